This is an optimization exercise on Yosys and OpenROAD, whose aim is small area, not a production implementation. Only simulation tests tie the RTL to the original design; equivalence was not proved. Runs are listed by start time; runs that overlapped did not see each other's results, and the first one shown may already differ from the original design. The series may have gaps, and a smaller design here may also do less where the tests do not look.

==> flow/design.v <==
package sobel_pkg;
  localparam int PIX_W_DEF = 8;
  localparam int WIN_W     = 9 * PIX_W_DEF;
  localparam int TAP_TL = 8;
  localparam int TAP_TM = 7;
  localparam int TAP_TR = 6;
  localparam int TAP_ML = 5;
  localparam int TAP_MM = 4;
  localparam int TAP_MR = 3;
  localparam int TAP_BL = 2;
  localparam int TAP_BM = 1;
  localparam int TAP_BR = 0;
  function automatic logic [PIX_W_DEF-1:0] win_tap(input logic [WIN_W-1:0] win,
                                                   input int              k);
    win_tap = win[k*PIX_W_DEF +: PIX_W_DEF];
  endfunction
endpackage
module line_delay
#(
  parameter int DEPTH = 128,
  parameter int PIX_W = sobel_pkg::PIX_W_DEF
) (
  input  logic             clk,
  input  logic             rst,
  input  logic             en_i,
  input  logic [PIX_W-1:0] din_i,
  output logic [PIX_W-1:0] dout_o
);
  localparam int PTR_W = (DEPTH > 1) ? $clog2(DEPTH) : 1;
  logic [PIX_W-1:0] mem_q [DEPTH];
  logic [PTR_W-1:0] ptr_q;
  logic [PTR_W-1:0] ptr_d;
  assign dout_o = mem_q[ptr_q];
  always_comb begin
    ptr_d = ptr_q;
    if (en_i) begin
      ptr_d = (ptr_q == PTR_W'(DEPTH - 1)) ? '0 : ptr_q + PTR_W'(1);
    end
  end
  always_ff @(posedge clk) begin
    if (rst) begin
      ptr_q <= '0;
    end else begin
      ptr_q <= ptr_d;
    end
  end
  always_ff @(posedge clk) begin
    if (en_i && !rst) begin
      mem_q[ptr_q] <= din_i;
    end
  end
endmodule
module sobel_window_reader
#(
  parameter int IMG_W = 128,
  parameter int IMG_H = 128,
  parameter int PIX_W = sobel_pkg::PIX_W_DEF
) (
  input  logic                 clk,
  input  logic                 rst,
  input  logic                 pix_valid_i,
  input  logic [7:0]           pix_i,
  output logic [71:0]          win_o,
  output logic                 win_valid_o,
  output logic                 frame_done_o,
  output logic [6:0]           row_o,
  output logic [6:0]           col_o
);
  localparam int CW = (IMG_W > 1) ? $clog2(IMG_W) : 1;
  localparam int RW = (IMG_H > 1) ? $clog2(IMG_H) : 1;
  logic             acc;
  logic [PIX_W-1:0] a_out;
  logic [PIX_W-1:0] b_out;
  logic [CW-1:0]    col_cnt_q, col_cnt_d;
  logic [RW-1:0]    row_cnt_q, row_cnt_d;
  logic             last_col, last_row, in_window;
  logic [PIX_W-1:0] tap_q [9];
  logic [PIX_W-1:0] tap_d [9];
  logic             win_valid_q, win_valid_d;
  logic             frame_done_q, frame_done_d;
  logic [RW-1:0]    row_out_q;
  logic [CW-1:0]    col_out_q;
  assign acc = pix_valid_i;
  line_delay #(.DEPTH(IMG_W), .PIX_W(PIX_W)) u_delay_a (
    .clk    (clk),
    .rst    (rst),
    .en_i   (acc),
    .din_i  (pix_i),
    .dout_o (a_out)
  );
  line_delay #(.DEPTH(IMG_W), .PIX_W(PIX_W)) u_delay_b (
    .clk    (clk),
    .rst    (rst),
    .en_i   (acc),
    .din_i  (a_out),
    .dout_o (b_out)
  );
  always_comb begin
    last_col  = (col_cnt_q == CW'(IMG_W - 1));
    last_row  = (row_cnt_q == RW'(IMG_H - 1));
    in_window = (row_cnt_q >= RW'(2)) && (col_cnt_q >= CW'(2));
    col_cnt_d = col_cnt_q;
    row_cnt_d = row_cnt_q;
    if (acc) begin
      if (last_col) begin
        col_cnt_d = '0;
        row_cnt_d = last_row ? '0 : row_cnt_q + RW'(1);
      end else begin
        col_cnt_d = col_cnt_q + CW'(1);
      end
    end
    win_valid_d  = acc && in_window;
    frame_done_d = acc && last_col && last_row;
  end
  always_comb begin
    tap_d[sobel_pkg::TAP_TL] = tap_q[sobel_pkg::TAP_TM];
    tap_d[sobel_pkg::TAP_TM] = tap_q[sobel_pkg::TAP_TR];
    tap_d[sobel_pkg::TAP_TR] = b_out;
    tap_d[sobel_pkg::TAP_ML] = tap_q[sobel_pkg::TAP_MM];
    tap_d[sobel_pkg::TAP_MM] = tap_q[sobel_pkg::TAP_MR];
    tap_d[sobel_pkg::TAP_MR] = a_out;
    tap_d[sobel_pkg::TAP_BL] = tap_q[sobel_pkg::TAP_BM];
    tap_d[sobel_pkg::TAP_BM] = tap_q[sobel_pkg::TAP_BR];
    tap_d[sobel_pkg::TAP_BR] = pix_i;
  end
  always_ff @(posedge clk) begin
    if (rst) begin
      col_cnt_q    <= '0;
      row_cnt_q    <= '0;
      win_valid_q  <= 1'b0;
      frame_done_q <= 1'b0;
      row_out_q    <= '0;
      col_out_q    <= '0;
      for (int i = 0; i < 9; i++) begin
        tap_q[i] <= '0;
      end
    end else begin
      col_cnt_q    <= col_cnt_d;
      row_cnt_q    <= row_cnt_d;
      win_valid_q  <= win_valid_d;
      frame_done_q <= frame_done_d;
      if (acc) begin
        for (int i = 0; i < 9; i++) begin
          tap_q[i] <= tap_d[i];
        end
      end
      if (win_valid_d) begin
        row_out_q <= row_cnt_q - RW'(1);
        col_out_q <= col_cnt_q - CW'(1);
      end
    end
  end
  assign win_o        = {tap_q[sobel_pkg::TAP_TL], tap_q[sobel_pkg::TAP_TM], tap_q[sobel_pkg::TAP_TR],
                             tap_q[sobel_pkg::TAP_ML], tap_q[sobel_pkg::TAP_MM], tap_q[sobel_pkg::TAP_MR],
                             tap_q[sobel_pkg::TAP_BL], tap_q[sobel_pkg::TAP_BM], tap_q[sobel_pkg::TAP_BR]};
  assign win_valid_o  = win_valid_q;
  assign frame_done_o = frame_done_q;
  assign row_o        = row_out_q;
  assign col_o        = col_out_q;
endmodule
==> flow/run.sh <==
#!/bin/bash
# synth_recipe.tcl (not shown) runs the flow's synth.tcl, then flattens the netlist and writes it again
# the make line also repeats each setting of config.mk as NAME=value (left out here)
make -C /OpenROAD-flow-scripts/flow DESIGN_CONFIG=/design/flow/config.mk WORK_HOME=/design/flow/orfs CLKGATE_MAP_FILE= SYNTH_SCRIPT=/design/flow/synth_recipe.tcl finish
==> flow/config.mk <==
export PLATFORM = sky130hd
export DESIGN_NAME = sobel_window_reader
export DESIGN_NICKNAME = sobel_window_reader
export VERILOG_FILES = /design/flow/design.v
export SDC_FILE = /design/flow/constraint.sdc
export NUM_CORES = 4
export LEC_CHECK = 0
export CAP_MARGIN = 20
export CORE_MARGIN = 2
export CORE_UTILIZATION = 40
export SLEW_MARGIN = 20
==> flow/constraint.sdc <==
create_clock -name core_clock -period 5.0 [get_ports {clk}]
set_input_delay 1.0000 -clock core_clock [delete_from_list [all_inputs] [get_ports {clk}]]
set_output_delay 1.0000 -clock core_clock [all_outputs]
set_load 0.01 [all_outputs]
==> summary.md, run 1 <==
| Metric | Value |
|---|---|
| Syn Area/Cell | 18.14 µm² |
| WP buf/inv | 2 |
| GR Util All Layers | 20.91% |
| Crit path max-delay family | compound AO/OA/AOI/OAI gates |
| Post_cts resized | 0 |
| Synthesis Warnings | 4 |
| Max Cap Violations | 0 |
| Starting density of the core | 40.33% |
| Worst-margin pin slew | 1.130 ns |
| Metal2 WL | 107,800 µm |
| Largest cells by area after synthesis | edfxtp_1 73%, mux4_2 4.4%, dfxtp_1 2.9% |
| Post CTS Setup Buffer Count | 0 |
| DIE HEIGHT | 461.6 µm |
| Core footprint | 207,700 µm² |
| Worst-Skew Late Latency | 0.87 ns |
| Hold-fix buffers at CTS | 0 |
| Filler cell count | 17,670 |
| Clock buffer depth | 3 |
| Routability cong. | 0.8645 |
| Worst hold path class | register to register |
| Vias in the first global route | 44,790 |
| Yosys reg bits | 2,171 |
| Number of synthesized flops with an enable pin | 2,048 |
| CP cell instances | buf_4, nor3b_2, buf_12, a22oi_1, a41oi_1, or3_1, a31oi_1, a311oi_1 |
| Min Tclk post-route | 4.437 ns |
| Die width | 461.6 µm |
| R2r setup slk | 0.56 ns |
| Highest-delay cell along the critical path | a41oi_1 |
| HPWL Detailed | 135,500 µm |
| Antenna violations before repair | 1 |
| Syn_nets | 4,635 |
| Outcome | timing/DRC/antenna clean |
| Critical path class | register to register |
| Total grt overflow | 0 |
| Area of the mapped netlist | 83,750 µm² |
| Sink Count | 2,171 |
| Ys flop type | edfxtp_1 |
| Final hold vios | 0 |
| CTS root buffer | clkbuf_16 |
| R2r startpoint | u_delay_b.ptr_q[2] |
| Crit. End Element | register |
| Slew Limit Fails | 0 |
| Worst EP required | 5.68 ns |
| Async SR Flop Fraction | 0% |
| Count of input and output buffers | 98 |
| Area grow syn2layout | 13.40% |
| R2r endpoint | tap_q[6][7] |
| Average routed wire per standard cell | 29.07 µm |
| Antenna viol nets, final | 0 |
| Final nets | 4,813 |
| TNS Setup | 0 ns |
| CTS Buf Count | 216 |
| Gate Count Post-Synth | 4,616 |
| Post-synth top area cell | edfxtp_1 |
| Crit path to | tap_q[6][7] |
| M1 WL | 92,350 µm |
| IO Pins | 99 |
| Max Used Layer | met4 |
| Initial drt markers | 5,104 |
| Layout cell share with drive strength beyond 1 | 15.02% |
| Crit. Startpoint | u_delay_b.ptr_q[2] |
| Setup crit start kind | register |
| CTS tree | built |
| RSZ-0062 raised after global routing | false |
| CP peak stage delay | 0.88 ns |
| H-tree lvl count | 4 |
| WP depth | 8 |
| Fmax | 0.2254 GHz |
| Yosys cell types | 89 |
| Slew headroom | 24.68% |
| Drt drc | 0 |
| Total Wirelength | 225,800 µm |
| Crit share post-route | 88.75% |
| Clk slew on worst S/H paths | 0.06 ns |
| Most frequent cells in the layout | 2,048 x edfxtp_1, 410 x nor2_1, 327 x a22oi_1 |
| DR vias | 45,790 |
| Worst reg2reg path depth | 8 |
| Via density | 5.894 |
| Largest net degree at the start of global routing | 129 |
| Top cell type's share of synthesized area | 73.43% |
| CP max FO | 71 |
| Die area | 213,100 µm² |
| Setup violators final | 0 |
| Most common cell after layout, fill and taps aside | edfxtp_1 |
| Met3 WL | 16,900 µm |
| DRT Pass-1 Iters | 6 |
| Arr. time, crit path | 5.12 ns |
| Num rows | 167 |
| Post-synthesis sequential area ratio | 76.37% |
| Clock Skews | 0.04967 ns |
| First-pass GRT wire length | 325,100 µm |
## per-stage QoR
| stage | util (%) | worst slack [ns] | instance area, µm² | instances | hold WS (ns) |
|---|---|---|---|---|---|
| 6_report | 45.73 | 0.5627 | 94970 | 7769 | 0.4941 |
| 5_1_grt | 45.73 | 0.6472 | 94970 | 7768 | 0.5278 |
| 4_1_cts | 45.71 | 0.5597 | 94930 | 7766 | 0.4952 |
| 3_5_place_dp | 42.43 | 0.5761 | 88130 | 7363 | 0.4804 |
| 3_3_place_gp | 42.43 | 0.5991 | 88120 | 7363 | 0.4729 |
| 2_1_floorplan | - | 0.8789 | 83810 | 4616 | 0.4957 |
## worst register-to-register path: stages, from the launching register on
cell and delay (ns):
dfxtp_4 0.82, buf_4 0.44, nor3b_2 0.37, buf_12 0.44, a22oi_1 0.17, a41oi_1 0.88, or3_1 0.43, a31oi_1 0.12
a311oi_1 0.59
## cell usage after synthesis (all sizes together), types with 32 or more instances
cell type / number
edfxtp: 2048
nand2: 118
o221ai: 40
mux4: 209
a22oi: 327
nor2b: 33
buf: 198
o21ai: 32
a221oi: 72
nand3: 38
nor2: 417
a41oi: 40
a21oi: 54
nor3: 32
dfxtp: 123
o22ai: 52
clkbuf: 108
mux2i: 170
mux2: 53
a22o: 40
a31oi: 47
## layout make-up
type | count | area [µm²] | share of cell area [%]
Clock inverter | 109 | 919.6 | 0.9683
Antenna cell | 2 | 5.005 | 0.005270
Inverter | 14 | 52.55 | 0.05533
Sequential cell | 2171 | 63990 | 67.37
Timing Repair Buffer | 267 | 2590 | 2.727
Tap cell | 2788 | 3488 | 3.673
Clock buffer | 294 | 5881 | 6.192
Multi-Input combinational cell | 2124 | 18050 | 19.01
## registers in the layout (all words and copies together), names as in the netlist, named ones only
name,flops
row_cnt_q,7
frame_done_q,1
win_valid_q,1
col_cnt_q,7
tap_q,72
row_out_q,7
u_delay_b.mem_q,1024
u_delay_a.mem_q,1024
u_delay_b.ptr_q,7
col_out_q,7
u_delay_a.ptr_q,7
## how the worst min path moves through the flow
stage | startpoint | endpoint | depth (start not counted)
6_report | tap_q[2][6] | tap_q[2][6] | 2
2_1_floorplan | col_cnt_q[6] | col_cnt_q[6] | 2
4_1_cts | tap_q[8][5] | tap_q[8][5] | 2
3_5_place_dp | tap_q[2][6] | tap_q[2][6] | 2
5_1_grt | tap_q[5][4] | tap_q[5][4] | 2
3_3_place_gp | tap_q[2][4] | tap_q[2][4] | 2
## cell families after synthesis
| group | synth area share (%) |
|---|---|
| compound gates | 7.716 |
| xor+xnor | 0.3242 |
| fa+ha+maj | 0.1195 |
| buf+inv | 2.244 |
| flops | 76.37 |
| mux | 8.566 |
| simple gates | 4.662 |
## per-layer routing
metal	vias to the layer above	GRT usage [%]
li1	19380	-
met1	23900	28.68
met2	2043	33.35
met3	461	3.760
met4	0	7.919
met5	-	0
Power of run 1 is not shown: the default activity estimate is doubtful for this run.
==> run 2, diff against run 1 <==
==> flow/design.v (replaced) <==
package sobel_pkg;
  localparam int PIX_W_DEF = 8;
  localparam int WIN_W     = 9 * PIX_W_DEF;
  localparam int TAP_TL = 8;
  localparam int TAP_TM = 7;
  localparam int TAP_TR = 6;
  localparam int TAP_ML = 5;
  localparam int TAP_MM = 4;
  localparam int TAP_MR = 3;
  localparam int TAP_BL = 2;
  localparam int TAP_BM = 1;
  localparam int TAP_BR = 0;
  function automatic logic [PIX_W_DEF-1:0] win_tap(input logic [WIN_W-1:0] win,
                                                   input int              k);
    win_tap = win[k*PIX_W_DEF +: PIX_W_DEF];
  endfunction
endpackage
module line_delay
#(
  parameter int DEPTH = 125,
  parameter int PIX_W = sobel_pkg::PIX_W_DEF
) (
  input  logic             clk,
  input  logic             en_i,
  input  logic [PIX_W-1:0] din_i,
  output logic [PIX_W-1:0] dout_o
);
  logic [PIX_W-1:0] sr_q [DEPTH];
  always_ff @(posedge clk) begin
    if (en_i) begin
      sr_q[0] <= din_i;
      for (int i = 1; i < DEPTH; i++) begin
        sr_q[i] <= sr_q[i-1];
      end
    end
  end
  assign dout_o = sr_q[DEPTH-1];
endmodule
module sobel_window_reader
#(
  parameter int IMG_W = 128,
  parameter int IMG_H = 128,
  parameter int PIX_W = sobel_pkg::PIX_W_DEF
) (
  input  logic                 clk,
  input  logic                 rst,
  input  logic                 pix_valid_i,
  input  logic [7:0]           pix_i,
  output logic [71:0]          win_o,
  output logic                 win_valid_o,
  output logic                 frame_done_o,
  output logic [6:0]           row_o,
  output logic [6:0]           col_o
);
  localparam int CW = (IMG_W > 1) ? $clog2(IMG_W) : 1;
  localparam int RW = (IMG_H > 1) ? $clog2(IMG_H) : 1;
  logic             en;
  logic [PIX_W-1:0] tap_q [9];
  logic [PIX_W-1:0] a_out;
  logic [PIX_W-1:0] b_out;
  logic [CW-1:0]    col_q;
  logic [RW-1:0]    row_q;
  logic             acc_q;
  assign en = pix_valid_i;
  line_delay #(.DEPTH(IMG_W - 3), .PIX_W(PIX_W)) u_delay_a (
    .clk    (clk),
    .en_i   (en),
    .din_i  (tap_q[sobel_pkg::TAP_BL]),
    .dout_o (a_out)
  );
  line_delay #(.DEPTH(IMG_W - 3), .PIX_W(PIX_W)) u_delay_b (
    .clk    (clk),
    .en_i   (en),
    .din_i  (tap_q[sobel_pkg::TAP_ML]),
    .dout_o (b_out)
  );
  always_ff @(posedge clk) begin
    if (en) begin
      tap_q[sobel_pkg::TAP_TL] <= tap_q[sobel_pkg::TAP_TM];
      tap_q[sobel_pkg::TAP_TM] <= tap_q[sobel_pkg::TAP_TR];
      tap_q[sobel_pkg::TAP_TR] <= b_out;
      tap_q[sobel_pkg::TAP_ML] <= tap_q[sobel_pkg::TAP_MM];
      tap_q[sobel_pkg::TAP_MM] <= tap_q[sobel_pkg::TAP_MR];
      tap_q[sobel_pkg::TAP_MR] <= a_out;
      tap_q[sobel_pkg::TAP_BL] <= tap_q[sobel_pkg::TAP_BM];
      tap_q[sobel_pkg::TAP_BM] <= tap_q[sobel_pkg::TAP_BR];
      tap_q[sobel_pkg::TAP_BR] <= pix_i;
    end
  end
  always_ff @(posedge clk) begin
    if (rst) begin
      col_q <= CW'(IMG_W - 2);
      row_q <= RW'(IMG_H - 2);
      acc_q <= 1'b0;
    end else begin
      acc_q <= en;
      if (en) begin
        col_q <= col_q + CW'(1);
        if (col_q == CW'(IMG_W - 2)) begin
          row_q <= row_q + RW'(1);
        end
      end
    end
  end
  assign win_valid_o  = acc_q && (col_q != '0) && (col_q != CW'(IMG_W - 1))
                              && (row_q != '0) && (row_q != RW'(IMG_H - 1));
  assign frame_done_o = acc_q && (col_q == CW'(IMG_W - 2)) && (row_q == RW'(IMG_H - 2));
  assign row_o        = row_q;
  assign col_o        = col_q;
  assign win_o        = {tap_q[sobel_pkg::TAP_TL], tap_q[sobel_pkg::TAP_TM], tap_q[sobel_pkg::TAP_TR],
                         tap_q[sobel_pkg::TAP_ML], tap_q[sobel_pkg::TAP_MM], tap_q[sobel_pkg::TAP_MR],
                         tap_q[sobel_pkg::TAP_BL], tap_q[sobel_pkg::TAP_BM], tap_q[sobel_pkg::TAP_BR]};
endmodule
==> run 2 against run 1 <==
Compared with the run above:
- synthesized area is 25% lower
- sequential share of layout area is 18 points higher
- worst setup slack better by 0.67 ns
- worst hold slack worse by 0.10 ns
- clock skew is 0.015 ns lower
- first-iteration DRC count is 62% lower
- critical path depth is 2 lower
- global-route usage is 12 points lower
- maximum frequency is 18% higher
- still clean on timing, DRC and antenna
==> summary.md, run 2 <==
| Metric | Value |
|---|---|
| Slew Limit Fails | 0 (unchanged) |
| Filler cell count | 12,520 (was 17,670) |
| RSZ-0062 raised after global routing | false (unchanged) |
| Post-synthesis sequential area ratio | 99.12% (was 76.37%) |
| DR vias | 21,160 (was 45,790) |
| R2r endpoint | row_q[3] (was tap_q[6][7]) |
| Post_cts resized | 0 (unchanged) |
| Placed insts | 4,355 (was 7,363) |
| Adder-Cell Fraction of Synth Area | 0.1190% (was 0.1195%) |
| Syn Area/Cell | 29.08 µm² (was 18.14 µm²) |
| GR Util All Layers | 8.964% (was 20.91%) |
| DIE HEIGHT | 401.1 µm (was 461.6 µm) |
| Biggest regs | u_delay_a.sr_q (1000), u_delay_b.sr_q (1000), tap_q (72) (was u_delay_a.mem_q (1024), u_delay_b.mem_q (1024), tap_q (72)) |
| Worst EP required | 4.00 ns (was 5.68 ns) |
| Die area | 160,900 µm² (was 213,100 µm²) |
| Number of synthesized flops with an enable pin | 2,072 (was 2,048) |
| Crit share post-route | 75.37% (was 88.75%) |
| Syn_nets | 2,186 (was 4,635) |
| Antenna viol nets, final | 0 (unchanged) |
| Arr. time, crit path | 2.77 ns (was 5.12 ns) |
| Outcome | timing/DRC/antenna clean (unchanged) |
| Critical path class | register to primary output (was register to register) |
| Largest family of logic cells by synthesized area | simple AND/OR/NAND/NOR gates (was multiplexers) |
| Count of input and output buffers | 98 (unchanged) |
| Antenna violations before repair | 0 (was 1) |
| R2r setup slk | 3.27 ns (was 0.56 ns) |
| Area of the mapped netlist | 63,080 µm² (was 83,750 µm²) |
| R2r startpoint | col_q[3] (was u_delay_b.ptr_q[2]) |
| Mux contribution to synthesized area | 0.04761% (was 8.566%) |
| Sink Count | 2,087 (was 2,171) |
| Hold-fix buffers at CTS | 0 (unchanged) |
| Crit. End Element | primary output (was register) |
| H-tree lvl count | 4 (unchanged) |
| Worst-margin pin slew | 1.068 ns (was 1.130 ns) |
| Hold path start | u_delay_a.sr_q[92][3] (was tap_q[2][6]) |
| Setup crit start kind | register (unchanged) |
| Post-synth top area cell | edfxtp_1 (unchanged) |
| Top-count cell post-synth | edfxtp_1 (unchanged) |
| Core footprint | 156,400 µm² (was 207,700 µm²) |
| Hold path cells | 0 (was 2) |
| Simple-gate share of the synthesized area | 0.5098% (was 4.662%) |
| IO Pins | 99 (unchanged) |
| Yosys cell types | 32 (was 89) |
| Top post-synthesis cells by count | 2,072 x edfxtp_1, 15 x dfxtp_1, 11 x nand3_1 (was 2,048 x edfxtp_1, 417 x nor2_1, 327 x a22oi_1) |
| Via density | 4.475 (was 5.894) |
| Top cell type's share of synthesized area | 98.64% (was 73.43%) |
| First-pass GRT wire length | 117,300 µm (was 325,100 µm) |
| CTS root buffer | clkbuf_16 (unchanged) |
| Largest cells by area after synthesis | edfxtp_1 99%, dfxtp_1 0.48%, ha_1 0.12% (was edfxtp_1 73%, mux4_2 4.4%, dfxtp_1 2.9%) |
| Antenna Diode Count | 0 (was 2) |
| WHS Endpoint | u_delay_a.sr_q[93][3] (was tap_q[2][6]) |
| Synthesis Warnings | 5 (was 4) |
| Area grow syn2layout | 16.40% (was 13.40%) |
| Complex-gate fraction of the synthesized area | 0.07934% (was 7.716%) |
| CTS tree | built (unchanged) |
| Worst reg2reg path depth | 3 (was 8) |
| DRT Pass-1 Iters | 5 (was 6) |
| Total grt overflow | 0 (unchanged) |
| TNS Setup | 0 ns (unchanged) |
| Gate Count Post-Synth | 2,169 (was 4,616) |
| Initial drt markers | 1,949 (was 5,104) |
| Most frequent cells in the layout | 2,072 x edfxtp_1, 202 x clkbuf_16, 97 x clkdlybuf4s50_1 (was 2,048 x edfxtp_1, 410 x nor2_1, 327 x a22oi_1) |
| HPWL Detailed | 30,090 µm (was 135,500 µm) |
| Most common cell after layout, fill and taps aside | edfxtp_1 (unchanged) |
| Starting density of the core | 40.33% (about the same) |
| Die width | 401.1 µm (was 461.6 µm) |
| CTS Buf Count | 201 (was 216) |
| Clock Skews | 0.03478 ns (was 0.04967 ns) |
| Post-Layout Cell Count | 4,728 (was 7,769) |
| Total Wirelength | 74,110 µm (was 225,800 µm) |
| Register area | 62,520 µm² (was 63,990 µm²) |
| Worst-Skew Late Latency | 0.80 ns (was 0.87 ns) |
| Slew headroom | 28.81% (was 24.68%) |
| Layout cell share with drive strength beyond 1 | 11.84% (was 15.02%) |
| CP max FO | 6 (was 71) |
| Area of the multi-input gates | 511.7 µm² (was 18,050 µm²) |
| Average routed wire per standard cell | 15.68 µm (was 29.07 µm) |
| Worst hold path class | register to register (unchanged) |
| Clock buffer depth | 3 (unchanged) |
| Yosys reg bits | 2,087 (was 2,171) |
| Final hold vios | 0 (unchanged) |
| Min Tclk post-route | 3.768 ns (was 4.437 ns) |
| Final nets | 2,517 (was 4,813) |
| Largest net degree at the start of global routing | 163 (was 129) |
| Routability cong. | 0.7377 (was 0.8645) |
| Vias in the first global route | 20,940 (was 44,790) |
| Clk slew on worst S/H paths | 0.06 ns (about the same) |
| Ys flop type | edfxtp_1 (unchanged) |
| Async SR Flop Fraction | 0% (unchanged) |
| Xor/xnor share of the synthesized area | 0.05554% (was 0.3242%) |
| Max Cap Violations | 0 (unchanged) |
| Setup violators final | 0 (unchanged) |
| Fmax | 0.2654 GHz (was 0.2254 GHz) |
| Post CTS Setup Buffer Count | 0 (unchanged) |
| Num rows | 145 (was 167) |
| Drt drc | 0 (unchanged) |
-- run 2: layout make-up --
class,instances,share of cell area (%)
Tap cell,2058,3.507
Multi-Input combinational cell,73,0.6970
Clock buffer,240,7.079
Clock inverter,133,1.616
Inverter,6,0.03067
Timing Repair Buffer,131,1.919
Sequential cell,2087,85.15
-- run 2: worst max-delay path, stage by stage, from the launching register on --
cell             delay [ns]
dfxtp_1                0.46
inv_1                  0.12
ha_1                   0.21
or4b_1                 0.18
nor3_1                 0.05
nor4_1                 0.37
clkdlybuf4s50_1        0.61
-- run 2: metal layers --
metal	track usage, %	vias to the layer above	wire length (µm)
met2	11.62	445	30410
met5	0	-	0
li1	-	9550	-
met1	13.77	10950	37560
met3	2.669	209	3871
met4	4.184	0	2268
-- run 2: logic make-up (layout without fill, tap and decap cells) --
logic type	Yosys count	after routing
muxes	3	3
AOI/OAI and AO/OA	9	9
buffers and inverters	9	510
DFF	2087	2087
xor gates and xnor gates	4	4
and+or+nand+nor	51	51
adders and majority gates	6	6
-- run 2: how the worst max path moves through the flow --
stage | start | endpoint | slack [ns] | cells past startpoint
after global placement | col_q[0] | win_valid_o | 2.13 | 6
after CTS | col_q[0] | win_valid_o | 1.15 | 6
after detailed placement | col_q[0] | win_valid_o | 2.06 | 6
after global routing | col_q[0] | win_valid_o | 1.13 | 6
after floorplan | col_q[0] | win_valid_o | 2.65 | 5
final | col_q[0] | win_valid_o | 1.23 | 6
-- run 2: through the flow --
stage | setup WS [ns] | utilization (%) | hold WS [ns] | area [µm²]
floorplan | 2.653 | - | 0.4003 | 63080
global placement | 2.130 | 42.87 | 0.4003 | 67040
detailed placement | 2.055 | 42.87 | 0.4045 | 67040
CTS | 1.147 | 46.95 | 0.3904 | 73420
global route | 1.133 | 46.95 | 0.4060 | 73420
finish | 1.232 | 46.95 | 0.3893 | 73420
Power of run 2 is not shown: the default activity estimate is doubtful for this run.
==> run 3, diff against run 2 <==
--- a/flow/design.v
+++ b/flow/design.v
@@ -23,2 +23,3 @@
   input  logic             clk,
+  input  logic             rst,
   input  logic             en_i,
@@ -28,8 +29,8 @@
   logic [PIX_W-1:0] sr_q [DEPTH];
+  logic [PIX_W-1:0] keep_w;
+  assign keep_w = {PIX_W{!rst}};
   always_ff @(posedge clk) begin
-    if (en_i) begin
-      sr_q[0] <= din_i;
-      for (int i = 1; i < DEPTH; i++) begin
-        sr_q[i] <= sr_q[i-1];
-      end
+    sr_q[0] <= en_i ? din_i : (sr_q[0] & keep_w);
+    for (int i = 1; i < DEPTH; i++) begin
+      sr_q[i] <= en_i ? sr_q[i-1] : (sr_q[i] & keep_w);
     end
@@ -58,2 +59,3 @@
   logic [PIX_W-1:0] tap_q [9];
+  logic [PIX_W-1:0] tap_d [9];
   logic [PIX_W-1:0] a_out;
@@ -66,2 +68,3 @@
     .clk    (clk),
+    .rst    (rst),
     .en_i   (en),
@@ -72,2 +75,3 @@
     .clk    (clk),
+    .rst    (rst),
     .en_i   (en),
@@ -76,13 +80,16 @@
   );
+  always_comb begin
+    tap_d[sobel_pkg::TAP_TL] = tap_q[sobel_pkg::TAP_TM];
+    tap_d[sobel_pkg::TAP_TM] = tap_q[sobel_pkg::TAP_TR];
+    tap_d[sobel_pkg::TAP_TR] = b_out;
+    tap_d[sobel_pkg::TAP_ML] = tap_q[sobel_pkg::TAP_MM];
+    tap_d[sobel_pkg::TAP_MM] = tap_q[sobel_pkg::TAP_MR];
+    tap_d[sobel_pkg::TAP_MR] = a_out;
+    tap_d[sobel_pkg::TAP_BL] = tap_q[sobel_pkg::TAP_BM];
+    tap_d[sobel_pkg::TAP_BM] = tap_q[sobel_pkg::TAP_BR];
+    tap_d[sobel_pkg::TAP_BR] = pix_i;
+  end
   always_ff @(posedge clk) begin
-    if (en) begin
-      tap_q[sobel_pkg::TAP_TL] <= tap_q[sobel_pkg::TAP_TM];
-      tap_q[sobel_pkg::TAP_TM] <= tap_q[sobel_pkg::TAP_TR];
-      tap_q[sobel_pkg::TAP_TR] <= b_out;
-      tap_q[sobel_pkg::TAP_ML] <= tap_q[sobel_pkg::TAP_MM];
-      tap_q[sobel_pkg::TAP_MM] <= tap_q[sobel_pkg::TAP_MR];
-      tap_q[sobel_pkg::TAP_MR] <= a_out;
-      tap_q[sobel_pkg::TAP_BL] <= tap_q[sobel_pkg::TAP_BM];
-      tap_q[sobel_pkg::TAP_BM] <= tap_q[sobel_pkg::TAP_BR];
-      tap_q[sobel_pkg::TAP_BR] <= pix_i;
+    for (int i = 0; i < 9; i++) begin
+      tap_q[i] <= en ? tap_d[i] : (tap_q[i] & {PIX_W{!rst}});
     end
==> run 3 against run 2 <==
Compared with the run above:
- still clean
- via count grew 70%
- critical path depth did not move
- worst hold slack gained 0.061 ns
- non-clock buffer count rose by 10
- critical endpoint unchanged
==> summary.md, run 3 <==
| Metric | Value |
|---|---|
| Area grow syn2layout | 13.62% (was 16.40%) |
| Fmax | 0.2707 GHz (was 0.2654 GHz) |
| WP buf/inv | 2 (unchanged) |
| Area of the mapped netlist | 62,790 µm² (was 63,080 µm²) |
| Async SR Flop Fraction | 0% (unchanged) |
| Worst EP required | 4.00 ns (about the same) |
| Crit share post-route | 73.88% (was 75.37%) |
| First-pass GRT wire length | 168,800 µm (was 117,300 µm) |
| Top post-synthesis cells by count | 2,087 x dfxtp_1, 2,070 x a22o_1, 321 x buf_2 (was 2,072 x edfxtp_1, 15 x dfxtp_1, 11 x nand3_1) |
| Outcome | timing/DRC/antenna clean (unchanged) |
| Crit. End Element | primary output (unchanged) |
| Syn Area/Cell | 13.34 µm² (was 29.08 µm²) |
| Final hold vios | 0 (unchanged) |
| Top-count cell post-synth | dfxtp_1 (was edfxtp_1) |
| Highest-delay cell along the critical path | or4b_2 (was clkdlybuf4s50_1) |
| Largest cells by area after synthesis | dfxtp_1 67%, a22o_1 29%, buf_2 2.6% (was edfxtp_1 99%, dfxtp_1 0.48%, ha_1 0.12%) |
| Most common cell after layout, fill and taps aside | dfxtp_1 (was edfxtp_1) |
| Number of synthesized flops with an enable pin | 0 (was 2,072) |
| R2r setup slk | 3.37 ns (was 3.27 ns) |
| Clock Skews | 0.03620 ns (was 0.03478 ns) |
| Sink Count | 2,087 (unchanged) |
| WP depth | 6 (unchanged) |
| Antenna violations before repair | 0 (unchanged) |
| CTS Buf Count | 198 (was 201) |
| H-tree lvl count | 4 (unchanged) |
| Hold path start | u_delay_a.sr_q[44][0] (was u_delay_a.sr_q[92][3]) |
| Num rows | 145 (unchanged) |
| Slew headroom | 28.30% (was 28.81%) |
| Worst hold path class | register to register (unchanged) |
| Worst reg2reg path depth | 5 (was 3) |
| Post-synthesis sequential area ratio | 66.54% (was 99.12%) |
| GR Util All Layers | 11.85% (was 8.964%) |
| Total grt overflow | 0 (unchanged) |
| CTS root buffer | clkbuf_16 (unchanged) |
| Vias in the first global route | 34,680 (was 20,940) |
| Drt drc | 0 (unchanged) |
| Yosys cell types | 33 (was 32) |
| Die area | 160,200 µm² (was 160,900 µm²) |
| WHS Endpoint | u_delay_a.sr_q[45][0] (was u_delay_a.sr_q[93][3]) |
| Antenna viol nets, final | 0 (unchanged) |
| Starting density of the core | 40.24% (was 40.33%) |
| RSZ-0062 raised after global routing | false (unchanged) |
| Worst-margin pin slew | 1.075 ns (was 1.068 ns) |
| Post CTS Setup Buffer Count | 0 (unchanged) |
| Critical path class | register to primary output (unchanged) |
| Setup violators final | 0 (unchanged) |
| Biggest regs | u_delay_a.sr_q (1000), u_delay_b.sr_q (1000), tap_q (72) (unchanged) |
| Core footprint | 156,000 µm² (was 156,400 µm²) |
| Clk slew on worst S/H paths | 0.06 ns (about the same) |
| HPWL Detailed | 48,210 µm (was 30,090 µm) |
| Min Tclk post-route | 3.694 ns (was 3.768 ns) |
| CTS tree | built (unchanged) |
| CP cell instances | inv_1, ha_1, or4b_2, nor3_1, nor4_1, clkdlybuf4s50_1 (was inv_1, ha_1, or4b_1, nor3_1, nor4_1, clkdlybuf4s50_1) |
| TNS Setup | 0 ns (unchanged) |
| Worst-Skew Late Latency | 0.80 ns (about the same) |
| Setup crit start kind | register (unchanged) |
| Gate Count Post-Synth | 4,707 (was 2,169) |
| Hold-fix buffers at CTS | 0 (unchanged) |
| Top cell type's share of synthesized area | 66.54% (was 98.64%) |
| DIE HEIGHT | 400.2 µm (was 401.1 µm) |
| Antenna Diode Count | 0 (unchanged) |
| Routability cong. | 0.6809 (was 0.7377) |
| Post_cts resized | 0 (unchanged) |
| Total Wirelength | 98,010 µm (was 74,110 µm) |
| Final nets | 4,601 (was 2,517) |
| Most frequent cells in the layout | 2,087 x dfxtp_1, 2,070 x a22o_1, 202 x clkbuf_16 (was 2,072 x edfxtp_1, 202 x clkbuf_16, 97 x clkdlybuf4s50_1) |
| Die width | 400.2 µm (was 401.1 µm) |
| Arr. time, crit path | 2.69 ns (was 2.77 ns) |
| Hold path cells | 1 (was 0) |
| Ys flop type | dfxtp_1 (was edfxtp_1) |
| Average routed wire per standard cell | 14.41 µm (was 15.68 µm) |
| R2r endpoint | row_q[0] (was row_q[3]) |
| CP max FO | 5 (was 6) |
| Layout cell share with drive strength beyond 1 | 7.613% (was 11.84%) |
| IO Pins | 99 (unchanged) |
| Slew Limit Fails | 0 (unchanged) |
| Initial drt markers | 2,596 (was 1,949) |
| Count of input and output buffers | 98 (unchanged) |
| Synthesis Warnings | 7 (was 5) |
| Max Cap Violations | 0 (unchanged) |
| Syn_nets | 4,724 (was 2,186) |
| Clock buffer depth | 3 (unchanged) |
| Crit path max-delay family | simple AND/OR/NAND/NOR gates (was buffers and inverters) |
| Via density | 5.293 (was 4.475) |
| Largest net degree at the start of global routing | 257 (was 163) |
| DRT Pass-1 Iters | 5 (unchanged) |
| Post-synth top area cell | dfxtp_1 (was edfxtp_1) |
| CP peak stage delay | 0.57 ns (was 0.61 ns) |
| DR vias | 35,990 (was 21,160) |
| R2r startpoint | col_q[0] (was col_q[3]) |
| Yosys reg bits | 2,087 (unchanged) |
==> run 3: cell count changes in the layout (fill, tap and decap cells not counted), moves of 7 or more <==
cell / previous run / this run
edfxtp_1: 2072 / 0
clkbuf_1: 38 / 45
dfxtp_1: 15 / 2087
clkbuf_8: 0 / 49
clkinv_1: 59 / 0
buf_12: 13 / 21
a22o_1: 0 / 2070
==> run 3: cells by family after synthesis <==
logic type / share of synthesized area (%)
and+or+nand+nor: 0.5001
muxes: 0.08170
DFF: 66.54
AOI/OAI and AO/OA: 28.97
adders and majority gates: 0.1196
xor gates and xnor gates: 0.04185
buffers and inverters: 3.748
==> run 3: worst max-delay path by stage <==
stage | from | end | slack (ns)
6_report | row_q[0] | win_valid_o | 1.31
5_1_grt | row_q[0] | win_valid_o | 1.11
4_1_cts | row_q[0] | win_valid_o | 1.22
3_5_place_dp | rst | u_delay_a.sr_q[72][0] | 1.69
3_3_place_gp | rst | u_delay_a.sr_q[69][0] | 1.70
2_1_floorplan | row_q[0] | win_valid_o | 2.62
==> run 3: layout make-up <==
cell class / count / area (µm²)
clock buffer: 296 / 5898
tap: 2058 / 2575
multi-input combinational: 2149 / 18660
fill: 13790 / 84680
sequential: 2087 / 41780
inverter: 7 / 26.28
clock inverter: 62 / 823.3
timing repair buffer: 141 / 1584
==> run 3: per-layer routing <==
layer	share of wire, %	track usage, %	vias to the layer above
met1	53	16.69	17540
li1	-	-	17990
met5	0	0	-
met4	2.1	4.027	0
met3	3.0	2.595	167
met2	42	17.90	293
==> run 3: through the flow <==
stage	setup WS, ns	utilization [%]	hold slack, ns	cell area (µm²)	std cells
final	1.306	45.73	0.4504	71340	6800
after global placement	1.700	41.42	0.4527	64620	6442
after global routing	1.108	45.73	0.4443	71340	6800
after CTS	1.216	45.73	0.4360	71340	6800
after detailed placement	1.689	41.42	0.4537	64620	6442
after floorplan	2.618	-	0.4405	62790	4707
Power of run 3 is not shown: the default activity estimate is doubtful for this run.
==> run 4, diff against run 3 <==
--- a/flow/config.mk
+++ b/flow/config.mk
@@ -9,3 +9,6 @@
 export CORE_MARGIN = 2
-export CORE_UTILIZATION = 40
+export CORE_UTILIZATION = 70
+export CTS_BUF_LIST = sky130_fd_sc_hd__clkbuf_8
+export CTS_CLUSTER_DIAMETER = 60
+export CTS_CLUSTER_SIZE = 20
 export SLEW_MARGIN = 20
==> run 4 against run 3 <==
Compared with the run above:
- count of clock-buffer cells in the layout shrank 163
- still clean
- largest cell class unchanged
- clock skew shrank 0.013 ns
- highest routed layer unchanged
- worst hold slack gained 0.018 ns
- utilization grew 28 points
- worst setup slack lost 0.033 ns
==> summary.md, run 4 <==
| Metric | Value |
|---|---|
| Clock buffer depth | 3 (unchanged) |
| Ys flop type | dfxtp_1 (unchanged) |
| Number of synthesized flops with an enable pin | 0 (unchanged) |
| Max Used Layer | met4 (unchanged) |
| Slew Limit Fails | 0 (unchanged) |
| Final core utilization | 74.08% (was 45.73%) |
| Count of input and output buffers | 98 (unchanged) |
| R2r setup slk | 3.36 ns (was 3.37 ns) |
| M1 WL | 47,710 µm (was 51,790 µm) |
| Top-count cell post-synth | dfxtp_1 (unchanged) |
| Met3 WL | 2010 µm (was 2973 µm) |
| Post-synth top area cell | dfxtp_1 (unchanged) |
| R2r endpoint | row_q[0] (unchanged) |
| Setup crit start kind | register (unchanged) |
| Metal2 WL | 39,750 µm (was 41,170 µm) |
| Hold-fix buffers at CTS | 0 (unchanged) |
| Gate Count Post-Synth | 4,707 (unchanged) |
| Final hold vios | 0 (unchanged) |
| Worst EP required | 4.00 ns (about the same) |
| Synthesis Warnings | 7 (unchanged) |
| Post-route cell area | 65,670 µm² (was 71,340 µm²) |
| Largest net degree at the start of global routing | 236 (was 257) |
| Worst-Skew Late Latency | 0.80 ns (about the same) |
| Top post-synthesis cells by count | 2,087 x dfxtp_1, 2,070 x a22o_1, 321 x buf_2 (unchanged) |
| CTS root buffer | clkbuf_8 (was clkbuf_16) |
| Die width | 303.5 µm (was 400.2 µm) |
| WP buf/inv | 2 (unchanged) |
| Placed standard-cell area | 63,570 µm² (was 64,620 µm²) |
| Biggest regs | u_delay_a.sr_q (1000), u_delay_b.sr_q (1000), tap_q (72) (unchanged) |
| Starting density of the core | 70.83% (was 40.24%) |
| IO Pins | 99 (unchanged) |
| Most frequent cells in the layout | 2,087 x dfxtp_1, 2,070 x a22o_1, 133 x clkbuf_8 (was 2,087 x dfxtp_1, 2,070 x a22o_1, 202 x clkbuf_16) |
| CP cell instances | inv_1, ha_1, or4b_2, nor3_1, nor4_1, clkdlybuf4s50_1 (unchanged) |
| Yosys reg bits | 2,087 (unchanged) |
| DIE HEIGHT | 303.5 µm (was 400.2 µm) |
| GR Util All Layers | 19.23% (was 11.85%) |
| CTS tree | built (unchanged) |
| H-tree lvl count | 3 (was 4) |
| Highest-delay cell along the critical path | or4b_2 (unchanged) |
| Initial drt markers | 2,422 (was 2,596) |
| Crit. End Element | primary output (unchanged) |
| Layout cell share with drive strength beyond 1 | 4.550% (was 7.613%) |
| Async SR Flop Fraction | 0% (unchanged) |
| Num rows | 109 (was 145) |
| Antenna violations before repair | 1 (was 0) |
| Average routed wire per standard cell | 16.00 µm (was 14.41 µm) |
| Sink Count | 2,087 (unchanged) |
| Largest cells by area after synthesis | dfxtp_1 67%, a22o_1 29%, buf_2 2.6% (unchanged) |
| Setup violators final | 0 (unchanged) |
| Syn Area/Cell | 13.34 µm² (unchanged) |
| Routability cong. | 0.7554 (was 0.6809) |
| WHS Endpoint | u_delay_a.sr_q[96][7] (was u_delay_a.sr_q[45][0]) |
| Max Cap Violations | 0 (unchanged) |
| Clock Skews | 0.02324 ns (was 0.03620 ns) |
| Outcome | timing/DRC/antenna clean (unchanged) |
| Placed insts | 5,549 (was 6,442) |
| Yosys cell types | 33 (unchanged) |
| Top cell type's share of synthesized area | 66.54% (unchanged) |
| Crit path max-delay family | simple AND/OR/NAND/NOR gates (unchanged) |
| RSZ-0062 raised after global routing | false (unchanged) |
| Critical path class | register to primary output (unchanged) |
| Total Wirelength | 91,440 µm (was 98,010 µm) |
| Fmax | 0.2683 GHz (was 0.2707 GHz) |
| Worst reg2reg path depth | 5 (unchanged) |
| Antenna viol nets, final | 0 (unchanged) |
| Hold path start | u_delay_a.sr_q[95][7] (was u_delay_a.sr_q[44][0]) |
| CP peak stage delay | 0.58 ns (was 0.57 ns) |
| Die area | 92,110 µm² (was 160,200 µm²) |
| Post-Layout Cell Count | 5,715 (was 6,800) |
| DRT Pass-1 Iters | 8 (was 5) |
| Slew headroom | 29.07% (was 28.30%) |
| Crit share post-route | 74.55% (was 73.88%) |
| Core footprint | 88,650 µm² (was 156,000 µm²) |
| DR vias | 35,330 (was 35,990) |
| Vias in the first global route | 33,190 (was 34,680) |
| Hold path cells | 1 (unchanged) |
| Most common cell after layout, fill and taps aside | dfxtp_1 (unchanged) |
| Area grow syn2layout | 4.585% (was 13.62%) |
| Post-synthesis sequential area ratio | 66.54% (unchanged) |
| Min Tclk post-route | 3.727 ns (was 3.694 ns) |
| Area of the mapped netlist | 62,790 µm² (unchanged) |
| Worst hold path class | register to register (unchanged) |
| Final nets | 4,523 (was 4,601) |
| Post_cts resized | 0 (unchanged) |
| R2r startpoint | col_q[0] (unchanged) |
| Clk slew on worst S/H paths | 0.11 ns (was 0.06 ns) |
| CP max FO | 5 (unchanged) |
| First-pass GRT wire length | 156,300 µm (was 168,800 µm) |
| Syn_nets | 4,724 (unchanged) |
| CTS Buf Count | 120 (was 198) |
| HPWL Detailed | 48,920 µm (was 48,210 µm) |
| Arr. time, crit path | 2.73 ns (was 2.69 ns) |
| Worst-margin pin slew | 1.064 ns (was 1.075 ns) |
| Via density | 6.181 (was 5.293) |
| Total grt overflow | 0 (unchanged) |
| Drt drc | 0 (unchanged) |
| Post CTS Setup Buffer Count | 0 (unchanged) |
| TNS Setup | 0 ns (unchanged) |
-- run 4: cell counts after synthesis --
No cell type changed its count.
-- run 4: kinds of logic after synthesis --
logic type               after synthesis  share of synthesized area [%]
buffers and inverters                471                          3.748
multiplexers                           5                        0.08170
XOR/XNOR                               3                        0.04185
AO/OA/AOI/OAI                       2080                          28.97
adder cells (fa/ha/maj)                6                         0.1196
AND/OR/NAND/NOR                       55                         0.5001
flip-flops                          2087                          66.54
-- run 4: layout make-up --
class                           count  area (µm²)
Sequential cell                  2087       41780
Timing Repair Buffer              141        1647
Clock inverter                     32       269.0
Tap cell                         1165        1458
Multi-Input combinational cell   2149       18660
Clock buffer                      133        1831
Antenna cell                        1       2.502
Fill cell                        6048       22980
Inverter                            7       26.28
-- run 4: worst max-delay path by stage --
stage	start	to	cells past startpoint
2_1_floorplan	row_q[0]	win_valid_o	5
3_3_place_gp	rst	u_delay_b.sr_q[68][6]	5
3_5_place_dp	rst	u_delay_b.sr_q[56][0]	5
4_1_cts	row_q[0]	win_valid_o	6
5_1_grt	row_q[0]	win_valid_o	6
6_report	row_q[0]	win_valid_o	6
-- run 4: metrics by stage --
step | hold WS, ns | setup slack [ns]
after CTS | 0.4707 | 1.173
after global placement | 0.4525 | 1.628
after floorplan | 0.4405 | 2.618
after detailed placement | 0.4537 | 1.581
final | 0.4684 | 1.273
after global routing | 0.4849 | 1.076
-- run 4: per-layer routing --
metal / track usage [%] / vias up
met2: 30.79 / 232
met3: 3.091 / 123
met4: 5.299 / 0
li1: - / 17640
met1: 27.23 / 17330
met5: 0 / -
Power of run 4 is not shown: the default activity estimate is doubtful for this run.
==> run 5, diff against run 4 <==
--- a/flow/config.mk
+++ b/flow/config.mk
@@ -10,5 +10,5 @@
 export CORE_UTILIZATION = 70
-export CTS_BUF_LIST = sky130_fd_sc_hd__clkbuf_8
-export CTS_CLUSTER_DIAMETER = 60
-export CTS_CLUSTER_SIZE = 20
+export CTS_BUF_LIST = sky130_fd_sc_hd__clkbuf_4
+export CTS_CLUSTER_DIAMETER = 40
+export CTS_CLUSTER_SIZE = 12
 export SLEW_MARGIN = 20
==> run 5 against run 4 <==
Compared with the run above:
- highest routed layer unchanged
- non-clock buffer count is 1 higher
- worst hold slack got worse by 0.069 ns
- synthesized area stayed put
==> summary.md, run 5 <==
| Metric | Value |
|---|---|
| Outcome | timing/DRC/antenna clean (unchanged) |
| Setup violators final | 0 (unchanged) |
| Largest net degree at the start of global routing | 236 (unchanged) |
| CP max FO | 5 (unchanged) |
| H-tree lvl count | 4 (was 3) |
| Final hold vios | 0 (unchanged) |
| Initial drt markers | 2,483 (was 2,422) |
| CTS Buf Count | 202 (was 120) |
| R2r endpoint | row_q[0] (unchanged) |
| Top cell type's share of synthesized area | 66.54% (unchanged) |
| Antenna viol nets, final | 0 (unchanged) |
| Routability cong. | 0.7554 (unchanged) |
| Via density | 6.147 (was 6.181) |
| Fmax | 0.2490 GHz (was 0.2683 GHz) |
| DRT Pass-1 Iters | 7 (was 8) |
| Slew Limit Fails | 0 (unchanged) |
| Crit. Startpoint | row_q[0] (unchanged) |
| Crit path to | win_valid_o (unchanged) |
| Worst hold path class | input pin to register (was register to register) |
| Crit share post-route | 80.31% (was 74.55%) |
| Hold-fix buffers at CTS | 0 (unchanged) |
| R2r setup slk | 3.36 ns (about the same) |
| Most common cell after layout, fill and taps aside | dfxtp_1 (unchanged) |
| Num rows | 109 (unchanged) |
| Syn_nets | 4,724 (unchanged) |
| Worst EP required | 4.00 ns (about the same) |
| Count of input and output buffers | 98 (unchanged) |
| Worst-Skew Late Latency | 1.11 ns (was 0.80 ns) |
| Clk slew on worst S/H paths | 0.11 ns (about the same) |
| Core footprint | 88,650 µm² (unchanged) |
| Top post-synthesis cells by count | 2,087 x dfxtp_1, 2,070 x a22o_1, 321 x buf_2 (unchanged) |
| HPWL Detailed | 48,920 µm (unchanged) |
| Post CTS Setup Buffer Count | 0 (unchanged) |
| Min Tclk post-route | 4.015 ns (was 3.727 ns) |
| Synthesis Warnings | 7 (unchanged) |
| Worst reg2reg path depth | 5 (unchanged) |
| CTS root buffer | clkbuf_4 (was clkbuf_8) |
| Crit. End Element | primary output (unchanged) |
| Number of synthesized flops with an enable pin | 0 (unchanged) |
| Total Wirelength | 92,580 µm (was 91,440 µm) |
| Setup crit start kind | register (unchanged) |
| TNS Setup | 0 ns (unchanged) |
| Ys flop type | dfxtp_1 (unchanged) |
| Post_cts resized | 0 (unchanged) |
| DR vias | 35,810 (was 35,330) |
| Post-synthesis sequential area ratio | 66.54% (unchanged) |
| Average routed wire per standard cell | 15.89 µm (was 16.00 µm) |
| Yosys cell types | 33 (unchanged) |
| Antenna violations before repair | 2 (was 1) |
| Max Cap Violations | 0 (unchanged) |
| Post-synth top area cell | dfxtp_1 (unchanged) |
| R2r startpoint | col_q[0] (unchanged) |
| RSZ-0062 raised after global routing | false (unchanged) |
| Filler cell count | 6,154 (was 6,048) |
| Total grt overflow | 0 (unchanged) |
| Most frequent cells in the layout | 2,087 x dfxtp_1, 2,070 x a22o_1, 230 x clkbuf_4 (was 2,087 x dfxtp_1, 2,070 x a22o_1, 133 x clkbuf_8) |
| Async SR Flop Fraction | 0% (unchanged) |
| Largest cells by area after synthesis | dfxtp_1 67%, a22o_1 29%, buf_2 2.6% (unchanged) |
| Final nets | 4,606 (was 4,523) |
| Biggest regs | u_delay_a.sr_q (1000), u_delay_b.sr_q (1000), tap_q (72) (unchanged) |
| Yosys reg bits | 2,087 (unchanged) |
| IO Pins | 99 (unchanged) |
| Top-count cell post-synth | dfxtp_1 (unchanged) |
| Vias in the first global route | 33,830 (was 33,190) |
| Drt drc | 0 (unchanged) |
| Syn Area/Cell | 13.34 µm² (unchanged) |
| Sink Count | 2,087 (unchanged) |
| GR Util All Layers | 19.56% (was 19.23%) |
| Clock Skews | 0.03750 ns (was 0.02324 ns) |
| Die width | 303.5 µm (unchanged) |
| Gate Count Post-Synth | 4,707 (unchanged) |
| Slew headroom | 34.15% (was 29.07%) |
| Critical path class | register to primary output (unchanged) |
| Area grow syn2layout | 4.547% (was 4.585%) |
| Area of the mapped netlist | 62,790 µm² (unchanged) |
| First-pass GRT wire length | 158,000 µm (was 156,300 µm) |
| DIE HEIGHT | 303.5 µm (unchanged) |
| Clock buffer depth | 3 (unchanged) |
| CTS tree | built (unchanged) |
| Arr. time, crit path | 3.02 ns (was 2.73 ns) |
| Layout cell share with drive strength beyond 1 | 6.427% (was 4.550%) |
| Starting density of the core | 70.83% (unchanged) |
| Worst-margin pin slew | 0.9878 ns (was 1.064 ns) |
| Die area | 92,110 µm² (unchanged) |
==> run 5: cell types whose count changed in the layout (fill, tap and decap cells not counted), moves of 4 or more <==
cell | previous run | this run
clkbuf_4 | 0 | 230
clkbuf_8 | 133 | 0
clkinv_1 | 0 | 17
clkinvlp_4 | 6 | 2
diode_2 | 1 | 8
inv_1 | 13 | 7
==> run 5: worst min-delay path by stage <==
stage | depth (start not counted) | start | end
after detailed placement | 1 | u_delay_a.sr_q[79][3] | u_delay_a.sr_q[79][3]
after global placement | 1 | u_delay_a.sr_q[57][5] | u_delay_a.sr_q[57][5]
after global routing | 2 | pix_valid_i | acc_q
after CTS | 3 | pix_valid_i | col_q[1]
final | 3 | pix_valid_i | col_q[1]
after floorplan | 1 | u_delay_a.sr_q[100][0] | u_delay_a.sr_q[100][0]
==> run 5: metrics by stage <==
stage               setup slack, ns  util [%]  hold slack [ns]  area, µm²  instances
detailed placement            1.581     71.71           0.4537      63570       5549
floorplan                     2.618         -           0.4405      62790       4707
global route                 0.7544     74.04           0.3476      65640       5822
global placement              1.628     71.71           0.4525      63570       5549
CTS                          0.8246     74.00           0.2760      65600       5816
finish                       0.9845     74.05           0.3996      65650       5825
==> run 5: kinds of logic (layout without fill, tap and decap cells) <==
group           Yosys count  in the layout  share of synthesized area [%]
xor+xnor                  3              3                        0.04185
simple gates             55             55                         0.5001
fa+ha+maj                 6              6                         0.1196
other cells               0              8                              0
mux                       5              5                        0.08170
flops                  2087           2087                          66.54
buf+inv                 471            416                          3.748
compound gates         2080           2080                          28.97
==> run 5: layer usage <==
metal  share of wire (%)  global-route usage, %  routed length (µm)
met1                  52                  27.32               48050
met2                  43                  30.74               39970
met3                 2.9                  3.805                2675
met4                 2.0                  6.478                1878
met5                   0                      0                   0
==> run 5: layout make-up <==
class,count,area [µm²],area share (%)
well taps,1165,1458,2.220
clock inverters,37,304.0,0.4632
inverters,7,26.28,0.04003
multi-input cells,2149,18660,28.42
repair buffers,142,1674,2.550
flip-flops and latches,2087,41780,63.65
clock buffers,230,1727,2.630
diodes,8,20.02,0.03050
==> run 5: worst max-delay path, stage by stage (launching register included) <==
cell and delay (ns):
dfxtp_1 0.36, inv_1 0.11, ha_1 0.14, or4b_2 0.58
nor3_1 0.16, nor4_1 0.08, clkdlybuf4s50_1 0.49
Power of run 5 is not shown: the default activity estimate is doubtful for this run.
==> run 6, diff against run 5 <==
==> flow/flow/run.sh (new file) <==
#!/bin/bash
# The standard ORFS layout with three changes to how it is built:
#  - port buffers are buf_1 (the default pick is a 10 um2 delay buffer),
#  - CTS inserts no dummy loads,
#  - CTS uses clkbuf_8 sinks in clusters of at most 20 within 60 um.
# Everything else (synthesis, floorplan, power grid, tap cells, timing repair) is standard.sh.
set -euo pipefail
bash standard.sh \
  "BUFFER_PORTS_ARGS=-buffer_cell sky130_fd_sc_hd__buf_1" \
  "CTS_ARGS=-sink_clustering_enable -repair_clock_nets -dont_use_dummy_load -sink_clustering_size 36 -sink_clustering_max_diameter 60 -buf_list sky130_fd_sc_hd__clkbuf_16" \
  finish > flow_make.log 2>&1
==> flow/standard.sh (new file) <==
#!/bin/bash
# synth_recipe.tcl (not shown) runs the flow's synth.tcl, then flattens the netlist and writes it again
# the make line also repeats each setting of config.mk as NAME=value (left out here)
make -C /OpenROAD-flow-scripts/flow DESIGN_CONFIG=/design/flow/config.mk WORK_HOME=/design/flow/orfs CLKGATE_MAP_FILE= SYNTH_SCRIPT=/design/flow/synth_recipe.tcl "${@:-finish}"
--- a/flow/config.mk
+++ b/flow/config.mk
@@ -9,6 +9,4 @@
 export CORE_MARGIN = 2
-export CORE_UTILIZATION = 70
-export CTS_BUF_LIST = sky130_fd_sc_hd__clkbuf_4
-export CTS_CLUSTER_DIAMETER = 40
-export CTS_CLUSTER_SIZE = 12
+export CORE_UTILIZATION = 80
+export PLACE_DENSITY = 0.85
 export SLEW_MARGIN = 20
removed: flow/run.sh
==> run 6 against run 5 <==
Compared with the run above:
- worst setup slack better by 0.76 ns
- worst hold slack improved by 0.029 ns
- synthesized area stayed put
- die area shrank 12%
- global-route usage grew 3.7 points
- cell count down 5.3%
- maximum frequency up 23%
- routed wire length rose by 5.8%
- critical endpoint unchanged
- largest cell class unchanged
==> summary.md, run 6 <==
| Metric | Value |
|---|---|
| Outcome | timing/DRC/antenna clean (unchanged) |
| GR Util All Layers | 23.23% (was 19.56%) |
| Most frequent cells in the layout | 2,087 x dfxtp_1, 2,070 x a22o_1, 97 x buf_1 (was 2,087 x dfxtp_1, 2,070 x a22o_1, 230 x clkbuf_4) |
| Hold path cells | 1 (was 3) |
| R2r endpoint | row_q[0] (unchanged) |
| Worst EP required | 4.00 ns (about the same) |
| Num rows | 102 (was 109) |
| Core footprint | 77,590 µm² (was 88,650 µm²) |
| Top-count cell post-synth | dfxtp_1 (unchanged) |
| CTS Buf Count | 90 (was 202) |
| Worst reg2reg path depth | 5 (unchanged) |
| TNS Setup | 0 ns (unchanged) |
| Top post-synthesis cells by count | 2,087 x dfxtp_1, 2,070 x a22o_1, 321 x buf_2 (unchanged) |
| Setup crit start kind | register (unchanged) |
| CP max FO | 5 (unchanged) |
| Final core utilization | 83.79% (was 74.05%) |
| Routability cong. | 0.7565 (was 0.7554) |
| Clock buffer depth | 3 (unchanged) |
| Slew Limit Fails | 0 (unchanged) |
| Ys flop type | dfxtp_1 (unchanged) |
| Max Cap Violations | 0 (unchanged) |
| Max Used Layer | met4 (unchanged) |
| Hold-fix buffers at CTS | 0 (unchanged) |
| Area of the mapped netlist | 62,790 µm² (unchanged) |
| CTS tree | built (unchanged) |
| Most common cell after layout, fill and taps aside | dfxtp_1 (unchanged) |
| Gate Count Post-Synth | 4,707 (unchanged) |
| Total grt overflow | 0 (unchanged) |
| Antenna Diode Count | 0 (was 8) |
| Min Tclk post-route | 3.255 ns (was 4.015 ns) |
| Critical path class | register to primary output (unchanged) |
| Die area | 80,740 µm² (was 92,110 µm²) |
| Async SR Flop Fraction | 0% (unchanged) |
| Sink Count | 2,087 (unchanged) |
| Biggest regs | u_delay_a.sr_q (1000), u_delay_b.sr_q (1000), tap_q (72) (unchanged) |
| Final nets | 4,498 (was 4,606) |
| Number of synthesized flops with an enable pin | 0 (unchanged) |
| Post-synth top area cell | dfxtp_1 (unchanged) |
| Final hold vios | 0 (unchanged) |
| Crit. End Element | primary output (unchanged) |
| M1 WL | 49,100 µm (was 48,050 µm) |
| Fmax | 0.3072 GHz (was 0.2490 GHz) |
| Smallest hold slack | 0.4285 ns (was 0.3996 ns) |
| Largest cells by area after synthesis | dfxtp_1 67%, a22o_1 29%, buf_2 2.6% (unchanged) |
| Top cell type's share of synthesized area | 66.54% (unchanged) |
| Post_cts resized | 0 (unchanged) |
| RSZ-0062 raised after global routing | false (unchanged) |
| Worst setup margin | 1.745 ns (was 0.9845 ns) |
| Arr. time, crit path | 2.26 ns (was 3.02 ns) |
| Worst-Skew Late Latency | 0.68 ns (was 1.11 ns) |
| Post-Place Worst Slack | 1.794 ns (was 1.581 ns) |
| R2r setup slk | 3.31 ns (was 3.36 ns) |
| Clock Skews | 0.06252 ns (was 0.03750 ns) |
| Yosys reg bits | 2,087 (unchanged) |
| H-tree lvl count | 3 (was 4) |
| Met3 WL | 1814 µm (was 2675 µm) |
| Total Wirelength | 97,920 µm (was 92,580 µm) |
| Starting density of the core | 80.92% (was 70.83%) |
| Setup violators final | 0 (unchanged) |
| Worst-margin pin slew | 1.046 ns (was 0.9878 ns) |
| DIE HEIGHT | 284.2 µm (was 303.5 µm) |
| Crit share post-route | 65.10% (was 80.31%) |
| Drt drc | 0 (unchanged) |
| First-pass GRT wire length | 165,300 µm (was 158,000 µm) |
| Area grow syn2layout | 3.543% (was 4.547%) |
| Count of input and output buffers | 98 (unchanged) |
| Clk slew on worst S/H paths | 0.12 ns (was 0.11 ns) |
| Synthesis Warnings | 7 (unchanged) |
| Post CTS Setup Buffer Count | 0 (unchanged) |
| Metal2 WL | 45,360 µm (was 39,970 µm) |
| Post-synthesis sequential area ratio | 66.54% (unchanged) |
| HPWL Detailed | 52,960 µm (was 48,920 µm) |
| Vias in the first global route | 33,630 (was 33,830) |
| Antenna violations before repair | 0 (was 2) |
| Worst hold path class | register to register (was input pin to register) |
| Syn Area/Cell | 13.34 µm² (unchanged) |
| Antenna viol nets, final | 0 (unchanged) |
| DR vias | 35,680 (was 35,810) |
| Crit path to | win_valid_o (unchanged) |
| Initial drt markers | 2,509 (was 2,483) |
| Largest net degree at the start of global routing | 248 (was 236) |
| DRT Pass-1 Iters | 5 (was 7) |
| Slew headroom | 30.30% (was 34.15%) |
| Syn_nets | 4,724 (unchanged) |
| Die width | 284.2 µm (was 303.5 µm) |
| Via density | 6.465 (was 6.147) |
| Crit. Startpoint | row_q[0] (unchanged) |
| IO Pins | 99 (unchanged) |
| R2r startpoint | col_q[0] (unchanged) |
| Yosys cell types | 33 (unchanged) |
| Average routed wire per standard cell | 17.74 µm (was 15.89 µm) |
| Layout cell share with drive strength beyond 1 | 3.193% (was 6.427%) |
| CTS root buffer | clkbuf_16 (was clkbuf_4) |
run 6: worst max-delay path, stage by stage, from the launching register on:
cell     delay (ns)
dfxtp_1        0.35
inv_1          0.11
ha_1           0.14
or4b_2         0.58
nor3_1         0.19
nor4_1         0.08
buf_1          0.18
run 6: cell families after synthesis:
group           share of synthesized area, %
mux                                  0.08170
compound gates                         28.97
flops                                  66.54
buf+inv                                3.748
simple gates                          0.5001
xor+xnor                             0.04185
fa+ha+maj                             0.1196
run 6: per-layer routing:
layer,global-route usage (%),vias to the layer above
met5,0,-
met4,5.105,0
met3,2.697,112
met2,36.70,271
met1,34.72,17740
li1,-,17560
run 6: how the worst min path moves through the flow:
stage | start | end | slack, ns
6_report | u_delay_a.sr_q[116][3] | u_delay_a.sr_q[117][3] | 0.43
4_1_cts | u_delay_a.sr_q[116][3] | u_delay_a.sr_q[117][3] | 0.43
3_5_place_dp | u_delay_a.sr_q[108][0] | u_delay_a.sr_q[108][0] | 0.45
3_3_place_gp | tap_q[8][7] | tap_q[8][7] | 0.45
5_1_grt | u_delay_a.sr_q[116][3] | u_delay_a.sr_q[117][3] | 0.44
2_1_floorplan | u_delay_a.sr_q[100][0] | u_delay_a.sr_q[100][0] | 0.44
run 6: layout make-up:
class / instances / area, µm²
clock buffers: 90 / 2252
fillers: 4267 / 12580
inverters: 7 / 26.28
multi-input cells: 2149 / 18660
flip-flops and latches: 2087 / 41780
well taps: 1040 / 1301
repair buffers: 146 / 998.5
run 6: metrics by stage:
stage,instances,cell area [µm²]
after CTS,5519,65010
after detailed placement,5429,62760
after global placement,5429,62760
final,5519,65010
after global routing,5519,65010
after floorplan,4707,62790
Power of run 6 is not shown: the default activity estimate is doubtful for this run.
==> run 7, diff against run 6 <==
--- a/flow/flow/run.sh
+++ b/flow/flow/run.sh
@@ -9,3 +9,3 @@
   "BUFFER_PORTS_ARGS=-buffer_cell sky130_fd_sc_hd__buf_1" \
-  "CTS_ARGS=-sink_clustering_enable -repair_clock_nets -dont_use_dummy_load -sink_clustering_size 36 -sink_clustering_max_diameter 60 -buf_list sky130_fd_sc_hd__clkbuf_16" \
+  "CTS_ARGS=-sink_clustering_enable -repair_clock_nets -dont_use_dummy_load -sink_clustering_size 22 -sink_clustering_max_diameter 50 -buf_list sky130_fd_sc_hd__clkbuf_8" \
   finish > flow_make.log 2>&1
==> run 7 against run 6 <==
Compared with the run above:
- still clean
- maximum frequency fell by 4.5%
- first-iteration DRC count fell by 2.8%
- sequential share of layout area rose by 0.31 points
- flip-flop and latch count unchanged
- design area decreased by 0.48%
- via count increased by 0.31%
- die area is the same
- worst setup slack lost 0.15 ns
- routed wire length down 1.5%
- count of clock-buffer cells in the layout rose by 51
- register-to-register slack about the same
- synthesized area is the same
- critical endpoint unchanged
- largest cell class unchanged
==> summary.md, run 7 <==
| Metric | Value |
|---|---|
| Syn_nets | 4,724 (unchanged) |
| Die area | 80,740 µm² (unchanged) |
| Critical path class | register to primary output (unchanged) |
| Antenna viol nets, final | 0 (unchanged) |
| Min Tclk post-route | 3.409 ns (was 3.255 ns) |
| Yosys reg bits | 2,087 (unchanged) |
| CTS Buf Count | 141 (was 90) |
| Largest net degree at the start of global routing | 248 (unchanged) |
| Worst-Skew Late Latency | 0.83 ns (was 0.68 ns) |
| Synthesis Warnings | 7 (unchanged) |
| Final hold vios | 0 (unchanged) |
| Count of input and output buffers | 98 (unchanged) |
| CTS tree | built (unchanged) |
| Clock buffer depth | 3 (unchanged) |
| Top-count cell post-synth | dfxtp_1 (unchanged) |
| Most frequent cells in the layout | 2,087 x dfxtp_1, 2,070 x a22o_1, 141 x clkbuf_8 (was 2,087 x dfxtp_1, 2,070 x a22o_1, 97 x buf_1) |
| Core footprint | 77,590 µm² (unchanged) |
| Top cell type's share of synthesized area | 66.54% (unchanged) |
| Post-synthesis sequential area ratio | 66.54% (unchanged) |
| Top post-synthesis cells by count | 2,087 x dfxtp_1, 2,070 x a22o_1, 321 x buf_2 (unchanged) |
| Routability cong. | 0.7565 (unchanged) |
| Area grow syn2layout | 3.051% (was 3.543%) |
| Number of synthesized flops with an enable pin | 0 (unchanged) |
| Highest-delay cell along the critical path | or4b_2 (unchanged) |
| DIE HEIGHT | 284.2 µm (unchanged) |
| WP buf/inv | 2 (unchanged) |
| Total Wirelength | 96,410 µm (was 97,920 µm) |
| Sink Count | 2,087 (unchanged) |
| Most common cell after layout, fill and taps aside | dfxtp_1 (unchanged) |
| Gate Count Post-Synth | 4,707 (unchanged) |
| Average routed wire per standard cell | 17.30 µm (was 17.74 µm) |
| Area of the multi-input gates | 18,660 µm² (unchanged) |
| Post-Place Worst Slack | 1.794 ns (unchanged) |
| Die width | 284.2 µm (unchanged) |
| DRT Pass-1 Iters | 5 (unchanged) |
| Async SR Flop Fraction | 0% (unchanged) |
| CTS root buffer | clkbuf_8 (was clkbuf_16) |
| Hold-fix buffers at CTS | 0 (unchanged) |
| Max Cap Violations | 0 (unchanged) |
| Fmax | 0.2934 GHz (was 0.3072 GHz) |
| Worst hold path class | input pin to register (was register to register) |
| Drt drc | 0 (unchanged) |
| Smallest hold slack | 0.3968 ns (was 0.4285 ns) |
| RSZ-0062 raised after global routing | false (unchanged) |
| Clk slew on worst S/H paths | 0.12 ns (about the same) |
| TNS Setup | 0 ns (unchanged) |
| Total grt overflow | 0 (unchanged) |
| Setup crit start kind | register (unchanged) |
| Register area | 41,780 µm² (unchanged) |
| DR vias | 35,790 (was 35,680) |
| First-pass GRT wire length | 163,300 µm (was 165,300 µm) |
| GR Util All Layers | 23.01% (was 23.23%) |
| Clock Skews | 0.06931 ns (was 0.06252 ns) |
| Via density | 6.425 (was 6.465) |
| HPWL Detailed | 52,960 µm (unchanged) |
| Crit share post-route | 68.18% (was 65.10%) |
| Post CTS Setup Buffer Count | 0 (unchanged) |
| Final nets | 4,549 (was 4,498) |
| Slew headroom | 33.23% (was 30.30%) |
| Crit. End Element | primary output (unchanged) |
| CP max FO | 5 (unchanged) |
| Worst EP required | 4.00 ns (about the same) |
| Filler cell count | 4,387 (was 4,267) |
| Initial drt markers | 2,438 (was 2,509) |
| Yosys cell types | 33 (unchanged) |
| Ys flop type | dfxtp_1 (unchanged) |
| Outcome | timing/DRC/antenna clean (unchanged) |
| Vias in the first global route | 33,640 (was 33,630) |
| H-tree lvl count | 4 (was 3) |
| Num rows | 102 (unchanged) |
| Post_cts resized | 0 (unchanged) |
| CP cell instances | inv_1, ha_1, or4b_2, nor3_1, nor4_1, buf_1 (unchanged) |
| Setup violators final | 0 (unchanged) |
| Worst setup margin | 1.591 ns (was 1.745 ns) |
| Crit path max-delay family | simple AND/OR/NAND/NOR gates (unchanged) |
| Syn Area/Cell | 13.34 µm² (unchanged) |
| Layout cell share with drive strength beyond 1 | 4.283% (was 3.193%) |
| Starting density of the core | 80.92% (unchanged) |
| Worst-margin pin slew | 1.002 ns (was 1.046 ns) |
| IO Pins | 99 (unchanged) |
| Arr. time, crit path | 2.41 ns (was 2.26 ns) |
| Post-synth top area cell | dfxtp_1 (unchanged) |
| CP peak stage delay | 0.58 ns (about the same) |
| Largest cells by area after synthesis | dfxtp_1 67%, a22o_1 29%, buf_2 2.6% (unchanged) |
| Biggest regs | u_delay_a.sr_q (1000), u_delay_b.sr_q (1000), tap_q (72) (unchanged) |
| Slew Limit Fails | 0 (unchanged) |
| Antenna violations before repair | 1 (was 0) |
| Area of the mapped netlist | 62,790 µm² (unchanged) |
run 7: cell types whose count changed in the layout (fill, tap and decap cells not counted), sizes merged:
cell    delta
clkbuf    +51
diode      +1
run 7: per-layer routing:
metal  wire, µm  global-route usage [%]  share of wire (%)
met5          0                       0                  0
met4       1407                   5.539                1.5
met3       2255                   3.427                2.3
met2      44160                   35.45                 46
met1      48590                   34.49                 50
run 7: final cells by class:
type                       instances  area share (%)
sequential                      2087           64.57
antenna                            1        0.003867
tap                             1040           2.011
clock buffer                     141           2.999
multi-input combinational       2149           28.83
timing repair buffer             146           1.543
inverter                           7         0.04061
run 7: logic make-up (layout without fill, tap and decap cells):
group / count (synthesis) / count (layout) / synth area share, %
other cells: 0 / 1 / 0
compound gates: 2080 / 2080 / 28.97
buf+inv: 471 / 294 / 3.748
mux: 5 / 5 / 0.08170
simple gates: 55 / 55 / 0.5001
flops: 2087 / 2087 / 66.54
fa+ha+maj: 6 / 6 / 0.1196
xor+xnor: 3 / 3 / 0.04185
run 7: worst paths after layout:
path	startpoint	endpoint	slack, ns	depth (start not counted)
hold / removal	pix_i[5]	tap_q[0][5]	0.40	2
hold reg to reg	u_delay_a.sr_q[83][7]	u_delay_a.sr_q[84][7]	0.43	1
setup / recovery	row_q[0]	win_valid_o	1.59	6
setup reg to reg	col_q[0]	row_q[0]	3.32	5
run 7: through the flow:
stage / utilization (%) / area [µm²] / instances
after CTS: 83.38 / 64700 / 5570
after detailed placement: 80.88 / 62760 / 5429
final: 83.39 / 64710 / 5571
after floorplan: - / 62790 / 4707
after global placement: 80.88 / 62760 / 5429
after global routing: 83.39 / 64710 / 5571
Power of run 7 is not shown: the default activity estimate is doubtful for this run.
==> run 8, diff against run 7 <==
--- a/flow/flow/run.sh
+++ b/flow/flow/run.sh
@@ -9,3 +9,3 @@
   "BUFFER_PORTS_ARGS=-buffer_cell sky130_fd_sc_hd__buf_1" \
-  "CTS_ARGS=-sink_clustering_enable -repair_clock_nets -dont_use_dummy_load -sink_clustering_size 22 -sink_clustering_max_diameter 50 -buf_list sky130_fd_sc_hd__clkbuf_8" \
+  "CTS_ARGS=-sink_clustering_enable -repair_clock_nets -dont_use_dummy_load -sink_clustering_size 20 -sink_clustering_max_diameter 60 -buf_list sky130_fd_sc_hd__clkbuf_8" \
   finish > flow_make.log 2>&1
--- a/flow/config.mk
+++ b/flow/config.mk
@@ -9,4 +9,6 @@
 export CORE_MARGIN = 2
-export CORE_UTILIZATION = 80
-export PLACE_DENSITY = 0.85
+export CORE_UTILIZATION = 70
+export CTS_BUF_LIST = sky130_fd_sc_hd__clkbuf_8
+export CTS_CLUSTER_DIAMETER = 60
+export CTS_CLUSTER_SIZE = 20
 export SLEW_MARGIN = 20
==> run 8 against run 7 <==
Compared with the run above:
- maximum frequency increased by 0.22%
- global-route usage shrank 3.9 points
- clock skew increased by 0.00052 ns
- synthesized area did not move
- register-to-register slack is essentially flat
- via count shrank 1.1%
- worst setup slack improved by 0.0075 ns
- non-clock buffer count up 4
- first-iteration DRC count grew 6.2%
- routed wire length fell by 5.8%
==> summary.md, run 8 <==
| Metric | Value |
|---|---|
| Outcome | timing/DRC/antenna clean (unchanged) |
| R2r startpoint | col_q[0] (unchanged) |
| Average routed wire per standard cell | 15.96 µm (was 17.30 µm) |
| Worst-margin pin slew | 1.097 ns (was 1.002 ns) |
| Slew headroom | 26.88% (was 33.23%) |
| Count of input and output buffers | 98 (unchanged) |
| Register area | 41,780 µm² (unchanged) |
| Routability cong. | 0.7276 (was 0.7565) |
| Worst-Skew Late Latency | 0.80 ns (was 0.83 ns) |
| GR Util All Layers | 19.11% (was 23.01%) |
| Filler cell count | 6,220 (was 4,387) |
| Yosys cell types | 33 (unchanged) |
| H-tree lvl count | 4 (unchanged) |
| Setup crit start kind | register (unchanged) |
| First-pass GRT wire length | 155,000 µm (was 163,300 µm) |
| Crit. Startpoint | row_q[0] (unchanged) |
| IO Pins | 99 (unchanged) |
| Die width | 303.5 µm (was 284.2 µm) |
| Post-synthesis sequential area ratio | 66.54% (unchanged) |
| Crit share post-route | 68.03% (was 68.18%) |
| Area grow syn2layout | 3.240% (was 3.051%) |
| Largest net degree at the start of global routing | 255 (was 248) |
| DRT Pass-1 Iters | 5 (unchanged) |
| RSZ-0062 raised after global routing | false (unchanged) |
| Clock Skews | 0.06983 ns (was 0.06931 ns) |
| Worst EP required | 4.00 ns (about the same) |
| Drt drc | 0 (unchanged) |
| Vias in the first global route | 33,400 (was 33,640) |
| Yosys reg bits | 2,087 (unchanged) |
| CTS tree | built (unchanged) |
| Fmax | 0.2940 GHz (was 0.2934 GHz) |
| Top post-synthesis cells by count | 2,087 x dfxtp_1, 2,070 x a22o_1, 321 x buf_2 (unchanged) |
| Antenna violations before repair | 1 (unchanged) |
| Hold path start | u_delay_a.sr_q[9][1] (was pix_i[5]) |
| Post-synth top area cell | dfxtp_1 (unchanged) |
| Slew Limit Fails | 0 (unchanged) |
| Biggest regs | u_delay_a.sr_q (1000), u_delay_b.sr_q (1000), tap_q (72) (unchanged) |
| Via density | 6.220 (was 6.425) |
| CP peak stage delay | 0.58 ns (about the same) |
| Clk slew on worst S/H paths | 0.11 ns (was 0.12 ns) |
| Min Tclk post-route | 3.401 ns (was 3.409 ns) |
| Ys flop type | dfxtp_1 (unchanged) |
| Critical path class | register to primary output (unchanged) |
| Top-count cell post-synth | dfxtp_1 (unchanged) |
| HPWL Detailed | 48,110 µm (was 52,960 µm) |
| Async SR Flop Fraction | 0% (unchanged) |
| Highest-delay cell along the critical path | or4b_2 (unchanged) |
| Most frequent cells in the layout | 2,087 x dfxtp_1, 2,070 x a22o_1, 130 x clkbuf_8 (was 2,087 x dfxtp_1, 2,070 x a22o_1, 141 x clkbuf_8) |
| Number of synthesized flops with an enable pin | 0 (unchanged) |
| CTS root buffer | clkbuf_8 (unchanged) |
| Area of the mapped netlist | 62,790 µm² (unchanged) |
| Final hold vios | 0 (unchanged) |
| DIE HEIGHT | 303.5 µm (was 284.2 µm) |
| Post_cts resized | 0 (unchanged) |
| Post CTS Setup Buffer Count | 0 (unchanged) |
| Crit path max-delay family | simple AND/OR/NAND/NOR gates (unchanged) |
| Initial drt markers | 2,588 (was 2,438) |
| Largest cells by area after synthesis | dfxtp_1 67%, a22o_1 29%, buf_2 2.6% (unchanged) |
| Sink Count | 2,087 (unchanged) |
| Worst hold path class | register to register (was input pin to register) |
| Antenna viol nets, final | 0 (unchanged) |
| Area of the multi-input gates | 18,660 µm² (unchanged) |
| Clock buffer depth | 3 (unchanged) |
| Setup violators final | 0 (unchanged) |
| CP max FO | 5 (unchanged) |
| Max Cap Violations | 0 (unchanged) |
| Top cell type's share of synthesized area | 66.54% (unchanged) |
| Core footprint | 88,650 µm² (was 77,590 µm²) |
| Layout cell share with drive strength beyond 1 | 4.134% (was 4.283%) |
| Die area | 92,110 µm² (was 80,740 µm²) |
| Final nets | 4,542 (was 4,549) |
| DR vias | 35,390 (was 35,790) |
| Syn Area/Cell | 13.34 µm² (unchanged) |
| Hold-fix buffers at CTS | 0 (unchanged) |
| Total Wirelength | 90,820 µm (was 96,410 µm) |
| Arr. time, crit path | 2.40 ns (was 2.41 ns) |
| Synthesis Warnings | 7 (unchanged) |
| CTS Buf Count | 130 (was 141) |
| Total grt overflow | 0 (unchanged) |
| CP cell instances | inv_1, ha_1, or4b_2, nor3_1, nor4_1, buf_1 (unchanged) |
| Starting density of the core | 70.83% (was 80.92%) |
| Num rows | 109 (was 102) |
| Gate Count Post-Synth | 4,707 (unchanged) |
| Syn_nets | 4,724 (unchanged) |
| TNS Setup | 0 ns (unchanged) |
| WP buf/inv | 2 (unchanged) |
| Crit. End Element | primary output (unchanged) |
| Most common cell after layout, fill and taps aside | dfxtp_1 (unchanged) |
==> run 8: cell families (layout without fill, tap and decap cells) <==
family | after synthesis | in the layout | synth area share [%]
AO/OA/AOI/OAI | 2080 | 2080 | 28.97
other | 0 | 1 | 0
XOR/XNOR | 3 | 3 | 0.04185
flip-flops | 2087 | 2087 | 66.54
multiplexers | 5 | 5 | 0.08170
buffers and inverters | 471 | 287 | 3.748
adder cells (fa/ha/maj) | 6 | 6 | 0.1196
AND/OR/NAND/NOR | 55 | 55 | 0.5001
==> run 8: final timing paths <==
check	endpoint	depth (start not counted)	slack, ns
worst max-delay path	win_valid_o	6	1.60
worst min-delay path	u_delay_a.sr_q[10][1]	1	0.40
worst max register to register	row_q[0]	5	3.33
worst min register to register	u_delay_a.sr_q[10][1]	1	0.40
==> run 8: metal layers <==
| layer | wire, µm | global-route usage [%] | up-vias |
|---|---|---|---|
| met5 | 0 | 0 | - |
| met4 | 1812 | 5.649 | 0 |
| met3 | 2079 | 3.006 | 142 |
| met2 | 39420 | 30.51 | 274 |
| met1 | 47510 | 27.05 | 17320 |
| li1 | - | - | 17660 |
==> run 8: final cells by class <==
class | count | share of cell area (%)
repair buffers | 150 | 1.716
flip-flops and latches | 2087 | 64.45
inverters | 7 | 0.04053
clock buffers | 130 | 2.760
well taps | 1165 | 2.249
diodes | 1 | 0.003860
multi-input cells | 2149 | 28.78
==> run 8: per-stage QoR <==
step | std cells | util, % | hold WS [ns] | area (µm²) | setup WS (ns)
detailed placement | 5558 | 71.11 | 0.4537 | 63030 | 1.908
CTS | 5688 | 73.12 | 0.3289 | 64820 | 1.499
floorplan | 4707 | - | 0.4405 | 62790 | 2.618
global placement | 5558 | 71.11 | 0.4499 | 63030 | 1.950
global route | 5689 | 73.13 | 0.3651 | 64820 | 1.444
finish | 5689 | 73.13 | 0.4007 | 64820 | 1.599
==> run 8: worst reg2reg max path: cells and delay by family (launching register included) <==
family | cells | cell delay [ns]
DFF | 1 | 0.37
and+or+nand+nor | 2 | 0.54
muxes | 1 | 0.38
adders and majority gates | 1 | 0.18
buffers and inverters | 1 | 0.10
Power of run 8 is not shown: the default activity estimate is doubtful for this run.
==> run 9, diff against run 8 <==
--- a/flow/flow/run.sh
+++ b/flow/flow/run.sh
@@ -9,3 +9,3 @@
   "BUFFER_PORTS_ARGS=-buffer_cell sky130_fd_sc_hd__buf_1" \
-  "CTS_ARGS=-sink_clustering_enable -repair_clock_nets -dont_use_dummy_load -sink_clustering_size 20 -sink_clustering_max_diameter 60 -buf_list sky130_fd_sc_hd__clkbuf_8" \
+  "CTS_ARGS=-sink_clustering_enable -repair_clock_nets -dont_use_dummy_load -sink_clustering_size 12 -sink_clustering_max_diameter 40 -buf_list sky130_fd_sc_hd__clkbuf_4" \
   finish > flow_make.log 2>&1
--- a/flow/config.mk
+++ b/flow/config.mk
@@ -9,6 +9,3 @@
 export CORE_MARGIN = 2
-export CORE_UTILIZATION = 70
-export CTS_BUF_LIST = sky130_fd_sc_hd__clkbuf_8
-export CTS_CLUSTER_DIAMETER = 60
-export CTS_CLUSTER_SIZE = 20
+export CORE_UTILIZATION = 75
 export SLEW_MARGIN = 20
==> run 9 against run 8 <==
Compared with the run above:
- still clean on timing, DRC and antenna
- non-clock buffer count grew 5
- worst hold slack worse by 0.27 ns
- cell count is essentially flat
- design area decreased by 0.48%
- clock skew shrank 0.0081 ns
- critical path depth unchanged
- synthesized cell count is the same
- worst setup slack got worse by 0.31 ns
- flip-flop and latch count stayed put
- via count increased by 1.1%
==> summary.md, run 9 <==
| Metric | Value |
|---|---|
| Outcome | timing/DRC/antenna clean (unchanged) |
| WP buf/inv | 2 (unchanged) |
| Via density | 6.294 (was 6.220) |
| Num rows | 106 (was 109) |
| RSZ-0062 raised after global routing | false (unchanged) |
| Setup crit start kind | register (unchanged) |
| Most frequent cells in the layout | 2,087 x dfxtp_1, 2,070 x a22o_1, 203 x clkbuf_4 (was 2,087 x dfxtp_1, 2,070 x a22o_1, 130 x clkbuf_8) |
| CTS tree | built (unchanged) |
| Core footprint | 83,290 µm² (was 88,650 µm²) |
| Layout cell share with drive strength beyond 1 | 5.630% (was 4.134%) |
| Crit share post-route | 74.20% (was 68.03%) |
| Slew Limit Fails | 0 (unchanged) |
| Largest cells by area after synthesis | dfxtp_1 67%, a22o_1 29%, buf_2 2.6% (unchanged) |
| Synthesis Warnings | 7 (unchanged) |
| Initial drt markers | 2,161 (was 2,588) |
| TNS Setup | 0 ns (unchanged) |
| DRT Pass-1 Iters | 4 (was 5) |
| Area grow syn2layout | 2.740% (was 3.240%) |
| Count of input and output buffers | 98 (unchanged) |
| Final hold vios | 0 (unchanged) |
| Worst-margin pin slew | 1.243 ns (was 1.097 ns) |
| Sink Count | 2,087 (unchanged) |
| Area of the mapped netlist | 62,790 µm² (unchanged) |
| DIE HEIGHT | 293.3 µm (was 303.5 µm) |
| Slew headroom | 17.15% (was 26.88%) |
| Syn Area/Cell | 13.34 µm² (unchanged) |
| H-tree lvl count | 4 (unchanged) |
| CP max FO | 5 (unchanged) |
| Crit. End Element | primary output (unchanged) |
| IO Pins | 99 (unchanged) |
| Critical path class | register to primary output (unchanged) |
| Min Tclk post-route | 3.710 ns (was 3.401 ns) |
| Total grt overflow | 0 (unchanged) |
| DR vias | 35,790 (was 35,390) |
| Routability cong. | 0.7403 (was 0.7276) |
| GR Util All Layers | 20.89% (was 19.11%) |
| Drt drc | 0 (unchanged) |
| Gate Count Post-Synth | 4,707 (unchanged) |
| Clock buffer depth | 3 (unchanged) |
| Top-count cell post-synth | dfxtp_1 (unchanged) |
| Total Wirelength | 92,730 µm (was 90,820 µm) |
| Syn_nets | 4,724 (unchanged) |
| Top cell type's share of synthesized area | 66.54% (unchanged) |
| Post-synthesis sequential area ratio | 66.54% (unchanged) |
| Arr. time, crit path | 2.71 ns (was 2.40 ns) |
| Max Cap Violations | 0 (unchanged) |
| Antenna violations before repair | 2 (was 1) |
| Post_cts resized | 0 (unchanged) |
| Fmax | 0.2696 GHz (was 0.2940 GHz) |
| Die area | 86,050 µm² (was 92,110 µm²) |
| Biggest regs | u_delay_a.sr_q (1000), u_delay_b.sr_q (1000), tap_q (72) (unchanged) |
| Starting density of the core | 75.39% (was 70.83%) |
| Die width | 293.3 µm (was 303.5 µm) |
| Async SR Flop Fraction | 0% (unchanged) |
| Final nets | 4,619 (was 4,542) |
| Highest-delay cell along the critical path | or4b_2 (unchanged) |
| Worst EP required | 4.00 ns (about the same) |
| CP peak stage delay | 0.60 ns (was 0.58 ns) |
| Filler cell count | 5,393 (was 6,220) |
| Vias in the first global route | 34,120 (was 33,400) |
| Top post-synthesis cells by count | 2,087 x dfxtp_1, 2,070 x a22o_1, 321 x buf_2 (unchanged) |
| Yosys cell types | 33 (unchanged) |
| Post CTS Setup Buffer Count | 0 (unchanged) |
| Antenna viol nets, final | 0 (unchanged) |
| Clock Skews | 0.06170 ns (was 0.06983 ns) |
| CTS root buffer | clkbuf_4 (was clkbuf_8) |
| Worst hold path class | input pin to register (was register to register) |
| CTS Buf Count | 202 (was 130) |
| Most common cell after layout, fill and taps aside | dfxtp_1 (unchanged) |
| First-pass GRT wire length | 158,400 µm (was 155,000 µm) |
| Yosys reg bits | 2,087 (unchanged) |
| Worst-Skew Late Latency | 1.07 ns (was 0.80 ns) |
| Post-synth top area cell | dfxtp_1 (unchanged) |
| CP cell instances | inv_1, ha_1, or4b_2, nor3_1, nor4_1, buf_1 (unchanged) |
| Clk slew on worst S/H paths | 0.11 ns (about the same) |
| HPWL Detailed | 49,930 µm (was 48,110 µm) |
| Setup violators final | 0 (unchanged) |
| Largest net degree at the start of global routing | 259 (was 255) |
| Average routed wire per standard cell | 16.31 µm (was 15.96 µm) |
| Number of synthesized flops with an enable pin | 0 (unchanged) |
| Ys flop type | dfxtp_1 (unchanged) |
| Crit path max-delay family | simple AND/OR/NAND/NOR gates (unchanged) |
## run 9: kinds of logic after synthesis
logic type,after synthesis,share of synthesized area (%)
buffers and inverters,471,3.748
XOR/XNOR,3,0.04185
AO/OA/AOI/OAI,2080,28.97
flip-flops,2087,66.54
AND/OR/NAND/NOR,55,0.5001
adder cells (fa/ha/maj),6,0.1196
multiplexers,5,0.08170
## run 9: stage by stage
step	util [%]	area (µm²)	cells	hold WS (ns)	worst slack [ns]
after floorplan	-	62790	4707	0.4405	2.618
after global placement	75.55	62930	5473	0.4511	1.803
final	77.45	64510	5687	0.1304	1.290
after global routing	77.44	64500	5683	0.07097	1.135
after detailed placement	75.55	62930	5473	0.4537	1.763
after CTS	77.43	64490	5680	0.0004602	1.138
## run 9: final cells by class
type                            count  area (µm²)  area share [%]
Multi-Input combinational cell   2149       18660           28.92
Inverter                            7       26.28         0.04073
Tap cell                         1080        1351           2.095
Antenna cell                        7       17.52         0.02715
Clock buffer                      202        1516           2.351
Timing Repair Buffer              155        1162           1.802
Sequential cell                  2087       41780           64.76
## run 9: worst register-to-register path: stages (launching register included)
cell and delay [ns]:
dfxtp_1 0.38, inv_1 0.10, ha_1 0.19, nand2_1 0.13, nor3_1 0.38, mux2_2 0.38
## run 9: timing repair
item	in CTS	in global routing
hold buffers	5	0
hold endpoints to repair	5	0
setup endpoints to repair	0	0
## run 9: layer usage
layer	share of wire [%]	GRT usage (%)	up-vias	wire length [µm]
met5	0	0	-	0
met2	44	33.05	314	40700
met3	2.8	3.896	163	2599
met4	1.8	6.546	0	1674
li1	-	-	17880	-
met1	52	29.30	17430	47760
## run 9: worst paths after layout
path / cells after the start / startpoint / slack [ns] / to
hold / removal: 2 / pix_i[7] / 0.13 / tap_q[0][7]
setup reg to reg: 5 / col_q[0] / 3.33 / row_q[0]
hold reg to reg: 1 / u_delay_b.sr_q[87][2] / 0.42 / u_delay_b.sr_q[88][2]
setup / recovery: 6 / row_q[0] / 1.29 / win_valid_o
Power of run 9 is not shown: the default activity estimate is doubtful for this run.
==> run 10, diff against run 9 <==
--- a/flow/flow/run.sh
+++ b/flow/flow/run.sh
@@ -9,3 +9,3 @@
   "BUFFER_PORTS_ARGS=-buffer_cell sky130_fd_sc_hd__buf_1" \
-  "CTS_ARGS=-sink_clustering_enable -repair_clock_nets -dont_use_dummy_load -sink_clustering_size 12 -sink_clustering_max_diameter 40 -buf_list sky130_fd_sc_hd__clkbuf_4" \
+  "CTS_ARGS=-sink_clustering_enable -repair_clock_nets -dont_use_dummy_load -sink_clustering_size 20 -sink_clustering_max_diameter 60 -buf_list sky130_fd_sc_hd__clkbuf_8" \
   finish > flow_make.log 2>&1
--- a/flow/config.mk
+++ b/flow/config.mk
@@ -7,5 +7,5 @@
 export LEC_CHECK = 0
-export CAP_MARGIN = 20
+export CAP_MARGIN = 5
 export CORE_MARGIN = 2
-export CORE_UTILIZATION = 75
-export SLEW_MARGIN = 20
+export CORE_UTILIZATION = 70
+export SLEW_MARGIN = 5
==> run 10 against run 9 <==
Compared with the run above:
- largest cell class unchanged
- utilization down 4.3 points
- global-route usage is 1.8 points lower
- register-to-register slack about the same
- maximum frequency rose by 9.1%
- flip-flop and latch count unchanged
- first-iteration DRC count rose by 20%
- still clean on timing, DRC and antenna
- synthesized area stayed put
- design area grew 0.49%
- critical path depth unchanged
==> summary.md, run 10 <==
| Metric | Value |
|---|---|
| Syn_nets | 4,724 (unchanged) |
| Top cell type's share of synthesized area | 66.54% (unchanged) |
| Post CTS Setup Buffer Count | 0 (unchanged) |
| Worst EP required | 4.00 ns (about the same) |
| Biggest regs | u_delay_a.sr_q (1000), u_delay_b.sr_q (1000), tap_q (72) (unchanged) |
| Post-synth top area cell | dfxtp_1 (unchanged) |
| Critical path class | register to primary output (unchanged) |
| Syn Area/Cell | 13.34 µm² (unchanged) |
| Total Wirelength | 90,820 µm (was 92,730 µm) |
| Largest cells by area after synthesis | dfxtp_1 67%, a22o_1 29%, buf_2 2.6% (unchanged) |
| Complex-gate fraction of the synthesized area | 28.97% (unchanged) |
| Top-count cell post-synth | dfxtp_1 (unchanged) |
| Die width | 303.5 µm (was 293.3 µm) |
| Average routed wire per standard cell | 15.96 µm (was 16.31 µm) |
| Mux contribution to synthesized area | 0.08170% (unchanged) |
| DRT Pass-1 Iters | 5 (was 4) |
| Via density | 6.220 (was 6.294) |
| Largest net degree at the start of global routing | 255 (was 259) |
| Routability cong. | 0.7276 (was 0.7403) |
| Setup crit start kind | register (unchanged) |
| Max Cap Violations | 0 (unchanged) |
| Post_cts resized | 0 (unchanged) |
| Core footprint | 88,650 µm² (was 83,290 µm²) |
| Worst setup margin | 1.599 ns (was 1.290 ns) |
| Most frequent cells in the layout | 2,087 x dfxtp_1, 2,070 x a22o_1, 130 x clkbuf_8 (was 2,087 x dfxtp_1, 2,070 x a22o_1, 203 x clkbuf_4) |
| TNS Setup | 0 ns (unchanged) |
| Worst-Skew Late Latency | 0.80 ns (was 1.07 ns) |
| Final nets | 4,542 (was 4,619) |
| First-pass GRT wire length | 155,000 µm (was 158,400 µm) |
| Min Tclk post-route | 3.401 ns (was 3.710 ns) |
| R2r startpoint | col_q[0] (unchanged) |
| Setup violators final | 0 (unchanged) |
| Hold-fix buffers at CTS | 0 (was 5) |
| Initial drt markers | 2,588 (was 2,161) |
| CTS Buf Count | 130 (was 202) |
| Worst reg2reg path depth | 5 (unchanged) |
| Count of input and output buffers | 98 (unchanged) |
| RSZ-0062 raised after global routing | false (unchanged) |
| Post-synthesis sequential area ratio | 66.54% (unchanged) |
| Die area | 92,110 µm² (was 86,050 µm²) |
| Crit share post-route | 68.03% (was 74.20%) |
| Post-Place Worst Slack | 1.908 ns (was 1.763 ns) |
| R2r endpoint | row_q[0] (unchanged) |
| Arr. time, crit path | 2.40 ns (was 2.71 ns) |
| Synthesis Warnings | 7 (unchanged) |
| Vias in the first global route | 33,400 (was 34,120) |
| Smallest hold slack | 0.4007 ns (was 0.1304 ns) |
| Clock buffer depth | 3 (unchanged) |
| CTS root buffer | clkbuf_8 (was clkbuf_4) |
| WHS Endpoint | u_delay_a.sr_q[10][1] (was tap_q[0][7]) |
| Antenna viol nets, final | 0 (unchanged) |
| Clk slew on worst S/H paths | 0.11 ns (about the same) |
| Top post-synthesis cells by count | 2,087 x dfxtp_1, 2,070 x a22o_1, 321 x buf_2 (unchanged) |
| Simple-gate share of the synthesized area | 0.5002% (unchanged) |
| Slew headroom | 26.88% (was 17.15%) |
| Antenna violations before repair | 1 (was 2) |
| Hold path cells | 1 (was 2) |
| Num rows | 109 (was 106) |
| Total grt overflow | 0 (unchanged) |
| Adder-Cell Fraction of Synth Area | 0.1196% (unchanged) |
| Yosys cell types | 33 (unchanged) |
| Clock Skews | 0.06983 ns (was 0.06170 ns) |
| HPWL Detailed | 48,110 µm (was 49,930 µm) |
| Worst hold path class | register to register (was input pin to register) |
| CP max FO | 5 (unchanged) |
| Drt drc | 0 (unchanged) |
| Async SR Flop Fraction | 0% (unchanged) |
| DR vias | 35,390 (was 35,790) |
| Ys flop type | dfxtp_1 (unchanged) |
| Final core utilization | 73.13% (was 77.45%) |
| Outcome | timing/DRC/antenna clean (unchanged) |
| Largest family of logic cells by synthesized area | compound AO/OA/AOI/OAI gates (unchanged) |
| Slew Limit Fails | 0 (unchanged) |
| Most common cell after layout, fill and taps aside | dfxtp_1 (unchanged) |
| Fmax | 0.2940 GHz (was 0.2696 GHz) |
| Crit. End Element | primary output (unchanged) |
| H-tree lvl count | 4 (unchanged) |
| Number of synthesized flops with an enable pin | 0 (unchanged) |
| GR Util All Layers | 19.11% (was 20.89%) |
| Sink Count | 2,087 (unchanged) |
| Hold path start | u_delay_a.sr_q[9][1] (was pix_i[7]) |
| Gate Count Post-Synth | 4,707 (unchanged) |
| Starting density of the core | 70.83% (was 75.39%) |
| CTS tree | built (unchanged) |
| IO Pins | 99 (unchanged) |
| Xor/xnor share of the synthesized area | 0.04185% (unchanged) |
| Yosys reg bits | 2,087 (unchanged) |
| R2r setup slk | 3.33 ns (about the same) |
| Final hold vios | 0 (unchanged) |
| DIE HEIGHT | 303.5 µm (was 293.3 µm) |
| Worst-margin pin slew | 1.097 ns (was 1.243 ns) |
| Layout cell share with drive strength beyond 1 | 4.134% (was 5.630%) |
| Area grow syn2layout | 3.240% (was 2.740%) |
| Filler cell count | 6,220 (was 5,393) |
| Area of the mapped netlist | 62,790 µm² (unchanged) |
[run 10: cell counts after synthesis]
Identical to the previous run, type by type.
[run 10: area by class of cell]
type                            count  area [µm²]  area share, %
Sequential cell                  2087       41780          64.45
Multi-Input combinational cell   2149       18660          28.78
Clock buffer                      130        1789          2.760
Tap cell                         1165        1458          2.249
Timing Repair Buffer              150        1112          1.716
Inverter                            7       26.28        0.04053
Antenna cell                        1       2.502       0.003860
[run 10: cell families after synthesis]
family          count (synthesis)
fa+ha+maj                       6
mux                             5
compound gates               2080
xor+xnor                        3
flops                        2087
buf+inv                       471
simple gates                   55
[run 10: through the flow]
step	instances	instance area, µm²
finish	5689	64820
floorplan	4707	62790
detailed placement	5558	63030
global route	5689	64820
global placement	5558	63030
CTS	5688	64820
[run 10: how the worst max path moves through the flow]
stage | end | start | depth (start not counted) | slack, ns
global placement | u_delay_a.sr_q[45][3] | pix_valid_i | 5 | 1.95
global route | win_valid_o | row_q[0] | 6 | 1.44
finish | win_valid_o | row_q[0] | 6 | 1.60
floorplan | win_valid_o | row_q[0] | 5 | 2.62
CTS | win_valid_o | row_q[0] | 6 | 1.50
detailed placement | u_delay_a.sr_q[42][3] | pix_valid_i | 5 | 1.91
[run 10: per-layer routing]
metal	part of all wire (%)	track usage, %	vias up
met5	0	0	-
li1	-	-	17660
met2	43	30.51	274
met1	52	27.05	17320
met4	2.0	5.649	0
met3	2.3	3.006	142
[run 10: critical path, stage by stage, from the launching register on]
cell and delay (ns):
dfxtp_1 0.36, inv_1 0.11, ha_1 0.15, or4b_2 0.58, nor3_1 0.17, nor4_1 0.08, buf_1 0.15
Power of run 10 is not shown: the default activity estimate is doubtful for this run.
==> run 11, diff against run 10 <==
--- a/flow/flow/run.sh
+++ b/flow/flow/run.sh
@@ -9,3 +9,3 @@
   "BUFFER_PORTS_ARGS=-buffer_cell sky130_fd_sc_hd__buf_1" \
-  "CTS_ARGS=-sink_clustering_enable -repair_clock_nets -dont_use_dummy_load -sink_clustering_size 20 -sink_clustering_max_diameter 60 -buf_list sky130_fd_sc_hd__clkbuf_8" \
+  "CTS_ARGS=-sink_clustering_enable -repair_clock_nets -dont_use_dummy_load -sink_clustering_size 16 -sink_clustering_max_diameter 25 -buf_list sky130_fd_sc_hd__clkbuf_4" \
   finish > flow_make.log 2>&1
--- a/flow/config.mk
+++ b/flow/config.mk
@@ -7,5 +7,5 @@
 export LEC_CHECK = 0
-export CAP_MARGIN = 5
+export CAP_MARGIN = 20
 export CORE_MARGIN = 2
-export CORE_UTILIZATION = 70
-export SLEW_MARGIN = 5
+export CORE_UTILIZATION = 75
+export SLEW_MARGIN = 20
==> run 11 against run 10 <==
Compared with the run above:
- count of clock-buffer cells in the layout grew 251
- critical path type unchanged
- non-clock buffer count grew 6
- utilization grew 5.9 points
- largest cell class unchanged
- cell count grew 3.1%
- flip-flop and latch count is the same
- synthesized area is the same
- highest routed layer unchanged
- still clean
- global-route usage grew 2.3 points
- first-iteration DRC count shrank 13%
==> summary.md, run 11 <==
| Metric | Value |
|---|---|
| R2r endpoint | row_q[0] (unchanged) |
| Critical path class | register to primary output (unchanged) |
| Top post-synthesis cells by count | 2,087 x dfxtp_1, 2,070 x a22o_1, 321 x buf_2 (unchanged) |
| Largest net degree at the start of global routing | 259 (was 255) |
| Top-count cell post-synth | dfxtp_1 (unchanged) |
| Ys flop type | dfxtp_1 (unchanged) |
| Min Tclk post-route | 3.707 ns (was 3.401 ns) |
| RSZ-0062 raised after global routing | false (unchanged) |
| IO Pins | 99 (unchanged) |
| CTS Buf Count | 381 (was 130) |
| Antenna violations before repair | 2 (was 1) |
| Max Cap Violations | 0 (unchanged) |
| Core footprint | 83,290 µm² (was 88,650 µm²) |
| Syn_nets | 4,724 (unchanged) |
| DR vias | 36,620 (was 35,390) |
| R2r startpoint | col_q[0] (unchanged) |
| Final nets | 4,799 (was 4,542) |
| HPWL Detailed | 49,930 µm (was 48,110 µm) |
| Die width | 293.3 µm (was 303.5 µm) |
| WHS Endpoint | tap_q[0][2] (was u_delay_a.sr_q[10][1]) |
| Synthesis Warnings | 7 (unchanged) |
| Crit share post-route | 74.13% (was 68.03%) |
| H-tree lvl count | 5 (was 4) |
| Slew headroom | 22.99% (was 26.88%) |
| Yosys reg bits | 2,087 (unchanged) |
| Post-synth top area cell | dfxtp_1 (unchanged) |
| Total grt overflow | 0 (unchanged) |
| Clock buffer depth | 4 (was 3) |
| Routability cong. | 0.7403 (was 0.7276) |
| Worst reg2reg path depth | 5 (unchanged) |
| Hold path cells | 2 (was 1) |
| Outcome | timing/DRC/antenna clean (unchanged) |
| Biggest regs | u_delay_a.sr_q (1000), u_delay_b.sr_q (1000), tap_q (72) (unchanged) |
| Clk slew on worst S/H paths | 0.09 ns (was 0.11 ns) |
| Largest cells by area after synthesis | dfxtp_1 67%, a22o_1 29%, buf_2 2.6% (unchanged) |
| R2r setup slk | 3.34 ns (was 3.33 ns) |
| Drt drc | 0 (unchanged) |
| Top cell type's share of synthesized area | 66.54% (unchanged) |
| Sink Count | 2,087 (unchanged) |
| Vias in the first global route | 35,570 (was 33,400) |
| Async SR Flop Fraction | 0% (unchanged) |
| Area of the mapped netlist | 62,790 µm² (unchanged) |
| Slew Limit Fails | 0 (unchanged) |
| Most frequent cells in the layout | 2,087 x dfxtp_1, 2,070 x a22o_1, 382 x clkbuf_4 (was 2,087 x dfxtp_1, 2,070 x a22o_1, 130 x clkbuf_8) |
| Filler cell count | 5,225 (was 6,220) |
| Most common cell after layout, fill and taps aside | dfxtp_1 (unchanged) |
| Setup crit start kind | register (unchanged) |
| Worst hold path class | input pin to register (was register to register) |
| Antenna viol nets, final | 0 (unchanged) |
| CTS tree | built (unchanged) |
| CP max FO | 6 (was 5) |
| Worst EP required | 4.00 ns (about the same) |
| First-pass GRT wire length | 162,600 µm (was 155,000 µm) |
| Syn Area/Cell | 13.34 µm² (unchanged) |
| GR Util All Layers | 21.46% (was 19.11%) |
| Setup violators final | 0 (unchanged) |
| TNS Setup | 0 ns (unchanged) |
| CTS root buffer | clkbuf_4 (was clkbuf_8) |
| Post-synthesis sequential area ratio | 66.54% (unchanged) |
| Final hold vios | 0 (unchanged) |
| Starting density of the core | 75.39% (was 70.83%) |
| Die area | 86,050 µm² (was 92,110 µm²) |
| Count of input and output buffers | 98 (unchanged) |
| Hold path start | pix_i[2] (was u_delay_a.sr_q[9][1]) |
| Post CTS Setup Buffer Count | 0 (unchanged) |
| Via density | 6.244 (was 6.220) |
| Total Wirelength | 94,710 µm (was 90,820 µm) |
| Average routed wire per standard cell | 16.15 µm (was 15.96 µm) |
| Fmax | 0.2698 GHz (was 0.2940 GHz) |
| Layout cell share with drive strength beyond 1 | 9.163% (was 4.134%) |
| Area grow syn2layout | 4.888% (was 3.240%) |
| DIE HEIGHT | 293.3 µm (was 303.5 µm) |
| Gate Count Post-Synth | 4,707 (unchanged) |
| DRT Pass-1 Iters | 5 (unchanged) |
| Number of synthesized flops with an enable pin | 0 (unchanged) |
| Arr. time, crit path | 2.71 ns (was 2.40 ns) |
| Num rows | 106 (was 109) |
| Yosys cell types | 33 (unchanged) |
| Worst-margin pin slew | 1.155 ns (was 1.097 ns) |
| Worst-Skew Late Latency | 1.13 ns (was 0.80 ns) |
| Clock Skews | 0.07153 ns (was 0.06983 ns) |
| Initial drt markers | 2,255 (was 2,588) |
| Crit. End Element | primary output (unchanged) |
==> run 11: worst max-delay path: stages (launching register included) <==
cell     delay [ns]
dfxtp_1        0.38
inv_1          0.08
ha_1           0.13
or4b_2         0.60
nor3_1         0.16
nor4_1         0.10
buf_1          0.16
==> run 11: worst max path at each step <==
stage,startpoint,depth (start not counted),end
after global placement,pix_valid_i,5,u_delay_b.sr_q[50][2]
after floorplan,row_q[0],5,win_valid_o
after detailed placement,pix_valid_i,5,u_delay_b.sr_q[10][3]
after global routing,row_q[1],6,win_valid_o
final,row_q[1],6,win_valid_o
after CTS,row_q[0],6,win_valid_o
==> run 11: area by class of cell <==
type	count	area [µm²]	area share, %
Sequential cell	2087	41780	63.44
Multi-Input combinational cell	2149	18660	28.33
Clock buffer	381	2860	4.343
Tap cell	1080	1351	2.052
Timing Repair Buffer	156	1172	1.780
Inverter	7	26.28	0.03990
Antenna cell	5	12.51	0.01900
==> run 11: timing repair <==
action	in CTS	in global routing
resized for setup	0	0
hold endpoints to repair	6	0
setup endpoints to repair	0	0
hold buffers	6	0
==> run 11: cells by family after synthesis <==
kind of cell	synth area share [%]
compound gates	28.97
xor+xnor	0.04185
mux	0.08170
flops	66.54
fa+ha+maj	0.1196
simple gates	0.5001
buf+inv	3.748
==> run 11: stage by stage <==
| stage | setup slack, ns | utilization (%) | area [µm²] | hold WS (ns) | std cells |
|---|---|---|---|---|---|
| finish | 1.293 | 79.07 | 65860 | 0.1405 | 5865 |
| global route | 1.124 | 79.07 | 65850 | 0.07812 | 5863 |
| CTS | 1.157 | 79.06 | 65850 | 0.004929 | 5860 |
| detailed placement | 1.763 | 75.55 | 62930 | 0.4537 | 5473 |
| global placement | 1.803 | 75.55 | 62930 | 0.4511 | 5473 |
| floorplan | 2.618 | - | 62790 | 0.4405 | 4707 |
==> run 11: per-layer routing <==
layer / GRT usage (%) / up-vias / part of all wire (%)
met3: 4.349 / 141 / 2.6
met2: 33.62 / 356 / 45
met5: 0 / - / 0
li1: - / 18300 / -
met1: 29.50 / 17830 / 51
met4: 8.350 / 0 / 1.7
Power of run 11 is not shown: the default activity estimate is doubtful for this run.
==> run 12, diff against run 11 <==
==> flow/flow/run.sh (replaced) <==
#!/bin/bash
# The standard ORFS layout with three changes to how it is built:
#  - port buffers are buf_1 (the default pick is a 10 um2 delay buffer),
#  - CTS inserts no dummy loads,
#  - CTS uses clkbuf_4 buffers, sinks in clusters of at most 12 within 40 um.
# Everything else (synthesis, floorplan, power grid, tap cells, timing repair) is standard.sh.
set -euo pipefail
bash standard.sh \
  "BUFFER_PORTS_ARGS=-buffer_cell sky130_fd_sc_hd__buf_1" \
  "CTS_ARGS=-sink_clustering_enable -repair_clock_nets -dont_use_dummy_load -sink_clustering_size 12 -sink_clustering_max_diameter 40 -buf_list sky130_fd_sc_hd__clkbuf_4" \
  finish > flow_make.log 2>&1
==> run 12 against run 11 <==
Compared with the run above:
- worst setup slack worse by 0.0032 ns
- routed wire length down 2.1%
- global-route usage is 0.57 points lower
- flip-flop and latch count did not move
- still clean
- via count decreased by 2.3%
- worst hold slack worse by 0.010 ns
- synthesized area is the same
==> summary.md, run 12 <==
| Metric | Value |
|---|---|
| Area grow syn2layout | 2.740% (was 4.888%) |
| Post CTS Setup Buffer Count | 0 (unchanged) |
| Drt drc | 0 (unchanged) |
| Worst EP required | 4.00 ns (about the same) |
| Worst-Skew Late Latency | 1.07 ns (was 1.13 ns) |
| DIE HEIGHT | 293.3 µm (unchanged) |
| Core footprint | 83,290 µm² (unchanged) |
| Most common cell after layout, fill and taps aside | dfxtp_1 (unchanged) |
| Post-synth top area cell | dfxtp_1 (unchanged) |
| Slew headroom | 17.15% (was 22.99%) |
| Largest net degree at the start of global routing | 259 (unchanged) |
| Yosys cell types | 33 (unchanged) |
| GR Util All Layers | 20.89% (was 21.46%) |
| Slew Limit Fails | 0 (unchanged) |
| H-tree lvl count | 4 (was 5) |
| Final core utilization | 77.45% (was 79.07%) |
| Sink Count | 2,087 (unchanged) |
| Placed standard-cell area | 62,930 µm² (unchanged) |
| Routability cong. | 0.7403 (unchanged) |
| Num rows | 106 (unchanged) |
| Antenna violations before repair | 2 (unchanged) |
| First-pass GRT wire length | 158,400 µm (was 162,600 µm) |
| Number of synthesized flops with an enable pin | 0 (unchanged) |
| CTS tree | built (unchanged) |
| Antenna viol nets, final | 0 (unchanged) |
| CP max FO | 5 (was 6) |
| Smallest hold slack | 0.1304 ns (was 0.1405 ns) |
| Post-route cell area | 64,510 µm² (was 65,860 µm²) |
| Vias in the first global route | 34,120 (was 35,570) |
| CTS root buffer | clkbuf_4 (unchanged) |
| Total grt overflow | 0 (unchanged) |
| HPWL Detailed | 49,930 µm (unchanged) |
| Crit. End Element | primary output (unchanged) |
| Final hold vios | 0 (unchanged) |
| Largest cells by area after synthesis | dfxtp_1 67%, a22o_1 29%, buf_2 2.6% (unchanged) |
| Ys flop type | dfxtp_1 (unchanged) |
| Yosys reg bits | 2,087 (unchanged) |
| Worst-margin pin slew | 1.243 ns (was 1.155 ns) |
| Clock buffer depth | 3 (was 4) |
| Critical path class | register to primary output (unchanged) |
| Die area | 86,050 µm² (unchanged) |
| Area of the mapped netlist | 62,790 µm² (unchanged) |
| Top post-synthesis cells by count | 2,087 x dfxtp_1, 2,070 x a22o_1, 321 x buf_2 (unchanged) |
| IO Pins | 99 (unchanged) |
| Syn Area/Cell | 13.34 µm² (unchanged) |
| Hold-fix buffers at CTS | 5 (was 6) |
| Most frequent cells in the layout | 2,087 x dfxtp_1, 2,070 x a22o_1, 203 x clkbuf_4 (was 2,087 x dfxtp_1, 2,070 x a22o_1, 382 x clkbuf_4) |
| Layout cell share with drive strength beyond 1 | 5.630% (was 9.163%) |
| CTS Buf Count | 202 (was 381) |
| DRT Pass-1 Iters | 4 (was 5) |
| RSZ-0062 raised after global routing | false (unchanged) |
| Setup crit start kind | register (unchanged) |
| Setup violators final | 0 (unchanged) |
| Final nets | 4,619 (was 4,799) |
| Gate Count Post-Synth | 4,707 (unchanged) |
| Syn_nets | 4,724 (unchanged) |
| Top-count cell post-synth | dfxtp_1 (unchanged) |
| Top cell type's share of synthesized area | 66.54% (unchanged) |
| Die width | 293.3 µm (unchanged) |
| Async SR Flop Fraction | 0% (unchanged) |
| Total Wirelength | 92,730 µm (was 94,710 µm) |
| Post-synthesis sequential area ratio | 66.54% (unchanged) |
| Min Tclk post-route | 3.710 ns (was 3.707 ns) |
| Via density | 6.294 (was 6.244) |
| Synthesis Warnings | 7 (unchanged) |
| Starting density of the core | 75.39% (unchanged) |
| DR vias | 35,790 (was 36,620) |
| Post_cts resized | 0 (unchanged) |
| TNS Setup | 0 ns (unchanged) |
| Clock Skews | 0.06170 ns (was 0.07153 ns) |
| Initial drt markers | 2,161 (was 2,255) |
| Average routed wire per standard cell | 16.31 µm (was 16.15 µm) |
| Count of input and output buffers | 98 (unchanged) |
| Clk slew on worst S/H paths | 0.11 ns (was 0.09 ns) |
| Worst hold path class | input pin to register (unchanged) |
| Outcome | timing/DRC/antenna clean (unchanged) |
| Biggest regs | u_delay_a.sr_q (1000), u_delay_b.sr_q (1000), tap_q (72) (unchanged) |
| Crit share post-route | 74.20% (was 74.13%) |
| Arr. time, crit path | 2.71 ns (about the same) |
| Max Cap Violations | 0 (unchanged) |
| Fmax | 0.2696 GHz (was 0.2698 GHz) |
## run 12: cell counts after synthesis
No cell type changed its count.
## run 12: layer usage
layer  GRT usage [%]  routed length [µm]  vias to the layer above
met5               0                   0                        -
met4           6.546                1674                        0
met3           3.896                2599                      163
met2           33.05               40700                      314
met1           29.30               47760                    17430
li1                -                   -                    17880
## run 12: path summary, 6_finish.rpt
kind | start | to | slack (ns) | cells past startpoint
setup / recovery | row_q[0] | win_valid_o | 1.29 | 6
hold / removal | pix_i[7] | tap_q[0][7] | 0.13 | 2
setup reg to reg | col_q[0] | row_q[0] | 3.33 | 5
hold reg to reg | u_delay_b.sr_q[87][2] | u_delay_b.sr_q[88][2] | 0.42 | 1
## run 12: critical path: stages (launching register included)
cell	delay, ns
dfxtp_1	0.36
inv_1	0.11
ha_1	0.15
or4b_2	0.60
nor3_1	0.16
nor4_1	0.10
buf_1	0.16
## run 12: kinds of logic (layout without fill, tap and decap cells)
kind of cell | count (synthesis) | count (layout) | share of synthesized area, %
simple gates | 55 | 55 | 0.5001
compound gates | 2080 | 2080 | 28.97
buf+inv | 471 | 364 | 3.748
flops | 2087 | 2087 | 66.54
mux | 5 | 5 | 0.08170
fa+ha+maj | 6 | 6 | 0.1196
other cells | 0 | 7 | 0
xor+xnor | 3 | 3 | 0.04185
## run 12: layout make-up
cell class	count	area, µm²
Sequential cell	2087	41780
Clock buffer	202	1516
Antenna cell	7	17.52
Tap cell	1080	1351
Multi-Input combinational cell	2149	18660
Fill cell	5393	18780
Inverter	7	26.28
Timing Repair Buffer	155	1162
## run 12: stage by stage
stage / instances / setup WS, ns
2_1_floorplan: 4707 / 2.618
3_3_place_gp: 5473 / 1.803
3_5_place_dp: 5473 / 1.763
4_1_cts: 5680 / 1.138
5_1_grt: 5683 / 1.135
6_report: 5687 / 1.290
Power of run 12 is not shown: the default activity estimate is doubtful for this run.
==> run 13, diff against run 12 <==
--- a/flow/flow/run.sh
+++ b/flow/flow/run.sh
@@ -9,3 +9,3 @@
   "BUFFER_PORTS_ARGS=-buffer_cell sky130_fd_sc_hd__buf_1" \
-  "CTS_ARGS=-sink_clustering_enable -repair_clock_nets -dont_use_dummy_load -sink_clustering_size 12 -sink_clustering_max_diameter 40 -buf_list sky130_fd_sc_hd__clkbuf_4" \
+  "CTS_ARGS=-sink_clustering_enable -repair_clock_nets -dont_use_dummy_load -sink_clustering_size 11 -sink_clustering_max_diameter 40 -buf_list sky130_fd_sc_hd__clkbuf_4" \
   finish > flow_make.log 2>&1
--- a/flow/config.mk
+++ b/flow/config.mk
@@ -9,3 +9,4 @@
 export CORE_MARGIN = 2
-export CORE_UTILIZATION = 75
+export CORE_UTILIZATION = 85
+export PLACE_DENSITY = 0.9
 export SLEW_MARGIN = 20
==> run 13 against run 12 <==
Compared with the run above:
- still clean
- utilization grew 10 points
- count of clock-buffer cells in the layout grew 8
- clock skew grew 0.016 ns
- cell count shrank 2.3%
- flip-flop and latch count is the same
- worst setup slack lost 0.12 ns
==> summary.md, run 13 <==
| Metric | Value |
|---|---|
| Final nets | 4,613 (was 4,619) |
| Number of synthesized flops with an enable pin | 0 (unchanged) |
| Most frequent cells in the layout | 2,087 x dfxtp_1, 2,070 x a22o_1, 211 x clkbuf_4 (was 2,087 x dfxtp_1, 2,070 x a22o_1, 203 x clkbuf_4) |
| Num rows | 99 (was 106) |
| Complex-gate fraction of the synthesized area | 28.97% (unchanged) |
| Largest family of logic cells by synthesized area | compound AO/OA/AOI/OAI gates (unchanged) |
| Post_cts resized | 0 (unchanged) |
| Largest cells by area after synthesis | dfxtp_1 67%, a22o_1 29%, buf_2 2.6% (unchanged) |
| Die width | 275.8 µm (was 293.3 µm) |
| Post-synth top area cell | dfxtp_1 (unchanged) |
| Vias in the first global route | 34,350 (was 34,120) |
| Mux contribution to synthesized area | 0.08170% (unchanged) |
| Crit. Startpoint | row_q[0] (unchanged) |
| Layout cell share with drive strength beyond 1 | 5.616% (was 5.630%) |
| Slew headroom | 35.50% (was 17.15%) |
| Simple-gate share of the synthesized area | 0.5002% (unchanged) |
| Biggest regs | u_delay_a.sr_q (1000), u_delay_b.sr_q (1000), tap_q (72) (unchanged) |
| Count of input and output buffers | 98 (unchanged) |
| Top cell type's share of synthesized area | 66.54% (unchanged) |
| Routability cong. | 0.7581 (was 0.7403) |
| Crit path to | win_valid_o (unchanged) |
| Setup crit start kind | register (unchanged) |
| CP peak stage delay | 0.58 ns (was 0.60 ns) |
| Average routed wire per standard cell | 17.90 µm (was 16.31 µm) |
| Drt drc | 0 (unchanged) |
| Arr. time, crit path | 2.83 ns (was 2.71 ns) |
| Via density | 6.556 (was 6.294) |
| Worst-margin pin slew | 0.9674 ns (was 1.243 ns) |
| Starting density of the core | 85.92% (was 75.39%) |
| DR vias | 36,420 (was 35,790) |
| Most common cell after layout, fill and taps aside | dfxtp_1 (unchanged) |
| Hold-fix buffers at CTS | 0 (was 5) |
| Crit. End Element | primary output (unchanged) |
| CTS tree | built (unchanged) |
| Gate Count Post-Synth | 4,707 (unchanged) |
| R2r startpoint | col_q[0] (unchanged) |
| Syn_nets | 4,724 (unchanged) |
| TNS Setup | 0 ns (unchanged) |
| Worst hold path class | input pin to register (unchanged) |
| Adder-Cell Fraction of Synth Area | 0.1196% (unchanged) |
| Clk slew on worst S/H paths | 0.11 ns (about the same) |
| Clock Skews | 0.07757 ns (was 0.06170 ns) |
| Final hold vios | 0 (unchanged) |
| HPWL Detailed | 55,680 µm (was 49,930 µm) |
| Max Cap Violations | 0 (unchanged) |
| CP cell instances | inv_1, ha_1, or4b_2, nor3_1, nor4_1, buf_1 (unchanged) |
| CTS Buf Count | 210 (was 202) |
| Worst EP required | 4.00 ns (about the same) |
| Min Tclk post-route | 3.834 ns (was 3.710 ns) |
| Core footprint | 73,080 µm² (was 83,290 µm²) |
| H-tree lvl count | 4 (unchanged) |
| Setup violators final | 0 (unchanged) |
| R2r setup slk | 3.34 ns (was 3.33 ns) |
| First-pass GRT wire length | 164,700 µm (was 158,400 µm) |
| Yosys cell types | 33 (unchanged) |
| Top-count cell post-synth | dfxtp_1 (unchanged) |
| Worst-Skew Late Latency | 1.05 ns (was 1.07 ns) |
| Worst reg2reg path depth | 5 (unchanged) |
| Largest net degree at the start of global routing | 220 (was 259) |
| Slew Limit Fails | 0 (unchanged) |
| Clock buffer depth | 3 (unchanged) |
| Fmax | 0.2608 GHz (was 0.2696 GHz) |
| Area of the mapped netlist | 62,790 µm² (unchanged) |
| R2r endpoint | row_q[0] (unchanged) |
| Filler cell count | 3,578 (was 5,393) |
| IO Pins | 99 (unchanged) |
| GR Util All Layers | 25.20% (was 20.89%) |
| Highest-delay cell along the critical path | or4b_2 (unchanged) |
| Outcome | timing/DRC/antenna clean (unchanged) |
| Xor/xnor share of the synthesized area | 0.04185% (unchanged) |
| Crit share post-route | 76.68% (was 74.20%) |
| CP max FO | 5 (unchanged) |
| RSZ-0062 raised after global routing | false (unchanged) |
| Ys flop type | dfxtp_1 (unchanged) |
| Area grow syn2layout | 2.248% (was 2.740%) |
| Synthesis Warnings | 7 (unchanged) |
| Die area | 76,060 µm² (was 86,050 µm²) |
| DRT Pass-1 Iters | 5 (was 4) |
| CTS root buffer | clkbuf_4 (unchanged) |
| Antenna viol nets, final | 0 (unchanged) |
| Post-synthesis sequential area ratio | 66.54% (unchanged) |
| Top post-synthesis cells by count | 2,087 x dfxtp_1, 2,070 x a22o_1, 321 x buf_2 (unchanged) |
| Total grt overflow | 0 (unchanged) |
| Total Wirelength | 99,420 µm (was 92,730 µm) |
| Antenna violations before repair | 2 (unchanged) |
| Sink Count | 2,087 (unchanged) |
| Initial drt markers | 2,638 (was 2,161) |
| Syn Area/Cell | 13.34 µm² (unchanged) |
| Post CTS Setup Buffer Count | 0 (unchanged) |
| Critical path class | register to primary output (unchanged) |
| Yosys reg bits | 2,087 (unchanged) |
| Async SR Flop Fraction | 0% (unchanged) |
| DIE HEIGHT | 275.8 µm (was 293.3 µm) |
[run 13: cell counts after synthesis]
Identical to the previous run, type by type.
[run 13: area by class of cell]
class	instances	area, µm²	area share (%)
flip-flops and latches	2087	41780	65.08
multi-input cells	2149	18660	29.06
repair buffers	141	957.2	1.491
diodes	2	5.005	0.007795
well taps	959	1200	1.869
inverters	7	26.28	0.04093
clock buffers	210	1577	2.456
[run 13: kinds of logic (layout without fill, tap and decap cells)]
logic type / after synthesis / count (layout)
other: 0 / 2
XOR/XNOR: 3 / 3
AO/OA/AOI/OAI: 2080 / 2080
flip-flops: 2087 / 2087
multiplexers: 5 / 5
buffers and inverters: 471 / 358
AND/OR/NAND/NOR: 55 / 55
adder cells (fa/ha/maj): 6 / 6
[run 13: worst min path at each step]
stage / from / end / slack [ns] / depth (start not counted)
after floorplan: u_delay_a.sr_q[100][0] / u_delay_a.sr_q[100][0] / 0.44 / 1
after global placement: tap_q[8][7] / tap_q[8][7] / 0.45 / 1
after detailed placement: u_delay_a.sr_q[94][6] / u_delay_a.sr_q[94][6] / 0.45 / 1
after CTS: pix_i[5] / tap_q[0][5] / 0.05 / 2
after global routing: pix_i[5] / tap_q[0][5] / 0.09 / 2
final: pix_i[5] / tap_q[0][5] / 0.17 / 2
[run 13: critical path, delay by kind of cell (launching register included)]
family                     cells  cell delay, ns
DFF                            1            0.41
and+or+nand+nor                3            0.88
adders and majority gates      1            0.15
buffers and inverters          2            0.31
[run 13: per-stage QoR]
step	utilization [%]	worst slack (ns)	instances	hold slack [ns]	area [µm²]
2_1_floorplan	-	2.618	4707	0.4405	62790
3_3_place_gp	85.68	1.986	5343	0.4522	62620
3_5_place_dp	85.68	1.895	5343	0.4537	62620
4_1_cts	87.84	1.052	5553	0.04782	64200
5_1_grt	87.85	0.9658	5555	0.09134	64200
6_report	87.85	1.166	5555	0.1683	64200
[run 13: per-layer routing]
layer / global-route usage [%] / share of wire, % / vias to the layer above
li1: - / - / 17860
met1: 35.93 / 48 / 17970
met2: 40.13 / 47 / 445
met3: 3.906 / 2.7 / 137
met4: 7.697 / 1.5 / 0
met5: 0 / 0 / -
Power of run 13 is not shown: the default activity estimate is doubtful for this run.
==> run 14, diff against run 13 <==
--- a/flow/flow/run.sh
+++ b/flow/flow/run.sh
@@ -9,3 +9,3 @@
   "BUFFER_PORTS_ARGS=-buffer_cell sky130_fd_sc_hd__buf_1" \
-  "CTS_ARGS=-sink_clustering_enable -repair_clock_nets -dont_use_dummy_load -sink_clustering_size 11 -sink_clustering_max_diameter 40 -buf_list sky130_fd_sc_hd__clkbuf_4" \
+  "CTS_ARGS=-sink_clustering_enable -repair_clock_nets -dont_use_dummy_load -sink_clustering_size 12 -sink_clustering_max_diameter 40 -buf_list sky130_fd_sc_hd__clkbuf_4" \
   finish > flow_make.log 2>&1
--- a/flow/config.mk
+++ b/flow/config.mk
@@ -9,4 +9,4 @@
 export CORE_MARGIN = 2
-export CORE_UTILIZATION = 85
-export PLACE_DENSITY = 0.9
+export CORE_UTILIZATION = 80
+export PLACE_DENSITY = 0.85
 export SLEW_MARGIN = 20
==> run 14 against run 13 <==
Compared with the run above:
- still clean
- register-to-register slack got worse by 0.02 ns
- first-iteration DRC count down 7.2%
- synthesized area is the same
- count of clock-buffer cells in the layout shrank 12
- global-route usage fell by 2.3 points
- utilization shrank 5.0 points
- sequential share of layout area is 0.071 points lower
- via count is 0.84% lower
- routed wire length fell by 3.8%
- critical path type unchanged
- critical endpoint unchanged
==> summary.md, run 14 <==
| Metric | Value |
|---|---|
| Outcome | timing/DRC/antenna clean (unchanged) |
| Drt drc | 0 (unchanged) |
| Slew headroom | 34.14% (was 35.50%) |
| Worst setup margin | 1.310 ns (was 1.166 ns) |
| CTS Buf Count | 198 (was 210) |
| Hold-fix buffers at CTS | 0 (unchanged) |
| Syn_nets | 4,724 (unchanged) |
| Biggest regs | u_delay_a.sr_q (1000), u_delay_b.sr_q (1000), tap_q (72) (unchanged) |
| Complex-gate fraction of the synthesized area | 28.97% (unchanged) |
| DRT Pass-1 Iters | 5 (unchanged) |
| TNS Setup | 0 ns (unchanged) |
| Async SR Flop Fraction | 0% (unchanged) |
| Num rows | 102 (was 99) |
| Clock buffer depth | 3 (unchanged) |
| Area of the mapped netlist | 62,790 µm² (unchanged) |
| Mux contribution to synthesized area | 0.08170% (unchanged) |
| Synthesis Warnings | 7 (unchanged) |
| Max Cap Violations | 0 (unchanged) |
| Clock Skews | 0.09248 ns (was 0.07757 ns) |
| Die width | 284.2 µm (was 275.8 µm) |
| Min Tclk post-route | 3.690 ns (was 3.834 ns) |
| Worst-Skew Late Latency | 1.12 ns (was 1.05 ns) |
| Largest cells by area after synthesis | dfxtp_1 67%, a22o_1 29%, buf_2 2.6% (unchanged) |
| Largest family of logic cells by synthesized area | compound AO/OA/AOI/OAI gates (unchanged) |
| Crit share post-route | 73.79% (was 76.68%) |
| CTS root buffer | clkbuf_4 (unchanged) |
| Placed insts | 5,429 (was 5,343) |
| Post-Layout Cell Count | 5,636 (was 5,555) |
| DIE HEIGHT | 284.2 µm (was 275.8 µm) |
| Top-count cell post-synth | dfxtp_1 (unchanged) |
| Post-Place Worst Slack | 1.794 ns (was 1.895 ns) |
| Via density | 6.407 (was 6.556) |
| GR Util All Layers | 22.94% (was 25.20%) |
| Worst-margin pin slew | 0.9879 ns (was 0.9674 ns) |
| Yosys cell types | 33 (unchanged) |
| Post CTS Setup Buffer Count | 0 (unchanged) |
| Total grt overflow | 0 (unchanged) |
| Post_cts resized | 0 (unchanged) |
| Initial drt markers | 2,448 (was 2,638) |
| Final nets | 4,606 (was 4,613) |
| CTS tree | built (unchanged) |
| Ys flop type | dfxtp_1 (unchanged) |
| HPWL Detailed | 52,960 µm (was 55,680 µm) |
| First-pass GRT wire length | 163,000 µm (was 164,700 µm) |
| CP max FO | 5 (unchanged) |
| Routability cong. | 0.7565 (was 0.7581) |
| Adder-Cell Fraction of Synth Area | 0.1196% (unchanged) |
| Gate Count Post-Synth | 4,707 (unchanged) |
| DR vias | 36,110 (was 36,420) |
| Critical path class | register to primary output (unchanged) |
| Total Wirelength | 95,640 µm (was 99,420 µm) |
| Most frequent cells in the layout | 2,087 x dfxtp_1, 2,070 x a22o_1, 199 x clkbuf_4 (was 2,087 x dfxtp_1, 2,070 x a22o_1, 211 x clkbuf_4) |
| RSZ-0062 raised after global routing | false (unchanged) |
| IO Pins | 99 (unchanged) |
| Arr. time, crit path | 2.69 ns (was 2.83 ns) |
| Setup violators final | 0 (unchanged) |
| Top post-synthesis cells by count | 2,087 x dfxtp_1, 2,070 x a22o_1, 321 x buf_2 (unchanged) |
| Fmax | 0.2710 GHz (was 0.2608 GHz) |
| Clk slew on worst S/H paths | 0.11 ns (about the same) |
| Core footprint | 77,590 µm² (was 73,080 µm²) |
| Smallest hold slack | 0.1173 ns (was 0.1683 ns) |
| Top cell type's share of synthesized area | 66.54% (unchanged) |
| Slew Limit Fails | 0 (unchanged) |
| Antenna violations before repair | 2 (unchanged) |
| Antenna viol nets, final | 0 (unchanged) |
| Area grow syn2layout | 2.359% (was 2.248%) |
| Die area | 80,740 µm² (was 76,060 µm²) |
| Post-synthesis sequential area ratio | 66.54% (unchanged) |
| Vias in the first global route | 33,910 (was 34,350) |
| Worst hold path class | input pin to register (unchanged) |
| Starting density of the core | 80.92% (was 85.92%) |
| Setup crit start kind | register (unchanged) |
| Yosys reg bits | 2,087 (unchanged) |
| Crit. End Element | primary output (unchanged) |
| Simple-gate share of the synthesized area | 0.5002% (unchanged) |
| Average routed wire per standard cell | 16.97 µm (was 17.90 µm) |
| Syn Area/Cell | 13.34 µm² (unchanged) |
| Worst EP required | 4.00 ns (about the same) |
| Number of synthesized flops with an enable pin | 0 (unchanged) |
| Final hold vios | 0 (unchanged) |
| Largest net degree at the start of global routing | 248 (was 220) |
| Count of input and output buffers | 98 (unchanged) |
| Most common cell after layout, fill and taps aside | dfxtp_1 (unchanged) |
| H-tree lvl count | 4 (unchanged) |
| Sink Count | 2,087 (unchanged) |
| Xor/xnor share of the synthesized area | 0.04185% (unchanged) |
| Post-synth top area cell | dfxtp_1 (unchanged) |
| Layout cell share with drive strength beyond 1 | 5.472% (was 5.616%) |
[run 14: changes by cell type in the layout (fill, tap and decap cells not counted)]
cell,before,now
buf_4,22,26
buf_6,0,1
diode_2,2,9
clkbuf_4,211,199
[run 14: final timing paths]
check | end | depth (start not counted) | from | slack, ns
max | win_valid_o | 6 | row_q[0] | 1.31
min reg2reg | u_delay_b.sr_q[107][4] | 1 | u_delay_b.sr_q[106][4] | 0.40
min | tap_q[0][5] | 2 | pix_i[5] | 0.12
max reg2reg | row_q[0] | 5 | col_q[0] | 3.32
[run 14: worst max-delay path, cell delays in order, from the launching register on]
cell	delay (ns)
dfxtp_1	0.36
inv_1	0.11
ha_1	0.14
or4b_2	0.58
nor3_1	0.19
nor4_1	0.08
buf_1	0.16
[run 14: area by class of cell]
type                       count  area [µm²]
sequential                  2087       41780
multi-input combinational   2149       18660
fill                        4475       13320
clock buffer                 198        1486
tap                         1040        1301
timing repair buffer         146       998.5
inverter                       7       26.28
antenna                        9       22.52
[run 14: stage by stage]
stage               instance area [µm²]  utilization, %
global placement                  62760           80.88
global route                      64270           82.83
floorplan                         62790               -
detailed placement                62760           80.88
finish                            64270           82.83
CTS                               64250           82.80
[run 14: layer usage]
layer,track usage [%],part of all wire (%)
met1,34.26,50
met2,34.81,45
met3,3.949,2.6
met4,6.066,1.7
met5,0,0
[run 14: logic make-up after synthesis]
family          count (synthesis)
flops                        2087
compound gates               2080
buf+inv                       471
simple gates                   55
fa+ha+maj                       6
mux                             5
xor+xnor                        3
Power of run 14 is not shown: the default activity estimate is doubtful for this run.
==> run 15, diff against run 14 <==
--- a/flow/flow/run.sh
+++ b/flow/flow/run.sh
@@ -9,3 +9,3 @@
   "BUFFER_PORTS_ARGS=-buffer_cell sky130_fd_sc_hd__buf_1" \
-  "CTS_ARGS=-sink_clustering_enable -repair_clock_nets -dont_use_dummy_load -sink_clustering_size 12 -sink_clustering_max_diameter 40 -buf_list sky130_fd_sc_hd__clkbuf_4" \
+  "CTS_ARGS=-sink_clustering_enable -repair_clock_nets -dont_use_dummy_load -sink_clustering_size 11 -sink_clustering_max_diameter 40 -buf_list sky130_fd_sc_hd__clkbuf_4" \
   finish > flow_make.log 2>&1
--- a/flow/config.mk
+++ b/flow/config.mk
@@ -9,4 +9,5 @@
 export CORE_MARGIN = 2
-export CORE_UTILIZATION = 80
-export PLACE_DENSITY = 0.85
+export CORE_UTILIZATION = 85
+export GPL_TIMING_DRIVEN = 0
+export PLACE_DENSITY = 0.9
 export SLEW_MARGIN = 20
==> run 15 against run 14 <==
Compared with the run above:
- count of clock-buffer cells in the layout is 12 higher
- register-to-register slack barely moved
- synthesized area stayed put
- die area decreased by 5.8%
- synthesized cell count did not move
==> summary.md, run 15 <==
| Metric | Value |
|---|---|
| GR Util All Layers | 30.97% (was 22.94%) |
| Sink Count | 2,087 (unchanged) |
| Top-count cell post-synth | dfxtp_1 (unchanged) |
| Post_cts resized | 0 (unchanged) |
| DIE HEIGHT | 275.8 µm (was 284.2 µm) |
| Via density | 6.635 (was 6.407) |
| Worst hold path class | input pin to register (unchanged) |
| Routability cong. | 0.7865 (was 0.7565) |
| Hold path cells | 2 (unchanged) |
| Crit share post-route | 74.06% (was 73.79%) |
| Worst-Skew Late Latency | 1.10 ns (was 1.12 ns) |
| Synthesis Warnings | 7 (unchanged) |
| DR vias | 39,640 (was 36,110) |
| Die width | 275.8 µm (was 284.2 µm) |
| Num rows | 99 (was 102) |
| Yosys reg bits | 2,087 (unchanged) |
| Average routed wire per standard cell | 20.07 µm (was 16.97 µm) |
| Post CTS Setup Buffer Count | 0 (unchanged) |
| Area of the mapped netlist | 62,790 µm² (unchanged) |
| Total Wirelength | 119,900 µm (was 95,640 µm) |
| Arr. time, crit path | 2.70 ns (was 2.69 ns) |
| Gate Count Post-Synth | 4,707 (unchanged) |
| IO Pins | 99 (unchanged) |
| H-tree lvl count | 4 (unchanged) |
| Critical path class | register to primary output (unchanged) |
| Max Cap Violations | 0 (unchanged) |
| Worst EP required | 4.00 ns (about the same) |
| Post-Layout Cell Count | 5,975 (was 5,636) |
| Setup crit start kind | register (unchanged) |
| TNS Setup | 0 ns (unchanged) |
| Clock Skews | 0.08595 ns (was 0.09248 ns) |
| Worst-margin pin slew | 0.5672 ns (was 0.9879 ns) |
| Final nets | 5,032 (was 4,606) |
| Fmax | 0.2701 GHz (was 0.2710 GHz) |
| Layout cell share with drive strength beyond 1 | 11.39% (was 5.472%) |
| Post-synth top area cell | dfxtp_1 (unchanged) |
| R2r setup slk | 3.33 ns (was 3.32 ns) |
| Count of input and output buffers | 96 (was 98) |
| Die area | 76,060 µm² (was 80,740 µm²) |
| Syn Area/Cell | 13.34 µm² (unchanged) |
| Number of synthesized flops with an enable pin | 0 (unchanged) |
| DRT Pass-1 Iters | 5 (unchanged) |
| Starting density of the core | 85.92% (was 80.92%) |
| First-pass GRT wire length | 197,300 µm (was 163,000 µm) |
| Area grow syn2layout | 5.008% (was 2.359%) |
| HPWL Detailed | 77,610 µm (was 52,960 µm) |
| Antenna viol nets, final | 0 (unchanged) |
| Yosys cell types | 33 (unchanged) |
| Most common cell after layout, fill and taps aside | dfxtp_1 (unchanged) |
| Antenna violations before repair | 3 (was 2) |
| Biggest regs | u_delay_a.sr_q (1000), u_delay_b.sr_q (1000), tap_q (72) (unchanged) |
| Core footprint | 73,080 µm² (was 77,590 µm²) |
| Largest cells by area after synthesis | dfxtp_1 67%, a22o_1 29%, buf_2 2.6% (unchanged) |
| CTS root buffer | clkbuf_4 (unchanged) |
| Slew Limit Fails | 0 (unchanged) |
| Worst reg2reg path depth | 4 (was 5) |
| Min Tclk post-route | 3.703 ns (was 3.690 ns) |
| Most frequent cells in the layout | 2,087 x dfxtp_1, 2,070 x a22o_1, 321 x buf_2 (was 2,087 x dfxtp_1, 2,070 x a22o_1, 199 x clkbuf_4) |
| Crit. End Element | primary output (unchanged) |
| Largest net degree at the start of global routing | 17 (was 248) |
| Syn_nets | 4,724 (unchanged) |
| Vias in the first global route | 39,480 (was 33,910) |
| Total grt overflow | 0 (unchanged) |
| Ys flop type | dfxtp_1 (unchanged) |
| Hold-fix buffers at CTS | 0 (unchanged) |
| Clock buffer depth | 3 (unchanged) |
| Async SR Flop Fraction | 0% (unchanged) |
| Drt drc | 0 (unchanged) |
| Top post-synthesis cells by count | 2,087 x dfxtp_1, 2,070 x a22o_1, 321 x buf_2 (unchanged) |
| RSZ-0062 raised after global routing | false (unchanged) |
| Clk slew on worst S/H paths | 0.12 ns (was 0.11 ns) |
| Initial drt markers | 2,416 (was 2,448) |
| CTS Buf Count | 210 (was 198) |
| Slew headroom | 62.18% (was 34.14%) |
| Top cell type's share of synthesized area | 66.54% (unchanged) |
| Outcome | timing/DRC/antenna clean (unchanged) |
| CP max FO | 5 (unchanged) |
| Placed insts | 5,762 (was 5,429) |
| Setup violators final | 0 (unchanged) |
| Final hold vios | 0 (unchanged) |
| CTS tree | built (unchanged) |
| Post-synthesis sequential area ratio | 66.54% (unchanged) |
-- run 15: per-stage QoR --
stage / hold slack, ns / util (%) / worst slack [ns] / instance area [µm²]
after global placement: 0.4525 / 88.05 / 2.439 / 64350
after detailed placement: 0.4537 / 88.05 / 2.407 / 64350
after floorplan: 0.4405 / - / 2.618 / 62790
after global routing: 0.08843 / 90.22 / 1.097 / 65930
final: 0.1261 / 90.22 / 1.297 / 65930
after CTS: 0.04514 / 90.21 / 1.227 / 65930
-- run 15: worst max-delay path, cell delays in order (launching register included) --
cell	delay (ns)
dfxtp_1	0.36
inv_1	0.11
ha_1	0.14
or4b_2	0.58
nor3_1	0.17
nor4_1	0.07
buf_1	0.17
-- run 15: cell families after synthesis --
kind of cell / synth area share, %
xor+xnor: 0.04185
simple gates: 0.5001
mux: 0.08170
flops: 66.54
buf+inv: 3.748
fa+ha+maj: 0.1196
compound gates: 28.97
-- run 15: area by class of cell --
cell class	count	area [µm²]
Sequential cell	2087	41780
Multi-Input combinational cell	2149	18660
Fill cell	3043	7148
Buffer	464	2327
Clock buffer	210	1577
Tap cell	959	1200
Timing Repair Buffer	96	360.3
Inverter	7	26.28
Antenna cell	3	7.507
-- run 15: path summary, 6_finish.rpt --
kind	start	end
min reg2reg	u_delay_a.sr_q[43][6]	u_delay_a.sr_q[44][6]
max reg2reg	col_q[1]	row_q[0]
max	row_q[0]	win_valid_o
min	pix_i[6]	tap_q[0][6]
-- run 15: routing by layer --
metal	GRT usage [%]	wire length, µm
met1	40.80	53630
met2	52.41	58430
met3	4.793	4588
met4	10.92	3279
met5	0	0
Power of run 15 is not shown: the default activity estimate is doubtful for this run.
==> run 16, diff against run 15 <==
--- a/flow/flow/run.sh
+++ b/flow/flow/run.sh
@@ -9,3 +9,3 @@
   "BUFFER_PORTS_ARGS=-buffer_cell sky130_fd_sc_hd__buf_1" \
-  "CTS_ARGS=-sink_clustering_enable -repair_clock_nets -dont_use_dummy_load -sink_clustering_size 11 -sink_clustering_max_diameter 40 -buf_list sky130_fd_sc_hd__clkbuf_4" \
+  "CTS_ARGS=-sink_clustering_enable -repair_clock_nets -dont_use_dummy_load -sink_clustering_size 22 -sink_clustering_max_diameter 45 -buf_list sky130_fd_sc_hd__clkbuf_8" \
   finish > flow_make.log 2>&1
--- a/flow/config.mk
+++ b/flow/config.mk
@@ -10,3 +10,2 @@
 export CORE_UTILIZATION = 85
-export GPL_TIMING_DRIVEN = 0
 export PLACE_DENSITY = 0.9
==> run 16 against run 15 <==
Compared with the run above:
- maximum frequency is 4.9% higher
- critical path depth did not move
- non-clock buffer count is 419 lower
- critical path type unchanged
==> summary.md, run 16 <==
| Metric | Value |
|---|---|
| Post-synth top area cell | dfxtp_1 (unchanged) |
| Biggest regs | u_delay_a.sr_q (1000), u_delay_b.sr_q (1000), tap_q (72) (unchanged) |
| Vias in the first global route | 34,480 (was 39,480) |
| R2r endpoint | row_q[0] (unchanged) |
| Crit path max-delay family | simple AND/OR/NAND/NOR gates (unchanged) |
| Outcome | timing/DRC/antenna clean (unchanged) |
| Largest net degree at the start of global routing | 220 (was 17) |
| Post-synthesis sequential area ratio | 66.54% (unchanged) |
| Num rows | 99 (unchanged) |
| WP buf/inv | 2 (unchanged) |
| R2r setup slk | 3.34 ns (was 3.33 ns) |
| Setup violators final | 0 (unchanged) |
| Total grt overflow | 0 (unchanged) |
| Number of synthesized flops with an enable pin | 0 (unchanged) |
| Hold-fix buffers at CTS | 0 (unchanged) |
| TNS Setup | 0 ns (unchanged) |
| Setup crit start kind | register (unchanged) |
| Sink Count | 2,087 (unchanged) |
| Async SR Flop Fraction | 0% (unchanged) |
| Arr. time, crit path | 2.53 ns (was 2.70 ns) |
| Worst reg2reg path depth | 5 (was 4) |
| IO Pins | 99 (unchanged) |
| CP peak stage delay | 0.59 ns (was 0.58 ns) |
| Final nets | 4,547 (was 5,032) |
| Routability cong. | 0.7581 (was 0.7865) |
| Average routed wire per standard cell | 18.89 µm (was 20.07 µm) |
| Fmax | 0.2833 GHz (was 0.2701 GHz) |
| Min Tclk post-route | 3.530 ns (was 3.703 ns) |
| Area of the multi-input gates | 18,660 µm² (unchanged) |
| Most common cell after layout, fill and taps aside | dfxtp_1 (unchanged) |
| Syn Area/Cell | 13.34 µm² (unchanged) |
| WHS Endpoint | tap_q[0][2] (was tap_q[0][6]) |
| CTS root buffer | clkbuf_8 (was clkbuf_4) |
| Max Cap Violations | 0 (unchanged) |
| Via density | 6.659 (was 6.635) |
| Register area | 41,780 µm² (unchanged) |
| Die width | 275.8 µm (unchanged) |
| CP max FO | 5 (unchanged) |
| Core footprint | 73,080 µm² (unchanged) |
| Drt drc | 0 (unchanged) |
| Synthesis Warnings | 7 (unchanged) |
| Antenna viol nets, final | 0 (unchanged) |
| CTS tree | built (unchanged) |
| DIE HEIGHT | 275.8 µm (unchanged) |
| Post_cts resized | 0 (unchanged) |
| Hold path start | pix_i[2] (was pix_i[6]) |
| Initial drt markers | 2,773 (was 2,416) |
| Area of the mapped netlist | 62,790 µm² (unchanged) |
| Clock Skews | 0.05550 ns (was 0.08595 ns) |
| Final hold vios | 0 (unchanged) |
| Antenna violations before repair | 1 (was 3) |
| Die area | 76,060 µm² (unchanged) |
| Top cell type's share of synthesized area | 66.54% (unchanged) |
| Syn_nets | 4,724 (unchanged) |
| Crit share post-route | 70.60% (was 74.06%) |
| Layout cell share with drive strength beyond 1 | 4.240% (was 11.39%) |
| Ys flop type | dfxtp_1 (unchanged) |
| Slew Limit Fails | 0 (unchanged) |
| First-pass GRT wire length | 169,800 µm (was 197,300 µm) |
| Slew headroom | 35.82% (was 62.18%) |
| Yosys reg bits | 2,087 (unchanged) |
| Largest cells by area after synthesis | dfxtp_1 67%, a22o_1 29%, buf_2 2.6% (unchanged) |
| Worst hold path class | input pin to register (unchanged) |
| Count of input and output buffers | 98 (was 96) |
| CP cell instances | inv_1, ha_1, or4b_2, nor3_1, nor4_1, buf_1 (unchanged) |
| Yosys cell types | 33 (unchanged) |
| Total Wirelength | 103,700 µm (was 119,900 µm) |
| Starting density of the core | 85.92% (unchanged) |
| Filler cell count | 3,412 (was 3,043) |
| RSZ-0062 raised after global routing | false (unchanged) |
| H-tree lvl count | 4 (unchanged) |
| GR Util All Layers | 26.18% (was 30.97%) |
| Gate Count Post-Synth | 4,707 (unchanged) |
| Clk slew on worst S/H paths | 0.10 ns (was 0.12 ns) |
| Highest-delay cell along the critical path | or4b_2 (unchanged) |
| Crit. End Element | primary output (unchanged) |
| Top post-synthesis cells by count | 2,087 x dfxtp_1, 2,070 x a22o_1, 321 x buf_2 (unchanged) |
| Worst-margin pin slew | 0.9627 ns (was 0.5672 ns) |
| Area grow syn2layout | 2.889% (was 5.008%) |
| Hold path cells | 2 (unchanged) |
| Top-count cell post-synth | dfxtp_1 (unchanged) |
| R2r startpoint | col_q[0] (was col_q[1]) |
| DRT Pass-1 Iters | 8 (was 5) |
| Post CTS Setup Buffer Count | 0 (unchanged) |
| Worst EP required | 4.00 ns (about the same) |
| CTS Buf Count | 144 (was 210) |
| DR vias | 36,550 (was 39,640) |
| Worst-Skew Late Latency | 0.81 ns (was 1.10 ns) |
| Most frequent cells in the layout | 2,087 x dfxtp_1, 2,070 x a22o_1, 144 x clkbuf_8 (was 2,087 x dfxtp_1, 2,070 x a22o_1, 321 x buf_2) |
| Clock buffer depth | 3 (unchanged) |
| Critical path class | register to primary output (unchanged) |
| HPWL Detailed | 55,680 µm (was 77,610 µm) |
-- run 16: cell counts after synthesis --
No cell type changed its count.
-- run 16: worst max path at each step --
| stage | from | end | slack (ns) | depth (start not counted) |
|---|---|---|---|---|
| after floorplan | row_q[0] | win_valid_o | 2.62 | 5 |
| after global placement | pix_valid_i | u_delay_b.sr_q[81][6] | 1.99 | 4 |
| after detailed placement | pix_valid_i | u_delay_b.sr_q[93][6] | 1.90 | 4 |
| after CTS | row_q[0] | win_valid_o | 1.38 | 6 |
| after global routing | row_q[0] | win_valid_o | 1.31 | 6 |
| final | row_q[0] | win_valid_o | 1.47 | 6 |
-- run 16: cell families (layout without fill, tap and decap cells) --
| kind of cell | count (synthesis) | count (layout) | share of synthesized area (%) |
|---|---|---|---|
| other cells | 0 | 1 | 0 |
| buf+inv | 471 | 292 | 3.748 |
| flops | 2087 | 2087 | 66.54 |
| compound gates | 2080 | 2080 | 28.97 |
| simple gates | 55 | 55 | 0.5001 |
| xor+xnor | 3 | 3 | 0.04185 |
| mux | 5 | 5 | 0.08170 |
| fa+ha+maj | 6 | 6 | 0.1196 |
-- run 16: area by class of cell --
type	count	area share, %
multi-input cells	2149	28.88
well taps	959	1.857
repair buffers	141	1.482
diodes	1	0.003873
flip-flops and latches	2087	64.67
clock buffers	144	3.068
inverters	7	0.04067
-- run 16: metal layers --
| metal | share of wire [%] | routed length [µm] | global-route usage (%) |
|---|---|---|---|
| met3 | 2.5 | 2594 | 3.654 |
| met4 | 2.0 | 2111 | 7.810 |
| met2 | 48 | 49370 | 42.28 |
| met1 | 48 | 49600 | 37.14 |
| met5 | 0 | 0 | 0 |
-- run 16: metrics by stage --
stage / utilization [%] / setup slack, ns / hold slack, ns / instances / instance area [µm²]
2_1_floorplan: - / 2.618 / 0.4405 / 4707 / 62790
4_1_cts: 88.40 / 1.382 / 0.3336 / 5487 / 64600
3_3_place_gp: 85.68 / 1.986 / 0.4522 / 5343 / 62620
6_report: 88.40 / 1.470 / 0.4114 / 5488 / 64600
5_1_grt: 88.40 / 1.308 / 0.3829 / 5488 / 64600
3_5_place_dp: 85.68 / 1.895 / 0.4537 / 5343 / 62620
Power of run 16 is not shown: the default activity estimate is doubtful for this run.
==> run 17, diff against run 16 <==
==> flow/flow/run.sh (replaced) <==
#!/bin/bash
# The standard ORFS layout with three changes to how it is built:
#  - port buffers are buf_1 (the default pick is a 10 um2 delay buffer),
#  - CTS inserts no dummy loads,
#  - CTS uses clkbuf_4 buffers, sinks in clusters of at most 11 within 40 um.
# Everything else (synthesis, floorplan, power grid, tap cells, timing repair) is standard.sh.
set -euo pipefail
bash standard.sh \
  "BUFFER_PORTS_ARGS=-buffer_cell sky130_fd_sc_hd__buf_1" \
  "CTS_ARGS=-sink_clustering_enable -repair_clock_nets -dont_use_dummy_load -sink_clustering_size 11 -sink_clustering_max_diameter 40 -buf_list sky130_fd_sc_hd__clkbuf_4" \
  finish > flow_make.log 2>&1
==> run 17 against run 16 <==
Compared with the run above:
- clock skew increased by 0.022 ns
- design area decreased by 0.62%
- die area unchanged
- still clean on timing, DRC and antenna
- critical path depth unchanged
- flip-flop and latch count unchanged
- highest routed layer unchanged
- synthesized cell count unchanged
- global-route usage decreased by 0.98 points
- count of clock-buffer cells in the layout increased by 66
- non-clock buffer count unchanged
- synthesized area unchanged
- worst hold slack got worse by 0.24 ns
- register-to-register slack about the same
==> summary.md, run 17 <==
| Metric | Value |
|---|---|
| Outcome | timing/DRC/antenna clean (unchanged) |
| DIE HEIGHT | 275.8 µm (unchanged) |
| Async SR Flop Fraction | 0% (unchanged) |
| Number of synthesized flops with an enable pin | 0 (unchanged) |
| Min Tclk post-route | 3.834 ns (was 3.530 ns) |
| H-tree lvl count | 4 (unchanged) |
| Core footprint | 73,080 µm² (unchanged) |
| Final hold vios | 0 (unchanged) |
| Setup crit start kind | register (unchanged) |
| Placed standard-cell area | 62,620 µm² (unchanged) |
| Complex-gate fraction of the synthesized area | 28.97% (unchanged) |
| Post CTS Setup Buffer Count | 0 (unchanged) |
| Clock buffer depth | 3 (unchanged) |
| Arr. time, crit path | 2.83 ns (was 2.53 ns) |
| Xor/xnor share of the synthesized area | 0.04185% (unchanged) |
| Top cell type's share of synthesized area | 66.54% (unchanged) |
| Highest-delay cell along the critical path | or4b_2 (unchanged) |
| Syn Area/Cell | 13.34 µm² (unchanged) |
| Drt drc | 0 (unchanged) |
| Synthesis Warnings | 7 (unchanged) |
| Die area | 76,060 µm² (unchanged) |
| Antenna viol nets, final | 0 (unchanged) |
| CTS root buffer | clkbuf_4 (was clkbuf_8) |
| Simple-gate share of the synthesized area | 0.5002% (unchanged) |
| CP cell instances | inv_1, ha_1, or4b_2, nor3_1, nor4_1, buf_1 (unchanged) |
| CP peak stage delay | 0.58 ns (was 0.59 ns) |
| Final nets | 4,613 (was 4,547) |
| HPWL Detailed | 55,680 µm (unchanged) |
| Yosys reg bits | 2,087 (unchanged) |
| IO Pins | 99 (unchanged) |
| Max Cap Violations | 0 (unchanged) |
| RSZ-0062 raised after global routing | false (unchanged) |
| Routability cong. | 0.7581 (unchanged) |
| Area of the mapped netlist | 62,790 µm² (unchanged) |
| Worst-margin pin slew | 0.9674 ns (was 0.9627 ns) |
| Largest cells by area after synthesis | dfxtp_1 67%, a22o_1 29%, buf_2 2.6% (unchanged) |
| Post-synthesis sequential area ratio | 66.54% (unchanged) |
| WP buf/inv | 2 (unchanged) |
| Top post-synthesis cells by count | 2,087 x dfxtp_1, 2,070 x a22o_1, 321 x buf_2 (unchanged) |
| Worst EP required | 4.00 ns (about the same) |
| Fmax | 0.2608 GHz (was 0.2833 GHz) |
| Adder-Cell Fraction of Synth Area | 0.1196% (unchanged) |
| Filler cell count | 3,578 (was 3,412) |
| Area grow syn2layout | 2.248% (was 2.889%) |
| Total Wirelength | 99,420 µm (was 103,700 µm) |
| Average routed wire per standard cell | 17.90 µm (was 18.89 µm) |
| Syn_nets | 4,724 (unchanged) |
| CTS Buf Count | 210 (was 144) |
| Starting density of the core | 85.92% (unchanged) |
| Crit path max-delay family | simple AND/OR/NAND/NOR gates (unchanged) |
| Largest net degree at the start of global routing | 220 (unchanged) |
| DRT Pass-1 Iters | 5 (was 8) |
| Yosys cell types | 33 (unchanged) |
| Largest family of logic cells by synthesized area | compound AO/OA/AOI/OAI gates (unchanged) |
| Antenna violations before repair | 2 (was 1) |
| Num rows | 99 (unchanged) |
| Crit. End Element | primary output (unchanged) |
| Slew Limit Fails | 0 (unchanged) |
| Top-count cell post-synth | dfxtp_1 (unchanged) |
| Biggest regs | u_delay_a.sr_q (1000), u_delay_b.sr_q (1000), tap_q (72) (unchanged) |
| Slew headroom | 35.50% (was 35.82%) |
| Post-route cell area | 64,200 µm² (was 64,600 µm²) |
| Most frequent cells in the layout | 2,087 x dfxtp_1, 2,070 x a22o_1, 211 x clkbuf_4 (was 2,087 x dfxtp_1, 2,070 x a22o_1, 144 x clkbuf_8) |
| TNS Setup | 0 ns (unchanged) |
| CP max FO | 5 (unchanged) |
| Clock Skews | 0.07757 ns (was 0.05550 ns) |
| Post_cts resized | 0 (unchanged) |
| CTS tree | built (unchanged) |
| Worst hold path class | input pin to register (unchanged) |
| DR vias | 36,420 (was 36,550) |
| Sink Count | 2,087 (unchanged) |
| Vias in the first global route | 34,350 (was 34,480) |
| GR Util All Layers | 25.20% (was 26.18%) |
| Gate Count Post-Synth | 4,707 (unchanged) |
| Setup violators final | 0 (unchanged) |
| First-pass GRT wire length | 164,700 µm (was 169,800 µm) |
| Initial drt markers | 2,638 (was 2,773) |
| Clk slew on worst S/H paths | 0.11 ns (was 0.10 ns) |
| Critical path class | register to primary output (unchanged) |
| Ys flop type | dfxtp_1 (unchanged) |
| Die width | 275.8 µm (unchanged) |
| Mux contribution to synthesized area | 0.08170% (unchanged) |
| Hold-fix buffers at CTS | 0 (unchanged) |
| Crit share post-route | 76.68% (was 70.60%) |
| Post-synth top area cell | dfxtp_1 (unchanged) |
| Most common cell after layout, fill and taps aside | dfxtp_1 (unchanged) |
| Worst-Skew Late Latency | 1.05 ns (was 0.81 ns) |
| Total grt overflow | 0 (unchanged) |
| Count of input and output buffers | 98 (unchanged) |
| Via density | 6.556 (was 6.659) |
| Layout cell share with drive strength beyond 1 | 5.616% (was 4.240%) |
[run 17: cell types whose count changed in the layout (fill, tap and decap cells not counted), sizes merged]
| cell | delta |
|---|---|
| clkbuf | +66 |
| diode | +1 |
[run 17: metrics by stage]
stage                     util (%)  setup WS [ns]  hold slack [ns]  instances
after floorplan                  -          2.618           0.4405       4707
final                        87.85          1.166           0.1683       5555
after CTS                    87.84          1.052          0.04782       5553
after global routing         87.85         0.9658          0.09134       5555
after detailed placement     85.68          1.895           0.4537       5343
after global placement       85.68          1.986           0.4522       5343
[run 17: path summary, 6_finish.rpt]
check	from	endpoint	cells past startpoint	slack [ns]
worst min register to register	u_delay_b.sr_q[93][5]	u_delay_b.sr_q[94][5]	1	0.43
worst max register to register	col_q[0]	row_q[0]	5	3.34
worst max-delay path	row_q[0]	win_valid_o	6	1.17
worst min-delay path	pix_i[5]	tap_q[0][5]	2	0.17
[run 17: layout make-up]
class                           count  area [µm²]  area share [%]
Antenna cell                        2       5.005        0.007795
Tap cell                          959        1200           1.869
Inverter                            7       26.28         0.04093
Sequential cell                  2087       41780           65.08
Timing Repair Buffer              141       957.2           1.491
Clock buffer                      210        1577           2.456
Multi-Input combinational cell   2149       18660           29.06
[run 17: layer usage]
metal  part of all wire (%)  up-vias  GRT usage, %
met1                     48    17970         35.93
met3                    2.7      137         3.906
met4                    1.5        0         7.697
met5                      0        -             0
li1                       -    17860             -
met2                     47      445         40.13
[run 17: logic make-up after synthesis]
logic type               Yosys count
AO/OA/AOI/OAI                   2080
XOR/XNOR                           3
adder cells (fa/ha/maj)            6
buffers and inverters            471
flip-flops                      2087
multiplexers                       5
AND/OR/NAND/NOR                   55
[run 17: worst register-to-register path: stages (launching register included)]
cell	delay, ns
dfxtp_1	0.40
inv_1	0.12
ha_1	0.18
nand2_1	0.13
nor3_1	0.36
mux2_2	0.37
Power of run 17 is not shown: the default activity estimate is doubtful for this run.
==> run 18, diff against run 17 <==
--- a/flow/design.v
+++ b/flow/design.v
@@ -65,2 +65,4 @@
   logic             acc_q;
+  logic [CW:0]      col_carry;
+  logic [RW:0]      row_carry;
   assign en = pix_valid_i;
@@ -96,2 +98,12 @@
   end
+  always_comb begin
+    col_carry[0] = en;
+    for (int i = 1; i <= CW; i++) begin
+      col_carry[i] = col_carry[i-1] && col_q[i-1];
+    end
+    row_carry[0] = en && (col_q == CW'(IMG_W - 2));
+    for (int i = 1; i <= RW; i++) begin
+      row_carry[i] = row_carry[i-1] && row_q[i-1];
+    end
+  end
   always_ff @(posedge clk) begin
@@ -103,8 +115,4 @@
       acc_q <= en;
-      if (en) begin
-        col_q <= col_q + CW'(1);
-        if (col_q == CW'(IMG_W - 2)) begin
-          row_q <= row_q + RW'(1);
-        end
-      end
+      col_q <= col_q ^ col_carry[CW-1:0];
+      row_q <= row_q ^ row_carry[RW-1:0];
     end
==> run 18 against run 17 <==
Compared with the run above:
- cell count fell by 0.52%
- synthesized cell count fell by 0.79%
- clock skew up 0.0077 ns
- synthesized area is 0.12% lower
- critical path depth shrank 2
- utilization barely moved
- flip-flop and latch count did not move
- via count down 0.54%
- first-iteration DRC count grew 3.8%
- count of clock-buffer cells in the layout unchanged
- global-route usage grew 0.45 points
- critical path type unchanged
==> summary.md, run 18 <==
| Metric | Value |
|---|---|
| Outcome | timing/DRC/antenna clean (unchanged) |
| Worst EP required | 4.00 ns (about the same) |
| CTS root buffer | clkbuf_4 (unchanged) |
| Final hold vios | 0 (unchanged) |
| R2r endpoint | row_q[5] (was row_q[0]) |
| Fmax | 0.2857 GHz (was 0.2608 GHz) |
| Initial drt markers | 2,739 (was 2,638) |
| Top-count cell post-synth | dfxtp_1 (unchanged) |
| Async SR Flop Fraction | 0% (unchanged) |
| Gate Count Post-Synth | 4,670 (was 4,707) |
| Post CTS Setup Buffer Count | 0 (unchanged) |
| Most common cell after layout, fill and taps aside | dfxtp_1 (unchanged) |
| Synthesis Warnings | 7 (unchanged) |
| Antenna viol nets, final | 0 (unchanged) |
| Core footprint | 72,960 µm² (was 73,080 µm²) |
| CTS tree | built (unchanged) |
| Hold path start | pix_i[6] (was pix_i[5]) |
| Routability cong. | 0.7094 (was 0.7581) |
| Largest net degree at the start of global routing | 275 (was 220) |
| Antenna violations before repair | 2 (unchanged) |
| R2r setup slk | 2.74 ns (was 3.34 ns) |
| Count of input and output buffers | 98 (unchanged) |
| Ys flop type | dfxtp_1 (unchanged) |
| DR vias | 36,220 (was 36,420) |
| Die width | 275.6 µm (was 275.8 µm) |
| Critical path class | register to primary output (unchanged) |
| Max Cap Violations | 0 (unchanged) |
| Die area | 75,970 µm² (was 76,060 µm²) |
| Drt drc | 0 (unchanged) |
| Final core utilization | 87.87% (was 87.85%) |
| Total Wirelength | 99,590 µm (was 99,420 µm) |
| First-pass GRT wire length | 167,500 µm (was 164,700 µm) |
| Yosys cell types | 25 (was 33) |
| R2r startpoint | col_q[2] (was col_q[0]) |
| Setup crit start kind | register (unchanged) |
| Setup violators final | 0 (unchanged) |
| Arr. time, crit path | 2.50 ns (was 2.83 ns) |
| Crit share post-route | 70.00% (was 76.68%) |
| Filler cell count | 3,431 (was 3,578) |
| Min Tclk post-route | 3.500 ns (was 3.834 ns) |
| H-tree lvl count | 4 (unchanged) |
| Crit path max-delay family | simple AND/OR/NAND/NOR gates (unchanged) |
| Crit. End Element | primary output (unchanged) |
| Biggest regs | u_delay_a.sr_q (1000), u_delay_b.sr_q (1000), tap_q (72) (unchanged) |
| Post-synthesis sequential area ratio | 66.62% (was 66.54%) |
| Clock buffer depth | 3 (unchanged) |
| Slew Limit Fails | 0 (unchanged) |
| Highest-delay cell along the critical path | or4_1 (was or4b_2) |
| Num rows | 99 (unchanged) |
| Hold-fix buffers at CTS | 0 (unchanged) |
| Slew headroom | 25.38% (was 35.50%) |
| Via density | 6.555 (was 6.556) |
| Total grt overflow | 0 (unchanged) |
| Vias in the first global route | 34,360 (was 34,350) |
| TNS Setup | 0 ns (unchanged) |
| Clk slew on worst S/H paths | 0.11 ns (about the same) |
| Area of the mapped netlist | 62,710 µm² (was 62,790 µm²) |
| Top post-synthesis cells by count | 2,087 x dfxtp_1, 2,070 x a22o_1, 314 x buf_2 (was 2,087 x dfxtp_1, 2,070 x a22o_1, 321 x buf_2) |
| Hold path cells | 2 (unchanged) |
| Starting density of the core | 85.96% (was 85.92%) |
| Layout cell share with drive strength beyond 1 | 5.875% (was 5.616%) |
| Worst-Skew Late Latency | 1.10 ns (was 1.05 ns) |
| Top cell type's share of synthesized area | 66.62% (was 66.54%) |
| Largest cells by area after synthesis | dfxtp_1 67%, a22o_1 29%, buf_2 2.5% (was dfxtp_1 67%, a22o_1 29%, buf_2 2.6%) |
| RSZ-0062 raised after global routing | false (unchanged) |
| CP max FO | 4 (was 5) |
| CP cell instances | or4_1, o41ai_1, a2111oi_0, buf_1 (was inv_1, ha_1, or4b_2, nor3_1, nor4_1, buf_1) |
| DIE HEIGHT | 275.6 µm (was 275.8 µm) |
| CP peak stage delay | 0.52 ns (was 0.58 ns) |
| CTS Buf Count | 210 (unchanged) |
| Area grow syn2layout | 2.229% (was 2.248%) |
| Worst-margin pin slew | 1.119 ns (was 0.9674 ns) |
| GR Util All Layers | 25.65% (was 25.20%) |
| Post_cts resized | 0 (unchanged) |
| Average routed wire per standard cell | 18.02 µm (was 17.90 µm) |
| IO Pins | 99 (unchanged) |
| Clock Skews | 0.08525 ns (was 0.07757 ns) |
| Syn_nets | 4,693 (was 4,724) |
| Post-synth top area cell | dfxtp_1 (unchanged) |
| WHS Endpoint | tap_q[0][6] (was tap_q[0][5]) |
| HPWL Detailed | 55,800 µm (was 55,680 µm) |
| Final nets | 4,587 (was 4,613) |
| Sink Count | 2,087 (unchanged) |
| Worst reg2reg path depth | 10 (was 5) |
| DRT Pass-1 Iters | 7 (was 5) |
| Worst hold path class | input pin to register (unchanged) |
| Syn Area/Cell | 13.43 µm² (was 13.34 µm²) |
| Most frequent cells in the layout | 2,087 x dfxtp_1, 2,070 x a22o_1, 211 x clkbuf_4 (unchanged) |
| WP buf/inv | 1 (was 2) |
| Number of synthesized flops with an enable pin | 0 (unchanged) |
| Yosys reg bits | 2,087 (unchanged) |
[run 18: worst register-to-register path, cell delays in order (launching register included)]
cell	delay, ns
dfxtp_1	0.36
nand4_1	0.12
nor3_1	0.07
and2_1	0.17
ha_1	0.18
ha_1	0.18
ha_1	0.19
ha_1	0.18
ha_1	0.18
ha_1	0.27
or2_2	0.27
[run 18: routing by layer]
layer / share of wire [%] / wire length, µm / track usage (%) / vias up
li1: - / - / - / 17740
met1: 50 / 49800 / 38.15 / 17830
met2: 45 / 45150 / 39.14 / 508
met3: 3.0 / 3020 / 4.324 / 144
met4: 1.6 / 1621 / 7.098 / 0
met5: 0 / 0 / 0 / -
[run 18: worst max path at each step]
| stage | startpoint | endpoint | slack (ns) | cells past startpoint |
|---|---|---|---|---|
| floorplan | pix_valid_i | row_q[5] | 1.85 | 11 |
| global placement | pix_valid_i | u_delay_b.sr_q[76][6] | 1.56 | 5 |
| detailed placement | pix_valid_i | u_delay_b.sr_q[35][4] | 1.45 | 5 |
| CTS | col_q[3] | win_valid_o | 1.42 | 4 |
| global route | col_q[3] | win_valid_o | 1.36 | 4 |
| finish | col_q[3] | win_valid_o | 1.50 | 4 |
[run 18: cell type report]
class | instances | area, µm² | share of cell area (%)
multi-input combinational | 2120 | 18520 | 28.89
antenna | 5 | 12.51 | 0.01952
tap | 959 | 1200 | 1.872
timing repair buffer | 144 | 1017 | 1.587
sequential | 2087 | 41780 | 65.17
clock buffer | 210 | 1577 | 2.459
inverter | 1 | 3.754 | 0.005855
[run 18: logic make-up after synthesis]
kind of cell | synth area share [%]
DFF | 66.62
adders and majority gates | 0.2394
buffers and inverters | 3.847
AOI/OAI and AO/OA | 28.95
and+or+nand+nor | 0.3132
xor gates and xnor gates | 0.02794
[run 18: through the flow]
step / instances / hold slack [ns] / cell area [µm²] / worst slack, ns
floorplan: 4670 / 0.4291 / 62710 / 1.849
global placement: 5311 / 0.4510 / 62520 / 1.563
detailed placement: 5311 / 0.4537 / 62520 / 1.454
CTS: 5521 / 0.02294 / 64100 / 1.425
global route: 5523 / 0.07401 / 64100 / 1.360
finish: 5526 / 0.1265 / 64110 / 1.500
Power of run 18 is not shown: the default activity estimate is doubtful for this run.

separate check: timing with driven ports:
The flow's constraints put no driver on any port. The routed layouts listed below were extracted and timed again, unchanged, in two steps.
Step 1 (the two cells are an assumption about what drives the block):
set clk [get_ports {clk}]
set_driving_cell -lib_cell sky130_fd_sc_hd__clkbuf_16 $clk
set_driving_cell -lib_cell sky130_fd_sc_hd__buf_2 [delete_from_list [all_inputs] $clk]
Step 2 moves the port delays by t, midway between the first and last clock arrival at a register: inputs arrive t later, outputs are due t later. That takes back most of the time a late clock gives input paths.
Three values: ideal, step 1, step 2; two values: the first two.
| run | t, ns | setup slack, ns | worst data-port slew with drivers (ns) |
|---|---|---|---|
| run 1 | 0.931 | 0.563 / 0.563 / 0.563 | 0.04 |
| run 2 | 0.851 | 1.232 / 1.164 / 1.990 | 0.08 |
| run 3 | 0.855 | 1.306 / 1.233 / 1.687 | 0.08 |
| run 4 | 0.858 | 1.273 / 1.208 / 1.574 | 0.08 |
| run 5 | 1.158 | 0.985 / 0.919 / 1.593 | 0.08 |
| run 6 | 0.716 | 1.745 / 1.679 / 1.767 | 0.03 |
| run 7 | 0.857 | 1.591 / 1.526 / 1.750 | 0.03 |
| run 8 | 0.842 | 1.599 / 1.538 / 1.905 | 0.04 |
| run 9 | 1.119 | 1.290 / 1.226 / 1.703 | 0.06 |
| run 10 | 0.842 | 1.599 / 1.538 / 1.905 | 0.04 |
| run 11 | 1.165 | 1.293 / 1.228 / 1.723 | 0.06 |
| run 12 | 1.119 | 1.290 / 1.226 / 1.703 | 0.06 |
| run 13 | 1.107 | 1.166 / 1.097 / 1.768 | 0.04 |
| run 14 | 1.139 | 1.310 / 1.246 / 1.768 | 0.04 |
| run 15 | 1.139 | 1.297 / 1.230 / 2.350 | 0.05 |
| run 16 | 0.857 | 1.470 / 1.403 / 1.794 | 0.04 |
| run 17 | 1.107 | 1.166 / 1.097 / 1.768 | 0.04 |
| run 18 | 1.118 | 1.500 / 1.431 / 1.397 | 0.03 |
After both steps setup and hold are still met in every run listed. For run 18, which loses most, drivers alone change the setup slack by -0.069 ns; drivers and shift together by -0.103 ns.
